What follows belongs to an exercise in optimizing a design on an open flow for small area, a short achievable clock period and few clock cycles per item; a production flow would make more cautious choices.
Where RTL was checked, it was by simulation tests only, not by an equivalence proof against the original.
Order is by start time. A run may have started before the one above it ended, and the first run may already hold edits.
Not every run is shown, and edits may drop behaviour that the tests do not exercise.
Function not checked in runs 3 to 8, 11, 19 and 22: the RTL went through the layout flow alone.
Power figures rest on the tool's default switching activity, not on a simulated workload.

==> design/flow/config.mk <==
export PLATFORM = sky130hd
export DESIGN_NAME = mpuTop
export DESIGN_NICKNAME = mpuTop
export VERILOG_FILES = /design/flow/design.v
export SDC_FILE = /design/flow/constraint.sdc
export NUM_CORES = 4
export LEC_CHECK = 0
export CAP_MARGIN = 20
export CORE_AREA = 10 10 390 390
export DIE_AREA = 0 0 400 400
export PLACE_DENSITY = 0.4
export SLEW_MARGIN = 20
==> design/flow/constraint.sdc <==
create_clock -name core_clock -period 5.0 [get_ports {clk}]
set_input_delay 1.0000 -clock core_clock [delete_from_list [all_inputs] [get_ports {clk}]]
set_output_delay 1.0000 -clock core_clock [all_outputs]
set_load 0.01 [all_outputs]
==> design/flow/design.v <==
`timescale 1ns/1ns
`default_nettype none
package mpuPkg;
    typedef struct packed {
        logic [18-1:0]    tag;
        logic [10-1:0]  index;
        logic                     which;
        logic [31-1:0] newVal;
    } msgFieldsT;
    typedef struct packed {
        logic [32-1:0]    tempProp;
        logic [32-1:0]    prop;
        logic [32-1:0]    unused;
        logic [30-1:0] edgeDeg;
        logic                       spare;
        logic                       active;
    } vertexRecT;
    typedef logic [256-1:0] vertexPairU;
    typedef struct packed {
        logic                                            valid;
        logic [288-256-18-2:0]   pad;
        logic [18-1:0]                           tag;
        vertexPairU                                      data;
    } cacheLineT;
    typedef struct packed {
        msgFieldsT               msg;
        vertexPairU              base;       
        logic                    hit;
        logic [32-1:0] result;
        logic                    update;
        logic                    send;
    } updateJobT;
    typedef struct packed {
        logic [18-1:0]                                    tag;
        logic [10-1:0]                                  index;
        logic                                                     which;
        logic [33-18-10-2:0]      offset;
    } vertexIdT;
    localparam int VREC_WIDTH = 3*32 + 30 + 2;
    function automatic vertexRecT getVtx(input vertexPairU pair, input logic which);
        getVtx = which ? pair[VREC_WIDTH +: VREC_WIDTH] : pair[0 +: VREC_WIDTH];
    endfunction
    function automatic logic [32-1:0] byteSwap(input logic [32-1:0] value);
        byteSwap = {value[7:0], value[15:8], value[23:16], value[31:24]};
    endfunction
endpackage
`default_nettype wire
`timescale 1ns/1ns
`default_nettype none
module msgDecode
(
    input  wire                  clk,
    input  wire                  reset,
    input  wire [64-1:0] MsgData,
    input  wire                  MsgEmpty,
    input  wire                  busy,
    output logic                 MsgRead,
    output mpuPkg::msgFieldsT            msgFields,
    output logic                 msgValid
);
    typedef enum logic [1:0] {
        POP_IDLE,
        POP_READ,        
        POP_CAPTURE,     
        POP_VALID        
    } popStateT;
    popStateT popState;
    always_ff @(posedge clk) begin
        if (reset) begin
            popState <= POP_IDLE;
        end else begin
            case (popState)
                POP_IDLE: begin
                    if (!MsgEmpty && !busy) begin
                        popState <= POP_READ;
                    end
                end
                POP_READ:    popState <= POP_CAPTURE;
                POP_CAPTURE: popState <= POP_VALID;
                default:     popState <= POP_IDLE;    
            endcase
        end
    end
    assign MsgRead  = (popState == POP_READ);
    assign msgValid = (popState == POP_VALID);
    always_ff @(posedge clk) begin
        if (popState == POP_CAPTURE) begin
            msgFields.tag    <= MsgData[46 +: 18];
            msgFields.index  <= MsgData[36 +: 10];
            msgFields.which  <= MsgData[35];
            msgFields.newVal <= MsgData[31-1:0];
        end
    end
endmodule
`default_nettype wire
`timescale 1ns/1ns
`default_nettype none
module vertexExecute
#(
    parameter logic [4-1:0] peNum = '0
) (
    input  wire                     clk,
    input  wire                     reset,
    input  mpuPkg::msgFieldsT          msgFields,
    input  wire                     msgValid,
    input  mpuPkg::cacheLineT          CacheReadData,
    input  wire [256-1:0]   ReadData,
    input  wire                     ReadReady,
    input  wire                     done,
    output logic [10-1:0] CacheAddr,
    output logic                    StartRead,
    output logic [33-1:0]  ReadAddress,
    output logic                    busy,
    output mpuPkg::updateJobT               job,
    output logic                    jobValid
);
    typedef enum logic [2:0] {
        EX_IDLE,
        EX_CACHE_WAIT,
        EX_HIT_TEST,
        EX_FETCH,
        EX_REDUCE
    } exStateT;
    exStateT                 exState;
    logic                    lineHit;
    mpuPkg::vertexRecT               selRec;
    logic [32-1:0] tempProp;
    logic [32-1:0] prop;
    logic [32-1:0] newValExt;
    logic                    doUpdate;
    logic                    doSend;
    assign lineHit = CacheReadData.valid && (CacheReadData.tag == job.msg.tag);
    assign selRec    = mpuPkg::getVtx(job.base, job.msg.which);
    assign tempProp  = mpuPkg::byteSwap(selRec.tempProp);
    assign prop      = mpuPkg::byteSwap(selRec.prop);
    assign newValExt = {{(32-31){1'b0}}, job.msg.newVal};
    assign doUpdate  = newValExt < tempProp;
    assign doSend    = doUpdate && !selRec.active && (selRec.edgeDeg != '0);
    always_ff @(posedge clk) begin
        if (reset) begin
            exState <= EX_IDLE;
        end else begin
            case (exState)
                EX_IDLE: begin
                    if (msgValid) begin
                        exState <= EX_CACHE_WAIT;
                    end
                end
                EX_CACHE_WAIT: exState <= EX_HIT_TEST;     
                EX_HIT_TEST:   exState <= lineHit ? EX_REDUCE : EX_FETCH;
                EX_FETCH: begin
                    if (ReadReady) begin
                        exState <= EX_REDUCE;
                    end
                end
                default:       exState <= EX_IDLE;
            endcase
        end
    end
    always_ff @(posedge clk) begin
        if (reset) begin
            busy      <= 1'b0;
            StartRead <= 1'b0;
            jobValid  <= 1'b0;
        end else begin
            StartRead <= (exState == EX_HIT_TEST) && !lineHit;
            jobValid  <= (exState == EX_REDUCE);
            if (msgValid) begin
                busy <= 1'b1;
            end else if (done) begin
                busy <= 1'b0;
            end
        end
    end
    always_ff @(posedge clk) begin
        if (reset) begin
            CacheAddr <= '0;
        end else if (msgValid && exState == EX_IDLE) begin
            CacheAddr <= msgFields.index;
        end
    end
    always_ff @(posedge clk) begin
        if (msgValid && exState == EX_IDLE) begin
            job.msg   <= msgFields;
        end
        if (exState == EX_HIT_TEST) begin
            job.hit     <= lineHit;
            job.base    <= CacheReadData.data;     
            ReadAddress <= {1'b0, peNum, job.msg.tag[13-1:0], job.msg.index,
                            {5{1'b0}}};
        end
        if (exState == EX_FETCH && ReadReady) begin
            job.base <= ReadData;
        end
        if (exState == EX_REDUCE) begin
            job.update <= doUpdate;
            job.result <= doUpdate ? newValExt : prop;
            job.send   <= doSend;
        end
    end
endmodule
`default_nettype wire
`timescale 1ns/1ns
`default_nettype none
module resultWriter
(
    input  wire            clk,
    input  wire            reset,
    input  mpuPkg::updateJobT job,
    input  wire            jobValid,
    input  wire            AvFull,
    output logic           CacheWriteEn,
    output mpuPkg::cacheLineT      CacheWriteData,
    output logic           AvWrite,
    output mpuPkg::vertexIdT       AvData,
    output logic           done
);
    logic       pending;      
    logic       needWrite;
    logic       canIssue;
    mpuPkg::vertexRecT  oldRec;
    mpuPkg::vertexRecT  newRec;
    mpuPkg::vertexPairU newData;
    assign needWrite = !job.hit || job.update;     
    assign canIssue  = pending && !AvFull;
    assign CacheWriteEn = canIssue && needWrite;
    assign AvWrite      = canIssue && job.send;    
    assign done         = pending && (!needWrite || !AvFull);
    always_ff @(posedge clk) begin
        if (reset) begin
            pending <= 1'b0;
        end else if (jobValid) begin
            pending <= 1'b1;
        end else if (done) begin
            pending <= 1'b0;
        end
    end
    always_comb begin
        oldRec          = mpuPkg::getVtx(job.base, job.msg.which);
        newRec          = oldRec;
        newRec.tempProp = mpuPkg::byteSwap(job.result);
        newRec.prop     = mpuPkg::byteSwap(job.result);
        newRec.active   = oldRec.active | job.send;
        newData         = job.base;
        if (job.update) begin
            if (job.msg.which) begin     
                newData[mpuPkg::VREC_WIDTH +: mpuPkg::VREC_WIDTH] = newRec;
            end else begin
                newData[0 +: mpuPkg::VREC_WIDTH] = newRec;
            end
        end
    end
    always_comb begin
        CacheWriteData.valid = 1'b1;
        CacheWriteData.pad   = '0;
        CacheWriteData.tag   = job.msg.tag;
        CacheWriteData.data  = newData;
    end
    always_comb begin
        AvData.tag    = job.msg.tag;
        AvData.index  = job.msg.index;
        AvData.which  = job.msg.which;
        AvData.offset = '0;
    end
endmodule
`default_nettype wire
`timescale 1ns/1ns
`default_nettype none
module mpuTop
#(
    parameter logic [4-1:0] peNum = '0
) (
    input  wire                     clk,
    input  wire                     reset,
    input  wire [64-1:0]    MsgData,
    input  wire                     MsgEmpty,
    input  wire [288-1:0]   CacheReadData,
    input  wire [256-1:0]   ReadData,
    input  wire                     ReadReady,
    input  wire                     AvFull,
    output logic                    MsgRead,
    output logic [10-1:0] CacheAddr,
    output logic                    CacheWriteEn,
    output logic [288-1:0]  CacheWriteData,
    output logic                    StartRead,
    output logic [33-1:0]  ReadAddress,
    output logic                    AvWrite,
    output logic [33-1:0] AvData
);
    mpuPkg::msgFieldsT msgFields;
    logic      msgValid;
    logic      busy;         
    mpuPkg::updateJobT job;
    mpuPkg::cacheLineT cacheReadLine;
    mpuPkg::cacheLineT cacheWriteLine;
    mpuPkg::vertexIdT  avId;
    assign cacheReadLine  = CacheReadData;
    assign CacheWriteData = cacheWriteLine;
    assign AvData         = avId;
    logic      jobValid;
    logic      done;
    msgDecode decodeInst (
        .clk       (clk),
        .reset     (reset),
        .MsgData   (MsgData),
        .MsgEmpty  (MsgEmpty),
        .busy      (busy),
        .MsgRead   (MsgRead),
        .msgFields (msgFields),
        .msgValid  (msgValid)
    );
    vertexExecute #(
        .peNum (peNum)
    ) executeInst (
        .clk           (clk),
        .reset         (reset),
        .msgFields     (msgFields),
        .msgValid      (msgValid),
        .CacheReadData (cacheReadLine),
        .ReadData      (ReadData),
        .ReadReady     (ReadReady),
        .done          (done),
        .CacheAddr     (CacheAddr),
        .StartRead     (StartRead),
        .ReadAddress   (ReadAddress),
        .busy          (busy),
        .job           (job),
        .jobValid      (jobValid)
    );
    resultWriter writerInst (
        .clk            (clk),
        .reset          (reset),
        .job            (job),
        .jobValid       (jobValid),
        .AvFull         (AvFull),
        .CacheWriteEn   (CacheWriteEn),
        .CacheWriteData (cacheWriteLine),
        .AvWrite        (AvWrite),
        .AvData         (avId),
        .done           (done)
    );
endmodule
`default_nettype wire
==> design/flow/run.sh <==
#!/bin/bash
# synth_recipe.tcl (not shown) runs the flow's synth.tcl, then flattens the netlist and writes it again
# the make line also repeats each setting of config.mk as NAME=value (left out here)
make -C /OpenROAD-flow-scripts/flow DESIGN_CONFIG=/design/flow/config.mk WORK_HOME=/design/flow/orfs CLKGATE_MAP_FILE= SYNTH_SCRIPT=/design/flow/synth_recipe.tcl finish
==> results of run 1 <==
[cells in the final DEF, fill, tap and decap left out, types with 2 or more instances in the layout]
master	instances
nor2_1	16
o21ai_0	4
bufinv_16	4
edfxtp_1	434
inv_6	3
clkbuf_16	61
nand4_1	14
xor2_1	3
diode_2	18
nand3_1	4
inv_1	3
clkdlybuf4s50_1	935
a21o_1	3
and3b_1	2
a211oi_1	2
ha_1	33
xnor2_1	15
nand2b_1	3
buf_12	9
clkinv_1	9
buf_4	25
o211ai_1	2
clkinv_4	2
nand2_1	352
nor3_1	7
a21oi_1	25
nor4_1	15
clkbuf_1	19
dfxtp_1	19
conb_1	28
clkinv_2	13
mux2_4	29
mux2i_1	35
mux2_2	290
[worst max-delay path: stages (launching register included)]
cell             delay (ps)
edfxtp_1                370
buf_12                  330
and2_2                  650
buf_4                   350
nand2_1                 190
nand2_1                 120
clkdlybuf4s50_1         580
[power breakdown]
part           total (W)  internal, W  leakage [nW]  switching [W]
sequential       0.00500      0.00478          4.10       0.000220
combinational    0.00252      0.00130          7.27        0.00122
clock            0.00423      0.00244         0.918        0.00179
[cell usage after synthesis, types with 7 or more instances]
master    count  area [um2]
nor4_1       15        93.8
clkbuf_1    165         619
mux2i_1      35         350
nor3_1        7        35.0
edfxtp_1    434       13000
buf_4        75         563
ha_1         34         425
dfxtp_1      19         380
a21oi_1      25         125
nand2_1     354        1330
xnor2_1      15         131
mux2_4       29         435
nor2_1       16        60.1
buf_2        21         105
mux2_2      290        3270
nand4_1      14        87.6
[kinds of logic after synthesis]
group                    Yosys count  synth area share
AO/OA/AOI/OAI                     44            0.0123
XOR/XNOR                          18           0.00735
adder cells (fa/ha/maj)           34            0.0198
buffers and inverters            271            0.0631
flip-flops                       453             0.625
multiplexers                     355             0.189
other                              2          0.000350
AND/OR/NAND/NOR                  430            0.0828
[final cells by class]
cell class	count	area share
sequential	453	0.391
timing repair buffer	970	0.284
multi-input combinational	909	0.200
tap	1903	0.0693
clock buffer	80	0.0465
clock inverter	32	0.00787
antenna	18	0.00131
inverter	4	0.000510
[stage by stage]
stage	hold WS (ps)	util
after floorplan	400	-
after global placement	400	0.226
after detailed placement	405	0.226
after CTS	404	0.239
after global routing	411	0.239
final	402	0.239
[path summary, 6_finish.rpt]
kind / startpoint / end / slack, ps / cells after the start
min: decodeInst.msgFields[8]$_DFFE_PP_ / executeInst.job[299]$_DFFE_PP_ / 400 / 0
max: executeInst.job[322]$_DFFE_PP_ / CacheWriteData[193] / 730 / 6
min reg2reg: decodeInst.msgFields[8]$_DFFE_PP_ / executeInst.job[299]$_DFFE_PP_ / 400 / 0
max reg2reg: executeInst.job[322]$_DFFE_PP_ / executeInst.job[32]$_DFFE_PP_ / 1020 / 12
[state kept, by name (all words and copies together) (netlist names)]
name / count
executeInst.StartRead: 1
executeInst.CacheAddr: 10
executeInst.job: 351
writerInst.pending: 1
decodeInst.popState: 2
executeInst.ReadAddress: 23
executeInst.jobValid: 1
executeInst.busy: 1
decodeInst.msgFields: 60
executeInst.exState: 3
[layer usage]
| metal | vias up | GRT usage |
|---|---|---|
| met5 | - | 0 |
| met4 | 30 | 0.0344 |
| met3 | 187 | 0.0480 |
| met2 | 639 | 0.239 |
| met1 | 7535 | 0.142 |
| li1 | 7204 | - |
==> qor.yml, run 1 <==
outcome:
  status: "finished clean"
clock_tree:
  post_cts_buffers: 0
  cts_buffer_depth: 3
  cts_root_buf: "clkbuf_16"
  clkLatencyLatePin_ps: 660
  numCtsBuffers: 60
  holdBufCountCts: 0
  h-tree-depth: 2
  post_cts_resized: 0
  cts_sinks: 453
  cts_tree: "done"
  clk_pin_slew_ps: 70
power_and_ir_drop:
  leakage_nw: 12.3
  power_w: 0.0117
  power_density_nw_per_um2: 342
  ir_worst_vdd_v: 0.000236
drt:
  vias: 15600
  ant_nets: 0
  wl_um: 112000
  highest_layer: "met5"
  detail_route.iter0.violations: 907
  dr_wl_met3_um: 9990
  wl_per_cell_um: 25.5
  wl_met2_um: 58100
  route.detailed.drc: 0
  m1WireLength_um: 40600
  dr.pass1.iters: 5
  viasPerCell: 3.57
timing:
  finalSetupViolations: 0
  period_needed_ps: 4270
  clock_skew_ps: 35.9
  drv_slew: 0
  setup_tns_ps: 0
  worstMarginPinSlew_ps: 885
  fmaxAchievable_ghz: 0.234
  hold_viol_final: 0
  worst_slack_ps: 732
  slew_headroom: 0.405
  period_share: 0.854
  rsz0062_at_grt: "false"
global_route:
  grt_pass1_wl_um: 145000
  grt_pass1_vias: 16700
  grt_usage: 0.131
  grt_overflow: 0
  grt_max_degree: 86
  antenna_found_initial: 64
floorplan:
  die-area_um2: 160000
  start_util: 0.150
  core-area_um2: 143000
  die_h_um: 400
  rows: 139
  die_x_um: 400
  design.portCount: 981
cells_and_area:
  nets: 3045
  syn_to_final_growth_pct: 60.0
  drive_gt1_frac: 0.184
  fin_area_um2: 34300
  multiInputGateArea_um2: 6860
  nFillCells: 15300
  stdcell_count: 4369
  ff_latch_area_um2: 13400
critical_path:
  crit_fanout: 53
  crit_arrival_ps: 3270
  critical_path_class: "reg -> out"
  cp-end-kind: "output pin"
  worst_setup_path_start_kind: "register"
  crit_required_ps: 4000
synth:
  synth_edf_count: 434
  synth_warnings: 3
  syn_area_per_cell_um2: 13.4
  synth-seq-cells: 453
  synth_cell_types: 48
  netlist_instances: 1607
  ys_seq_area_frac: 0.625
  synth_ff_type: "edfxtp_1"
  synthArstFlopShare: 0
  syn_area_um2: 21500
hold_path:
  hold_path_class: "reg -> reg"
place:
  gp_congestion: 0.779
  dp_hpwl_um: 90000
  dp.cells: 4239
  placed_area_um2: 32400
  place_ws_ps: 764
  port_buffers: 935
flow_run:
  cap_violations: 0
Testbench counts, summed over its fixed seeds: cycles 27,885, items 2,400.
==> run 2, diff against run 1 <==
==> design/flow/design.v (replaced) <==
`timescale 1ns/1ns
`default_nettype none
package mpuPkg;
    typedef struct packed {
        logic [18-1:0]    tag;
        logic [10-1:0]  index;
        logic                     which;
        logic [31-1:0] newVal;
    } msgFieldsT;
    typedef struct packed {
        logic [32-1:0]    tempProp;
        logic [32-1:0]    prop;
        logic [32-1:0]    unused;
        logic [30-1:0] edgeDeg;
        logic                       spare;
        logic                       active;
    } vertexRecT;
    typedef logic [256-1:0] vertexPairU;
    typedef struct packed {
        logic                                            valid;
        logic [288-256-18-2:0]   pad;
        logic [18-1:0]                           tag;
        vertexPairU                                      data;
    } cacheLineT;
    typedef struct packed {
        msgFieldsT               msg;
        vertexPairU              base;       
        logic                    hit;
        logic [32-1:0] result;
        logic                    update;
        logic                    send;
    } updateJobT;
    typedef struct packed {
        logic [18-1:0]                                    tag;
        logic [10-1:0]                                  index;
        logic                                                     which;
        logic [33-18-10-2:0]      offset;
    } vertexIdT;
    localparam int VREC_WIDTH = 3*32 + 30 + 2;
    function automatic vertexRecT getVtx(input vertexPairU pair, input logic which);
        getVtx = which ? pair[VREC_WIDTH +: VREC_WIDTH] : pair[0 +: VREC_WIDTH];
    endfunction
    function automatic logic [32-1:0] byteSwap(input logic [32-1:0] value);
        byteSwap = {value[7:0], value[15:8], value[23:16], value[31:24]};
    endfunction
endpackage
`default_nettype wire
`timescale 1ns/1ns
`default_nettype none
module mpuTop
#(
    parameter logic [4-1:0] peNum = '0
) (
    input  wire                     clk,
    input  wire                     reset,
    input  wire [64-1:0]    MsgData,
    input  wire                     MsgEmpty,
    input  wire [288-1:0]   CacheReadData,
    input  wire [256-1:0]   ReadData,
    input  wire                     ReadReady,
    input  wire                     AvFull,
    output logic                    MsgRead,
    output logic [10-1:0] CacheAddr,
    output logic                    CacheWriteEn,
    output logic [288-1:0]  CacheWriteData,
    output logic                    StartRead,
    output logic [33-1:0]  ReadAddress,
    output logic                    AvWrite,
    output logic [33-1:0] AvData
);
    localparam int VW = mpuPkg::VREC_WIDTH;
    logic stAddr;     
    logic stLook;     
    logic stFetch;    
    logic stPush;     
    logic idle;
    mpuPkg::msgFieldsT msg;
    logic [10-1:0] idxReg;
    mpuPkg::cacheLineT cacheLine;
    logic                    hit;
    logic [256-1:0]  base;
    logic [256-1:0]  newData;
    logic [32-1:0] newValExt;
    logic [1:0]              lt;
    logic [1:0]              updV;
    logic [1:0]              degNz;
    logic                    update;
    logic                    push;
    logic                    finish;      
    logic                    done;
    assign idle      = !(stAddr || stLook || stFetch || stPush);
    assign cacheLine = CacheReadData;
    assign hit       = cacheLine.valid && (cacheLine.tag == msg.tag);
    assign newValExt = {{(32-31){1'b0}}, msg.newVal};
    assign base = stFetch ? ReadData : cacheLine.data;
    mpuPkg::vertexRecT rec0, rec1, nrec0, nrec1;
    assign rec0 = base[0 +: VW];
    assign rec1 = base[VW +: VW];
    assign lt[0]    = newValExt < mpuPkg::byteSwap(rec0.tempProp);
    assign lt[1]    = newValExt < mpuPkg::byteSwap(rec1.tempProp);
    assign updV[0]  = lt[0] && !msg.which;
    assign updV[1]  = lt[1] && msg.which;
    assign degNz[0] = rec0.edgeDeg != '0;
    assign degNz[1] = rec1.edgeDeg != '0;
    always_comb begin
        nrec0 = rec0;
        nrec1 = rec1;
        if (updV[0]) begin
            nrec0.tempProp = mpuPkg::byteSwap(newValExt);
            nrec0.prop     = mpuPkg::byteSwap(newValExt);
        end
        if (updV[1]) begin
            nrec1.tempProp = mpuPkg::byteSwap(newValExt);
            nrec1.prop     = mpuPkg::byteSwap(newValExt);
        end
        nrec0.active = rec0.active || (updV[0] && degNz[0]);
        nrec1.active = rec1.active || (updV[1] && degNz[1]);
    end
    assign newData = {nrec1, nrec0};
    assign update = |updV;
    assign push   = msg.which ? (updV[1] && !rec1.active && degNz[1])
                              : (updV[0] && !rec0.active && degNz[0]);
    assign finish = (stLook && hit) || (stFetch && ReadReady);
    assign done   = (finish && !(push && AvFull)) || (stPush && !AvFull);
    assign MsgRead      = !reset && !MsgEmpty && (idle || done);
    assign StartRead    = stLook && !hit;
    assign CacheWriteEn = (stLook && hit && update) || (stFetch && ReadReady);
    assign AvWrite      = !AvFull && ((finish && push) || stPush);
    assign CacheAddr    = stAddr ? MsgData[36 +: 10] : idxReg;
    always_ff @(posedge clk) begin
        if (reset) begin
            stAddr  <= 1'b0;
            stLook  <= 1'b0;
            stFetch <= 1'b0;
            stPush  <= 1'b0;
        end else begin
            stAddr  <= MsgRead;
            stLook  <= stAddr;
            stFetch <= (stLook && !hit) || (stFetch && !ReadReady);
            stPush  <= (finish && push && AvFull) || (stPush && AvFull);
        end
    end
    always_ff @(posedge clk) begin
        if (reset) begin
            idxReg <= '0;
        end else if (stAddr) begin
            idxReg <= MsgData[36 +: 10];
        end
    end
    always_ff @(posedge clk) begin
        if (stAddr) begin
            msg.tag    <= MsgData[46 +: 18];
            msg.which  <= MsgData[35];
            msg.newVal <= MsgData[31-1:0];
        end
    end
    assign msg.index = idxReg;
    assign CacheWriteData = {1'b1, {(288-256-18-1){1'b0}}, msg.tag, newData};
    assign ReadAddress    = {1'b0, peNum, msg.tag[13-1:0], idxReg,
                             {5{1'b0}}};
    assign AvData         = {msg.tag, idxReg, msg.which,
                             {(33-18-10-1){1'b0}}};
endmodule
`default_nettype wire
==> qor.yml, run 2 <==
drt:
  highest_layer: "met5"  # unchanged
  wl_per_cell_um: 31.6  # was 25.5 um
  wl_um: 127000  # was 112000 um
  dr_wl_met3_um: 11400  # was 9990 um
  viasPerCell: 3.21  # was 3.57
  ant_nets: 0  # unchanged
  vias: 12900  # was 15600
  dr.pass1.iters: 5  # unchanged
  route.detailed.drc: 0  # unchanged
  m1WireLength_um: 55100  # was 40600 um
  detail_route.iter0.violations: 591  # was 907
  wl_met2_um: 58300  # was 58100 um
synth:
  synthArstFlopShare: 0  # unchanged
  synthTopCellsByCount: "mux2_2 (144), mux2i_1 (125), buf_4 (102)"  # was edfxtp_1 (434), nand2_1 (354), mux2_2 (290)
  syn_area_um2: 9010  # was 21500 um2
  synth.most_common_cell: "mux2_2"  # was edfxtp_1
  synth_cell_types: 50  # was 48
  ys_seq_area_frac: 0.198  # was 0.625
  synth_top_area_cell: "mux2_2"  # was edfxtp_1
  synth-seq-cells: 64  # was 453
  synthTopCellsByArea: "mux2_2 (18%), edfxtp_1 (17%), mux2i_1 (14%)"  # was edfxtp_1 (61%), mux2_2 (15%), nand2_1 (6.2%)
  synth_edf_count: 50  # was 434
  syn_area_per_cell_um2: 9.22  # was 13.4 um2
  netlist_instances: 977  # was 1607
  synth_warnings: 2  # was 3
  synth_top_area_share: 0.180  # was 0.607
  synth_ff_type: "edfxtp_1"  # unchanged
power_and_ir_drop:
  p_comb_frac: 0.612  # was 0.214
  seqPwrFrac: 0.166  # was 0.426
  p_int_w: 0.00251  # was 0.00852 W
  power_switching_w: 0.00147  # was 0.00323 W
  leakage_nw: 9.26  # was 12.3 nW
  power_density_nw_per_um2: 160  # was 342 nW/um2
  power_w: 0.00398  # was 0.0117 W
  p_sw_frac: 0.370  # was 0.275
  ir_worst_vdd_v: 0.000169  # was 0.000236 V
  clock_power_share: 0.222  # was 0.360
timing:
  worst_slack_ps: -110  # was 732 ps
  drv_slew: 0  # unchanged
  timing.hold.ws_ps: 672  # was 402 ps
  finalSetupViolations: 42  # was 0
  period_needed_ps: 5110  # was 4270 ps
  fmaxAchievable_ghz: 0.196  # was 0.234 GHz
  period_share: 1.02  # was 0.854
  clock_skew_ps: 10.1  # was 35.9 ps
  hold_viol_final: 0  # unchanged
  slew_headroom: 0.306  # was 0.405
  worstMarginPinSlew_ps: 1030  # was 885 ps
  rsz0062_at_grt: "true"  # was false
clock_tree:
  cts_root_buf: "clkbuf_16"  # unchanged
  h-tree-depth: 3  # was 2
  clk_pin_slew_ps: 80  # was 70 ps
  cts_tree: "done"  # unchanged
  cts_buffer_depth: 2  # was 3
  clkLatencyLatePin_ps: 430  # was 660 ps
  holdBufCountCts: 0  # unchanged
  cts_sinks: 64  # was 453
  numCtsBuffers: 9  # was 60
global_route:
  antenna_found_initial: 119  # was 64
  grt_max_degree: 96  # was 86
  grt_overflow: 0  # unchanged
  grt_pass1_vias: 13400  # was 16700
  grt_usage: 0.149  # was 0.131
  grt_pass1_wl_um: 153000  # was 145000 um
flow_run:
  cap_violations: 0  # unchanged
floorplan:
  die-area_um2: 160000  # unchanged
  core-area_um2: 143000  # unchanged
  die_x_um: 400  # unchanged
  design.portCount: 981  # unchanged
  start_util: 0.0628  # was 0.150
  die_h_um: 400  # unchanged
  rows: 139  # unchanged
critical_path:
  r2r-start: "stFetch$_SDFF_PP0_"  # was executeInst.job[322]$_DFFE_PP_
  max_stage_delay_ps: 520  # was 650 ps
  crit_top_cell: "buf_12"  # was nand2_1
  crit_fanout: 8  # was 53
  crit_slowest_cell: "clkdlybuf4s50_1"  # was and2_2
  cp-end-kind: "output pin"  # unchanged
  r2r_slack_ps: 1160  # was 1020 ps
  worstReg2RegEnd: "stPush$_SDFF_PP0_"  # was executeInst.job[32]$_DFFE_PP_
  path_cells: "clkdlybuf4s50_1, mux2i_2, ha_1, o21a_1, o21ai_4, o221ai_2, buf_4, nor3b_4, buf_6, buf_12, buf_12, buf_12, mux2i_2, buf_4, buf_12"  # was buf_12, and2_2, buf_4, nand2_1, nand2_1, clkdlybuf4s50_1
  crit_required_ps: 4000  # about the same
  r2r_cells: 20  # was 12
  critical_path_class: "in -> out"  # was reg -> out
  crit_start: "ReadData[238]"  # was executeInst.job[322]$_DFFE_PP_
  crit_end: "CacheWriteData[238]"  # was CacheWriteData[193]
  crit_arrival_ps: 4110  # was 3270 ps
  worst_setup_path_start_kind: "primary input"  # was register
place:
  dp_hpwl_um: 113000  # was 90000 um
  port_buffers: 935  # unchanged
  placed_area_um2: 21700  # was 32400 um2
  gp_congestion: 0.858  # was 0.779
outcome:
  status: "complete, but fails checks"  # was finished clean
  so_faults: "negative setup slack"
cells_and_area:
  nets: 2780  # was 3045
  largest_reg_flops: 50  # was 351
  final_common_cell: "clkdlybuf4s50_1"  # unchanged
  drive_gt1_frac: 0.373  # was 0.184
  final_cell_mix: "clkdlybuf4s50_1 (741), buf_4 (242), mux2_2 (142), mux2i_1 (84), nor2b_1 (72)"  # was clkdlybuf4s50_1 (935), edfxtp_1 (434), nand2_1 (352), mux2_2 (290), clkbuf_16 (61)
  nFillCells: 16100  # was 15300
  regMostFlops: "msg"  # was executeInst.job
  fin_area_um2: 24800  # was 34300 um2
  fin_util: 0.173  # was 0.239
  reg_top3: "msg x50, idxReg x10"  # was executeInst.job x351, decodeInst.msgFields x60, executeInst.ReadAddress x23
  syn_to_final_growth_pct: 175  # was 60.0%
hold_path:
  hold_path_class: "reg -> reg"  # unchanged
## run 2: changes by cell type in the layout (fill, tap and decap cells not counted), sizes merged, moves of 64 or more
| cell | previous run | this run |
|---|---|---|
| mux2 | 320 | 145 |
| a211oi | 2 | 66 |
| clkdlybuf4s50 | 935 | 741 |
| nor2b | 2 | 72 |
| mux2i | 35 | 125 |
| nand2 | 354 | 21 |
| buf | 35 | 437 |
| edfxtp | 434 | 50 |
## run 2: cells by family (layout without fill, tap and decap cells)
| logic type | Yosys count | after routing | share of synthesized area |
|---|---|---|---|
| AO/OA/AOI/OAI | 192 | 192 | 0.137 |
| XOR/XNOR | 18 | 18 | 0.0175 |
| adder cells (fa/ha/maj) | 60 | 60 | 0.0833 |
| buffers and inverters | 192 | 1301 | 0.130 |
| flip-flops | 64 | 64 | 0.198 |
| multiplexers | 270 | 270 | 0.320 |
| other | 2 | 44 | 0.000833 |
| AND/OR/NAND/NOR | 179 | 179 | 0.113 |
## run 2: worst min-delay path by stage
stage               depth (start not counted)              endpoint  slack, ps            startpoint
CTS                                         2  idxReg[2]$_SDFF_PP0_        690  idxReg[2]$_SDFF_PP0_
global placement                            2     stPush$_SDFF_PP0_        620     stPush$_SDFF_PP0_
finish                                      2  idxReg[2]$_SDFF_PP0_        670  idxReg[2]$_SDFF_PP0_
global route                                2  idxReg[9]$_SDFF_PP0_        750  idxReg[9]$_SDFF_PP0_
floorplan                                   2     stPush$_SDFF_PP0_        570     stPush$_SDFF_PP0_
detailed placement                          2     stPush$_SDFF_PP0_        620     stPush$_SDFF_PP0_
## run 2: repair_timing
| item | 4_1_cts | 5_1_grt |
|---|---|---|
| pin swaps | 58 | 47 |
| setup buffers | 102 | 50 |
| gates resized for setup | 502 | 163 |
| setup endpoints to repair | 133 | 132 |
| cloned | 6 | 4 |
| endpoints found under the hold margin | 0 | 0 |
## run 2: area by class of cell
cell class	count	area (um2)	area share
diodes	16	40.0	0.00162
multi-input cells	747	7420	0.299
repair buffers	1251	12700	0.511
clock inverters	6	116	0.00470
inverters	34	128	0.00515
well taps	1903	2380	0.0961
flip-flops and latches	64	1790	0.0722
clock buffers	10	239	0.00965
## run 2: power groups by stage
stage	Clock, W	Combinational (W)	Sequential, W
6_report	0.000884	0.00243	0.000659
5_1_grt	0.000948	0.00258	0.000665
4_1_cts	0.000959	0.00236	0.000661
3_5_place_dp	0	0.00213	0.000671
3_3_place_gp	0	0.00213	0.000672
2_1_floorplan	0	0.000647	0.000643
## run 2: worst max-delay path, delay by kind of cell
| family | cells | cell delay, ps |
|---|---|---|
| simple gates | 1 | 270 |
| buf+inv | 8 | 1510 |
| fa+ha+maj | 1 | 300 |
| compound gates | 3 | 490 |
| mux | 2 | 500 |
## run 2: per-layer routing
metal  vias to the layer above  global-route usage
li1                       5784                   -
met1                      6096               0.189
met2                       777               0.245
met3                       217              0.0545
met4                        46              0.0213
met5                         -                   0
## run 2: metrics by stage
stage               instances  worst slack, ps  TNS, ps
finish                   4031             -110    -1750
global route             4019             -243   -11240
CTS                      3979             -212    -7250
detailed placement       3860            -1250  -105790
global placement         3860            -1260  -105620
floorplan                1003              416        0
Testbench counts for the RTL of run 2, summed over its fixed seeds: cycles 9,769, items 2,400.
==> run 3, diff against run 2 <==
--- a/design/flow/design.v
+++ b/design/flow/design.v
@@ -94,10 +94,34 @@
     assign newValExt = {{(32-31){1'b0}}, msg.newVal};
     assign base = stFetch ? ReadData : cacheLine.data;
     mpuPkg::vertexRecT rec0, rec1, nrec0, nrec1;
-    assign rec0 = base[0 +: VW];
-    assign rec1 = base[VW +: VW];
-    assign lt[0]    = newValExt < mpuPkg::byteSwap(rec0.tempProp);
-    assign lt[1]    = newValExt < mpuPkg::byteSwap(rec1.tempProp);
+    mpuPkg::vertexRecT cRec0, cRec1, rRec0, rRec1;
+    function automatic logic lessThan(input logic [31:0] a, input logic [31:0] b);
+        logic [31:0] l, g;
+        for (int i = 0; i < 32; i++) begin
+            l[i] = !a[i] && b[i];
+            g[i] = a[i] && !b[i];
+        end
+        for (int w = 16; w >= 1; w = w / 2) begin
+            for (int j = 0; j < w; j++) begin
+                l[j] = l[2*j+1] || (!g[2*j+1] && l[2*j]);
+                g[j] = g[2*j+1] || (!l[2*j+1] && g[2*j]);
+            end
+        end
+        lessThan = l[0];
+    endfunction
+    assign rec0  = base[0 +: VW];
+    assign rec1  = base[VW +: VW];
+    assign cRec0 = cacheLine.data[0 +: VW];
+    assign cRec1 = cacheLine.data[VW +: VW];
+    assign rRec0 = ReadData[0 +: VW];
+    assign rRec1 = ReadData[VW +: VW];
+    logic ltC0, ltC1, ltR0, ltR1;
+    assign ltC0 = lessThan(newValExt, mpuPkg::byteSwap(cRec0.tempProp));
+    assign ltC1 = lessThan(newValExt, mpuPkg::byteSwap(cRec1.tempProp));
+    assign ltR0 = lessThan(newValExt, mpuPkg::byteSwap(rRec0.tempProp));
+    assign ltR1 = lessThan(newValExt, mpuPkg::byteSwap(rRec1.tempProp));
+    assign lt[0] = stFetch ? ltR0 : ltC0;
+    assign lt[1] = stFetch ? ltR1 : ltC1;
     assign updV[0]  = lt[0] && !msg.which;
     assign updV[1]  = lt[1] && msg.which;
     assign degNz[0] = rec0.edgeDeg != '0;
==> design/flow/flow/run.sh (new file) <==
#!/bin/bash
set -euo pipefail
cat >> config.mk <<EOC
export BUFFER_PORTS_ARGS = -buffer_cell sky130_fd_sc_hd__buf_1
EOC
bash standard.sh > flow.log 2>&1
==> design/flow/standard.sh (new file) <==
#!/bin/bash
# synth_recipe.tcl (not shown) runs the flow's synth.tcl, then flattens the netlist and writes it again
# the make line also repeats each setting of config.mk as NAME=value (left out here)
make -C /OpenROAD-flow-scripts/flow DESIGN_CONFIG=/design/flow/config.mk WORK_HOME=/design/flow/orfs CLKGATE_MAP_FILE= SYNTH_SCRIPT=/design/flow/synth_recipe.tcl "${@:-finish}"
--- a/design/flow/config.mk
+++ b/design/flow/config.mk
@@ -6,7 +6,8 @@
 export NUM_CORES = 4
 export LEC_CHECK = 0
 export CAP_MARGIN = 20
-export CORE_AREA = 10 10 390 390
-export DIE_AREA = 0 0 400 400
-export PLACE_DENSITY = 0.4
+export CORE_AREA = 10 10 330 330
+export DIE_AREA = 0 0 340 340
+export PLACE_DENSITY = 0.5
 export SLEW_MARGIN = 20
+export BUFFER_PORTS_ARGS = -buffer_cell sky130_fd_sc_hd__buf_1
removed: design/flow/run.sh
==> qor.yml, run 3 <==
outcome:
  status: "finished clean"  # was complete, but fails checks
power_and_ir_drop:
  power_density_nw_per_um2: 182  # was 160 nW/um2
  ir_worst_vdd_v: 0.000133  # was 0.000169 V
  leakage_nw: 5.51  # was 9.26 nW
critical_path:
  path_buf_inv: 5  # was 8
  crit_arrival_ps: 3900  # was 4110 ps
  path_cells: "clkbuf_2, nor2b_1, maj3_1, maj3_1, a21oi_1, o21ai_1, maj3_2, a211oi_4, nor4_4, buf_6, clkbuf_16, buf_12, mux2i_2, buf_2"  # was clkdlybuf4s50_1, mux2i_2, ha_1, o21a_1, o21ai_4, o221ai_2, buf_4, nor3b_4, buf_6, buf_12, buf_12, buf_12, mux2i_2, buf_4, buf_12
  crit_slowest_cell: "maj3_2"  # was clkdlybuf4s50_1
  worst_setup_path_start_kind: "primary input"  # unchanged
  crit_fanout: 8  # unchanged
  crit_required_ps: 4000  # about the same
  cp-end-kind: "output pin"  # unchanged
  max_stage_delay_ps: 420  # was 520 ps
  cp.depth: 14  # was 15
  crit_top_cell: "maj3_1"  # was buf_12
  r2r_cells: 14  # was 20
  critical_path_class: "in -> out"  # unchanged
  r2r_slack_ps: 1480  # was 1160 ps
  cp_top_family: "adder cells"  # was buffers and inverters
cells_and_area:
  fin_util: 0.162  # was 0.173
  final_cell_mix: "buf_1 (852), buf_4 (178), mux2i_1 (158), mux2_2 (152), a21oi_1 (85)"  # was clkdlybuf4s50_1 (741), buf_4 (242), mux2_2 (142), mux2i_1 (84), nor2b_1 (72)
  regMostFlops: "msg"  # unchanged
  largest_reg_flops: 50  # unchanged
  ff_latch_area_um2: 1790  # unchanged
  nets: 2715  # was 2780
  syn_to_final_growth_pct: 66.1  # was 175%
  multiInputGateArea_um2: 7230  # was 7420 um2
  nFillCells: 11800  # was 16100
  final_common_cell: "buf_1"  # was clkdlybuf4s50_1
  drive_gt1_frac: 0.225  # was 0.373
  stdcell_count: 3491  # was 4031
  fin_area_um2: 16500  # was 24800 um2
  reg_top3: "msg x50, idxReg x10"  # unchanged
hold_path:
  hold_depth: 3  # was 2
  hold_path_class: "reg -> reg"  # unchanged
global_route:
  grt_pass1_wl_um: 138000  # was 153000 um
  grt_overflow: 0  # unchanged
  grt_usage: 0.178  # was 0.149
  grt_pass1_vias: 13400  # about the same
  antenna_found_initial: 101  # was 119
  grt_max_degree: 60  # was 96
floorplan:
  die_x_um: 340  # was 400 um
  rows: 117  # was 139
  start_util: 0.0978  # was 0.0628
  design.portCount: 981  # unchanged
  die-area_um2: 116000  # was 160000 um2
  die_h_um: 340  # was 400 um
  core-area_um2: 102000  # was 143000 um2
synth:
  synth-seq-cells: 64  # unchanged
  synth_warnings: 2  # unchanged
  syn_area_per_cell_um2: 8.80  # was 9.22 um2
  synth_cell_types: 74  # was 50
  synthArstFlopShare: 0  # unchanged
  synth_ff_type: "edfxtp_1"  # unchanged
  synthTopCellsByArea: "mux2_2 (17%), mux2i_1 (16%), edfxtp_1 (15%)"  # was mux2_2 (18%), edfxtp_1 (17%), mux2i_1 (14%)
  ys_seq_area_frac: 0.179  # was 0.198
  synth_top_area_cell: "mux2_2"  # unchanged
  synthTopCellsByCount: "mux2i_1 (161), mux2_2 (152), buf_4 (98)"  # was mux2_2 (144), mux2i_1 (125), buf_4 (102)
  synth_top_area_share: 0.172  # was 0.180
  synth_edf_count: 50  # unchanged
  netlist_instances: 1131  # was 977
  synth.most_common_cell: "mux2i_1"  # was mux2_2
  syn_area_um2: 9950  # was 9010 um2
place:
  port_buffers: 935  # unchanged
  place_ws_ps: -130  # was -1250 ps
  dp_hpwl_um: 100000  # was 113000 um
  gp_congestion: 0.942  # was 0.858
  dp.cells: 3442  # was 3860
  placed_area_um2: 15800  # was 21700 um2
timing:
  worstMarginPinSlew_ps: 909  # was 1030 ps
  drv_slew: 0  # unchanged
  hold_viol_final: 0  # unchanged
  period_needed_ps: 4900  # was 5110 ps
  fmaxAchievable_ghz: 0.204  # was 0.196 GHz
  slew_headroom: 0.394  # was 0.306
  worst_slack_ps: 97.4  # was -110 ps
  clock_skew_ps: 14.0  # was 10.1 ps
  timing.hold.ws_ps: 646  # was 672 ps
  period_share: 0.981  # was 1.02
  finalSetupViolations: 0  # was 42
drt:
  route.detailed.drc: 0  # unchanged
  vias: 13600  # was 12900
  dr.pass1.iters: 6  # was 5
  viasPerCell: 3.90  # was 3.21
  wl_um: 111000  # was 127000 um
  detail_route.iter0.violations: 932  # was 591
  ant_nets: 0  # unchanged
  wl_per_cell_um: 31.8  # was 31.6 um
clock_tree:
  holdBufCountCts: 0  # unchanged
  cts_root_buf: "clkbuf_16"  # unchanged
  clk_pin_slew_ps: 80  # about the same
  clkLatencyLatePin_ps: 390  # was 430 ps
  h-tree-depth: 3  # unchanged
  cts_buffer_depth: 2  # unchanged
  numCtsBuffers: 9  # unchanged
  cts_sinks: 64  # unchanged
  cts_tree: "done"  # unchanged
flow_run:
  cap_violations: 0  # unchanged
run 3: area by class of cell:
class	count	share of cell area
inverter	55	0.0129
antenna	16	0.00242
tap	1368	0.104
timing repair buffer	1090	0.318
clock inverter	7	0.00333
multi-input combinational	882	0.438
clock buffer	9	0.0136
sequential	64	0.108
run 3: metrics by stage:
stage | setup TNS (ps) | total power (W)
global route | -10.7 | 0.00319
CTS | 0 | 0.00304
floorplan | 0 | 0.00137
finish | 0 | 0.00301
global placement | -4200 | 0.00225
detailed placement | -3500 | 0.00226
run 3: path summary, 6_finish.rpt:
check,from,to
setup / recovery,ReadData[104],CacheWriteData[74]
hold / removal,stLook$_SDFF_PP0_,stFetch$_SDFF_PP0_
setup reg to reg,msg[5]$_DFFE_PP_,stPush$_SDFF_PP0_
hold reg to reg,stLook$_SDFF_PP0_,stFetch$_SDFF_PP0_
run 3: report_power, final:
part           internal, W  total [W]  switching (W)  leakage, nW
registers         0.000605   0.000659      0.0000536        0.579
clock network     0.000342   0.000709       0.000367        0.133
logic             0.000705    0.00164       0.000938         4.79
total              0.00165    0.00301        0.00136         5.51
run 3: metal layers:
layer / GRT usage / wire length (um) / vias up / part of all wire
li1: - / - / 5997 / -
met1: 0.226 / 46800 / 6523 / 0.42
met2: 0.307 / 52900 / 893 / 0.48
met3: 0.0448 / 9020 / 173 / 0.081
met4: 0.0264 / 2230 / 24 / 0.020
met5: 0 / 175 / - / 0.0016
run 3: what timing repair did:
action,CTS,global route
setup endpoints to repair,95,93
setup buffers,7,8
pin swaps,1,22
resized for setup,27,64
gates cloned,0,3
run 3: logic make-up after synthesis:
group           synth area share
mux                        0.350
simple gates               0.134
buf+inv                    0.123
compound gates             0.123
fa+ha+maj                 0.0747
flops                      0.179
xor+xnor                  0.0158
other cells             0.000755
run 3: tightest hold or removal path, cell delays in order, from the launching register on:
cell     delay [ps]
dfxtp_1         350
and2_1          150
a21oi_1          40
nor2_1           70
==> run 4, diff against run 3 <==
==> design/flow/flow/run.sh (replaced) <==
#!/bin/bash
set -euo pipefail
HERE=$(pwd)
cat >> config.mk <<EOC
export BUFFER_PORTS_ARGS = -buffer_cell sky130_fd_sc_hd__buf_1
export PLACE_PINS_ARGS = -min_distance 1 -min_distance_in_tracks -exclude left:90-110
export PRE_IO_PLACEMENT_TCL = $HERE/flow/pins.tcl
EOC
bash standard.sh > flow.log 2>&1
==> design/flow/flow/pins.tcl (new file) <==
# Clock pin in the middle of the left edge, alone in the excluded stretch
place_pin -pin_name clk -layer met3 -location {0 100} -pin_size {0.6 0.6} -force_to_die_boundary
--- a/design/flow/config.mk
+++ b/design/flow/config.mk
@@ -6,8 +6,10 @@
 export NUM_CORES = 4
 export LEC_CHECK = 0
 export CAP_MARGIN = 20
-export CORE_AREA = 10 10 330 330
-export DIE_AREA = 0 0 340 340
-export PLACE_DENSITY = 0.5
+export CORE_AREA = 5 5 195 195
+export DIE_AREA = 0 0 200 200
+export PLACE_DENSITY = 0.6
 export SLEW_MARGIN = 20
 export BUFFER_PORTS_ARGS = -buffer_cell sky130_fd_sc_hd__buf_1
+export PLACE_PINS_ARGS = -min_distance 1 -min_distance_in_tracks -exclude left:90-110
+export PRE_IO_PLACEMENT_TCL = /design/flow/flow/pins.tcl
==> qor.yml, run 4 <==
outcome:
  status: "finished clean"  # unchanged
power_and_ir_drop:
  clock_power_share: 0.282  # was 0.235
  p_comb_frac: 0.469  # was 0.546
  power_density_nw_per_um2: 192  # was 182 nW/um2
  p_sw_frac: 0.410  # was 0.451
  ir_worst_vdd_v: 0.000158  # was 0.000133 V
  leakage_nw: 4.59  # was 5.51 nW
  seqPwrFrac: 0.249  # was 0.219
  power_switching_w: 0.00110  # was 0.00136 W
  p_int_w: 0.00158  # was 0.00165 W
critical_path:
  r2r_cells: 10  # was 14
  worstReg2RegEnd: "stPush$_SDFF_PP0_"  # unchanged
  r2r_slack_ps: 1700  # was 1480 ps
  cp-end-kind: "output pin"  # unchanged
  worst_setup_path_start_kind: "primary input"  # unchanged
  critical_path_class: "in -> out"  # unchanged
  crit_arrival_ps: 3920  # was 3900 ps
  crit_required_ps: 4000  # about the same
  r2r-start: "msg[20]$_DFFE_PP_"  # was msg[5]$_DFFE_PP_
  crit_fanout: 8  # unchanged
timing:
  hold_viol_final: 0  # unchanged
  slew_headroom: 0.333  # was 0.394
  fmaxAchievable_ghz: 0.203  # was 0.204 GHz
  clock_skew_ps: 8.32  # was 14.0 ps
  period_needed_ps: 4920  # was 4900 ps
  period_share: 0.983  # was 0.981
  worstMarginPinSlew_ps: 1000  # was 909 ps
  drv_slew: 0  # unchanged
  setup_tns_ps: 0  # unchanged
  finalSetupViolations: 0  # unchanged
floorplan:
  design.portCount: 981  # unchanged
  start_util: 0.280  # was 0.0978
  rows: 69  # was 117
  die-area_um2: 40000  # was 116000 um2
  die_h_um: 200  # was 340 um
  die_x_um: 200  # was 340 um
  core-area_um2: 35600  # was 102000 um2
synth:
  synth_cell_types: 74  # unchanged
  synthTopCellsByCount: "mux2i_1 (161), mux2_2 (152), buf_4 (98)"  # unchanged
  synth_edf_count: 50  # unchanged
  synth_top_area_share: 0.172  # unchanged
  syn_area_per_cell_um2: 8.80  # unchanged
  synth_top_area_cell: "mux2_2"  # unchanged
  synth_ff_type: "edfxtp_1"  # unchanged
  ys_seq_area_frac: 0.179  # unchanged
  synthArstFlopShare: 0  # unchanged
  synthTopCellsByArea: "mux2_2 (17%), mux2i_1 (16%), edfxtp_1 (15%)"  # unchanged
  syn_area_um2: 9950  # unchanged
  synth-seq-cells: 64  # unchanged
  netlist_instances: 1131  # unchanged
  synth_warnings: 2  # unchanged
  synth.most_common_cell: "mux2i_1"  # unchanged
cells_and_area:
  drive_gt1_frac: 0.130  # was 0.225
  stdcell_count: 2471  # was 3491
  largest_reg_flops: 50  # unchanged
  nFillCells: 3794  # was 11800
  reg_top3: "msg x50, idxReg x10"  # unchanged
  regMostFlops: "msg"  # unchanged
  nets: 2592  # was 2715
  final_cell_mix: "buf_1 (918), mux2i_1 (160), mux2_2 (153), a21oi_1 (84), maj3_1 (60)"  # was buf_1 (852), buf_4 (178), mux2i_1 (158), mux2_2 (152), a21oi_1 (85)
  final_common_cell: "buf_1"  # unchanged
  syn_to_final_growth_pct: 40.2  # was 66.1%
hold_path:
  hold-path-endpoint: "stPush$_SDFF_PP0_"  # was stFetch$_SDFF_PP0_
  hold_path_class: "reg -> reg"  # unchanged
  hold_depth: 3  # unchanged
  worstHoldStart: "stPush$_SDFF_PP0_"  # was stLook$_SDFF_PP0_
drt:
  route.detailed.drc: 0  # unchanged
  wl_per_cell_um: 24.0  # was 31.8 um
  ant_nets: 0  # unchanged
  dr.pass1.iters: 14  # was 6
  vias: 13000  # was 13600
  detail_route.iter0.violations: 788  # was 932
  wl_um: 59200  # was 111000 um
  viasPerCell: 5.25  # was 3.90
clock_tree:
  clkLatencyLatePin_ps: 340  # was 390 ps
  cts_buffer_depth: 2  # unchanged
  clk_pin_slew_ps: 70  # was 80 ps
  cts_sinks: 64  # unchanged
  h-tree-depth: 3  # unchanged
  cts_root_buf: "clkbuf_16"  # unchanged
  cts_tree: "done"  # unchanged
  numCtsBuffers: 9  # unchanged
  holdBufCountCts: 0  # unchanged
place:
  dp_hpwl_um: 50400  # was 100000 um
  gp_congestion: 0.989  # was 0.942
  dp.cells: 2425  # was 3442
  port_buffers: 935  # unchanged
global_route:
  grt_pass1_vias: 12800  # was 13400
  grt_pass1_wl_um: 78300  # was 138000 um
  grt_overflow: 0  # unchanged
  grt_usage: 0.260  # was 0.178
  grt_max_degree: 67  # was 60
  antenna_found_initial: 27  # was 101
flow_run:
  cap_violations: 0  # unchanged
## run 4: cell type report
| class | instances | area, um2 | area share |
|---|---|---|---|
| Multi-Input combinational cell | 882 | 7100 | 0.509 |
| Timing Repair Buffer | 967 | 3880 | 0.278 |
| Sequential cell | 64 | 1790 | 0.128 |
| Tap cell | 461 | 577 | 0.0413 |
| Clock buffer | 9 | 225 | 0.0161 |
| Inverter | 55 | 210 | 0.0151 |
| Clock inverter | 7 | 103 | 0.00735 |
| Antenna cell | 26 | 65.1 | 0.00466 |
## run 4: worst max path at each step
stage | startpoint | to | cells past startpoint
after floorplan | ReadData[116] | CacheWriteData[101] | 11
after global routing | ReadData[116] | CacheWriteData[92] | 15
after CTS | ReadData[116] | CacheWriteData[100] | 13
after detailed placement | ReadData[116] | CacheWriteData[100] | 13
after global placement | ReadData[116] | CacheWriteData[100] | 13
final | ReadData[104] | CacheWriteData[95] | 14
## run 4: cells by family (layout without fill, tap and decap cells)
logic type / count (synthesis) / in the layout / share of synthesized area
other: 2 / 54 / 0.000755
buffers and inverters: 211 / 1038 / 0.123
AND/OR/NAND/NOR: 247 / 247 / 0.134
flip-flops: 64 / 64 / 0.179
multiplexers: 327 / 327 / 0.350
XOR/XNOR: 18 / 18 / 0.0158
adder cells (fa/ha/maj): 73 / 73 / 0.0747
AO/OA/AOI/OAI: 189 / 189 / 0.123
## run 4: through the flow
stage | instance area, um2 | utilization | hold WS, ps | setup slack, ps | power [W]
floorplan | 10100 | - | 579 | 697 | 0.00137
global placement | 13400 | 0.378 | 618 | -139 | 0.00188
detailed placement | 13400 | 0.378 | 631 | -113 | 0.00189
CTS | 13800 | 0.387 | 643 | 23.4 | 0.00268
global route | 13900 | 0.392 | 683 | -9.01 | 0.00282
finish | 13900 | 0.392 | 646 | 84.0 | 0.00268
## run 4: power groups by stage
stage               logic [W]  registers, W  clock network (W)
floorplan            0.000725      0.000645                  0
global placement      0.00120      0.000677                  0
detailed placement    0.00122      0.000677                  0
CTS                   0.00122      0.000665           0.000788
global route          0.00135      0.000671           0.000801
finish                0.00126      0.000667           0.000756
## run 4: worst max-delay path, cell delays in order
cell	delay, ps
buf_1	100
nand2b_1	160
maj3_1	370
maj3_1	360
o21ai_0	330
a31oi_1	160
and3b_1	210
a211oi_2	320
nor4_4	100
clkbuf_16	170
buf_12	140
buf_12	140
mux2i_2	180
buf_2	160
## run 4: routing by layer
layer | routed length (um) | part of all wire | global-route usage | up-vias
met2 | 28000 | 0.47 | 0.429 | 978
li1 | - | - | - | 5760
met5 | 13 | 0.00022 | 0 | -
met4 | 3430 | 0.058 | 0.157 | 2
met3 | 6380 | 0.11 | 0.0844 | 226
met1 | 21300 | 0.36 | 0.293 | 6015
## run 4: timing repair
action	in CTS	in global routing
endpoints found under the setup margin	34	53
pin swaps	1	9
hold endpoints to repair	0	0
setup buffers	0	4
gates resized for setup	1	35
==> run 5, diff against run 4 <==
--- a/design/flow/config.mk
+++ b/design/flow/config.mk
@@ -9,6 +9,7 @@
 export CORE_AREA = 5 5 195 195
 export DIE_AREA = 0 0 200 200
 export PLACE_DENSITY = 0.6
+export SETUP_SLACK_MARGIN = 0.5
 export SLEW_MARGIN = 20
 export BUFFER_PORTS_ARGS = -buffer_cell sky130_fd_sc_hd__buf_1
 export PLACE_PINS_ARGS = -min_distance 1 -min_distance_in_tracks -exclude left:90-110
==> qor.yml, run 5 <==
floorplan:
  design.portCount: 981  # unchanged
  die-area_um2: 40000  # unchanged
  rows: 69  # unchanged
  core-area_um2: 35600  # unchanged
  start_util: 0.280  # unchanged
  die_h_um: 200  # unchanged
  die_x_um: 200  # unchanged
synth:
  synthTopCellsByCount: "mux2i_1 (161), mux2_2 (152), buf_4 (98)"  # unchanged
  synth_warnings: 2  # unchanged
  synth_mux_area_frac: 0.350  # unchanged
  ys_seq_area_frac: 0.179  # unchanged
  syn_area_per_cell_um2: 8.80  # unchanged
  synth_compound_area_frac: 0.123  # unchanged
  synth_top_area_share: 0.172  # unchanged
  synth_edf_count: 50  # unchanged
  synth-seq-cells: 64  # unchanged
  synthArstFlopShare: 0  # unchanged
  synth_cell_types: 74  # unchanged
  synth_top_area_cell: "mux2_2"  # unchanged
  syn_area_um2: 9950  # unchanged
  synthSimpleGateAreaFrac: 0.134  # unchanged
  synth_comb_area_leader: "multiplexers"  # unchanged
  synthTopCellsByArea: "mux2_2 (17%), mux2i_1 (16%), edfxtp_1 (15%)"  # unchanged
  synth_ff_type: "edfxtp_1"  # unchanged
  netlist_instances: 1131  # unchanged
  synth-xor-area-share: 0.0158  # unchanged
  synth.most_common_cell: "mux2i_1"  # unchanged
  synth-adder-area-share: 0.0747  # unchanged
drt:
  vias: 13400  # was 13000
  wl_um: 62600  # was 59200 um
  dr.pass1.iters: 8  # was 14
  wl_per_cell_um: 25.0  # was 24.0 um
  viasPerCell: 5.34  # was 5.25
  detail_route.iter0.violations: 805  # was 788
  ant_nets: 0  # unchanged
  route.detailed.drc: 0  # unchanged
timing:
  slew_headroom: 0.333  # about the same
  drv_slew: 0  # unchanged
  period_needed_ps: 4890  # was 4920 ps
  period_share: 0.978  # was 0.983
  hold_viol_final: 0  # unchanged
  rsz0062_at_grt: "true"
  finalSetupViolations: 0  # unchanged
  worstMarginPinSlew_ps: 1000  # about the same
  clock_skew_ps: 10.7  # was 8.32 ps
  timing.hold.ws_ps: 658  # was 646 ps
  fmaxAchievable_ghz: 0.204  # was 0.203 GHz
clock_tree:
  numCtsBuffers: 9  # unchanged
  cts_tree: "done"  # unchanged
  clkLatencyLatePin_ps: 350  # was 340 ps
  h-tree-depth: 3  # unchanged
  cts_root_buf: "clkbuf_16"  # unchanged
  cts_sinks: 64  # unchanged
  holdBufCountCts: 0  # unchanged
  clk_pin_slew_ps: 80  # was 70 ps
  cts_buffer_depth: 2  # unchanged
power_and_ir_drop:
  ir_worst_vdd_v: 0.000157  # was 0.000158 V
  p_sw_frac: 0.407  # was 0.410
  p_comb_frac: 0.516  # was 0.469
  power_density_nw_per_um2: 192  # about the same
  clock_power_share: 0.258  # was 0.282
  leakage_nw: 5.34  # was 4.59 nW
  power_switching_w: 0.00121  # was 0.00110 W
  p_int_w: 0.00176  # was 0.00158 W
  seqPwrFrac: 0.226  # was 0.249
critical_path:
  crit_arrival_ps: 3890  # was 3920 ps
  crit_required_ps: 4000  # about the same
  critical_path_class: "in -> out"  # unchanged
  cp_top_family: "buffers and inverters"  # was compound AO/OA/AOI/OAI gates
  crit_fanout: 8  # unchanged
  max_stage_delay_ps: 490  # was 370 ps
  crit_slowest_cell: "a2111o_1"  # was maj3_1
  worst_setup_path_start_kind: "primary input"  # unchanged
  path_buf_inv: 7  # was 5
  cp-end-kind: "output pin"  # unchanged
  path_cells: "buf_2, nor2b_1, maj3_2, a2111o_1, a21oi_2, buf_4, buf_4, nand4_1, o32a_1, nand2_4, nor4_4, buf_6, buf_12, buf_12, mux2i_1, buf_2"  # was buf_1, nand2b_1, maj3_1, maj3_1, o21ai_0, a31oi_1, and3b_1, a211oi_2, nor4_4, clkbuf_16, buf_12, buf_12, mux2i_2, buf_2
place:
  gp_congestion: 0.989  # unchanged
  port_buffers: 935  # unchanged
  dp.cells: 2425  # unchanged
  placed_area_um2: 13400  # unchanged
  dp_hpwl_um: 50400  # unchanged
cells_and_area:
  final_cell_mix: "buf_1 (801), mux2i_1 (157), mux2_2 (152), buf_2 (107), edfxtp_1 (50)"  # was buf_1 (918), mux2i_1 (160), mux2_2 (153), a21oi_1 (84), maj3_1 (60)
  largest_reg_flops: 50  # unchanged
  ff_latch_area_um2: 1790  # unchanged
  nFillCells: 3677  # was 3794
  stdcell_count: 2508  # was 2471
  multiInputGateArea_um2: 7690  # was 7100 um2
  syn_to_final_growth_pct: 54.6  # was 40.2%
  final_common_cell: "buf_1"  # unchanged
  reg_top3: "msg x50, idxReg x10"  # unchanged
  fin_area_um2: 15400  # was 13900 um2
  nets: 2625  # was 2592
  drive_gt1_frac: 0.262  # was 0.130
  regMostFlops: "msg"  # unchanged
flow_run:
  cap_violations: 0  # unchanged
global_route:
  grt_usage: 0.274  # was 0.260
  grt_overflow: 0  # unchanged
  grt_pass1_wl_um: 82000  # was 78300 um
  grt_max_degree: 63  # was 67
  antenna_found_initial: 28  # was 27
  grt_pass1_vias: 13100  # was 12800
outcome:
  status: "finished clean"  # unchanged
hold_path:
  hold_path_class: "reg -> reg"  # unchanged
[run 5: changes by cell type in the layout (fill, tap and decap cells not counted), moves of 16 or more]
cell / delta
a21oi_2: +42
nor2_4: +24
maj3_2: +16
a21oi_1: -44
buf_1: -117
maj3_1: -16
buf_6: +21
buf_2: +102
nor2_1: -32
[run 5: worst register-to-register path, stage by stage (launching register included)]
cell and delay [ps]:
edfxtp_1 500, inv_1 350, nor2_1 140, a2111oi_0 400, nor2_1 140, nor3_2 310
o32a_1 260, nand2_4 80, or3b_2 530, buf_4 180, a2111oi_2 290
[run 5: power by group through the flow]
stage | registers [W] | clock network, W | logic (W)
global route | 0.000675 | 0.000801 | 0.00161
finish | 0.000670 | 0.000763 | 0.00153
floorplan | 0.000645 | 0 | 0.000725
CTS | 0.000666 | 0.000788 | 0.00140
detailed placement | 0.000677 | 0 | 0.00122
global placement | 0.000677 | 0 | 0.00120
[run 5: kinds of logic after synthesis]
group / Yosys count
flip-flops: 64
other: 2
multiplexers: 327
buffers and inverters: 211
AND/OR/NAND/NOR: 247
adder cells (fa/ha/maj): 73
XOR/XNOR: 18
AO/OA/AOI/OAI: 189
[run 5: stage by stage]
step | worst slack (ps) | TNS (ps) | total power (W) | utilization
after floorplan | 697 | 0 | 0.00137 | -
after global placement | -139 | -2910 | 0.00188 | 0.378
after detailed placement | -113 | -2490 | 0.00189 | 0.378
after CTS | 116 | 0 | 0.00285 | 0.410
after global routing | -11.4 | -11.4 | 0.00309 | 0.432
final | 109 | 0 | 0.00296 | 0.433
[run 5: area by class of cell]
cell class / count / share of cell area
Clock inverter: 7 / 0.00667
Antenna cell: 30 / 0.00488
Clock buffer: 9 / 0.0146
Sequential cell: 64 / 0.116
Timing Repair Buffer: 1000 / 0.306
Tap cell: 461 / 0.0375
Multi-Input combinational cell: 882 / 0.500
Inverter: 55 / 0.0137
[run 5: path summary, 6_finish.rpt]
| path | start | endpoint | slack, ps | cells past startpoint |
|---|---|---|---|---|
| worst max-delay path | CacheReadData[100] | CacheWriteData[95] | 110 | 16 |
| worst min-delay path | idxReg[6]$_SDFF_PP0_ | idxReg[6]$_SDFF_PP0_ | 660 | 2 |
| worst max register to register | msg[11]$_DFFE_PP_ | stPush$_SDFF_PP0_ | 1720 | 10 |
| worst min register to register | idxReg[6]$_SDFF_PP0_ | idxReg[6]$_SDFF_PP0_ | 660 | 2 |
[run 5: repair_timing]
| item | CTS | global route |
|---|---|---|
| setup buffers | 14 | 11 |
| pin swaps | 24 | 20 |
| gates cloned | 9 | 3 |
| gates resized for setup | 177 | 200 |
| endpoints found under the setup margin | 133 | 132 |
[run 5: metal layers]
layer	up-vias	share of wire	wire [um]	global-route usage
met5	-	0.00021	13	0
met4	2	0.059	3720	0.177
met3	246	0.11	6830	0.0858
met2	1023	0.48	29700	0.443
met1	6283	0.36	22300	0.314
li1	5850	-	-	-
==> run 6, diff against run 5 <==
--- a/design/flow/config.mk
+++ b/design/flow/config.mk
@@ -9,7 +9,7 @@
 export CORE_AREA = 5 5 195 195
 export DIE_AREA = 0 0 200 200
 export PLACE_DENSITY = 0.6
-export SETUP_SLACK_MARGIN = 0.5
+export SETUP_SLACK_MARGIN = 1.0
 export SLEW_MARGIN = 20
 export BUFFER_PORTS_ARGS = -buffer_cell sky130_fd_sc_hd__buf_1
 export PLACE_PINS_ARGS = -min_distance 1 -min_distance_in_tracks -exclude left:90-110
==> qor.yml, run 6 <==
drt:
  wl_per_cell_um: 24.5  # was 25.0 um
  viasPerCell: 5.27  # was 5.34
  ant_nets: 0  # unchanged
  vias: 13300  # was 13400
  route.detailed.drc: 0  # unchanged
  dr.pass1.iters: 7  # was 8
  wl_um: 61900  # was 62600 um
  detail_route.iter0.violations: 908  # was 805
floorplan:
  die-area_um2: 40000  # unchanged
  die_h_um: 200  # unchanged
  core-area_um2: 35600  # unchanged
  rows: 69  # unchanged
  die_x_um: 200  # unchanged
  start_util: 0.280  # unchanged
  design.portCount: 981  # unchanged
synth:
  synth_ff_type: "edfxtp_1"  # unchanged
  synthArstFlopShare: 0  # unchanged
  synth_top_area_share: 0.172  # unchanged
  synth_comb_area_leader: "multiplexers"  # unchanged
  synthSimpleGateAreaFrac: 0.134  # unchanged
  synth-adder-area-share: 0.0747  # unchanged
  synth.most_common_cell: "mux2i_1"  # unchanged
  synthTopCellsByArea: "mux2_2 (17%), mux2i_1 (16%), edfxtp_1 (15%)"  # unchanged
  synth_mux_area_frac: 0.350  # unchanged
  synth_warnings: 2  # unchanged
  synth_edf_count: 50  # unchanged
  syn_area_per_cell_um2: 8.80  # unchanged
  ys_seq_area_frac: 0.179  # unchanged
  synth_cell_types: 74  # unchanged
  synthTopCellsByCount: "mux2i_1 (161), mux2_2 (152), buf_4 (98)"  # unchanged
  netlist_instances: 1131  # unchanged
  synth-seq-cells: 64  # unchanged
  synth-xor-area-share: 0.0158  # unchanged
  synth_compound_area_frac: 0.123  # unchanged
  synth_top_area_cell: "mux2_2"  # unchanged
  syn_area_um2: 9950  # unchanged
power_and_ir_drop:
  leakage_nw: 5.65  # was 5.34 nW
  power_w: 0.00314  # was 0.00296 W
  power_density_nw_per_um2: 187  # was 192 nW/um2
  ir_worst_vdd_v: 0.000131  # was 0.000157 V
flow_run:
  cap_violations: 0  # unchanged
place:
  port_buffers: 935  # unchanged
  dp_hpwl_um: 49800  # was 50400 um
  placed_area_um2: 14400  # was 13400 um2
  gp_congestion: 0.982  # was 0.989
  place_ws_ps: -70.7  # was -113 ps
clock_tree:
  cts_tree: "done"  # unchanged
  h-tree-depth: 3  # unchanged
  clkLatencyLatePin_ps: 360  # was 350 ps
  cts_buffer_depth: 2  # unchanged
  numCtsBuffers: 9  # unchanged
  cts_root_buf: "clkbuf_16"  # unchanged
  clk_pin_slew_ps: 60  # was 80 ps
  cts_sinks: 64  # unchanged
timing:
  hold_viol_final: 0  # unchanged
  setup_tns_ps: 0  # unchanged
  slew_headroom: 0.328  # was 0.333
  worst_slack_ps: 115  # was 109 ps
  worstMarginPinSlew_ps: 1010  # was 1000 ps
  rsz0062_at_grt: "true"  # unchanged
  clock_skew_ps: 9.84  # was 10.7 ps
  period_share: 0.977  # was 0.978
  drv_slew: 0  # unchanged
  period_needed_ps: 4890  # about the same
  fmaxAchievable_ghz: 0.205  # was 0.204 GHz
  finalSetupViolations: 0  # unchanged
cells_and_area:
  largest_reg_flops: 50  # unchanged
  final_cell_mix: "buf_1 (803), mux2_2 (166), mux2i_1 (113), buf_6 (69), a21oi_2 (56)"  # was buf_1 (801), mux2i_1 (157), mux2_2 (152), buf_2 (107), edfxtp_1 (50)
  drive_gt1_frac: 0.310  # was 0.262
  fin_util: 0.470  # was 0.433
  syn_to_final_growth_pct: 68.1  # was 54.6%
  nFillCells: 3399  # was 3677
  final_common_cell: "buf_1"  # unchanged
  reg_top3: "msg x50, idxReg x10"  # unchanged
  nets: 2656  # was 2625
  regMostFlops: "msg"  # unchanged
  fin_area_um2: 16700  # was 15400 um2
critical_path:
  crit_required_ps: 4000  # about the same
  critical_path_class: "in -> out"  # unchanged
  path_cells: "buf_6, nor2b_4, maj3_2, maj3_2, maj3_2, a211oi_2, buf_4, and3b_2, a211oi_4, nor4_4, buf_6, buf_12, buf_16, mux2_2, clkbuf_2"  # was buf_2, nor2b_1, maj3_2, a2111o_1, a21oi_2, buf_4, buf_4, nand4_1, o32a_1, nand2_4, nor4_4, buf_6, buf_12, buf_12, mux2i_1, buf_2
  crit_fanout: 7  # was 8
  cp-end-kind: "output pin"  # unchanged
  worst_setup_path_start_kind: "primary input"  # unchanged
  cp_top_family: "adder cells"  # was buffers and inverters
  path_buf_inv: 6  # was 7
  max_stage_delay_ps: 330  # was 490 ps
  crit_top_cell: "maj3_2"
  crit_slowest_cell: "maj3_2"  # was a2111o_1
  crit_arrival_ps: 3890  # about the same
global_route:
  grt_usage: 0.273  # was 0.274
  grt_max_degree: 70  # was 63
  grt_pass1_vias: 13300  # was 13100
  grt_pass1_wl_um: 82000  # about the same
  grt_overflow: 0  # unchanged
  antenna_found_initial: 18  # was 28
outcome:
  status: "finished clean"  # unchanged
hold_path:
  hold_path_class: "reg -> reg"  # unchanged
==> run 6: cell type report <==
class                           count  area, um2  area share
Clock inverter                      7       78.8     0.00471
Inverter                           55        218      0.0130
Clock buffer                        9        225      0.0135
Multi-Input combinational cell    882       8350       0.499
Timing Repair Buffer             1031       5460       0.326
Antenna cell                       13       32.5     0.00194
Sequential cell                    64       1790       0.107
Tap cell                          461        577      0.0345
==> run 6: cell families after synthesis <==
family / Yosys count
other cells: 2
compound gates: 189
flops: 64
simple gates: 247
xor+xnor: 18
mux: 327
fa+ha+maj: 73
buf+inv: 211
==> run 6: worst min-delay path, cell delays in order (launching register included) <==
cell and delay [ps]:
dfxtp_1 310, inv_1 60, and2_1 190, a2111oi_2 50
==> run 6: worst paths after layout <==
check                           cells after the start         startpoint                  to  slack [ps]
worst min register to register                      3  stPush$_SDFF_PP0_   stPush$_SDFF_PP0_         650
worst max register to register                     14   msg[5]$_DFFE_PP_   stPush$_SDFF_PP0_        1670
worst max-delay path                               15      ReadData[116]  CacheWriteData[68]         110
worst min-delay path                                3  stPush$_SDFF_PP0_   stPush$_SDFF_PP0_         650
==> run 6: report_power, final <==
part | internal, W | switching (W)
clock network | 0.000391 | 0.000285
registers | 0.000606 | 0.0000625
logic | 0.000881 | 0.000911
total | 0.00188 | 0.00126
==> run 6: routing by layer <==
layer  wire length (um)  GRT usage  up-vias
met5                 48          0        -
met4               3660      0.160        8
met3               7200     0.0957      251
met2              29700      0.459     1005
met1              21300      0.298     6152
li1                   -          -     5882
==> run 6: per-stage QoR <==
step,hold WS [ps],instances
6_report,652,2522
4_1_cts,650,2498
3_3_place_gp,629,2432
3_5_place_dp,635,2432
5_1_grt,681,2520
2_1_floorplan,596,1157
==> run 6: timing repair <==
item	CTS	global route
setup buffers	34	9
gates cloned	16	2
hold buffers	0	0
pin swaps	31	16
resized for setup	282	76
setup endpoints to repair	196	134
==> run 7, diff against run 6 <==
--- a/design/flow/design.v
+++ b/design/flow/design.v
@@ -44,6 +44,89 @@
         byteSwap = {value[7:0], value[15:8], value[23:16], value[31:24]};
     endfunction
 endpackage
+`default_nettype wire
+`timescale 1ns/1ns
+`default_nettype none
+module ltLeaf (
+    input  wire [1:0] a,
+    input  wire [1:0] b,
+    output logic      l,
+    output logic      e
+);
+    assign l = (!a[1] && b[1]) || ((a[1] == b[1]) && !a[0] && b[0]);
+    assign e = (a == b);
+endmodule
+module ltJoinP (
+    input  wire  lh,
+    input  wire  eh,
+    input  wire  ll,
+    input  wire  el,
+    output logic nl,
+    output logic ne
+);
+    assign nl = !(lh || (eh && ll));
+    assign ne = !(eh && el);
+endmodule
+module ltJoinN (
+    input  wire  nlh,
+    input  wire  neh,
+    input  wire  nll,
+    input  wire  nel,
+    output logic l,
+    output logic e
+);
+    assign l = !(nlh && (neh || nll));
+    assign e = !(neh || nel);
+endmodule
+module lessThan32 (
+    input  wire [31:0] a,
+    input  wire [31:0] b,
+    output logic       lt
+);
+    logic [15:0] l1, e1;
+    logic [7:0]  l2, e2;
+    logic [3:0]  l3, e3;
+    logic [1:0]  l4, e4;
+    logic        e5;
+    for (genvar i = 0; i < 16; i++) begin : g1
+        ltLeaf leaf (.a(a[2*i +: 2]), .b(b[2*i +: 2]), .l(l1[i]), .e(e1[i]));
+    end
+    for (genvar i = 0; i < 8; i++) begin : g2
+        ltJoinP join2 (.lh(l1[2*i+1]), .eh(e1[2*i+1]), .ll(l1[2*i]), .el(e1[2*i]),
+                       .nl(l2[i]), .ne(e2[i]));
+    end
+    for (genvar i = 0; i < 4; i++) begin : g3
+        ltJoinN join3 (.nlh(l2[2*i+1]), .neh(e2[2*i+1]), .nll(l2[2*i]), .nel(e2[2*i]),
+                       .l(l3[i]), .e(e3[i]));
+    end
+    for (genvar i = 0; i < 2; i++) begin : g4
+        ltJoinP join4 (.lh(l3[2*i+1]), .eh(e3[2*i+1]), .ll(l3[2*i]), .el(e3[2*i]),
+                       .nl(l4[i]), .ne(e4[i]));
+    end
+    ltJoinN join5 (.nlh(l4[1]), .neh(e4[1]), .nll(l4[0]), .nel(e4[0]), .l(lt), .e(e5));
+endmodule
+`default_nettype wire
+`timescale 1ns/1ns
+`default_nettype none
+module lineBit (
+    input  wire  c,      
+    input  wire  r,      
+    input  wire  sc,     
+    input  wire  sr,     
+    output logic o
+);
+    assign o = (c && sc) || (r && sr);
+endmodule
+module propBit (
+    input  wire  c,
+    input  wire  r,
+    input  wire  sc,     
+    input  wire  sr,     
+    input  wire  n,      
+    output logic o
+);
+    assign o = (c && sc) || (r && sr) || n;
+endmodule
 `default_nettype wire
 `timescale 1ns/1ns
 `default_nettype none
@@ -93,22 +176,8 @@
     assign hit       = cacheLine.valid && (cacheLine.tag == msg.tag);
     assign newValExt = {{(32-31){1'b0}}, msg.newVal};
     assign base = stFetch ? ReadData : cacheLine.data;
-    mpuPkg::vertexRecT rec0, rec1, nrec0, nrec1;
+    mpuPkg::vertexRecT rec0, rec1;
     mpuPkg::vertexRecT cRec0, cRec1, rRec0, rRec1;
-    function automatic logic lessThan(input logic [31:0] a, input logic [31:0] b);
-        logic [31:0] l, g;
-        for (int i = 0; i < 32; i++) begin
-            l[i] = !a[i] && b[i];
-            g[i] = a[i] && !b[i];
-        end
-        for (int w = 16; w >= 1; w = w / 2) begin
-            for (int j = 0; j < w; j++) begin
-                l[j] = l[2*j+1] || (!g[2*j+1] && l[2*j]);
-                g[j] = g[2*j+1] || (!l[2*j+1] && g[2*j]);
-            end
-        end
-        lessThan = l[0];
-    endfunction
     assign rec0  = base[0 +: VW];
     assign rec1  = base[VW +: VW];
     assign cRec0 = cacheLine.data[0 +: VW];
@@ -116,36 +185,46 @@
     assign rRec0 = ReadData[0 +: VW];
     assign rRec1 = ReadData[VW +: VW];
     logic ltC0, ltC1, ltR0, ltR1;
-    assign ltC0 = lessThan(newValExt, mpuPkg::byteSwap(cRec0.tempProp));
-    assign ltC1 = lessThan(newValExt, mpuPkg::byteSwap(cRec1.tempProp));
-    assign ltR0 = lessThan(newValExt, mpuPkg::byteSwap(rRec0.tempProp));
-    assign ltR1 = lessThan(newValExt, mpuPkg::byteSwap(rRec1.tempProp));
+    lessThan32 cmpC0 (.a(newValExt), .b(mpuPkg::byteSwap(cRec0.tempProp)), .lt(ltC0));
+    lessThan32 cmpC1 (.a(newValExt), .b(mpuPkg::byteSwap(cRec1.tempProp)), .lt(ltC1));
+    lessThan32 cmpR0 (.a(newValExt), .b(mpuPkg::byteSwap(rRec0.tempProp)), .lt(ltR0));
+    lessThan32 cmpR1 (.a(newValExt), .b(mpuPkg::byteSwap(rRec1.tempProp)), .lt(ltR1));
     assign lt[0] = stFetch ? ltR0 : ltC0;
     assign lt[1] = stFetch ? ltR1 : ltC1;
     assign updV[0]  = lt[0] && !msg.which;
     assign updV[1]  = lt[1] && msg.which;
     assign degNz[0] = rec0.edgeDeg != '0;
     assign degNz[1] = rec1.edgeDeg != '0;
-    always_comb begin
-        nrec0 = rec0;
-        nrec1 = rec1;
-        if (updV[0]) begin
-            nrec0.tempProp = mpuPkg::byteSwap(newValExt);
-            nrec0.prop     = mpuPkg::byteSwap(newValExt);
-        end
-        if (updV[1]) begin
-            nrec1.tempProp = mpuPkg::byteSwap(newValExt);
-            nrec1.prop     = mpuPkg::byteSwap(newValExt);
-        end
-        nrec0.active = rec0.active || (updV[0] && degNz[0]);
-        nrec1.active = rec1.active || (updV[1] && degNz[1]);
-    end
-    assign newData = {nrec1, nrec0};
+    logic                    selC, selR;
+    logic [1:0]              propC, propR;
+    logic [32-1:0] nvSwap;
+    logic [32-1:0] nvGate [2];
+    assign selC   = !stFetch;
+    assign selR   = stFetch;
+    assign nvSwap = mpuPkg::byteSwap(newValExt);
+    for (genvar v = 0; v < 2; v++) begin : gVtx
+        assign propC[v]  = selC && !updV[v];
+        assign propR[v]  = selR && !updV[v];
+        assign nvGate[v] = nvSwap & {32{updV[v]}};
+        for (genvar k = 0; k < VW; k++) begin : gBit
+            if (k >= 64) begin : gProp
+                propBit pb (.c(cacheLine.data[v*VW+k]), .r(ReadData[v*VW+k]),
+                             .sc(propC[v]), .sr(propR[v]), .n(nvGate[v][k%32]),
+                             .o(newData[v*VW+k]));
+            end else if (k == 0) begin : gActive
+                assign newData[v*VW] = (v == 0 ? rec0.active : rec1.active) ||
+                                       (updV[v] && degNz[v]);
+            end else begin : gPlain
+                lineBit lb (.c(cacheLine.data[v*VW+k]), .r(ReadData[v*VW+k]),
+                            .sc(selC), .sr(selR), .o(newData[v*VW+k]));
+            end
+        end
+    end
     assign update = |updV;
     assign push   = msg.which ? (updV[1] && !rec1.active && degNz[1])
                               : (updV[0] && !rec0.active && degNz[0]);
     assign finish = (stLook && hit) || (stFetch && ReadReady);
-    assign done   = (finish && !(push && AvFull)) || (stPush && !AvFull);
+    assign done   = (finish || stPush) && !AvFull;
     assign MsgRead      = !reset && !MsgEmpty && (idle || done);
     assign StartRead    = stLook && !hit;
     assign CacheWriteEn = (stLook && hit && update) || (stFetch && ReadReady);
@@ -161,7 +240,7 @@
             stAddr  <= MsgRead;
             stLook  <= stAddr;
             stFetch <= (stLook && !hit) || (stFetch && !ReadReady);
-            stPush  <= (finish && push && AvFull) || (stPush && AvFull);
+            stPush  <= ((finish && push) || stPush) && AvFull;
         end
     end
     always_ff @(posedge clk) begin
--- a/design/flow/config.mk
+++ b/design/flow/config.mk
@@ -9,8 +9,9 @@
 export CORE_AREA = 5 5 195 195
 export DIE_AREA = 0 0 200 200
 export PLACE_DENSITY = 0.6
-export SETUP_SLACK_MARGIN = 1.0
 export SLEW_MARGIN = 20
+export SYNTH_HIERARCHICAL = 1
+export SYNTH_MINIMUM_KEEP_SIZE = 0
 export BUFFER_PORTS_ARGS = -buffer_cell sky130_fd_sc_hd__buf_1
 export PLACE_PINS_ARGS = -min_distance 1 -min_distance_in_tracks -exclude left:90-110
 export PRE_IO_PLACEMENT_TCL = /design/flow/flow/pins.tcl
==> qor.yml, run 7 <==
drt:
  viasPerCell: 5.35  # was 5.27
  wl_um: 58400  # was 61900 um
  ant_nets: 0  # unchanged
  vias: 13100  # was 13300
  wl_per_cell_um: 23.8  # was 24.5 um
  dr.pass1.iters: 8  # was 7
  detail_route.iter0.violations: 756  # was 908
  route.detailed.drc: 0  # unchanged
timing:
  clock_skew_ps: 29.2  # was 9.84 ps
  hold_viol_final: 0  # unchanged
  rsz0062_at_grt: "false"  # was true
  finalSetupViolations: 0  # unchanged
  drv_slew: 0  # unchanged
  worstMarginPinSlew_ps: 920  # was 1010 ps
  period_share: 0.934  # was 0.977
  fmaxAchievable_ghz: 0.214  # was 0.205 GHz
  slew_headroom: 0.387  # was 0.328
  worst_slack_ps: 329  # was 115 ps
  period_needed_ps: 4670  # was 4890 ps
cells_and_area:
  multiInputGateArea_um2: 6830  # was 8350 um2
  ff_latch_area_um2: 1790  # unchanged
  reg_top3: "msg x50, idxReg x10"  # unchanged
  largest_reg_flops: 50  # unchanged
  final_common_cell: "buf_1"  # unchanged
  nFillCells: 3813  # was 3399
  drive_gt1_frac: 0.0589  # was 0.310
  stdcell_count: 2459  # was 2522
  final_cell_mix: "buf_1 (932), inv_1 (129), a221o_1 (128), a22o_1 (126), and2_1 (122)"  # was buf_1 (803), mux2_2 (166), mux2i_1 (113), buf_6 (69), a21oi_2 (56)
  syn_to_final_growth_pct: 41.3  # was 68.1%
  fin_area_um2: 13700  # was 16700 um2
  nets: 2660  # was 2656
  regMostFlops: "msg"  # unchanged
flow_run:
  cap_violations: 0  # unchanged
clock_tree:
  cts_tree: "done"  # unchanged
  numCtsBuffers: 9  # unchanged
  post_cts_resized: 0  # was 282
  cts_root_buf: "clkbuf_16"  # unchanged
  cts_sinks: 64  # unchanged
  holdBufCountCts: 0  # unchanged
  post_cts_buffers: 0  # was 34
  clkLatencyLatePin_ps: 370  # was 360 ps
  clk_pin_slew_ps: 50  # was 60 ps
  cts_buffer_depth: 2  # unchanged
  h-tree-depth: 3  # unchanged
hold_path:
  hold_path_class: "reg -> reg"  # unchanged
critical_path:
  crit_slowest_cell: "a221o_1"  # was maj3_2
  max_stage_delay_ps: 350  # was 330 ps
  path_cells: "buf_1, ha_1, and2_1, nand2_1, o21ai_2, a21oi_2, o21ai_2, mux2i_1, nor2_2, buf_4, nor2_4, buf_12, a221o_1, buf_1"  # was buf_6, nor2b_4, maj3_2, maj3_2, maj3_2, a211oi_2, buf_4, and3b_2, a211oi_4, nor4_4, buf_6, buf_12, buf_16, mux2_2, clkbuf_2
  worst_setup_path_start_kind: "primary input"  # unchanged
  cp-end-kind: "output pin"  # unchanged
  crit_fanout: 38  # was 7
  crit_arrival_ps: 3670  # was 3890 ps
  crit_required_ps: 4000  # about the same
  critical_path_class: "in -> out"  # unchanged
floorplan:
  die_x_um: 200  # unchanged
  die-area_um2: 40000  # unchanged
  core-area_um2: 35600  # unchanged
  start_util: 0.273  # was 0.280
  rows: 69  # unchanged
  design.portCount: 981  # unchanged
  die_h_um: 200  # unchanged
synth:
  syn_area_per_cell_um2: 8.86  # was 8.80 um2
  synth_warnings: 11  # was 2
  netlist_instances: 1097  # was 1131
  syn_area_um2: 9720  # was 9950 um2
power_and_ir_drop:
  power_w: 0.00273  # was 0.00314 W
  leakage_nw: 5.05  # was 5.65 nW
  power_density_nw_per_um2: 199  # was 187 nW/um2
  ir_worst_vdd_v: 0.000146  # was 0.000131 V
global_route:
  grt_pass1_vias: 13200  # was 13300
  grt_max_degree: 127  # was 70
  grt_usage: 0.259  # was 0.273
  grt_overflow: 0  # unchanged
  antenna_found_initial: 12  # was 18
  grt_pass1_wl_um: 78200  # was 82000 um
place:
  gp_congestion: 0.926  # was 0.982
  placed_area_um2: 13400  # was 14400 um2
  port_buffers: 935  # unchanged
  place_ws_ps: 290  # was -70.7 ps
  dp.cells: 2433  # was 2432
  dp_hpwl_um: 49200  # was 49800 um
outcome:
  status: "finished clean"  # unchanged
-- run 7: final cells by class --
cell class | instances | area share
sequential | 64 | 0.130
multi-input combinational | 829 | 0.497
antenna | 10 | 0.00182
clock inverter | 6 | 0.00620
clock buffer | 10 | 0.0167
timing repair buffer | 949 | 0.270
inverter | 130 | 0.0358
tap | 461 | 0.0420
-- run 7: worst paths after layout --
kind / slack [ps] / from / cells after the start / endpoint
worst min-delay path: 660 / idxReg[8]$_SDFF_PP0_ / 2 / idxReg[8]$_SDFF_PP0_
worst min register to register: 660 / idxReg[8]$_SDFF_PP0_ / 2 / idxReg[8]$_SDFF_PP0_
worst max-delay path: 330 / ReadData[255] / 14 / CacheWriteData[203]
worst max register to register: 2070 / msg[15]$_DFFE_PP_ / 13 / stPush$_SDFF_PP0_
-- run 7: power by group --
part / internal, W / leakage [nW] / switching, W / total, W
clock: 0.000436 / 0.149 / 0.000281 / 0.000717
combinational: 0.000566 / 4.32 / 0.000767 / 0.00133
sequential: 0.000608 / 0.578 / 0.0000700 / 0.000677
-- run 7: critical path, delay by kind of cell --
kind / cells / cell delay, ps
compound gates: 4 / 870
fa+ha+maj: 1 / 290
buf+inv: 4 / 720
mux: 1 / 110
simple gates: 4 / 620
-- run 7: through the flow --
step	utilization	setup TNS, ps	hold slack [ps]
2_1_floorplan	-	-77550	575
3_3_place_gp	0.376	0	625
3_5_place_dp	0.376	0	638
4_1_cts	0.385	0	654
5_1_grt	0.386	0	683
6_report	0.386	0	658
-- run 7: routing by layer --
layer  wire length (um)  track usage  part of all wire  vias to the layer above
met5                 75            0            0.0013                        -
met4               3900        0.161             0.067                       10
met3               7880        0.114              0.13                      202
met2              27500        0.447              0.47                      940
met1              19100        0.256              0.33                     6078
li1                   -            -                 -                     5915
==> run 8, diff against run 7 <==
--- a/design/flow/design.v
+++ b/design/flow/design.v
@@ -47,14 +47,15 @@
 `default_nettype wire
 `timescale 1ns/1ns
 `default_nettype none
-module ltLeaf (
-    input  wire [1:0] a,
-    input  wire [1:0] b,
-    output logic      l,
-    output logic      e
-);
-    assign l = (!a[1] && b[1]) || ((a[1] == b[1]) && !a[0] && b[0]);
-    assign e = (a == b);
+module ltBit (
+    input  wire  a,
+    input  wire  na,
+    input  wire  b,
+    output logic nl,
+    output logic ne
+);
+    assign nl = !(na && b);
+    assign ne = a ^ b;
 endmodule
 module ltJoinP (
     input  wire  lh,
@@ -80,16 +81,22 @@
 endmodule
 module lessThan32 (
     input  wire [31:0] a,
+    input  wire [31:0] na,
     input  wire [31:0] b,
     output logic       lt
 );
+    logic [31:0] l0, e0;
     logic [15:0] l1, e1;
     logic [7:0]  l2, e2;
     logic [3:0]  l3, e3;
     logic [1:0]  l4, e4;
     logic        e5;
+    for (genvar i = 0; i < 32; i++) begin : g0
+        ltBit bit0 (.a(a[i]), .na(na[i]), .b(b[i]), .nl(l0[i]), .ne(e0[i]));
+    end
     for (genvar i = 0; i < 16; i++) begin : g1
-        ltLeaf leaf (.a(a[2*i +: 2]), .b(b[2*i +: 2]), .l(l1[i]), .e(e1[i]));
+        ltJoinN join1 (.nlh(l0[2*i+1]), .neh(e0[2*i+1]), .nll(l0[2*i]), .nel(e0[2*i]),
+                       .l(l1[i]), .e(e1[i]));
     end
     for (genvar i = 0; i < 8; i++) begin : g2
         ltJoinP join2 (.lh(l1[2*i+1]), .eh(e1[2*i+1]), .ll(l1[2*i]), .el(e1[2*i]),
@@ -123,9 +130,10 @@
     input  wire  sc,     
     input  wire  sr,     
     input  wire  n,      
+    input  wire  u,      
     output logic o
 );
-    assign o = (c && sc) || (r && sr) || n;
+    assign o = (c && sc) || (r && sr) || (n && u);
 endmodule
 `default_nettype wire
 `timescale 1ns/1ns
@@ -184,33 +192,31 @@
     assign cRec1 = cacheLine.data[VW +: VW];
     assign rRec0 = ReadData[0 +: VW];
     assign rRec1 = ReadData[VW +: VW];
-    logic ltC0, ltC1, ltR0, ltR1;
-    lessThan32 cmpC0 (.a(newValExt), .b(mpuPkg::byteSwap(cRec0.tempProp)), .lt(ltC0));
-    lessThan32 cmpC1 (.a(newValExt), .b(mpuPkg::byteSwap(cRec1.tempProp)), .lt(ltC1));
-    lessThan32 cmpR0 (.a(newValExt), .b(mpuPkg::byteSwap(rRec0.tempProp)), .lt(ltR0));
-    lessThan32 cmpR1 (.a(newValExt), .b(mpuPkg::byteSwap(rRec1.tempProp)), .lt(ltR1));
-    assign lt[0] = stFetch ? ltR0 : ltC0;
-    assign lt[1] = stFetch ? ltR1 : ltC1;
-    assign updV[0]  = lt[0] && !msg.which;
-    assign updV[1]  = lt[1] && msg.which;
-    assign degNz[0] = rec0.edgeDeg != '0;
-    assign degNz[1] = rec1.edgeDeg != '0;
+    logic [32-1:0] nvInv;
+    logic [1:0] ltC, ltR;
+    assign nvInv = ~newValExt;
+    lessThan32 cmpC0 (.a(newValExt), .na(nvInv), .b(mpuPkg::byteSwap(cRec0.tempProp)), .lt(ltC[0]));
+    lessThan32 cmpC1 (.a(newValExt), .na(nvInv), .b(mpuPkg::byteSwap(cRec1.tempProp)), .lt(ltC[1]));
+    lessThan32 cmpR0 (.a(newValExt), .na(nvInv), .b(mpuPkg::byteSwap(rRec0.tempProp)), .lt(ltR[0]));
+    lessThan32 cmpR1 (.a(newValExt), .na(nvInv), .b(mpuPkg::byteSwap(rRec1.tempProp)), .lt(ltR[1]));
     logic                    selC, selR;
+    logic [1:0]              whichV;       
     logic [1:0]              propC, propR;
     logic [32-1:0] nvSwap;
-    logic [32-1:0] nvGate [2];
     assign selC   = !stFetch;
     assign selR   = stFetch;
     assign nvSwap = mpuPkg::byteSwap(newValExt);
+    assign whichV = {msg.which, !msg.which};
     for (genvar v = 0; v < 2; v++) begin : gVtx
-        assign propC[v]  = selC && !updV[v];
-        assign propR[v]  = selR && !updV[v];
-        assign nvGate[v] = nvSwap & {32{updV[v]}};
+        assign lt[v]     = selR ? ltR[v] : ltC[v];
+        assign updV[v]   = lt[v] && whichV[v];
+        assign propC[v]  = selC && !(ltC[v] && whichV[v]);
+        assign propR[v]  = selR && !(ltR[v] && whichV[v]);
         for (genvar k = 0; k < VW; k++) begin : gBit
             if (k >= 64) begin : gProp
                 propBit pb (.c(cacheLine.data[v*VW+k]), .r(ReadData[v*VW+k]),
-                             .sc(propC[v]), .sr(propR[v]), .n(nvGate[v][k%32]),
-                             .o(newData[v*VW+k]));
+                            .sc(propC[v]), .sr(propR[v]), .n(nvSwap[k%32]), .u(updV[v]),
+                            .o(newData[v*VW+k]));
             end else if (k == 0) begin : gActive
                 assign newData[v*VW] = (v == 0 ? rec0.active : rec1.active) ||
                                        (updV[v] && degNz[v]);
@@ -220,9 +226,11 @@
             end
         end
     end
-    assign update = |updV;
-    assign push   = msg.which ? (updV[1] && !rec1.active && degNz[1])
-                              : (updV[0] && !rec0.active && degNz[0]);
+    assign degNz[0] = rec0.edgeDeg != '0;
+    assign degNz[1] = rec1.edgeDeg != '0;
+    assign update   = |updV;
+    assign push     = msg.which ? (updV[1] && !rec1.active && degNz[1])
+                                : (updV[0] && !rec0.active && degNz[0]);
     assign finish = (stLook && hit) || (stFetch && ReadReady);
     assign done   = (finish || stPush) && !AvFull;
     assign MsgRead      = !reset && !MsgEmpty && (idle || done);
==> qor.yml, run 8 <==
synth:
  netlist_instances: 1189  # was 1097
  syn_area_um2: 9500  # was 9720 um2
  synth_warnings: 8  # was 11
  syn_area_per_cell_um2: 7.99  # was 8.86 um2
clock_tree:
  cts_root_buf: "clkbuf_16"  # unchanged
  holdBufCountCts: 0  # unchanged
  numCtsBuffers: 9  # unchanged
  post_cts_resized: 0  # unchanged
  post_cts_buffers: 0  # unchanged
  cts_buffer_depth: 2  # unchanged
  h-tree-depth: 3  # unchanged
floorplan:
  die_x_um: 200  # unchanged
  rows: 69  # unchanged
  start_util: 0.267  # was 0.273
  design.portCount: 981  # unchanged
  die_h_um: 200  # unchanged
place:
  gp_congestion: 1.14  # was 0.926
  port_buffers: 935  # unchanged
  placed_area_um2: 13200  # was 13400 um2
  dp.cells: 2539  # was 2433
  dp_hpwl_um: 55900  # was 49200 um
global_route:
  grt_usage: 0.299
  grt_pass1_vias: 14300
  grt_max_degree: 128
  grt_overflow: 6
  grt_pass1_wl_um: 88900
outcome:
  status: "did not finish"  # was finished clean
  firstError: "[ERROR GRT-0116] Global routing finished with congestion. Check the congestion regions in the DRC Viewer."
  stop_stage: "5_1_grt"
[run 8: worst max-delay path by stage]
stage | from | to | slack [ps] | cells after the start
global placement | CacheReadData[243] | CacheWriteData[246] | 240 | 14
floorplan | stFetch$_SDFF_PP0_ | CacheWriteData[192] | -530 | 6
detailed placement | CacheReadData[243] | CacheWriteData[246] | 160 | 14
CTS | CacheReadData[243] | CacheWriteData[246] | 160 | 14
[run 8: power groups by stage]
stage	Clock [W]	Sequential, W	Combinational [W]
2_1_floorplan	0	0.000672	0.000778
4_1_cts	0.000635	0.000690	0.00136
3_5_place_dp	0	0.000702	0.00135
3_3_place_gp	0	0.000700	0.00134
[run 8: through the flow]
| step | hold slack, ps | setup slack, ps |
|---|---|---|
| after floorplan | 563 | -532 |
| after global placement | 593 | 242 |
| after detailed placement | 619 | 159 |
| after CTS | 632 | 157 |
[run 8: layer usage]
metal / overflow / global-route usage
met3: 0 / 0.154
met1: 0 / 0.340
met4: 2 / 0.193
met5: 0 / 0.0323
met2: 4 / 0.436
==> run 9, diff against run 8 <==
--- a/design/flow/design.v
+++ b/design/flow/design.v
@@ -47,15 +47,14 @@
 `default_nettype wire
 `timescale 1ns/1ns
 `default_nettype none
-module ltBit (
-    input  wire  a,
-    input  wire  na,
-    input  wire  b,
-    output logic nl,
-    output logic ne
-);
-    assign nl = !(na && b);
-    assign ne = a ^ b;
+module ltLeaf (
+    input  wire [1:0] a,
+    input  wire [1:0] b,
+    output logic      l,
+    output logic      e
+);
+    assign l = (!a[1] && b[1]) || ((a[1] == b[1]) && !a[0] && b[0]);
+    assign e = (a == b);
 endmodule
 module ltJoinP (
     input  wire  lh,
@@ -81,22 +80,16 @@
 endmodule
 module lessThan32 (
     input  wire [31:0] a,
-    input  wire [31:0] na,
     input  wire [31:0] b,
     output logic       lt
 );
-    logic [31:0] l0, e0;
     logic [15:0] l1, e1;
     logic [7:0]  l2, e2;
     logic [3:0]  l3, e3;
     logic [1:0]  l4, e4;
     logic        e5;
-    for (genvar i = 0; i < 32; i++) begin : g0
-        ltBit bit0 (.a(a[i]), .na(na[i]), .b(b[i]), .nl(l0[i]), .ne(e0[i]));
-    end
     for (genvar i = 0; i < 16; i++) begin : g1
-        ltJoinN join1 (.nlh(l0[2*i+1]), .neh(e0[2*i+1]), .nll(l0[2*i]), .nel(e0[2*i]),
-                       .l(l1[i]), .e(e1[i]));
+        ltLeaf leaf (.a(a[2*i +: 2]), .b(b[2*i +: 2]), .l(l1[i]), .e(e1[i]));
     end
     for (genvar i = 0; i < 8; i++) begin : g2
         ltJoinP join2 (.lh(l1[2*i+1]), .eh(e1[2*i+1]), .ll(l1[2*i]), .el(e1[2*i]),
@@ -130,10 +123,9 @@
     input  wire  sc,     
     input  wire  sr,     
     input  wire  n,      
-    input  wire  u,      
     output logic o
 );
-    assign o = (c && sc) || (r && sr) || (n && u);
+    assign o = (c && sc) || (r && sr) || n;
 endmodule
 `default_nettype wire
 `timescale 1ns/1ns
@@ -192,31 +184,28 @@
     assign cRec1 = cacheLine.data[VW +: VW];
     assign rRec0 = ReadData[0 +: VW];
     assign rRec1 = ReadData[VW +: VW];
-    logic [32-1:0] nvInv;
-    logic [1:0] ltC, ltR;
-    assign nvInv = ~newValExt;
-    lessThan32 cmpC0 (.a(newValExt), .na(nvInv), .b(mpuPkg::byteSwap(cRec0.tempProp)), .lt(ltC[0]));
-    lessThan32 cmpC1 (.a(newValExt), .na(nvInv), .b(mpuPkg::byteSwap(cRec1.tempProp)), .lt(ltC[1]));
-    lessThan32 cmpR0 (.a(newValExt), .na(nvInv), .b(mpuPkg::byteSwap(rRec0.tempProp)), .lt(ltR[0]));
-    lessThan32 cmpR1 (.a(newValExt), .na(nvInv), .b(mpuPkg::byteSwap(rRec1.tempProp)), .lt(ltR[1]));
+    lessThan32 cmp0 (.a(newValExt), .b(mpuPkg::byteSwap(rec0.tempProp)), .lt(lt[0]));
+    lessThan32 cmp1 (.a(newValExt), .b(mpuPkg::byteSwap(rec1.tempProp)), .lt(lt[1]));
+    assign updV[0]  = lt[0] && !msg.which;
+    assign updV[1]  = lt[1] && msg.which;
+    assign degNz[0] = rec0.edgeDeg != '0;
+    assign degNz[1] = rec1.edgeDeg != '0;
     logic                    selC, selR;
-    logic [1:0]              whichV;       
     logic [1:0]              propC, propR;
     logic [32-1:0] nvSwap;
+    logic [32-1:0] nvGate [2];
     assign selC   = !stFetch;
     assign selR   = stFetch;
     assign nvSwap = mpuPkg::byteSwap(newValExt);
-    assign whichV = {msg.which, !msg.which};
     for (genvar v = 0; v < 2; v++) begin : gVtx
-        assign lt[v]     = selR ? ltR[v] : ltC[v];
-        assign updV[v]   = lt[v] && whichV[v];
-        assign propC[v]  = selC && !(ltC[v] && whichV[v]);
-        assign propR[v]  = selR && !(ltR[v] && whichV[v]);
+        assign propC[v]  = selC && !updV[v];
+        assign propR[v]  = selR && !updV[v];
+        assign nvGate[v] = nvSwap & {32{updV[v]}};
         for (genvar k = 0; k < VW; k++) begin : gBit
             if (k >= 64) begin : gProp
                 propBit pb (.c(cacheLine.data[v*VW+k]), .r(ReadData[v*VW+k]),
-                            .sc(propC[v]), .sr(propR[v]), .n(nvSwap[k%32]), .u(updV[v]),
-                            .o(newData[v*VW+k]));
+                             .sc(propC[v]), .sr(propR[v]), .n(nvGate[v][k%32]),
+                             .o(newData[v*VW+k]));
             end else if (k == 0) begin : gActive
                 assign newData[v*VW] = (v == 0 ? rec0.active : rec1.active) ||
                                        (updV[v] && degNz[v]);
@@ -226,11 +215,9 @@
             end
         end
     end
-    assign degNz[0] = rec0.edgeDeg != '0;
-    assign degNz[1] = rec1.edgeDeg != '0;
-    assign update   = |updV;
-    assign push     = msg.which ? (updV[1] && !rec1.active && degNz[1])
-                                : (updV[0] && !rec0.active && degNz[0]);
+    assign update = |updV;
+    assign push   = msg.which ? (updV[1] && !rec1.active && degNz[1])
+                              : (updV[0] && !rec0.active && degNz[0]);
     assign finish = (stLook && hit) || (stFetch && ReadReady);
     assign done   = (finish || stPush) && !AvFull;
     assign MsgRead      = !reset && !MsgEmpty && (idle || done);
==> qor.yml, run 9 <==
outcome:
  status: "finished clean"  # was did not finish
drt:
  detail_route.iter0.violations: 870
  wl_per_cell_um: 28.3
  vias: 12400
  highest_layer: "met5"
  dr_wl_met3_um: 6670
  wl_um: 65400
  route.detailed.drc: 0
  viasPerCell: 5.37
  wl_met2_um: 29800
  dr.pass1.iters: 8
  ant_nets: 0
  m1WireLength_um: 23000
floorplan:
  die-area_um2: 40000
  die_x_um: 200  # unchanged
  design.portCount: 981  # unchanged
  start_util: 0.246  # was 0.267
  rows: 69  # unchanged
  core-area_um2: 35600
  die_h_um: 200  # unchanged
timing:
  hold_viol_final: 0
  drv_slew: 0
  period_share: 0.940
  slew_headroom: 0.332
  period_needed_ps: 4700
  worst_slack_ps: 301
  clock_skew_ps: 7.73
  worstMarginPinSlew_ps: 1000
  fmaxAchievable_ghz: 0.213
  rsz0062_at_grt: "false"
  finalSetupViolations: 0
place:
  gp_congestion: 1.09  # was 1.14
  place_ws_ps: 314  # was 159 ps
  dp_hpwl_um: 56100  # was 55900 um
  port_buffers: 935  # unchanged
  dp.cells: 2256  # was 2539
global_route:
  grt_pass1_vias: 12300
  grt_overflow: 0
  grt_max_degree: 74
  grt_usage: 0.295
  grt_pass1_wl_um: 85000
  antenna_found_initial: 45
critical_path:
  max_stage_delay_ps: 380
  critical_path_class: "reg -> out"
  cp-end-kind: "output pin"
  r2r_cells: 12
  crit_arrival_ps: 3700
  crit_fanout: 42
  crit_slowest_cell: "mux2_2"
  worst_setup_path_start_kind: "register"
  crit_required_ps: 4000
  path_cells: "buf_12, mux2_2, ha_1, and2_1, nand2_1, nor2_1, a21oi_2, o21ai_2, nor2b_4, buf_4, o211ai_2, a211oi_1, buf_1"
hold_path:
  hold_depth: 2
  hold_path_class: "reg -> reg"
clock_tree:
  cts_root_buf: "clkbuf_16"  # unchanged
  cts_sinks: 64
  post_cts_resized: 0  # unchanged
  holdBufCountCts: 0  # unchanged
  clkLatencyLatePin_ps: 360
  cts_tree: "done"
  numCtsBuffers: 9  # unchanged
  post_cts_buffers: 0  # unchanged
  clk_pin_slew_ps: 70
  h-tree-depth: 3  # unchanged
  cts_buffer_depth: 2  # unchanged
synth:
  syn_area_um2: 8740  # was 9500 um2
  synth_warnings: 11  # was 8
  netlist_instances: 929  # was 1189
  syn_area_per_cell_um2: 9.41  # was 7.99 um2
cells_and_area:
  reg_top3: "msg x50, idxReg x10"
  stdcell_count: 2316
  largest_reg_flops: 50
  drive_gt1_frac: 0.0867
  final_common_cell: "buf_1"
  nFillCells: 3917
  regMostFlops: "msg"
  syn_to_final_growth_pct: 47.5
  nets: 2451
  final_cell_mix: "buf_1 (934), a221o_1 (128), a22o_1 (127), mux2_2 (72), inv_1 (65)"
power_and_ir_drop:
  p_comb_frac: 0.474
  ir_worst_vdd_v: 0.000182
  power_density_nw_per_um2: 215
  p_sw_frac: 0.404
  power_switching_w: 0.00112
  p_int_w: 0.00165
  power_w: 0.00277
  clock_power_share: 0.289
  leakage_nw: 4.52
  seqPwrFrac: 0.237
flow_run:
  cap_violations: 0
[run 9: metrics by stage]
stage | cell area (um2) | hold slack (ps) | TNS (ps) | util
floorplan | 8980 | 591 | -113920 | -
global placement | 12400 | 621 | 0 | 0.350
detailed placement | 12400 | 630 | 0 | 0.350
CTS | 12800 | 654 | 0 | 0.359
global route | 12900 | 684 | 0 | 0.362
finish | 12900 | 654 | 0 | 0.362
[run 9: path summary, 6_finish.rpt]
check / end / start / slack (ps)
max reg2reg: stPush$_SDFF_PP0_ / stFetch$_SDFF_PP0_ / 1740
min: stAddr$_SDFF_PP0_ / stPush$_SDFF_PP0_ / 650
max: AvWrite / stFetch$_SDFF_PP0_ / 300
min reg2reg: stAddr$_SDFF_PP0_ / stPush$_SDFF_PP0_ / 650
[run 9: final cells by class]
cell class                 instances  area [um2]  area share
clock inverter                     7         125     0.00970
sequential                        64        1790       0.139
multi-input combinational        712        6090       0.472
inverter                          66         251      0.0195
antenna                           44         110     0.00854
tap                              461         577      0.0447
timing repair buffer             953        3720       0.289
clock buffer                       9         225      0.0175
[run 9: power by group through the flow]
stage	sequential, W	combinational, W	clock (W)
6_report	0.000657	0.00132	0.000802
2_1_floorplan	0.000657	0.000749	0
3_5_place_dp	0.000668	0.00129	0
5_1_grt	0.000662	0.00140	0.000846
3_3_place_gp	0.000667	0.00128	0
4_1_cts	0.000657	0.00130	0.000820
[run 9: layer usage]
layer,vias up,track usage
met5,-,0
met1,5795,0.319
li1,5433,-
met3,236,0.0885
met4,4,0.247
met2,979,0.473
[run 9: worst max-delay path, delay by kind of cell (launching register included)]
kind / cells / cell delay (ps)
muxes: 1 / 380
buffers and inverters: 3 / 820
adders and majority gates: 1 / 290
AOI/OAI and AO/OA: 4 / 660
and+or+nand+nor: 4 / 760
DFF: 1 / 370
Testbench counts for the RTL of run 9, summed over its fixed seeds: cycles 9,769, items 2,400.
==> run 10, diff against run 9 <==
--- a/design/flow/design.v
+++ b/design/flow/design.v
@@ -47,14 +47,15 @@
 `default_nettype wire
 `timescale 1ns/1ns
 `default_nettype none
-module ltLeaf (
-    input  wire [1:0] a,
-    input  wire [1:0] b,
-    output logic      l,
-    output logic      e
-);
-    assign l = (!a[1] && b[1]) || ((a[1] == b[1]) && !a[0] && b[0]);
-    assign e = (a == b);
+module ltBit (
+    input  wire  a,
+    input  wire  na,
+    input  wire  b,
+    output logic nl,
+    output logic ne
+);
+    assign nl = !(na && b);
+    assign ne = a ^ b;
 endmodule
 module ltJoinP (
     input  wire  lh,
@@ -80,16 +81,22 @@
 endmodule
 module lessThan32 (
     input  wire [31:0] a,
+    input  wire [31:0] na,
     input  wire [31:0] b,
     output logic       lt
 );
+    logic [31:0] l0, e0;
     logic [15:0] l1, e1;
     logic [7:0]  l2, e2;
     logic [3:0]  l3, e3;
     logic [1:0]  l4, e4;
     logic        e5;
+    for (genvar i = 0; i < 32; i++) begin : g0
+        ltBit bit0 (.a(a[i]), .na(na[i]), .b(b[i]), .nl(l0[i]), .ne(e0[i]));
+    end
     for (genvar i = 0; i < 16; i++) begin : g1
-        ltLeaf leaf (.a(a[2*i +: 2]), .b(b[2*i +: 2]), .l(l1[i]), .e(e1[i]));
+        ltJoinN join1 (.nlh(l0[2*i+1]), .neh(e0[2*i+1]), .nll(l0[2*i]), .nel(e0[2*i]),
+                       .l(l1[i]), .e(e1[i]));
     end
     for (genvar i = 0; i < 8; i++) begin : g2
         ltJoinP join2 (.lh(l1[2*i+1]), .eh(e1[2*i+1]), .ll(l1[2*i]), .el(e1[2*i]),
@@ -156,6 +163,7 @@
     logic stLook;     
     logic stFetch;    
     logic stPush;     
+    logic cmpSelR;    
     logic idle;
     mpuPkg::msgFieldsT msg;
     logic [10-1:0] idxReg;
@@ -184,8 +192,13 @@
     assign cRec1 = cacheLine.data[VW +: VW];
     assign rRec0 = ReadData[0 +: VW];
     assign rRec1 = ReadData[VW +: VW];
-    lessThan32 cmp0 (.a(newValExt), .b(mpuPkg::byteSwap(rec0.tempProp)), .lt(lt[0]));
-    lessThan32 cmp1 (.a(newValExt), .b(mpuPkg::byteSwap(rec1.tempProp)), .lt(lt[1]));
+    logic [32-1:0] nvInv;
+    logic [32-1:0] cmpT0, cmpT1;
+    assign nvInv = ~newValExt;
+    assign cmpT0 = cmpSelR ? rRec0.tempProp : cRec0.tempProp;
+    assign cmpT1 = cmpSelR ? rRec1.tempProp : cRec1.tempProp;
+    lessThan32 cmp0 (.a(newValExt), .na(nvInv), .b(mpuPkg::byteSwap(cmpT0)), .lt(lt[0]));
+    lessThan32 cmp1 (.a(newValExt), .na(nvInv), .b(mpuPkg::byteSwap(cmpT1)), .lt(lt[1]));
     assign updV[0]  = lt[0] && !msg.which;
     assign updV[1]  = lt[1] && msg.which;
     assign degNz[0] = rec0.edgeDeg != '0;
@@ -231,11 +244,14 @@
             stLook  <= 1'b0;
             stFetch <= 1'b0;
             stPush  <= 1'b0;
+            cmpSelR <= 1'b0;
         end else begin
             stAddr  <= MsgRead;
             stLook  <= stAddr;
             stFetch <= (stLook && !hit) || (stFetch && !ReadReady);
             stPush  <= ((finish && push) || stPush) && AvFull;
+            cmpSelR <= (stLook && !hit) || (stFetch && !ReadReady) ||
+                       (((finish && push) || stPush) && AvFull);
         end
     end
     always_ff @(posedge clk) begin
==> qor.yml, run 10 <==
synth:
  netlist_instances: 966  # was 929
  syn_area_per_cell_um2: 8.88  # was 9.41 um2
  syn_area_um2: 8580  # was 8740 um2
  synth_warnings: 11  # unchanged
global_route:
  grt_overflow: 0  # unchanged
  grt_usage: 0.323  # was 0.295
  grt_pass1_vias: 12400  # was 12300
  antenna_found_initial: 63  # was 45
  grt_pass1_wl_um: 91200  # was 85000 um
  grt_max_degree: 70  # was 74
place:
  port_buffers: 935  # unchanged
  gp_congestion: 1.18  # was 1.09
  dp_hpwl_um: 62900  # was 56100 um
  dp.cells: 2301  # was 2256
  place_ws_ps: 123  # was 314 ps
floorplan:
  design.portCount: 981  # unchanged
  die_h_um: 200  # unchanged
  die-area_um2: 40000  # unchanged
  rows: 69  # unchanged
  core-area_um2: 35600  # unchanged
  start_util: 0.241  # was 0.246
  die_x_um: 200  # unchanged
clock_tree:
  clk_pin_slew_ps: 70  # about the same
  cts_tree: "done"  # unchanged
  cts_root_buf: "clkbuf_16"  # unchanged
  numCtsBuffers: 9  # unchanged
  cts_buffer_depth: 2  # unchanged
  cts_sinks: 65  # was 64
  clkLatencyLatePin_ps: 360  # about the same
  h-tree-depth: 3  # unchanged
critical_path:
  crit_slowest_cell: "dfxtp_4"  # was mux2_2
  r2r_slack_ps: 1680  # was 1740 ps
  crit_start: "cmpSelR$_SDFF_PP0_"  # was stFetch$_SDFF_PP0_
  crit_fanout: 44  # was 42
  path_cells: "buf_12, mux2_2, xor2_1, nor2_1, nand2_1, nor2_1, nand2_1, o21ai_4, buf_4, a21oi_4, buf_12, buf_12, a221o_1, buf_1"  # was buf_12, mux2_2, ha_1, and2_1, nand2_1, nor2_1, a21oi_2, o21ai_2, nor2b_4, buf_4, o211ai_2, a211oi_1, buf_1
  r2r-start: "cmpSelR$_SDFF_PP0_"  # was stFetch$_SDFF_PP0_
  cp-end-kind: "output pin"  # unchanged
  crit_end: "CacheWriteData[192]"  # was AvWrite
  crit_required_ps: 4000  # about the same
  crit_top_cell: "buf_12"
  r2r_cells: 12  # unchanged
  critical_path_class: "reg -> out"  # unchanged
  worstReg2RegEnd: "cmpSelR$_SDFF_PP0_"  # was stPush$_SDFF_PP0_
  worst_setup_path_start_kind: "register"  # unchanged
  max_stage_delay_ps: 460  # was 380 ps
  crit_arrival_ps: 3840  # was 3700 ps
power_and_ir_drop:
  leakage_nw: 4.37  # was 4.52 nW
  seqPwrFrac: 0.251  # was 0.237
  power_switching_w: 0.00114  # was 0.00112 W
  power_density_nw_per_um2: 205  # was 215 nW/um2
  p_comb_frac: 0.500  # was 0.474
  p_int_w: 0.00148  # was 0.00165 W
  ir_worst_vdd_v: 0.000127  # was 0.000182 V
  p_sw_frac: 0.436  # was 0.404
  clock_power_share: 0.249  # was 0.289
flow_run:
  cap_violations: 0  # unchanged
drt:
  wl_per_cell_um: 29.9  # was 28.3 um
  dr.pass1.iters: 6  # was 8
  ant_nets: 0  # unchanged
  detail_route.iter0.violations: 958  # was 870
  vias: 12600  # was 12400
  wl_um: 70900  # was 65400 um
  route.detailed.drc: 0  # unchanged
  viasPerCell: 5.33  # was 5.37
timing:
  period_needed_ps: 4840  # was 4700 ps
  finalSetupViolations: 0  # unchanged
  fmaxAchievable_ghz: 0.207  # was 0.213 GHz
  clock_skew_ps: 13.1  # was 7.73 ps
  drv_slew: 0  # unchanged
  slew_headroom: 0.378  # was 0.332
  period_share: 0.968  # was 0.940
  setup_tns_ps: 0  # unchanged
  worstMarginPinSlew_ps: 933  # was 1000 ps
  rsz0062_at_grt: "false"  # unchanged
  worst_slack_ps: 162  # was 301 ps
  hold_viol_final: 0  # unchanged
outcome:
  status: "finished clean"  # unchanged
cells_and_area:
  drive_gt1_frac: 0.0968  # was 0.0867
  nets: 2468  # was 2451
  syn_to_final_growth_pct: 48.8  # was 47.5%
  fin_util: 0.359  # was 0.362
  regMostFlops: "msg"  # unchanged
  final_common_cell: "buf_1"  # unchanged
  nFillCells: 3985  # was 3917
  multiInputGateArea_um2: 6060  # was 6090 um2
  stdcell_count: 2368  # was 2316
  final_cell_mix: "buf_1 (935), a221o_1 (128), a22o_1 (126), nand2_1 (87), nor2_1 (79)"  # was buf_1 (934), a221o_1 (128), a22o_1 (127), mux2_2 (72), inv_1 (65)
  reg_top3: "msg x50, idxReg x10"  # unchanged
  ff_latch_area_um2: 1810  # was 1790 um2
  largest_reg_flops: 50  # unchanged
hold_path:
  hold_path_class: "reg -> reg"  # unchanged
run 10: layout make-up:
| class | count | share of cell area |
|---|---|---|
| multi-input cells | 787 | 0.474 |
| repair buffers | 959 | 0.297 |
| flip-flops and latches | 65 | 0.142 |
| well taps | 461 | 0.0452 |
| clock buffers | 9 | 0.0176 |
| inverters | 33 | 0.00980 |
| diodes | 47 | 0.00921 |
| clock inverters | 7 | 0.00490 |
run 10: power groups by stage:
stage	sequential, W	clock, W	combinational (W)
floorplan	0.000658	0	0.000724
global placement	0.000669	0	0.00128
detailed placement	0.000671	0	0.00129
CTS	0.000659	0.000668	0.00129
global route	0.000663	0.000695	0.00139
finish	0.000659	0.000652	0.00131
run 10: critical path: cells and delay by family (launching register included):
family | cells | cell delay, ps
AOI/OAI and AO/OA | 3 | 680
xor gates and xnor gates | 1 | 190
DFF | 1 | 460
muxes | 1 | 410
and+or+nand+nor | 4 | 650
buffers and inverters | 5 | 980
run 10: how the worst min path moves through the flow:
| stage | start | to | cells after the start |
|---|---|---|---|
| 6_report | stPush$_SDFF_PP0_ | stPush$_SDFF_PP0_ | 2 |
| 5_1_grt | stPush$_SDFF_PP0_ | stPush$_SDFF_PP0_ | 2 |
| 4_1_cts | stPush$_SDFF_PP0_ | stPush$_SDFF_PP0_ | 2 |
| 3_5_place_dp | stPush$_SDFF_PP0_ | stPush$_SDFF_PP0_ | 2 |
| 3_3_place_gp | stPush$_SDFF_PP0_ | stPush$_SDFF_PP0_ | 2 |
| 2_1_floorplan | stPush$_SDFF_PP0_ | stPush$_SDFF_PP0_ | 2 |
run 10: repair_timing:
| item | CTS | global route |
|---|---|---|
| hold buffers | 0 | 0 |
| endpoints found under the setup margin | 0 | 31 |
| setup buffers | 0 | 4 |
| gates resized for setup | 0 | 1 |
run 10: stage by stage:
stage | hold WS (ps) | total power, W | cell area (um2)
5_1_grt | 512 | 0.00275 | 12800
3_5_place_dp | 477 | 0.00196 | 12300
3_3_place_gp | 466 | 0.00195 | 12300
2_1_floorplan | 452 | 0.00138 | 8770
4_1_cts | 485 | 0.00262 | 12600
6_report | 496 | 0.00262 | 12800
run 10: layer usage:
metal / vias to the layer above / global-route usage / share of wire
met3: 258 / 0.116 / 0.11
li1: 5523 / - / -
met5: - / 0.0108 / 0.0016
met4: 18 / 0.240 / 0.083
met1: 5845 / 0.335 / 0.34
met2: 970 / 0.536 / 0.46
Testbench counts for the RTL of run 10, summed over its fixed seeds: cycles 9,769, items 2,400.
==> run 11, diff against run 10 <==
--- a/design/flow/design.v
+++ b/design/flow/design.v
@@ -163,7 +163,7 @@
     logic stLook;     
     logic stFetch;    
     logic stPush;     
-    logic cmpSelR;    
+    logic [3:0] cmpSelR;
     logic idle;
     mpuPkg::msgFieldsT msg;
     logic [10-1:0] idxReg;
@@ -195,8 +195,10 @@
     logic [32-1:0] nvInv;
     logic [32-1:0] cmpT0, cmpT1;
     assign nvInv = ~newValExt;
-    assign cmpT0 = cmpSelR ? rRec0.tempProp : cRec0.tempProp;
-    assign cmpT1 = cmpSelR ? rRec1.tempProp : cRec1.tempProp;
+    for (genvar q = 0; q < 4; q++) begin : gCmpSel
+        assign cmpT0[8*q +: 8] = cmpSelR[q] ? rRec0.tempProp[8*q +: 8] : cRec0.tempProp[8*q +: 8];
+        assign cmpT1[8*q +: 8] = cmpSelR[q] ? rRec1.tempProp[8*q +: 8] : cRec1.tempProp[8*q +: 8];
+    end
     lessThan32 cmp0 (.a(newValExt), .na(nvInv), .b(mpuPkg::byteSwap(cmpT0)), .lt(lt[0]));
     lessThan32 cmp1 (.a(newValExt), .na(nvInv), .b(mpuPkg::byteSwap(cmpT1)), .lt(lt[1]));
     assign updV[0]  = lt[0] && !msg.which;
@@ -238,20 +240,26 @@
     assign CacheWriteEn = (stLook && hit && update) || (stFetch && ReadReady);
     assign AvWrite      = !AvFull && ((finish && push) || stPush);
     assign CacheAddr    = stAddr ? MsgData[36 +: 10] : idxReg;
+    logic fetchNext, pushNext, idleNext;
+    assign fetchNext = (stLook && !hit) || (stFetch && !ReadReady);
+    assign pushNext  = ((finish && push) || stPush) && AvFull;
+    assign idleNext  = !MsgRead && !stAddr && !fetchNext && !pushNext;
     always_ff @(posedge clk) begin
         if (reset) begin
             stAddr  <= 1'b0;
             stLook  <= 1'b0;
             stFetch <= 1'b0;
             stPush  <= 1'b0;
-            cmpSelR <= 1'b0;
+            cmpSelR <= '0;
         end else begin
             stAddr  <= MsgRead;
             stLook  <= stAddr;
-            stFetch <= (stLook && !hit) || (stFetch && !ReadReady);
-            stPush  <= ((finish && push) || stPush) && AvFull;
-            cmpSelR <= (stLook && !hit) || (stFetch && !ReadReady) ||
-                       (((finish && push) || stPush) && AvFull);
+            stFetch <= fetchNext;
+            stPush  <= pushNext;
+            cmpSelR[0] <= fetchNext;
+            cmpSelR[1] <= fetchNext || pushNext;
+            cmpSelR[2] <= fetchNext || idleNext;
+            cmpSelR[3] <= fetchNext || pushNext || idleNext;
         end
     end
     always_ff @(posedge clk) begin
--- a/design/flow/config.mk
+++ b/design/flow/config.mk
@@ -9,6 +9,7 @@
 export CORE_AREA = 5 5 195 195
 export DIE_AREA = 0 0 200 200
 export PLACE_DENSITY = 0.6
+export SETUP_SLACK_MARGIN = 0.6
 export SLEW_MARGIN = 20
 export SYNTH_HIERARCHICAL = 1
 export SYNTH_MINIMUM_KEEP_SIZE = 0
==> qor.yml, run 11 <==
hold_path:
  hold_path_class: "reg -> reg"  # unchanged
  worstHoldStart: "stAddr$_SDFF_PP0_"  # was stPush$_SDFF_PP0_
  hold_depth: 0  # was 2
  hold-path-endpoint: "msg[55]$_DFFE_PP_"  # was stPush$_SDFF_PP0_
cells_and_area:
  syn_to_final_growth_pct: 58.3  # was 48.8%
  ff_latch_area_um2: 1850  # was 1810 um2
  reg_top3: "msg x50, idxReg x10, cmpSelR x4"  # was msg x50, idxReg x10
  largest_reg_flops: 50  # unchanged
  fin_area_um2: 13900  # was 12800 um2
  stdcell_count: 2409  # was 2368
  final_cell_mix: "buf_1 (821), a221o_1 (128), a22o_1 (126), clkbuf_2 (88), nand2_1 (84)"  # was buf_1 (935), a221o_1 (128), a22o_1 (126), nand2_1 (87), nor2_1 (79)
  nets: 2514  # was 2468
  fin_util: 0.389  # was 0.359
  final_common_cell: "buf_1"  # unchanged
  multiInputGateArea_um2: 6360  # was 6060 um2
  drive_gt1_frac: 0.190  # was 0.0968
  nFillCells: 3808  # was 3985
  regMostFlops: "msg"  # unchanged
drt:
  wl_um: 73500  # was 70900 um
  wl_per_cell_um: 30.5  # was 29.9 um
  dr.pass1.iters: 11  # was 6
  route.detailed.drc: 0  # unchanged
  vias: 13000  # was 12600
  ant_nets: 0  # unchanged
  detail_route.iter0.violations: 980  # was 958
  viasPerCell: 5.40  # was 5.33
clock_tree:
  cts_tree: "done"  # unchanged
  clkLatencyLatePin_ps: 350  # was 360 ps
  cts_sinks: 67  # was 65
  cts_buffer_depth: 2  # unchanged
  clk_pin_slew_ps: 70  # about the same
  cts_root_buf: "clkbuf_16"  # unchanged
  holdBufCountCts: 0  # unchanged
  h-tree-depth: 3  # unchanged
  numCtsBuffers: 9  # unchanged
floorplan:
  die-area_um2: 40000  # unchanged
  rows: 69  # unchanged
  die_h_um: 200  # unchanged
  core-area_um2: 35600  # unchanged
  design.portCount: 981  # unchanged
  die_x_um: 200  # unchanged
  start_util: 0.246  # was 0.241
timing:
  fmaxAchievable_ghz: 0.224  # was 0.207 GHz
  drv_slew: 0  # unchanged
  finalSetupViolations: 0  # unchanged
  rsz0062_at_grt: "true"  # was false
  period_needed_ps: 4460  # was 4840 ps
  timing.hold.ws_ps: 621  # was 496 ps
  clock_skew_ps: 9.93  # was 13.1 ps
  period_share: 0.892  # was 0.968
  slew_headroom: 0.393  # was 0.378
  hold_viol_final: 0  # unchanged
  worstMarginPinSlew_ps: 911  # was 933 ps
critical_path:
  r2r_cells: 15  # was 12
  r2r-start: "cmpSelR[3]$_SDFF_PP0_"  # was cmpSelR$_SDFF_PP0_
  crit_fanout: 8  # was 44
  cp-end-kind: "output pin"  # unchanged
  worstReg2RegEnd: "cmpSelR[1]$_SDFF_PP0_"  # was cmpSelR$_SDFF_PP0_
  worst_setup_path_start_kind: "primary input"  # was register
  critical_path_class: "in -> out"  # was reg -> out
  crit_required_ps: 4000  # about the same
  crit_arrival_ps: 3460  # was 3840 ps
  r2r_slack_ps: 1490  # was 1680 ps
place:
  dp_hpwl_um: 61600  # was 62900 um
  dp.cells: 2312  # was 2301
  gp_congestion: 1.22  # was 1.18
  placed_area_um2: 12500  # was 12300 um2
  port_buffers: 935  # unchanged
global_route:
  antenna_found_initial: 53  # was 63
  grt_usage: 0.330  # was 0.323
  grt_max_degree: 74  # was 70
  grt_overflow: 0  # unchanged
  grt_pass1_vias: 12800  # was 12400
  grt_pass1_wl_um: 93200  # was 91200 um
power_and_ir_drop:
  ir_worst_vdd_v: 0.000115  # was 0.000127 V
  power_w: 0.00293  # was 0.00262 W
  leakage_nw: 5.31  # was 4.37 nW
  power_density_nw_per_um2: 212  # was 205 nW/um2
synth:
  netlist_instances: 977  # was 966
  syn_area_per_cell_um2: 8.95  # was 8.88 um2
  synth_warnings: 11  # unchanged
  syn_area_um2: 8750  # was 8580 um2
outcome:
  status: "finished clean"  # unchanged
flow_run:
  cap_violations: 0  # unchanged
-- run 11: where the power goes --
group | internal (W) | total [W] | switching [W] | leakage, nW
sequential | 0.000633 | 0.000673 | 0.0000405 | 0.602
combinational | 0.000679 | 0.00159 | 0.000906 | 4.57
clock | 0.000388 | 0.000675 | 0.000286 | 0.145
-- run 11: what timing repair did --
item                                    CTS  global route
endpoints found under the hold margin     0             0
endpoints found under the setup margin  131           130
resized for setup                        39           154
pin swaps                                18            31
setup buffers                            21             7
cloned                                    6             5
-- run 11: worst max-delay path by stage --
stage,from,endpoint,cells after the start
after floorplan,cmpSelR[0]$_SDFF_PP0_,CacheWriteData[192],13
after global placement,ReadData[127],CacheWriteData[66],13
after detailed placement,ReadData[127],CacheWriteData[98],13
after CTS,CacheReadData[249],CacheWriteData[215],15
after global routing,CacheReadData[249],AvWrite,14
final,CacheReadData[249],CacheWriteData[233],15
-- run 11: stage by stage --
stage	setup WS, ps	setup TNS [ps]
after floorplan	-350	-41390
after global placement	57.4	0
after detailed placement	17.0	0
after CTS	551	0
after global routing	429	0
final	542	0
-- run 11: worst max-delay path: stages --
cell and delay [ps]:
buf_6 90, mux2_4 280, xor2_2 180, o21ai_2 220
a21oi_2 80, o21ai_2 200, a21oi_2 110, o21ai_4 170
buf_12 140, buf_12 100, a21oi_4 60, buf_12 170
clkbuf_16 170, a221o_1 310, buf_2 150
-- run 11: layer usage --
| metal | GRT usage | routed length [um] |
|---|---|---|
| met5 | 0 | 53 |
| met4 | 0.258 | 6860 |
| met3 | 0.123 | 7920 |
| met2 | 0.541 | 33900 |
| met1 | 0.340 | 24800 |
-- run 11: layout make-up --
type | count | share of cell area
diodes | 42 | 0.00759
clock buffers | 10 | 0.0165
clock inverters | 6 | 0.00470
inverters | 38 | 0.0104
multi-input cells | 790 | 0.459
flip-flops and latches | 67 | 0.134
well taps | 461 | 0.0416
repair buffers | 995 | 0.327
==> run 12, diff against run 11 <==
--- a/design/flow/design.v
+++ b/design/flow/design.v
@@ -163,7 +163,7 @@
     logic stLook;     
     logic stFetch;    
     logic stPush;     
-    logic [3:0] cmpSelR;
+    logic cmpSelR;    
     logic idle;
     mpuPkg::msgFieldsT msg;
     logic [10-1:0] idxReg;
@@ -195,10 +195,8 @@
     logic [32-1:0] nvInv;
     logic [32-1:0] cmpT0, cmpT1;
     assign nvInv = ~newValExt;
-    for (genvar q = 0; q < 4; q++) begin : gCmpSel
-        assign cmpT0[8*q +: 8] = cmpSelR[q] ? rRec0.tempProp[8*q +: 8] : cRec0.tempProp[8*q +: 8];
-        assign cmpT1[8*q +: 8] = cmpSelR[q] ? rRec1.tempProp[8*q +: 8] : cRec1.tempProp[8*q +: 8];
-    end
+    assign cmpT0 = cmpSelR ? rRec0.tempProp : cRec0.tempProp;
+    assign cmpT1 = cmpSelR ? rRec1.tempProp : cRec1.tempProp;
     lessThan32 cmp0 (.a(newValExt), .na(nvInv), .b(mpuPkg::byteSwap(cmpT0)), .lt(lt[0]));
     lessThan32 cmp1 (.a(newValExt), .na(nvInv), .b(mpuPkg::byteSwap(cmpT1)), .lt(lt[1]));
     assign updV[0]  = lt[0] && !msg.which;
@@ -240,26 +238,20 @@
     assign CacheWriteEn = (stLook && hit && update) || (stFetch && ReadReady);
     assign AvWrite      = !AvFull && ((finish && push) || stPush);
     assign CacheAddr    = stAddr ? MsgData[36 +: 10] : idxReg;
-    logic fetchNext, pushNext, idleNext;
-    assign fetchNext = (stLook && !hit) || (stFetch && !ReadReady);
-    assign pushNext  = ((finish && push) || stPush) && AvFull;
-    assign idleNext  = !MsgRead && !stAddr && !fetchNext && !pushNext;
     always_ff @(posedge clk) begin
         if (reset) begin
             stAddr  <= 1'b0;
             stLook  <= 1'b0;
             stFetch <= 1'b0;
             stPush  <= 1'b0;
-            cmpSelR <= '0;
+            cmpSelR <= 1'b0;
         end else begin
             stAddr  <= MsgRead;
             stLook  <= stAddr;
-            stFetch <= fetchNext;
-            stPush  <= pushNext;
-            cmpSelR[0] <= fetchNext;
-            cmpSelR[1] <= fetchNext || pushNext;
-            cmpSelR[2] <= fetchNext || idleNext;
-            cmpSelR[3] <= fetchNext || pushNext || idleNext;
+            stFetch <= (stLook && !hit) || (stFetch && !ReadReady);
+            stPush  <= ((finish && push) || stPush) && AvFull;
+            cmpSelR <= (stLook && !hit) || (stFetch && !ReadReady) ||
+                       (((finish && push) || stPush) && AvFull);
         end
     end
     always_ff @(posedge clk) begin
--- a/design/flow/config.mk
+++ b/design/flow/config.mk
@@ -7,9 +7,10 @@
 export LEC_CHECK = 0
 export CAP_MARGIN = 20
 export CORE_AREA = 5 5 195 195
+export CTS_BUF_LIST = sky130_fd_sc_hd__clkbuf_8
 export DIE_AREA = 0 0 200 200
 export PLACE_DENSITY = 0.6
-export SETUP_SLACK_MARGIN = 0.6
+export SETUP_SLACK_MARGIN = 0.3
 export SLEW_MARGIN = 20
 export SYNTH_HIERARCHICAL = 1
 export SYNTH_MINIMUM_KEEP_SIZE = 0
==> qor.yml, run 12 <==
drt:
  detail_route.iter0.violations: 861  # was 980
  route.detailed.drc: 0  # unchanged
  ant_nets: 0  # unchanged
  vias: 12500  # was 13000
  viasPerCell: 5.28  # was 5.40
  wl_per_cell_um: 28.5  # was 30.5 um
  dr.pass1.iters: 9  # was 11
  wl_um: 67200  # was 73500 um
critical_path:
  worst_setup_path_start_kind: "register"  # was primary input
  crit_required_ps: 4000  # about the same
  critical_path_class: "reg -> out"  # was in -> out
  crit_arrival_ps: 3600  # was 3460 ps
  cp-end-kind: "output pin"  # unchanged
  crit_fanout: 32  # was 8
floorplan:
  design.portCount: 981  # unchanged
  die_x_um: 200  # unchanged
  start_util: 0.241  # was 0.246
  die_h_um: 200  # unchanged
  die-area_um2: 40000  # unchanged
  core-area_um2: 35600  # unchanged
  rows: 69  # unchanged
synth:
  netlist_instances: 966  # was 977
  synth_warnings: 11  # unchanged
  syn_area_per_cell_um2: 8.88  # was 8.95 um2
  syn_area_um2: 8580  # was 8750 um2
timing:
  worstMarginPinSlew_ps: 990  # was 911 ps
  period_needed_ps: 4600  # was 4460 ps
  hold_viol_final: 0  # unchanged
  drv_slew: 0  # unchanged
  period_share: 0.919  # was 0.892
  rsz0062_at_grt: "true"  # unchanged
  clock_skew_ps: 17.5  # was 9.93 ps
  slew_headroom: 0.340  # was 0.393
  finalSetupViolations: 0  # unchanged
  fmaxAchievable_ghz: 0.218  # was 0.224 GHz
global_route:
  grtUsageMet3: 0.125  # was 0.123
  grt_usage: 0.301  # was 0.330
  met2_usage: 0.493  # was 0.541
  use_met1: 0.307  # was 0.340
  antenna_found_initial: 40  # was 53
  grt_pass1_vias: 12200  # was 12800
  grt_max_degree: 87  # was 74
  grt_overflow: 0  # unchanged
  grt_pass1_wl_um: 86500  # was 93200 um
  grt_busiest_layer: "met2"  # unchanged
cells_and_area:
  reg_top3: "msg x50, idxReg x10"  # was msg x50, idxReg x10, cmpSelR x4
  final_common_cell: "buf_1"  # unchanged
  nets: 2478  # was 2514
  final_cell_mix: "buf_1 (933), a221o_1 (128), a22o_1 (126), nand2_1 (87), nor2_1 (77)"  # was buf_1 (821), a221o_1 (128), a22o_1 (126), clkbuf_2 (88), nand2_1 (84)
  syn_to_final_growth_pct: 49.1  # was 58.3%
  fin_area_um2: 12800  # was 13900 um2
  drive_gt1_frac: 0.104  # was 0.190
  regMostFlops: "msg"  # unchanged
  largest_reg_flops: 50  # unchanged
power_and_ir_drop:
  power_w: 0.00249  # was 0.00293 W
  leakage_nw: 4.40  # was 5.31 nW
  ir_worst_vdd_v: 0.000137  # was 0.000115 V
  power_density_nw_per_um2: 194  # was 212 nW/um2
clock_tree:
  clk_pin_slew_ps: 100  # was 70 ps
  h-tree-depth: 3  # unchanged
  numCtsBuffers: 9  # unchanged
  cts_sinks: 65  # was 67
  clkLatencyLatePin_ps: 380  # was 350 ps
  cts_root_buf: "clkbuf_8"  # was clkbuf_16
  cts_tree: "done"  # unchanged
  cts_buffer_depth: 2  # unchanged
place:
  gp_congestion: 1.13  # was 1.22
  port_buffers: 935  # unchanged
  dp_hpwl_um: 58400  # was 61600 um
  placed_area_um2: 12300  # was 12500 um2
hold_path:
  hold_path_class: "reg -> reg"  # unchanged
outcome:
  status: "finished clean"  # unchanged
flow_run:
  cap_violations: 0  # unchanged
==> run 12: area by class of cell <==
class                           count  area, um2
Inverter                           33        126
Fill cell                        3905      22800
Antenna cell                       30       75.1
Clock buffer                        9        124
Clock inverter                      7       77.6
Timing Repair Buffer              969       3930
Multi-Input combinational cell    787       6080
Tap cell                          461        577
Sequential cell                    65       1810
==> run 12: timing repair <==
action | CTS | global route
setup buffers | 3 | 11
cloned | 1 | 1
endpoints found under the setup margin | 9 | 129
gates resized for setup | 1 | 13
hold buffers | 0 | 0
pin swaps | 0 | 2
==> run 12: critical path, stage by stage (launching register included) <==
cell	delay, ps
dfxtp_4	360
buf_12	130
bufbuf_16	330
mux2_2	380
xor2_1	240
o21ai_2	100
a21oi_2	190
o21ai_2	90
a21oi_2	180
o21ai_4	100
buf_4	180
a21oi_4	230
buf_12	250
a221o_1	190
buf_1	230
==> run 12: metrics by stage <==
step | utilization | std cells | setup TNS, ps | hold slack, ps | setup slack [ps]
after floorplan | - | 1000 | -7880 | 452 | -123
after global placement | 0.345 | 2299 | 0 | 468 | 344
after detailed placement | 0.345 | 2299 | 0 | 482 | 306
after CTS | 0.353 | 2319 | 0 | 497 | 286
after global routing | 0.359 | 2357 | 0 | 526 | 267
final | 0.360 | 2361 | 0 | 510 | 404
==> run 12: path summary, 6_finish.rpt <==
path | startpoint | endpoint | slack (ps) | cells past startpoint
worst min register to register | stPush$_SDFF_PP0_ | stPush$_SDFF_PP0_ | 510 | 2
worst max-delay path | cmpSelR$_SDFF_PP0_ | CacheWriteData[225] | 400 | 14
worst min-delay path | stPush$_SDFF_PP0_ | stPush$_SDFF_PP0_ | 510 | 2
worst max register to register | cmpSelR$_SDFF_PP0_ | cmpSelR$_SDFF_PP0_ | 1880 | 13
==> run 12: power breakdown <==
part	internal (W)	total, W	switching [W]
Sequential	0.000611	0.000661	0.0000502
Clock	0.000235	0.000509	0.000274
Combinational	0.000533	0.00132	0.000782
Total	0.00138	0.00249	0.00111
==> run 12: routing by layer <==
metal | share of wire | vias to the layer above
met2 | 0.46 | 996
met5 | 0.0014 | -
met1 | 0.34 | 5708
li1 | - | 5513
met3 | 0.12 | 246
met4 | 0.086 | 14
Testbench counts for the RTL of run 12, summed over its fixed seeds: cycles 9,769, items 2,400.
==> run 13, diff against run 12 <==
==> design/flow/flow/run.sh (replaced) <==
#!/bin/bash
set -euo pipefail
HERE=$(pwd)
cat >> config.mk <<EOC
export BUFFER_PORTS_ARGS = -buffer_cell sky130_fd_sc_hd__buf_1
export PLACE_PINS_ARGS = -min_distance 1 -min_distance_in_tracks -exclude left:95-115
export PRE_IO_PLACEMENT_TCL = $HERE/flow/pins.tcl
EOC
bash standard.sh > flow.log 2>&1
==> design/flow/flow/pins.tcl (replaced) <==
# Clock pin in the middle of the left edge, alone in the excluded stretch
place_pin -pin_name clk -layer met3 -location {0 105} -pin_size {0.6 0.6} -force_to_die_boundary
==> design/flow/config.mk (replaced) <==
export PLATFORM = sky130hd
export DESIGN_NAME = mpuTop
export DESIGN_NICKNAME = mpuTop
export VERILOG_FILES = /design/flow/design.v
export SDC_FILE = /design/flow/constraint.sdc
export NUM_CORES = 4
export LEC_CHECK = 0
export CAP_MARGIN = 20
export CORE_AREA = 7 7 203 203
export DIE_AREA = 0 0 210 210
export PLACE_DENSITY = 0.55
export SETUP_SLACK_MARGIN = 0.3
export SLEW_MARGIN = 20
export SYNTH_HIERARCHICAL = 1
export SYNTH_MINIMUM_KEEP_SIZE = 0
export BUFFER_PORTS_ARGS = -buffer_cell sky130_fd_sc_hd__buf_1
export PLACE_PINS_ARGS = -min_distance 1 -min_distance_in_tracks -exclude left:95-115
export PRE_IO_PLACEMENT_TCL = /design/flow/flow/pins.tcl
==> qor.yml, run 13 <==
drt:
  dr.pass1.iters: 6  # was 9
  vias: 12600  # was 12500
  viasPerCell: 5.18  # was 5.28
  wl_um: 66200  # was 67200 um
  wl_per_cell_um: 27.2  # was 28.5 um
  route.detailed.drc: 0  # unchanged
  ant_nets: 0  # unchanged
  detail_route.iter0.violations: 1142  # was 861
timing:
  rsz0062_at_grt: "false"  # was true
  clock_skew_ps: 8.25  # was 17.5 ps
  drv_slew: 0  # unchanged
  slew_headroom: 0.414  # was 0.340
  period_share: 0.911  # was 0.919
  hold_viol_final: 0  # unchanged
  worstMarginPinSlew_ps: 879  # was 990 ps
  finalSetupViolations: 0  # unchanged
  fmaxAchievable_ghz: 0.220  # was 0.218 GHz
  period_needed_ps: 4550  # was 4600 ps
  setup_tns_ps: 0  # unchanged
global_route:
  grt_overflow: 0  # unchanged
  grt_max_degree: 76  # was 87
  grt_pass1_vias: 12800  # was 12200
  grt_usage: 0.275  # was 0.301
  grt_pass1_wl_um: 88900  # was 86500 um
  antenna_found_initial: 60  # was 40
critical_path:
  cp-end-kind: "output pin"  # unchanged
  cp.depth: 14  # unchanged
  r2r_cells: 13  # unchanged
  crit_arrival_ps: 3550  # was 3600 ps
  cp_top_family: "compound AO/OA/AOI/OAI gates"  # was buffers and inverters
  max_stage_delay_ps: 380  # about the same
  crit_required_ps: 4000  # about the same
  worstReg2RegEnd: "stPush$_SDFF_PP0_"  # was cmpSelR$_SDFF_PP0_
  worst_setup_path_start_kind: "primary input"  # was register
  path_cells: "buf_1, mux2_1, xor2_1, nor2_1, nand2_1, o21ai_2, a21oi_2, o21ai_2, nor2b_4, buf_12, nor2_4, buf_12, a221o_1, buf_1"  # was buf_12, bufbuf_16, mux2_2, xor2_1, o21ai_2, a21oi_2, o21ai_2, a21oi_2, o21ai_4, buf_4, a21oi_4, buf_12, a221o_1, buf_1
  critical_path_class: "in -> out"  # was reg -> out
  crit_fanout: 64  # was 32
  r2r-start: "cmpSelR$_SDFF_PP0_"  # unchanged
  path_buf_inv: 4  # was 5
  crit_slowest_cell: "a221o_1"  # was mux2_2
  r2r_slack_ps: 1950  # was 1880 ps
flow_run:
  cap_violations: 0  # unchanged
place:
  gp_congestion: 1.13  # about the same
  placed_area_um2: 12400  # was 12300 um2
  port_buffers: 935  # unchanged
  dp_hpwl_um: 56800  # was 58400 um
cells_and_area:
  fin_util: 0.343  # was 0.360
  nets: 2473  # was 2478
  final_cell_mix: "buf_1 (935), a221o_1 (128), a22o_1 (126), nand2_1 (87), nor2_1 (76)"  # was buf_1 (933), a221o_1 (128), a22o_1 (126), nand2_1 (87), nor2_1 (77)
  reg_top3: "msg x50, idxReg x10"  # unchanged
  fin_area_um2: 12900  # was 12800 um2
  drive_gt1_frac: 0.0987  # was 0.104
  nFillCells: 4230  # was 3905
  final_common_cell: "buf_1"  # unchanged
  largest_reg_flops: 50  # unchanged
  regMostFlops: "msg"  # unchanged
  syn_to_final_growth_pct: 50.8  # was 49.1%
synth:
  netlist_instances: 966  # unchanged
  syn_area_um2: 8580  # unchanged
  synth_warnings: 11  # unchanged
  syn_area_per_cell_um2: 8.88  # unchanged
clock_tree:
  clkLatencyLatePin_ps: 350  # was 380 ps
  clk_pin_slew_ps: 60  # was 100 ps
  cts_tree: "done"  # unchanged
  h-tree-depth: 3  # unchanged
  cts_sinks: 65  # unchanged
  cts_root_buf: "clkbuf_16"  # was clkbuf_8
  holdBufCountCts: 0  # unchanged
  numCtsBuffers: 9  # unchanged
  cts_buffer_depth: 2  # unchanged
floorplan:
  die-area_um2: 44100  # was 40000 um2
  die_h_um: 210  # was 200 um
  design.portCount: 981  # unchanged
  core-area_um2: 37800  # was 35600 um2
  start_util: 0.227  # was 0.241
  die_x_um: 210  # was 200 um
  rows: 71  # was 69
power_and_ir_drop:
  leakage_nw: 4.40  # about the same
  ir_worst_vdd_v: 0.000152  # was 0.000137 V
  power_density_nw_per_um2: 202  # was 194 nW/um2
  power_w: 0.00261  # was 0.00249 W
hold_path:
  hold_path_class: "reg -> reg"  # unchanged
  hold-path-endpoint: "stPush$_SDFF_PP0_"  # unchanged
  hold_depth: 2  # unchanged
  worstHoldStart: "stPush$_SDFF_PP0_"  # unchanged
outcome:
  status: "finished clean"  # unchanged
==> run 13: repair_timing <==
item | CTS | global route
endpoints found under the hold margin | 0 | 0
setup buffers | 4 | 1
pin swaps | 1 | 1
gates cloned | 2 | 0
endpoints found under the setup margin | 65 | 55
gates resized for setup | 6 | 2
==> run 13: through the flow <==
step	hold WS (ps)	setup WS, ps	cells
2_1_floorplan	452	-123	1000
3_3_place_gp	475	-49.9	2353
3_5_place_dp	482	-34.8	2353
4_1_cts	532	358	2375
5_1_grt	551	300	2430
6_report	531	447	2436
==> run 13: cell type report <==
class | instances | area [um2] | area share
multi-input cells | 788 | 6050 | 0.467
inverters | 33 | 126 | 0.00977
clock inverters | 7 | 81.3 | 0.00628
repair buffers | 963 | 3860 | 0.298
clock buffers | 9 | 225 | 0.0174
flip-flops and latches | 65 | 1810 | 0.140
diodes | 60 | 150 | 0.0116
well taps | 511 | 639 | 0.0494
==> run 13: worst register-to-register path: cells and delay by family (launching register included) <==
family	cells	cell delay, ps
multiplexers	1	380
AND/OR/NAND/NOR	3	670
flip-flops	1	340
AO/OA/AOI/OAI	5	800
buffers and inverters	3	590
XOR/XNOR	1	190
==> run 13: report_power, final <==
part,leakage [nW],internal (W),total [W],switching [W]
Combinational,3.67,0.000529,0.00128,0.000755
Sequential,0.588,0.000612,0.000656,0.0000442
Clock,0.148,0.000395,0.000674,0.000279
==> run 13: routing by layer <==
| layer | wire length, um | vias up | share of wire | track usage |
|---|---|---|---|---|
| li1 | - | 5551 | - | - |
| met1 | 21500 | 5780 | 0.33 | 0.262 |
| met2 | 30700 | 960 | 0.46 | 0.439 |
| met3 | 6790 | 319 | 0.10 | 0.110 |
| met4 | 7090 | 6 | 0.11 | 0.279 |
| met5 | 36 | - | 0.00054 | 0.0300 |
==> run 13: worst max-delay path by stage <==
stage	start	endpoint	slack, ps
2_1_floorplan	cmpSelR$_SDFF_PP0_	CacheWriteData[100]	-120
3_3_place_gp	ReadData[127]	CacheWriteData[96]	-50
3_5_place_dp	ReadData[127]	CacheWriteData[96]	-30
4_1_cts	cmpSelR$_SDFF_PP0_	CacheWriteData[104]	360
5_1_grt	cmpSelR$_SDFF_PP0_	CacheWriteData[125]	300
6_report	ReadData[127]	CacheWriteData[82]	450
==> run 14, diff against run 13 <==
==> design/flow/flow/run.sh (replaced) <==
#!/bin/bash
set -euo pipefail
HERE=$(pwd)
cat >> config.mk <<EOC
export BUFFER_PORTS_ARGS = -buffer_cell sky130_fd_sc_hd__buf_1
export PLACE_PINS_ARGS = -min_distance 1 -min_distance_in_tracks -exclude left:90-110
export PRE_IO_PLACEMENT_TCL = $HERE/flow/pins.tcl
EOC
bash standard.sh > flow.log 2>&1
==> design/flow/flow/pins.tcl (replaced) <==
# Clock pin in the middle of the left edge, alone in the excluded stretch
place_pin -pin_name clk -layer met3 -location {0 100} -pin_size {0.6 0.6} -force_to_die_boundary
==> design/flow/config.mk (replaced) <==
export PLATFORM = sky130hd
export DESIGN_NAME = mpuTop
export DESIGN_NICKNAME = mpuTop
export VERILOG_FILES = /design/flow/design.v
export SDC_FILE = /design/flow/constraint.sdc
export NUM_CORES = 4
export LEC_CHECK = 0
export CAP_MARGIN = 20
export CORE_AREA = 5 5 195 195
export DIE_AREA = 0 0 200 200
export PLACE_DENSITY = 0.6
export SETUP_SLACK_MARGIN = 0.3
export SLEW_MARGIN = 20
export SYNTH_HIERARCHICAL = 1
export SYNTH_MINIMUM_KEEP_SIZE = 0
export BUFFER_PORTS_ARGS = -buffer_cell sky130_fd_sc_hd__buf_1
export PLACE_PINS_ARGS = -min_distance 1 -min_distance_in_tracks -exclude left:90-110
export PRE_IO_PLACEMENT_TCL = /design/flow/flow/pins.tcl
==> qor.yml, run 14 <==
outcome:
  status: "finished clean"  # unchanged
place:
  port_buffers: 935  # unchanged
  dp_hpwl_um: 58400  # was 56800 um
  gp_congestion: 1.13  # about the same
clock_tree:
  cts_root_buf: "clkbuf_16"  # unchanged
  cts_sinks: 65  # unchanged
  cts_tree: "done"  # unchanged
  cts_buffer_depth: 2  # unchanged
  holdBufCountCts: 0  # unchanged
  numCtsBuffers: 9  # unchanged
  clk_pin_slew_ps: 70  # was 60 ps
  h-tree-depth: 3  # unchanged
  clkLatencyLatePin_ps: 350  # about the same
floorplan:
  rows: 69  # was 71
  design.portCount: 981  # unchanged
  start_util: 0.241  # was 0.227
  die-area_um2: 40000  # was 44100 um2
  die_x_um: 200  # was 210 um
  die_h_um: 200  # was 210 um
  core-area_um2: 35600  # was 37800 um2
timing:
  hold_viol_final: 0  # unchanged
  drv_slew: 0  # unchanged
  setup_tns_ps: 0  # unchanged
  period_needed_ps: 4610  # was 4550 ps
  clock_skew_ps: 10.9  # was 8.25 ps
  worstMarginPinSlew_ps: 997  # was 879 ps
  rsz0062_at_grt: "false"  # unchanged
  fmaxAchievable_ghz: 0.217  # was 0.220 GHz
  finalSetupViolations: 0  # unchanged
  timing.hold.ws_ps: 500  # was 531 ps
  period_share: 0.922  # was 0.911
  slew_headroom: 0.336  # was 0.414
synth:
  syn_area_per_cell_um2: 8.88  # unchanged
  synth_warnings: 11  # unchanged
  netlist_instances: 966  # unchanged
  syn_area_um2: 8580  # unchanged
critical_path:
  path_cells: "buf_1, mux2_1, xor2_2, nor2_1, nand2_1, o21ai_4, a21oi_2, o21ai_2, nor2b_4, buf_12, nor2_4, buf_4, a221o_1, buf_1"  # was buf_1, mux2_1, xor2_1, nor2_1, nand2_1, o21ai_2, a21oi_2, o21ai_2, nor2b_4, buf_12, nor2_4, buf_12, a221o_1, buf_1
  cp-end-kind: "output pin"  # unchanged
  max_stage_delay_ps: 390  # was 380 ps
  r2r-start: "cmpSelR$_SDFF_PP0_"  # unchanged
  crit_start: "ReadData[127]"  # unchanged
  crit_required_ps: 4000  # about the same
  crit_arrival_ps: 3610  # was 3550 ps
  crit_fanout: 30  # was 64
  crit_slowest_cell: "a221o_1"  # unchanged
  crit_top_cell: "buf_1"
  worst_setup_path_start_kind: "primary input"  # unchanged
  critical_path_class: "in -> out"  # unchanged
power_and_ir_drop:
  p_comb_frac: 0.495  # was 0.491
  seqPwrFrac: 0.248  # was 0.251
  p_int_w: 0.00154  # about the same
  power_density_nw_per_um2: 206  # was 202 nW/um2
  power_w: 0.00267  # was 0.00261 W
  clock_power_share: 0.257  # was 0.258
  p_sw_frac: 0.423  # was 0.413
  power_switching_w: 0.00113  # was 0.00108 W
  leakage_nw: 4.47  # was 4.40 nW
  ir_worst_vdd_v: 0.000146  # was 0.000152 V
global_route:
  grt_pass1_wl_um: 86600  # was 88900 um
  antenna_found_initial: 41  # was 60
  grt_overflow: 0  # unchanged
  grt_usage: 0.301  # was 0.275
  grt_pass1_vias: 12200  # was 12800
  grt_max_degree: 87  # was 76
drt:
  wl_um: 67900  # was 66200 um
  vias: 12600  # about the same
  dr.pass1.iters: 7  # was 6
  ant_nets: 0  # unchanged
  viasPerCell: 5.32  # was 5.18
  detail_route.iter0.violations: 937  # was 1142
  wl_per_cell_um: 28.7  # was 27.2 um
  route.detailed.drc: 0  # unchanged
cells_and_area:
  drive_gt1_frac: 0.105  # was 0.0987
  multiInputGateArea_um2: 6070  # was 6050 um2
  largest_reg_flops: 50  # unchanged
  nFillCells: 3898  # was 4230
  nets: 2482  # was 2473
  reg_top3: "msg x50, idxReg x10"  # unchanged
  ff_latch_area_um2: 1810  # about the same
  final_common_cell: "buf_1"  # unchanged
  syn_to_final_growth_pct: 51.0  # was 50.8%
  final_cell_mix: "buf_1 (933), a221o_1 (128), a22o_1 (126), nand2_1 (87), nor2_1 (77)"  # was buf_1 (935), a221o_1 (128), a22o_1 (126), nand2_1 (87), nor2_1 (76)
  regMostFlops: "msg"  # unchanged
hold_path:
  worstHoldStart: "stPush$_SDFF_PP0_"  # unchanged
  hold_path_class: "reg -> reg"  # unchanged
flow_run:
  cap_violations: 0  # unchanged
==> run 14: cell count changes in the layout (fill, tap and decap cells not counted), moves of 2 or more <==
cell,before,now
o21ai_2,42,39
diode_2,60,32
buf_1,935,933
clkinv_4,0,2
inv_6,5,2
xor2_2,0,2
clkbuf_2,0,2
clkbuf_16,9,11
buf_6,1,3
o21ai_4,0,3
buf_4,17,22
xor2_1,62,60
==> run 14: metrics by stage <==
step | cell area, um2 | worst slack [ps] | cells | utilization
4_1_cts | 12600 | 328 | 2319 | 0.355
6_report | 13000 | 389 | 2367 | 0.364
3_3_place_gp | 12300 | 344 | 2299 | 0.345
3_5_place_dp | 12300 | 306 | 2299 | 0.345
2_1_floorplan | 8730 | -123 | 1000 | -
5_1_grt | 12900 | 304 | 2363 | 0.364
==> run 14: final cells by class <==
class / instances / area share
antenna: 32 / 0.00618
multi-input combinational: 787 / 0.468
tap: 461 / 0.0445
clock buffer: 9 / 0.0174
clock inverter: 7 / 0.00599
timing repair buffer: 973 / 0.308
inverter: 33 / 0.00975
sequential: 65 / 0.140
==> run 14: path summary, 6_finish.rpt <==
kind                    endpoint  cells after the start  slack [ps]
min            stPush$_SDFF_PP0_                      2         500
max          CacheWriteData[125]                     14         390
min reg2reg    stPush$_SDFF_PP0_                      2         500
max reg2reg   cmpSelR$_SDFF_PP0_                     13        1980
==> run 14: power groups by stage <==
stage / Combinational (W) / Sequential [W] / Clock, W
after floorplan: 0.000720 / 0.000658 / 0
after global placement: 0.00126 / 0.000673 / 0
after detailed placement: 0.00127 / 0.000674 / 0
after CTS: 0.00128 / 0.000663 / 0.000706
after global routing: 0.00140 / 0.000666 / 0.000727
final: 0.00132 / 0.000661 / 0.000687
==> run 14: worst max-delay path, delay by kind of cell <==
family	cells	cell delay, ps
buf+inv	4	630
compound gates	4	840
mux	1	380
xor+xnor	1	220
simple gates	4	510
==> run 14: timing repair <==
action                     in CTS  in global routing
pin swaps                       0                  3
gates cloned                    1                  4
setup endpoints to repair       2                 83
resized for setup               1                 11
setup buffers                   3                 12
==> run 14: per-layer routing <==
layer  track usage  vias to the layer above  routed length, um
met5             0                        -                 76
met4         0.226                       12               6010
met3         0.124                      275               7940
met2         0.495                      975              31100
met1         0.307                     5801              22800
li1              -                     5535                  -
==> run 15, diff against run 14 <==
==> design/flow/flow/run.sh (replaced) <==
#!/bin/bash
set -euo pipefail
HERE=$(pwd)
cat >> config.mk <<EOC
export BUFFER_PORTS_ARGS = -buffer_cell sky130_fd_sc_hd__buf_1
export PLACE_PINS_ARGS = -min_distance 1 -min_distance_in_tracks -exclude left:95-115
export PRE_IO_PLACEMENT_TCL = $HERE/flow/pins.tcl
EOC
bash standard.sh > flow.log 2>&1
==> design/flow/flow/pins.tcl (replaced) <==
# Clock pin in the middle of the left edge, alone in the excluded stretch
place_pin -pin_name clk -layer met3 -location {0 105} -pin_size {0.6 0.6} -force_to_die_boundary
==> design/flow/config.mk (replaced) <==
export PLATFORM = sky130hd
export DESIGN_NAME = mpuTop
export DESIGN_NICKNAME = mpuTop
export VERILOG_FILES = /design/flow/design.v
export SDC_FILE = /design/flow/constraint.sdc
export NUM_CORES = 4
export LEC_CHECK = 0
export CAP_MARGIN = 20
export CORE_AREA = 7 7 203 203
export CTS_BUF_LIST = sky130_fd_sc_hd__clkbuf_8
export DIE_AREA = 0 0 210 210
export PLACE_DENSITY = 0.55
export SETUP_SLACK_MARGIN = 0.3
export SLEW_MARGIN = 20
export SYNTH_HIERARCHICAL = 1
export SYNTH_MINIMUM_KEEP_SIZE = 0
export BUFFER_PORTS_ARGS = -buffer_cell sky130_fd_sc_hd__buf_1
export PLACE_PINS_ARGS = -min_distance 1 -min_distance_in_tracks -exclude left:95-115
export PRE_IO_PLACEMENT_TCL = /design/flow/flow/pins.tcl
==> qor.yml, run 15 <==
critical_path:
  path_cells: "buf_12, buf_16, buf_8, mux2_2, xor2_1, nor2_2, a21oi_2, o21ai_2, a21oi_2, o21ai_4, buf_6, a21oi_4, buf_12, a221o_1, buf_1"  # was buf_1, mux2_1, xor2_2, nor2_1, nand2_1, o21ai_4, a21oi_2, o21ai_2, nor2b_4, buf_12, nor2_4, buf_4, a221o_1, buf_1
  r2r_cells: 14  # was 13
  r2r_slack_ps: 1950  # was 1980 ps
  max_stage_delay_ps: 370  # was 390 ps
  cp.depth: 15  # was 14
  path_buf_inv: 6  # was 4
  crit_end: "CacheWriteData[224]"  # was CacheWriteData[125]
  r2r-start: "cmpSelR$_SDFF_PP0_"  # unchanged
  critical_path_class: "reg -> out"  # was in -> out
  worst_setup_path_start_kind: "register"  # was primary input
  crit_start: "cmpSelR$_SDFF_PP0_"  # was ReadData[127]
  crit_fanout: 30  # unchanged
  cp_top_family: "buffers and inverters"  # was compound AO/OA/AOI/OAI gates
  worstReg2RegEnd: "cmpSelR$_SDFF_PP0_"  # unchanged
  cp-end-kind: "output pin"  # unchanged
  crit_slowest_cell: "dfxtp_4"  # was a221o_1
  crit_required_ps: 4000  # about the same
  crit_arrival_ps: 3560  # was 3610 ps
cells_and_area:
  multiInputGateArea_um2: 6100  # was 6070 um2
  nFillCells: 4226  # was 3898
  drive_gt1_frac: 0.111  # was 0.105
  nets: 2485  # was 2482
  largest_reg_flops: 50  # unchanged
  ff_latch_area_um2: 1810  # unchanged
  final_cell_mix: "buf_1 (934), a221o_1 (128), a22o_1 (126), nand2_1 (87), nor2_1 (67)"  # was buf_1 (933), a221o_1 (128), a22o_1 (126), nand2_1 (87), nor2_1 (77)
  syn_to_final_growth_pct: 52.5  # was 51.0%
  fin_area_um2: 13100  # was 13000 um2
  reg_top3: "msg x50, idxReg x10"  # unchanged
  final_common_cell: "buf_1"  # unchanged
  regMostFlops: "msg"  # unchanged
  stdcell_count: 2447  # was 2367
floorplan:
  design.portCount: 981  # unchanged
  rows: 71  # was 69
  start_util: 0.227  # was 0.241
  die_h_um: 210  # was 200 um
  die-area_um2: 44100  # was 40000 um2
  core-area_um2: 37800  # was 35600 um2
  die_x_um: 210  # was 200 um
drt:
  vias: 12700  # was 12600
  detail_route.iter0.violations: 1081  # was 937
  wl_per_cell_um: 27.6  # was 28.7 um
  dr.pass1.iters: 5  # was 7
  route.detailed.drc: 0  # unchanged
  wl_um: 67500  # was 67900 um
  viasPerCell: 5.18  # was 5.32
  ant_nets: 0  # unchanged
place:
  port_buffers: 935  # unchanged
  gp_congestion: 1.13  # about the same
  dp.cells: 2353  # was 2299
  placed_area_um2: 12400  # was 12300 um2
  dp_hpwl_um: 56800  # was 58400 um
timing:
  period_needed_ps: 4560  # was 4610 ps
  rsz0062_at_grt: "false"  # unchanged
  hold_viol_final: 0  # unchanged
  period_share: 0.912  # was 0.922
  slew_headroom: 0.410  # was 0.336
  drv_slew: 0  # unchanged
  worstMarginPinSlew_ps: 885  # was 997 ps
  clock_skew_ps: 12.0  # was 10.9 ps
  fmaxAchievable_ghz: 0.219  # was 0.217 GHz
  finalSetupViolations: 0  # unchanged
flow_run:
  cap_violations: 0  # unchanged
power_and_ir_drop:
  leakage_nw: 4.46  # was 4.47 nW
  ir_worst_vdd_v: 0.000112  # was 0.000146 V
  power_density_nw_per_um2: 189  # was 206 nW/um2
synth:
  syn_area_per_cell_um2: 8.88  # unchanged
  syn_area_um2: 8580  # unchanged
  synth_warnings: 11  # unchanged
  netlist_instances: 966  # unchanged
clock_tree:
  cts_sinks: 65  # unchanged
  cts_buffer_depth: 2  # unchanged
  numCtsBuffers: 9  # unchanged
  clkLatencyLatePin_ps: 380  # was 350 ps
  cts_tree: "done"  # unchanged
  h-tree-depth: 3  # unchanged
  cts_root_buf: "clkbuf_8"  # was clkbuf_16
  clk_pin_slew_ps: 90  # was 70 ps
outcome:
  status: "finished clean"  # unchanged
global_route:
  antenna_found_initial: 62  # was 41
  grt_pass1_wl_um: 88700  # was 86600 um
  grt_max_degree: 76  # was 87
  grt_overflow: 0  # unchanged
  grt_pass1_vias: 12800  # was 12200
  grt_usage: 0.275  # was 0.301
hold_path:
  hold_depth: 2  # unchanged
  hold_path_class: "reg -> reg"  # unchanged
==> run 15: worst register-to-register path, delay by kind of cell, from the launching register on <==
family,cells,cell delay [ps]
XOR/XNOR,1,180
multiplexers,1,370
flip-flops,1,370
AND/OR/NAND/NOR,3,600
AO/OA/AOI/OAI,5,820
buffers and inverters,4,670
==> run 15: worst min-delay path by stage <==
stage	endpoint	slack, ps	from
global placement	stPush$_SDFF_PP0_	480	stPush$_SDFF_PP0_
finish	stPush$_SDFF_PP0_	500	stPush$_SDFF_PP0_
global route	stPush$_SDFF_PP0_	530	stPush$_SDFF_PP0_
detailed placement	stPush$_SDFF_PP0_	480	stPush$_SDFF_PP0_
CTS	stPush$_SDFF_PP0_	500	stPush$_SDFF_PP0_
floorplan	stPush$_SDFF_PP0_	450	stPush$_SDFF_PP0_
==> run 15: metal layers <==
metal | global-route usage | part of all wire
met2 | 0.437 | 0.47
met4 | 0.280 | 0.10
met3 | 0.114 | 0.10
met5 | 0.0300 | 0.00084
met1 | 0.260 | 0.33
==> run 15: per-stage QoR <==
| step | TNS (ps) | setup WS, ps | util | hold WS [ps] | total power (W) |
|---|---|---|---|---|---|
| after floorplan | -7880 | -123 | - | 452 | 0.00138 |
| after global placement | -542 | -49.9 | 0.328 | 475 | 0.00191 |
| after detailed placement | -372 | -34.8 | 0.328 | 482 | 0.00192 |
| after CTS | 0 | 300 | 0.335 | 503 | 0.00245 |
| after global routing | 0 | 289 | 0.346 | 528 | 0.00262 |
| final | 0 | 438 | 0.347 | 504 | 0.00248 |
==> run 15: what timing repair did <==
item	in CTS	in global routing
hold buffers	0	0
gates cloned	2	4
setup endpoints to repair	65	89
setup buffers	4	9
gates resized for setup	6	25
pin swaps	1	6
==> run 15: layout make-up <==
| type | instances | area share |
|---|---|---|
| antenna | 59 | 0.0113 |
| clock buffer | 9 | 0.00946 |
| clock inverter | 7 | 0.00621 |
| inverter | 33 | 0.00966 |
| multi-input combinational | 788 | 0.466 |
| sequential | 65 | 0.139 |
| tap | 511 | 0.0489 |
| timing repair buffer | 975 | 0.310 |
==> run 15: report_power, final <==
group	switching (W)	leakage, nW	internal (W)
logic	0.000777	3.77	0.000552
clock network	0.000254	0.102	0.000239
registers	0.0000444	0.588	0.000611
total	0.00108	4.46	0.00140
==> run 16, diff against run 15 <==
--- a/design/flow/design.v
+++ b/design/flow/design.v
@@ -79,10 +79,20 @@
     assign l = !(nlh && (neh || nll));
     assign e = !(neh || nel);
 endmodule
+module ltJoinLast (
+    input  wire  nlh,
+    input  wire  neh,
+    input  wire  nll,
+    input  wire  en,
+    output logic l
+);
+    assign l = en && !(nlh && (neh || nll));
+endmodule
 module lessThan32 (
     input  wire [31:0] a,
     input  wire [31:0] na,
     input  wire [31:0] b,
+    input  wire        en,
     output logic       lt
 );
     logic [31:0] l0, e0;
@@ -90,7 +100,6 @@
     logic [7:0]  l2, e2;
     logic [3:0]  l3, e3;
     logic [1:0]  l4, e4;
-    logic        e5;
     for (genvar i = 0; i < 32; i++) begin : g0
         ltBit bit0 (.a(a[i]), .na(na[i]), .b(b[i]), .nl(l0[i]), .ne(e0[i]));
     end
@@ -110,7 +119,7 @@
         ltJoinP join4 (.lh(l3[2*i+1]), .eh(e3[2*i+1]), .ll(l3[2*i]), .el(e3[2*i]),
                        .nl(l4[i]), .ne(e4[i]));
     end
-    ltJoinN join5 (.nlh(l4[1]), .neh(e4[1]), .nll(l4[0]), .nel(e4[0]), .l(lt), .e(e5));
+    ltJoinLast join5 (.nlh(l4[1]), .neh(e4[1]), .nll(l4[0]), .en(en), .l(lt));
 endmodule
 `default_nettype wire
 `timescale 1ns/1ns
@@ -172,7 +181,6 @@
     logic [256-1:0]  base;
     logic [256-1:0]  newData;
     logic [32-1:0] newValExt;
-    logic [1:0]              lt;
     logic [1:0]              updV;
     logic [1:0]              degNz;
     logic                    update;
@@ -197,10 +205,10 @@
     assign nvInv = ~newValExt;
     assign cmpT0 = cmpSelR ? rRec0.tempProp : cRec0.tempProp;
     assign cmpT1 = cmpSelR ? rRec1.tempProp : cRec1.tempProp;
-    lessThan32 cmp0 (.a(newValExt), .na(nvInv), .b(mpuPkg::byteSwap(cmpT0)), .lt(lt[0]));
-    lessThan32 cmp1 (.a(newValExt), .na(nvInv), .b(mpuPkg::byteSwap(cmpT1)), .lt(lt[1]));
-    assign updV[0]  = lt[0] && !msg.which;
-    assign updV[1]  = lt[1] && msg.which;
+    lessThan32 cmp0 (.a(newValExt), .na(nvInv), .b(mpuPkg::byteSwap(cmpT0)), .en(!msg.which),
+                     .lt(updV[0]));
+    lessThan32 cmp1 (.a(newValExt), .na(nvInv), .b(mpuPkg::byteSwap(cmpT1)), .en(msg.which),
+                     .lt(updV[1]));
     assign degNz[0] = rec0.edgeDeg != '0;
     assign degNz[1] = rec1.edgeDeg != '0;
     logic                    selC, selR;
==> qor.yml, run 16 <==
timing:
  rsz0062_at_grt: "true"  # was false
  fmaxAchievable_ghz: 0.223  # was 0.219 GHz
  period_share: 0.899  # was 0.912
  worstMarginPinSlew_ps: 968  # was 885 ps
  drv_slew: 0  # unchanged
  clock_skew_ps: 22.5  # was 12.0 ps
  finalSetupViolations: 0  # unchanged
  period_needed_ps: 4490  # was 4560 ps
  hold_viol_final: 0  # unchanged
  setup_tns_ps: 0  # unchanged
  slew_headroom: 0.354  # was 0.410
critical_path:
  r2r-start: "cmpSelR$_SDFF_PP0_"  # unchanged
  crit_fanout: 64  # was 30
  crit_arrival_ps: 3490  # was 3560 ps
  worstReg2RegEnd: "cmpSelR$_SDFF_PP0_"  # unchanged
  crit_end: "CacheWriteData[101]"  # was CacheWriteData[224]
  cp_top_family: "simple AND/OR/NAND/NOR gates"  # was buffers and inverters
  critical_path_class: "reg -> out"  # unchanged
  path_cells: "buf_12, mux2_2, xor2_1, nor2_1, nand2_1, nor2_1, nand2_1, o21ai_1, and2_4, nor2_4, buf_12, a221o_1, buf_1"  # was buf_12, buf_16, buf_8, mux2_2, xor2_1, nor2_2, a21oi_2, o21ai_2, a21oi_2, o21ai_4, buf_6, a21oi_4, buf_12, a221o_1, buf_1
  r2r_cells: 13  # was 14
  path_buf_inv: 3  # was 6
  max_stage_delay_ps: 390  # was 370 ps
  r2r_slack_ps: 2030  # was 1950 ps
  crit_start: "cmpSelR$_SDFF_PP0_"  # unchanged
  crit_slowest_cell: "dfxtp_2"  # was dfxtp_4
  worst_setup_path_start_kind: "register"  # unchanged
  cp-end-kind: "output pin"  # unchanged
  crit_required_ps: 4000  # about the same
  cp.depth: 13  # was 15
cells_and_area:
  reg_top3: "msg x50, idxReg x10"  # unchanged
  nets: 2468  # was 2485
  largest_reg_flops: 50  # unchanged
  stdcell_count: 2446  # was 2447
  regMostFlops: "msg"  # unchanged
  fin_area_um2: 12800  # was 13100 um2
  multiInputGateArea_um2: 6050  # was 6100 um2
  final_cell_mix: "buf_1 (934), a221o_1 (128), a22o_1 (126), nand2_1 (85), nor2_1 (76)"  # was buf_1 (934), a221o_1 (128), a22o_1 (126), nand2_1 (87), nor2_1 (67)
  syn_to_final_growth_pct: 49.0  # was 52.5%
  nFillCells: 4249  # was 4226
  final_common_cell: "buf_1"  # unchanged
  ff_latch_area_um2: 1810  # about the same
  drive_gt1_frac: 0.0995  # was 0.111
power_and_ir_drop:
  power_switching_w: 0.00109  # was 0.00108 W
  p_int_w: 0.00137  # was 0.00140 W
  p_comb_frac: 0.526  # was 0.536
  ir_worst_vdd_v: 0.000152  # was 0.000112 V
  leakage_nw: 4.35  # was 4.46 nW
  clock_power_share: 0.208  # was 0.199
  power_density_nw_per_um2: 192  # was 189 nW/um2
  seqPwrFrac: 0.267  # was 0.264
  p_sw_frac: 0.445  # was 0.434
drt:
  dr.pass1.iters: 7  # was 5
  vias: 12800  # was 12700
  route.detailed.drc: 0  # unchanged
  detail_route.iter0.violations: 913  # was 1081
  wl_per_cell_um: 30.6  # was 27.6 um
  ant_nets: 0  # unchanged
  viasPerCell: 5.24  # was 5.18
  wl_um: 74900  # was 67500 um
global_route:
  grt_usage: 0.313  # was 0.275
  grt_max_degree: 65  # was 76
  grt_pass1_wl_um: 98700  # was 88700 um
  grt_pass1_vias: 13200  # was 12800
  grt_overflow: 0  # unchanged
  antenna_found_initial: 76  # was 62
clock_tree:
  clk_pin_slew_ps: 80  # was 90 ps
  cts_sinks: 65  # unchanged
  clkLatencyLatePin_ps: 390  # was 380 ps
  cts_buffer_depth: 2  # unchanged
  numCtsBuffers: 9  # unchanged
  cts_tree: "done"  # unchanged
  holdBufCountCts: 0  # unchanged
  h-tree-depth: 3  # unchanged
  cts_root_buf: "clkbuf_8"  # unchanged
hold_path:
  hold_depth: 2  # unchanged
  hold_path_class: "reg -> reg"  # unchanged
floorplan:
  design.portCount: 981  # unchanged
  start_util: 0.228  # was 0.227
  core-area_um2: 37800  # unchanged
  die-area_um2: 44100  # unchanged
  die_x_um: 210  # unchanged
  rows: 71  # unchanged
  die_h_um: 210  # unchanged
place:
  gp_congestion: 1.17  # was 1.13
  placed_area_um2: 12400  # unchanged
  port_buffers: 935  # unchanged
  dp_hpwl_um: 66100  # was 56800 um
  dp.cells: 2352  # was 2353
outcome:
  status: "finished clean"  # unchanged
synth:
  netlist_instances: 965  # was 966
  synth_warnings: 11  # unchanged
  syn_area_um2: 8620  # was 8580 um2
  syn_area_per_cell_um2: 8.93  # was 8.88 um2
flow_run:
  cap_violations: 0  # unchanged
-- run 16: cell type report --
| cell class | instances | area share |
|---|---|---|
| Clock buffer | 9 | 0.00965 |
| Tap cell | 511 | 0.0498 |
| Timing Repair Buffer | 959 | 0.297 |
| Antenna cell | 75 | 0.0146 |
| Inverter | 35 | 0.0103 |
| Sequential cell | 65 | 0.141 |
| Clock inverter | 7 | 0.00653 |
| Multi-Input combinational cell | 785 | 0.471 |
-- run 16: worst min-delay path by stage --
| stage | start | slack [ps] | to |
|---|---|---|---|
| 2_1_floorplan | stPush$_SDFF_PP0_ | 460 | stPush$_SDFF_PP0_ |
| 3_3_place_gp | stPush$_SDFF_PP0_ | 480 | stPush$_SDFF_PP0_ |
| 3_5_place_dp | stPush$_SDFF_PP0_ | 490 | stPush$_SDFF_PP0_ |
| 4_1_cts | stPush$_SDFF_PP0_ | 510 | stPush$_SDFF_PP0_ |
| 5_1_grt | stPush$_SDFF_PP0_ | 540 | stPush$_SDFF_PP0_ |
| 6_report | stPush$_SDFF_PP0_ | 500 | stPush$_SDFF_PP0_ |
-- run 16: stage by stage --
step	hold WS [ps]	setup slack [ps]	total power [W]	util
floorplan	459	318	0.00136	-
global placement	484	333	0.00193	0.328
detailed placement	492	318	0.00193	0.328
CTS	508	340	0.00246	0.333
global route	539	299	0.00258	0.339
finish	504	507	0.00246	0.340
-- run 16: tightest hold or removal path, delay by kind of cell, from the launching register on --
kind | cells | cell delay, ps
DFF | 1 | 350
AOI/OAI and AO/OA | 1 | 50
and+or+nand+nor | 1 | 70
-- run 16: power groups by stage --
stage | Clock (W) | Combinational (W) | Sequential (W)
6_report | 0.000510 | 0.00129 | 0.000656
3_5_place_dp | 0 | 0.00126 | 0.000668
3_3_place_gp | 0 | 0.00126 | 0.000667
2_1_floorplan | 0 | 0.000706 | 0.000657
5_1_grt | 0.000552 | 0.00137 | 0.000661
4_1_cts | 0.000533 | 0.00127 | 0.000656
-- run 16: repair_timing --
item | 4_1_cts | 5_1_grt
endpoints found under the hold margin | 0 | 0
gates resized for setup | 1 | 6
setup buffers | 0 | 3
endpoints found under the setup margin | 40 | 73
gates cloned | 0 | 0
pin swaps | 0 | 1
-- run 16: layer usage --
layer	up-vias	wire length, um	global-route usage
met2	993	34400	0.486
met5	-	117	0.0311
met4	12	9190	0.370
li1	5548	-	-
met3	382	7200	0.120
met1	5894	24000	0.292
Testbench counts for the RTL of run 16, summed over its fixed seeds: cycles 9,769, items 2,400.
==> run 17, diff against run 16 <==
--- a/design/flow/config.mk
+++ b/design/flow/config.mk
@@ -10,7 +10,7 @@
 export CTS_BUF_LIST = sky130_fd_sc_hd__clkbuf_8
 export DIE_AREA = 0 0 210 210
 export PLACE_DENSITY = 0.55
-export SETUP_SLACK_MARGIN = 0.3
+export SETUP_SLACK_MARGIN = 0.45
 export SLEW_MARGIN = 20
 export SYNTH_HIERARCHICAL = 1
 export SYNTH_MINIMUM_KEEP_SIZE = 0
==> qor.yml, run 17 <==
global_route:
  grt_max_degree: 86  # was 65
  grt_overflow: 0  # unchanged
  grt_pass1_vias: 13300  # was 13200
  grt_pass1_wl_um: 103000  # was 98700 um
  grt_usage: 0.328  # was 0.313
  antenna_found_initial: 67  # was 76
synth:
  synth_warnings: 11  # unchanged
  netlist_instances: 965  # unchanged
  syn_area_per_cell_um2: 8.93  # unchanged
  syn_area_um2: 8620  # unchanged
critical_path:
  r2r-start: "cmpSelR$_SDFF_PP0_"  # unchanged
  crit_fanout: 8  # was 64
  crit_end: "CacheWriteData[65]"  # was CacheWriteData[101]
  r2r_cells: 13  # unchanged
  cp-end-kind: "output pin"  # unchanged
  worst_setup_path_start_kind: "primary input"  # was register
  r2r_slack_ps: 1980  # was 2030 ps
  crit_arrival_ps: 3520  # was 3490 ps
  worstReg2RegEnd: "cmpSelR$_SDFF_PP0_"  # unchanged
  crit_start: "CacheReadData[127]"  # was cmpSelR$_SDFF_PP0_
  critical_path_class: "in -> out"  # was reg -> out
  crit_required_ps: 4000  # about the same
place:
  placed_area_um2: 12400  # about the same
  gp_congestion: 1.16  # was 1.17
  port_buffers: 935  # unchanged
  dp_hpwl_um: 68700  # was 66100 um
timing:
  slew_headroom: 0.477  # was 0.354
  rsz0062_at_grt: "true"  # unchanged
  drv_slew: 0  # unchanged
  period_needed_ps: 4520  # was 4490 ps
  setup_tns_ps: 0  # unchanged
  period_share: 0.903  # was 0.899
  clock_skew_ps: 11.0  # was 22.5 ps
  hold_viol_final: 0  # unchanged
  worstMarginPinSlew_ps: 784  # was 968 ps
  finalSetupViolations: 0  # unchanged
  fmaxAchievable_ghz: 0.221  # was 0.223 GHz
clock_tree:
  numCtsBuffers: 9  # unchanged
  cts_tree: "done"  # unchanged
  cts_buffer_depth: 2  # unchanged
  clkLatencyLatePin_ps: 410  # was 390 ps
  holdBufCountCts: 0  # unchanged
  clk_pin_slew_ps: 80  # about the same
  h-tree-depth: 3  # unchanged
  cts_sinks: 65  # unchanged
  cts_root_buf: "clkbuf_8"  # unchanged
cells_and_area:
  nFillCells: 4192  # was 4249
  regMostFlops: "msg"  # unchanged
  nets: 2489  # was 2468
  final_cell_mix: "buf_1 (913), a221o_1 (128), a22o_1 (126), nand2_1 (85), mux2_2 (65)"  # was buf_1 (934), a221o_1 (128), a22o_1 (126), nand2_1 (85), nor2_1 (76)
  largest_reg_flops: 50  # unchanged
  syn_to_final_growth_pct: 54.7  # was 49.0%
  fin_util: 0.353  # was 0.340
  fin_area_um2: 13300  # was 12800 um2
  reg_top3: "msg x50, idxReg x10"  # unchanged
  final_common_cell: "buf_1"  # unchanged
  drive_gt1_frac: 0.140  # was 0.0995
drt:
  dr.pass1.iters: 22  # was 7
  wl_um: 78700  # was 74900 um
  ant_nets: 0  # unchanged
  wl_per_cell_um: 32.0  # was 30.6 um
  vias: 13100  # was 12800
  detail_route.iter0.violations: 1279  # was 913
  viasPerCell: 5.33  # was 5.24
  route.detailed.drc: 0  # unchanged
floorplan:
  design.portCount: 981  # unchanged
  die-area_um2: 44100  # unchanged
  core-area_um2: 37800  # unchanged
  start_util: 0.228  # unchanged
  rows: 71  # unchanged
  die_h_um: 210  # unchanged
  die_x_um: 210  # unchanged
flow_run:
  cap_violations: 0  # unchanged
power_and_ir_drop:
  leakage_nw: 4.61  # was 4.35 nW
  ir_worst_vdd_v: 0.000143  # was 0.000152 V
  power_density_nw_per_um2: 192  # about the same
hold_path:
  hold_path_class: "reg -> reg"  # unchanged
outcome:
  status: "finished clean"  # unchanged
run 17: cell count changes in the layout (fill, tap and decap cells not counted), sizes merged:
cell / before / now
inv: 38 / 35
bufinv: 1 / 2
diode: 75 / 66
buf: 958 / 961
clkbuf: 10 / 28
clkinv: 2 / 4
run 17: critical path: stages:
cell      delay, ps
clkbuf_2        130
mux2_4          310
xor2_2          200
nor2_2          130
nand2_1          80
o21ai_2         220
a21oi_2         110
o21ai_1         140
and2_4          170
buf_6           120
nor2_4           50
buf_12          150
buf_12          140
a221o_1         370
buf_4           170
run 17: metal layers:
layer | global-route usage | routed length (um)
met2 | 0.518 | 35600
met3 | 0.104 | 6900
met1 | 0.318 | 25700
met4 | 0.381 | 10500
met5 | 0.00444 | 51
run 17: power breakdown:
group	switching, W	leakage [nW]	internal (W)
Combinational	0.000815	3.91	0.000548
Clock	0.000256	0.116	0.000286
Sequential	0.0000390	0.588	0.000610
Total	0.00111	4.61	0.00144
run 17: how the worst min path moves through the flow:
stage | startpoint | end | slack [ps] | cells past startpoint
6_report | stPush$_SDFF_PP0_ | stPush$_SDFF_PP0_ | 510 | 2
3_5_place_dp | stPush$_SDFF_PP0_ | stPush$_SDFF_PP0_ | 490 | 2
5_1_grt | stPush$_SDFF_PP0_ | stPush$_SDFF_PP0_ | 530 | 2
3_3_place_gp | stPush$_SDFF_PP0_ | stPush$_SDFF_PP0_ | 480 | 2
4_1_cts | stPush$_SDFF_PP0_ | stPush$_SDFF_PP0_ | 510 | 2
2_1_floorplan | stPush$_SDFF_PP0_ | stPush$_SDFF_PP0_ | 460 | 2
run 17: cell type report:
| type | instances | area (um2) | area share |
|---|---|---|---|
| antenna | 66 | 165 | 0.0124 |
| clock buffer | 9 | 124 | 0.00929 |
| clock inverter | 7 | 103 | 0.00770 |
| inverter | 35 | 140 | 0.0105 |
| multi-input combinational | 785 | 6190 | 0.464 |
| sequential | 65 | 1810 | 0.136 |
| tap | 511 | 639 | 0.0480 |
| timing repair buffer | 980 | 4160 | 0.312 |
run 17: timing repair:
item | 4_1_cts | 5_1_grt
resized for setup | 13 | 61
pin swaps | 3 | 13
setup buffers | 7 | 12
endpoints found under the setup margin | 85 | 124
cloned | 2 | 3
run 17: through the flow:
step / cells / power [W] / hold WS [ps] / setup WS [ps]
after CTS: 2377 / 0.00252 / 507 / 412
after global routing: 2446 / 0.00267 / 527 / 397
after floorplan: 999 / 0.00136 / 459 / 470
after global placement: 2352 / 0.00193 / 483 / 196
after detailed placement: 2352 / 0.00194 / 486 / 156
final: 2458 / 0.00255 / 509 / 484
==> run 18, diff against run 17 <==
--- a/design/flow/config.mk
+++ b/design/flow/config.mk
@@ -7,10 +7,9 @@
 export LEC_CHECK = 0
 export CAP_MARGIN = 20
 export CORE_AREA = 7 7 203 203
-export CTS_BUF_LIST = sky130_fd_sc_hd__clkbuf_8
 export DIE_AREA = 0 0 210 210
 export PLACE_DENSITY = 0.55
-export SETUP_SLACK_MARGIN = 0.45
+export SETUP_SLACK_MARGIN = 0.3
 export SLEW_MARGIN = 20
 export SYNTH_HIERARCHICAL = 1
 export SYNTH_MINIMUM_KEEP_SIZE = 0
==> qor.yml, run 18 <==
outcome:
  status: "finished clean"  # unchanged
critical_path:
  crit_start: "CacheReadData[103]"  # was CacheReadData[127]
  path_buf_inv: 3  # was 5
  path_cells: "buf_1, mux2_2, xor2_1, nor2_1, nand2_1, nor2_1, nand2_1, o21ai_1, and2_4, nor2_4, buf_12, a221o_1, buf_1"  # was clkbuf_2, mux2_4, xor2_2, nor2_2, nand2_1, o21ai_2, a21oi_2, o21ai_1, and2_4, buf_6, nor2_4, buf_12, buf_12, a221o_1, buf_4
  cp-end-kind: "output pin"  # unchanged
  critical_path_class: "in -> out"  # unchanged
  crit_arrival_ps: 3570  # was 3520 ps
  r2r-start: "cmpSelR$_SDFF_PP0_"  # unchanged
  max_stage_delay_ps: 370  # about the same
  crit_required_ps: 4000  # about the same
  cp_top_family: "simple AND/OR/NAND/NOR gates"  # was compound AO/OA/AOI/OAI gates
  crit_fanout: 64  # was 8
  worst_setup_path_start_kind: "primary input"  # unchanged
  crit_slowest_cell: "a221o_1"  # unchanged
place:
  port_buffers: 935  # unchanged
  gp_congestion: 1.17  # was 1.16
  dp_hpwl_um: 66100  # was 68700 um
  placed_area_um2: 12400  # about the same
global_route:
  grt_max_degree: 65  # was 86
  grt_overflow: 0  # unchanged
  grt_usage: 0.313  # was 0.328
  grt_pass1_wl_um: 98800  # was 103000 um
  grt_pass1_vias: 13200  # was 13300
  antenna_found_initial: 76  # was 67
timing:
  timing.hold.ws_ps: 499  # was 509 ps
  worstMarginPinSlew_ps: 971  # was 784 ps
  period_needed_ps: 4570  # was 4520 ps
  setup_tns_ps: 0  # unchanged
  slew_headroom: 0.353  # was 0.477
  finalSetupViolations: 0  # unchanged
  drv_slew: 0  # unchanged
  hold_viol_final: 0  # unchanged
  period_share: 0.913  # was 0.903
  clock_skew_ps: 10.2  # was 11.0 ps
  fmaxAchievable_ghz: 0.219  # was 0.221 GHz
  rsz0062_at_grt: "false"  # was true
cells_and_area:
  largest_reg_flops: 50  # unchanged
  syn_to_final_growth_pct: 49.5  # was 54.7%
  final_cell_mix: "buf_1 (935), a221o_1 (128), a22o_1 (126), nand2_1 (85), nor2_1 (76)"  # was buf_1 (913), a221o_1 (128), a22o_1 (126), nand2_1 (85), mux2_2 (65)
  fin_util: 0.341  # was 0.353
  final_common_cell: "buf_1"  # unchanged
  nFillCells: 4236  # was 4192
  regMostFlops: "msg"  # unchanged
  reg_top3: "msg x50, idxReg x10"  # unchanged
  fin_area_um2: 12900  # was 13300 um2
  nets: 2465  # was 2489
  multiInputGateArea_um2: 6050  # was 6190 um2
  ff_latch_area_um2: 1810  # about the same
  drive_gt1_frac: 0.0975  # was 0.140
drt:
  wl_um: 74900  # was 78700 um
  route.detailed.drc: 0  # unchanged
  highest_layer: "met5"  # unchanged
  dr_wl_met3_um: 7080  # was 6900 um
  wl_met2_um: 34300  # was 35600 um
  wl_per_cell_um: 30.6  # was 32.0 um
  viasPerCell: 5.25  # was 5.33
  vias: 12800  # was 13100
  ant_nets: 0  # unchanged
  detail_route.iter0.violations: 968  # was 1279
  m1WireLength_um: 24100  # was 25700 um
  dr.pass1.iters: 7  # was 22
floorplan:
  die-area_um2: 44100  # unchanged
  rows: 71  # unchanged
  start_util: 0.228  # unchanged
  die_x_um: 210  # unchanged
  core-area_um2: 37800  # unchanged
  design.portCount: 981  # unchanged
  die_h_um: 210  # unchanged
power_and_ir_drop:
  power_density_nw_per_um2: 204  # was 192 nW/um2
  ir_worst_vdd_v: 0.000147  # was 0.000143 V
  leakage_nw: 4.37  # was 4.61 nW
  power_w: 0.00263  # was 0.00255 W
synth:
  syn_area_per_cell_um2: 8.93  # unchanged
  syn_area_um2: 8620  # unchanged
  synth_warnings: 11  # unchanged
  netlist_instances: 965  # unchanged
clock_tree:
  numCtsBuffers: 9  # unchanged
  post_cts_buffers: 0  # was 7
  clk_pin_slew_ps: 60  # was 80 ps
  cts_buffer_depth: 2  # unchanged
  post_cts_resized: 0  # was 13
  cts_root_buf: "clkbuf_16"  # was clkbuf_8
  cts_sinks: 65  # unchanged
  h-tree-depth: 3  # unchanged
  clkLatencyLatePin_ps: 350  # was 410 ps
  holdBufCountCts: 0  # unchanged
  cts_tree: "done"  # unchanged
hold_path:
  worstHoldStart: "stPush$_SDFF_PP0_"  # unchanged
  hold_path_class: "reg -> reg"  # unchanged
flow_run:
  cap_violations: 0  # unchanged
## run 18: final cells by class
cell class	count	area share
well taps	511	0.0496
clock buffers	9	0.0175
repair buffers	956	0.291
diodes	76	0.0148
flip-flops and latches	65	0.141
inverters	35	0.0103
clock inverters	7	0.00651
multi-input cells	785	0.470
## run 18: worst min-delay path: cells and delay by family (launching register included)
kind            cells  cell delay [ps]
simple gates        1               70
compound gates      1               50
flops               1              340
## run 18: stage by stage
stage | instances | worst slack (ps)
detailed placement | 2352 | 318
finish | 2444 | 434
global route | 2433 | 300
CTS | 2368 | 311
global placement | 2352 | 333
floorplan | 999 | 318
## run 18: path summary, 6_finish.rpt
| kind | end | slack (ps) | cells after the start |
|---|---|---|---|
| setup / recovery | CacheWriteData[96] | 430 | 13 |
| hold / removal | stPush$_SDFF_PP0_ | 500 | 2 |
| setup reg to reg | cmpSelR$_SDFF_PP0_ | 2080 | 12 |
| hold reg to reg | stPush$_SDFF_PP0_ | 500 | 2 |
## run 18: routing by layer
metal / up-vias / track usage
met4: 14 / 0.370
met1: 5881 / 0.292
met3: 380 / 0.120
met5: - / 0.0311
met2: 1023 / 0.487
li1: 5542 / -
## run 18: report_power, final
| part | total (W) | leakage (nW) | internal [W] | switching, W |
|---|---|---|---|---|
| logic | 0.00128 | 3.63 | 0.000508 | 0.000776 |
| clock network | 0.000685 | 0.149 | 0.000396 | 0.000289 |
| registers | 0.000656 | 0.588 | 0.000612 | 0.0000448 |
==> run 19, diff against run 18 <==
--- a/design/flow/design.v
+++ b/design/flow/design.v
@@ -172,7 +172,8 @@
     logic stLook;     
     logic stFetch;    
     logic stPush;     
-    logic cmpSelR;    
+    logic [1:0] cmpSelC;
+    logic [1:0] cmpSelR;
     logic idle;
     mpuPkg::msgFieldsT msg;
     logic [10-1:0] idxReg;
@@ -203,8 +204,10 @@
     logic [32-1:0] nvInv;
     logic [32-1:0] cmpT0, cmpT1;
     assign nvInv = ~newValExt;
-    assign cmpT0 = cmpSelR ? rRec0.tempProp : cRec0.tempProp;
-    assign cmpT1 = cmpSelR ? rRec1.tempProp : cRec1.tempProp;
+    assign cmpT0 = (rRec0.tempProp & {32{cmpSelR[0]}}) |
+                   (cRec0.tempProp & {32{cmpSelC[0]}});
+    assign cmpT1 = (rRec1.tempProp & {32{cmpSelR[1]}}) |
+                   (cRec1.tempProp & {32{cmpSelC[1]}});
     lessThan32 cmp0 (.a(newValExt), .na(nvInv), .b(mpuPkg::byteSwap(cmpT0)), .en(!msg.which),
                      .lt(updV[0]));
     lessThan32 cmp1 (.a(newValExt), .na(nvInv), .b(mpuPkg::byteSwap(cmpT1)), .en(msg.which),
@@ -246,20 +249,27 @@
     assign CacheWriteEn = (stLook && hit && update) || (stFetch && ReadReady);
     assign AvWrite      = !AvFull && ((finish && push) || stPush);
     assign CacheAddr    = stAddr ? MsgData[36 +: 10] : idxReg;
+    logic fetchNext, pushNext, idleNext;
+    assign fetchNext = (stLook && !hit) || (stFetch && !ReadReady);
+    assign pushNext  = ((finish && push) || stPush) && AvFull;
+    assign idleNext  = !MsgRead && !stAddr && !fetchNext && !pushNext;
     always_ff @(posedge clk) begin
         if (reset) begin
             stAddr  <= 1'b0;
             stLook  <= 1'b0;
             stFetch <= 1'b0;
             stPush  <= 1'b0;
-            cmpSelR <= 1'b0;
+            cmpSelC <= '0;
+            cmpSelR <= '0;
         end else begin
             stAddr  <= MsgRead;
             stLook  <= stAddr;
-            stFetch <= (stLook && !hit) || (stFetch && !ReadReady);
-            stPush  <= ((finish && push) || stPush) && AvFull;
-            cmpSelR <= (stLook && !hit) || (stFetch && !ReadReady) ||
-                       (((finish && push) || stPush) && AvFull);
+            stFetch <= fetchNext;
+            stPush  <= pushNext;
+            cmpSelC[0] <= stAddr || idleNext;
+            cmpSelC[1] <= stAddr || idleNext || pushNext;
+            cmpSelR[0] <= fetchNext || pushNext;
+            cmpSelR[1] <= fetchNext || pushNext || idleNext;
         end
     end
     always_ff @(posedge clk) begin
--- a/design/flow/config.mk
+++ b/design/flow/config.mk
@@ -7,6 +7,7 @@
 export LEC_CHECK = 0
 export CAP_MARGIN = 20
 export CORE_AREA = 7 7 203 203
+export CTS_BUF_LIST = sky130_fd_sc_hd__clkbuf_8
 export DIE_AREA = 0 0 210 210
 export PLACE_DENSITY = 0.55
 export SETUP_SLACK_MARGIN = 0.3
==> qor.yml, run 19 <==
global_route:
  grt_overflow: 0  # unchanged
  grt_pass1_wl_um: 93700  # was 98800 um
  antenna_found_initial: 63  # was 76
  grt_max_degree: 96  # was 65
  grt_pass1_vias: 13200  # about the same
  grt_usage: 0.290  # was 0.313
clock_tree:
  cts_sinks: 68  # was 65
  h-tree-depth: 3  # unchanged
  clk_pin_slew_ps: 100  # was 60 ps
  clkLatencyLatePin_ps: 370  # was 350 ps
  holdBufCountCts: 0  # unchanged
  numCtsBuffers: 9  # unchanged
  cts_buffer_depth: 2  # unchanged
  cts_root_buf: "clkbuf_8"  # was clkbuf_16
  cts_tree: "done"  # unchanged
cells_and_area:
  nets: 2479  # was 2465
  multiInputGateArea_um2: 5970  # was 6050 um2
  regMostFlops: "msg"  # unchanged
  ff_latch_area_um2: 1880  # was 1810 um2
  final_common_cell: "buf_1"  # unchanged
  largest_reg_flops: 50  # unchanged
  nFillCells: 4240  # was 4236
  final_cell_mix: "buf_1 (932), a22o_1 (190), a221o_1 (128), nand2_1 (85), and2_1 (72)"  # was buf_1 (935), a221o_1 (128), a22o_1 (126), nand2_1 (85), nor2_1 (76)
  reg_top3: "msg x50, idxReg x10"  # unchanged
  drive_gt1_frac: 0.0732  # was 0.0975
  syn_to_final_growth_pct: 49.2  # was 49.5%
critical_path:
  worst_setup_path_start_kind: "primary input"  # unchanged
  crit_arrival_ps: 3560  # was 3570 ps
  r2r_cells: 14  # was 12
  r2r_slack_ps: 1930  # was 2080 ps
  worstReg2RegEnd: "cmpSelC[0]$_SDFF_PP0_"  # was cmpSelR$_SDFF_PP0_
  cp-end-kind: "output pin"  # unchanged
  crit_fanout: 15  # was 64
  crit_required_ps: 4000  # about the same
  critical_path_class: "in -> out"  # unchanged
  r2r-start: "cmpSelR[0]$_SDFF_PP0_"  # was cmpSelR$_SDFF_PP0_
timing:
  setup_tns_ps: 0  # unchanged
  drv_slew: 0  # unchanged
  clock_skew_ps: 12.1  # was 10.2 ps
  fmaxAchievable_ghz: 0.219  # about the same
  period_share: 0.912  # was 0.913
  rsz0062_at_grt: "false"  # unchanged
  finalSetupViolations: 0  # unchanged
  worst_slack_ps: 438  # was 434 ps
  hold_viol_final: 0  # unchanged
  period_needed_ps: 4560  # was 4570 ps
  timing.hold.ws_ps: 657  # was 499 ps
  slew_headroom: 0.357  # was 0.353
  worstMarginPinSlew_ps: 964  # was 971 ps
hold_path:
  hold_path_class: "reg -> reg"  # unchanged
  hold_depth: 2  # unchanged
  hold-path-endpoint: "idxReg[0]$_SDFF_PP0_"  # was stPush$_SDFF_PP0_
  worstHoldStart: "idxReg[0]$_SDFF_PP0_"  # was stPush$_SDFF_PP0_
synth:
  netlist_instances: 981  # was 965
  synth_warnings: 11  # unchanged
  syn_area_per_cell_um2: 8.79  # was 8.93 um2
  syn_area_um2: 8620  # about the same
place:
  place_ws_ps: 44.4  # was 318 ps
  dp_hpwl_um: 61000  # was 66100 um
  port_buffers: 935  # unchanged
  gp_congestion: 1.19  # was 1.17
floorplan:
  start_util: 0.228  # about the same
  design.portCount: 981  # unchanged
  die_x_um: 210  # unchanged
  die_h_um: 210  # unchanged
  core-area_um2: 37800  # unchanged
  die-area_um2: 44100  # unchanged
  rows: 71  # unchanged
drt:
  vias: 13000  # was 12800
  wl_per_cell_um: 28.5  # was 30.6 um
  dr.pass1.iters: 5  # was 7
  ant_nets: 0  # unchanged
  viasPerCell: 5.27  # was 5.25
  route.detailed.drc: 0  # unchanged
  wl_um: 70200  # was 74900 um
  detail_route.iter0.violations: 1014  # was 968
outcome:
  status: "finished clean"  # unchanged
power_and_ir_drop:
  ir_worst_vdd_v: 0.000114  # was 0.000147 V
  power_w: 0.00259  # was 0.00263 W
  leakage_nw: 4.50  # was 4.37 nW
  power_density_nw_per_um2: 201  # was 204 nW/um2
flow_run:
  cap_violations: 0  # unchanged
[run 19: final cells by class]
class,instances,area share
Timing Repair Buffer,960,0.297
Multi-Input combinational cell,788,0.464
Sequential cell,68,0.146
Clock inverter,7,0.00652
Antenna cell,76,0.0148
Clock buffer,9,0.00963
Tap cell,511,0.0497
Inverter,39,0.0115
[run 19: power breakdown]
part / internal [W] / switching (W) / leakage [nW] / total, W
combinational: 0.000556 / 0.000824 / 3.78 / 0.00138
clock: 0.000239 / 0.000269 / 0.103 / 0.000508
sequential: 0.000639 / 0.0000597 / 0.614 / 0.000699
total: 0.00143 / 0.00115 / 4.50 / 0.00259
[run 19: what timing repair did]
item	in CTS	in global routing
setup buffers	0	2
cloned	0	1
pin swaps	0	5
resized for setup	6	16
setup endpoints to repair	55	78
[run 19: worst max-delay path by stage]
stage	start	end	slack, ps	cells past startpoint
global route	ReadData[123]	AvWrite	310	15
detailed placement	ReadData[127]	AvWrite	40	15
floorplan	stFetch$_SDFF_PP0_	CacheWriteData[100]	-1270	3
CTS	cmpSelC[1]$_SDFF_PP0_	CacheWriteData[218]	300	14
global placement	ReadData[103]	AvWrite	110	15
finish	ReadData[123]	CacheWriteData[65]	440	14
[run 19: critical path: stages]
cell and delay [ps]:
buf_1 90, a22o_1 270, xor2_1 190, nor2_1 170
a21oi_2 90, o21ai_2 200, a21oi_2 100, o21ai_1 180
and2_4 260, buf_4 180, nor2_4 60, buf_6 180
a221o_1 420, buf_1 160
[run 19: per-layer routing]
metal,vias to the layer above,share of wire,global-route usage
li1,5650,-,-
met4,2,0.11,0.314
met3,324,0.087,0.0940
met2,982,0.47,0.464
met5,-,0.00013,0.00222
met1,5998,0.33,0.283
[run 19: per-stage QoR]
step                std cells  instance area (um2)  utilization
global placement         2363                12400        0.327
detailed placement       2363                12400        0.327
CTS                      2379                12600        0.333
floorplan                1015                 8750            -
finish                   2458                12900        0.341
global route             2444                12800        0.340
==> run 20, diff against run 19 <==
--- a/design/flow/design.v
+++ b/design/flow/design.v
@@ -172,8 +172,7 @@
     logic stLook;     
     logic stFetch;    
     logic stPush;     
-    logic [1:0] cmpSelC;
-    logic [1:0] cmpSelR;
+    logic cmpSelR;    
     logic idle;
     mpuPkg::msgFieldsT msg;
     logic [10-1:0] idxReg;
@@ -204,10 +203,8 @@
     logic [32-1:0] nvInv;
     logic [32-1:0] cmpT0, cmpT1;
     assign nvInv = ~newValExt;
-    assign cmpT0 = (rRec0.tempProp & {32{cmpSelR[0]}}) |
-                   (cRec0.tempProp & {32{cmpSelC[0]}});
-    assign cmpT1 = (rRec1.tempProp & {32{cmpSelR[1]}}) |
-                   (cRec1.tempProp & {32{cmpSelC[1]}});
+    assign cmpT0 = cmpSelR ? rRec0.tempProp : cRec0.tempProp;
+    assign cmpT1 = cmpSelR ? rRec1.tempProp : cRec1.tempProp;
     lessThan32 cmp0 (.a(newValExt), .na(nvInv), .b(mpuPkg::byteSwap(cmpT0)), .en(!msg.which),
                      .lt(updV[0]));
     lessThan32 cmp1 (.a(newValExt), .na(nvInv), .b(mpuPkg::byteSwap(cmpT1)), .en(msg.which),
@@ -249,27 +246,20 @@
     assign CacheWriteEn = (stLook && hit && update) || (stFetch && ReadReady);
     assign AvWrite      = !AvFull && ((finish && push) || stPush);
     assign CacheAddr    = stAddr ? MsgData[36 +: 10] : idxReg;
-    logic fetchNext, pushNext, idleNext;
-    assign fetchNext = (stLook && !hit) || (stFetch && !ReadReady);
-    assign pushNext  = ((finish && push) || stPush) && AvFull;
-    assign idleNext  = !MsgRead && !stAddr && !fetchNext && !pushNext;
     always_ff @(posedge clk) begin
         if (reset) begin
             stAddr  <= 1'b0;
             stLook  <= 1'b0;
             stFetch <= 1'b0;
             stPush  <= 1'b0;
-            cmpSelC <= '0;
-            cmpSelR <= '0;
+            cmpSelR <= 1'b0;
         end else begin
             stAddr  <= MsgRead;
             stLook  <= stAddr;
-            stFetch <= fetchNext;
-            stPush  <= pushNext;
-            cmpSelC[0] <= stAddr || idleNext;
-            cmpSelC[1] <= stAddr || idleNext || pushNext;
-            cmpSelR[0] <= fetchNext || pushNext;
-            cmpSelR[1] <= fetchNext || pushNext || idleNext;
+            stFetch <= (stLook && !hit) || (stFetch && !ReadReady);
+            stPush  <= ((finish && push) || stPush) && AvFull;
+            cmpSelR <= (stLook && !hit) || (stFetch && !ReadReady) ||
+                       (((finish && push) || stPush) && AvFull);
         end
     end
     always_ff @(posedge clk) begin
--- a/design/flow/config.mk
+++ b/design/flow/config.mk
@@ -10,7 +10,7 @@
 export CTS_BUF_LIST = sky130_fd_sc_hd__clkbuf_8
 export DIE_AREA = 0 0 210 210
 export PLACE_DENSITY = 0.55
-export SETUP_SLACK_MARGIN = 0.3
+export SETUP_SLACK_MARGIN = 0.2
 export SLEW_MARGIN = 20
 export SYNTH_HIERARCHICAL = 1
 export SYNTH_MINIMUM_KEEP_SIZE = 0
==> qor.yml, run 20 <==
outcome:
  status: "finished clean"  # unchanged
place:
  place_ws_ps: 318  # was 44.4 ps
  dp_hpwl_um: 66100  # was 61000 um
  gp_congestion: 1.17  # was 1.19
  dp.cells: 2352  # was 2363
  placed_area_um2: 12400  # about the same
  port_buffers: 935  # unchanged
cells_and_area:
  fin_area_um2: 12800  # was 12900 um2
  nets: 2465  # was 2479
  syn_to_final_growth_pct: 48.3  # was 49.2%
  drive_gt1_frac: 0.0969  # was 0.0732
  stdcell_count: 2446  # was 2458
  final_cell_mix: "buf_1 (935), a221o_1 (128), a22o_1 (126), nand2_1 (85), nor2_1 (76)"  # was buf_1 (932), a22o_1 (190), a221o_1 (128), nand2_1 (85), and2_1 (72)
  largest_reg_flops: 50  # unchanged
  nFillCells: 4252  # was 4240
  final_common_cell: "buf_1"  # unchanged
  multiInputGateArea_um2: 6040  # was 5970 um2
  reg_top3: "msg x50, idxReg x10"  # unchanged
  ff_latch_area_um2: 1810  # was 1880 um2
  regMostFlops: "msg"  # unchanged
timing:
  finalSetupViolations: 0  # unchanged
  period_share: 0.922  # was 0.912
  worst_slack_ps: 392  # was 438 ps
  worstMarginPinSlew_ps: 967  # was 964 ps
  period_needed_ps: 4610  # was 4560 ps
  clock_skew_ps: 22.1  # was 12.1 ps
  fmaxAchievable_ghz: 0.217  # was 0.219 GHz
  hold_viol_final: 0  # unchanged
  drv_slew: 0  # unchanged
  slew_headroom: 0.355  # was 0.357
  setup_tns_ps: 0  # unchanged
  rsz0062_at_grt: "false"  # unchanged
synth:
  syn_area_um2: 8620  # about the same
  syn_area_per_cell_um2: 8.93  # was 8.79 um2
  netlist_instances: 965  # was 981
  synth_warnings: 11  # unchanged
clock_tree:
  clkLatencyLatePin_ps: 390  # was 370 ps
  clk_pin_slew_ps: 90  # was 100 ps
  post_cts_buffers: 0  # unchanged
  cts_sinks: 65  # was 68
  h-tree-depth: 3  # unchanged
  cts_root_buf: "clkbuf_8"  # unchanged
  numCtsBuffers: 9  # unchanged
  cts_buffer_depth: 2  # unchanged
  cts_tree: "done"  # unchanged
drt:
  dr.pass1.iters: 5  # unchanged
  wl_um: 74800  # was 70200 um
  viasPerCell: 5.25  # was 5.27
  route.detailed.drc: 0  # unchanged
  ant_nets: 0  # unchanged
  wl_per_cell_um: 30.6  # was 28.5 um
  detail_route.iter0.violations: 986  # was 1014
  vias: 12800  # was 13000
critical_path:
  crit_required_ps: 4000  # about the same
  crit_slowest_cell: "dfxtp_2"  # was a221o_1
  path_cells: "buf_12, mux2_2, xor2_1, nor2_1, nand2_1, nor2_1, nand2_1, o21ai_1, and2_4, nor2_4, buf_12, a221o_1, buf_1"  # was buf_1, a22o_1, xor2_1, nor2_1, a21oi_2, o21ai_2, a21oi_2, o21ai_1, and2_4, buf_4, nor2_4, buf_6, a221o_1, buf_1
  crit_fanout: 64  # was 15
  max_stage_delay_ps: 390  # was 420 ps
  worst_setup_path_start_kind: "register"  # was primary input
  crit_arrival_ps: 3610  # was 3560 ps
  cp-end-kind: "output pin"  # unchanged
  critical_path_class: "reg -> out"  # was in -> out
floorplan:
  die-area_um2: 44100  # unchanged
  rows: 71  # unchanged
  start_util: 0.228  # about the same
  design.portCount: 981  # unchanged
  core-area_um2: 37800  # unchanged
  die_x_um: 210  # unchanged
  die_h_um: 210  # unchanged
global_route:
  grt_overflow: 0  # unchanged
  grt_usage: 0.313  # was 0.290
  antenna_found_initial: 76  # was 63
  grt_pass1_wl_um: 98700  # was 93700 um
  grt_max_degree: 65  # was 96
  grt_pass1_vias: 13200  # about the same
power_and_ir_drop:
  power_w: 0.00245  # was 0.00259 W
  leakage_nw: 4.32  # was 4.50 nW
  power_density_nw_per_um2: 192  # was 201 nW/um2
  ir_worst_vdd_v: 0.000153  # was 0.000114 V
hold_path:
  hold_path_class: "reg -> reg"  # unchanged
flow_run:
  cap_violations: 0  # unchanged
-- run 20: cell types whose count changed in the layout (fill, tap and decap cells not counted), sizes merged, moves of 2 or more --
cell,delta
a211oi,+2
clkbuf,-4
diode,+2
o311ai,-2
a21boi,+2
nor3,-4
nor2b,+13
dfxtp,-3
nor2,+30
a22o,-64
inv,-3
mux2,+65
a21oi,-2
and2,-41
-- run 20: worst max-delay path: cells and delay by family, from the launching register on --
family	cells	cell delay, ps
AOI/OAI and AO/OA	2	500
xor gates and xnor gates	1	180
muxes	1	380
and+or+nand+nor	6	1060
DFF	1	390
buffers and inverters	3	580
-- run 20: timing repair --
| item | CTS | global route |
|---|---|---|
| setup endpoints to repair | 0 | 71 |
| endpoints found under the hold margin | 0 | 0 |
| hold buffers | 0 | 0 |
| gates resized for setup | 0 | 3 |
-- run 20: power breakdown --
group | internal, W | leakage (nW) | switching [W]
registers | 0.000611 | 0.588 | 0.0000446
logic | 0.000507 | 3.63 | 0.000775
clock network | 0.000240 | 0.103 | 0.000270
total | 0.00136 | 4.32 | 0.00109
-- run 20: final timing paths --
check                     startpoint            endpoint  slack, ps  cells after the start
setup / recovery  cmpSelR$_SDFF_PP0_  CacheWriteData[96]        390                     13
hold / removal     stPush$_SDFF_PP0_   stPush$_SDFF_PP0_        510                      2
setup reg to reg  cmpSelR$_SDFF_PP0_  cmpSelR$_SDFF_PP0_       2020                     13
hold reg to reg    stPush$_SDFF_PP0_   stPush$_SDFF_PP0_        510                      2
-- run 20: stage by stage --
stage | utilization | hold WS [ps]
finish | 0.338 | 506
global route | 0.338 | 539
CTS | 0.333 | 508
detailed placement | 0.328 | 492
global placement | 0.328 | 484
floorplan | - | 459
-- run 20: layout make-up --
type,instances,share of cell area
Inverter,35,0.0104
Clock buffer,9,0.00969
Timing Repair Buffer,956,0.293
Multi-Input combinational cell,785,0.473
Clock inverter,7,0.00656
Sequential cell,65,0.142
Antenna cell,78,0.0153
Tap cell,511,0.0500
-- run 20: metal layers --
metal  part of all wire  global-route usage  up-vias
met5             0.0014              0.0311        -
met4               0.12               0.370       10
met3              0.095               0.120      384
met2               0.46               0.486     1005
met1               0.32               0.292     5890
li1                   -                   -     5541
Testbench counts for the RTL of run 20, summed over its fixed seeds: cycles 9,769, items 2,400.
==> run 21, diff against run 20 <==
==> design/flow/flow/run.sh (replaced) <==
#!/bin/bash
set -euo pipefail
HERE=$(pwd)
cat >> config.mk <<EOC
export BUFFER_PORTS_ARGS = -buffer_cell sky130_fd_sc_hd__buf_1
export PLACE_PINS_ARGS = -min_distance 1 -min_distance_in_tracks -exclude left:100-120
export PRE_IO_PLACEMENT_TCL = $HERE/flow/pins.tcl
EOC
bash standard.sh > flow.log 2>&1
==> design/flow/flow/pins.tcl (replaced) <==
# Clock pin in the middle of the left edge, alone in the excluded stretch
place_pin -pin_name clk -layer met3 -location {0 110} -pin_size {0.6 0.6} -force_to_die_boundary
==> design/flow/config.mk (replaced) <==
export PLATFORM = sky130hd
export DESIGN_NAME = mpuTop
export DESIGN_NICKNAME = mpuTop
export VERILOG_FILES = /design/flow/design.v
export SDC_FILE = /design/flow/constraint.sdc
export NUM_CORES = 4
export LEC_CHECK = 0
export CAP_MARGIN = 20
export CORE_AREA = 8 8 212 212
export CTS_BUF_LIST = sky130_fd_sc_hd__clkbuf_8
export DIE_AREA = 0 0 220 220
export PLACE_DENSITY = 0.5
export SETUP_SLACK_MARGIN = 0.3
export SLEW_MARGIN = 20
export SYNTH_HIERARCHICAL = 1
export SYNTH_MINIMUM_KEEP_SIZE = 0
export BUFFER_PORTS_ARGS = -buffer_cell sky130_fd_sc_hd__buf_1
export PLACE_PINS_ARGS = -min_distance 1 -min_distance_in_tracks -exclude left:100-120
export PRE_IO_PLACEMENT_TCL = /design/flow/flow/pins.tcl
==> qor.yml, run 21 <==
drt:
  vias: 12600  # was 12800
  wl_um: 75000  # was 74800 um
  route.detailed.drc: 0  # unchanged
  detail_route.iter0.violations: 826  # was 986
  viasPerCell: 5.13  # was 5.25
  ant_nets: 0  # unchanged
  dr.pass1.iters: 7  # was 5
  wl_per_cell_um: 30.5  # was 30.6 um
clock_tree:
  cts_sinks: 65  # unchanged
  clk_pin_slew_ps: 80  # was 90 ps
  cts_buffer_depth: 2  # unchanged
  clkLatencyLatePin_ps: 370  # was 390 ps
  holdBufCountCts: 0  # unchanged
  numCtsBuffers: 9  # unchanged
  h-tree-depth: 3  # unchanged
  cts_root_buf: "clkbuf_8"  # unchanged
  cts_tree: "done"  # unchanged
synth:
  syn_area_um2: 8620  # unchanged
  synth_warnings: 11  # unchanged
  syn_area_per_cell_um2: 8.93  # unchanged
  netlist_instances: 965  # unchanged
global_route:
  grt_overflow: 0  # unchanged
  antenna_found_initial: 64  # was 76
  grt_pass1_vias: 13100  # was 13200
  grt_max_degree: 96  # was 65
  grt_pass1_wl_um: 97600  # was 98700 um
  grt_usage: 0.285  # was 0.313
timing:
  fmaxAchievable_ghz: 0.222  # was 0.217 GHz
  slew_headroom: 0.395  # was 0.355
  period_share: 0.902  # was 0.922
  drv_slew: 0  # unchanged
  worstMarginPinSlew_ps: 907  # was 967 ps
  setup_tns_ps: 0  # unchanged
  finalSetupViolations: 0  # unchanged
  hold_viol_final: 0  # unchanged
  clock_skew_ps: 5.88  # was 22.1 ps
  rsz0062_at_grt: "false"  # unchanged
  period_needed_ps: 4510  # was 4610 ps
cells_and_area:
  drive_gt1_frac: 0.112  # was 0.0969
  reg_top3: "msg x50, idxReg x10"  # unchanged
  syn_to_final_growth_pct: 50.5  # was 48.3%
  regMostFlops: "msg"  # unchanged
  final_common_cell: "buf_1"  # unchanged
  nets: 2472  # was 2465
  largest_reg_flops: 50  # unchanged
  final_cell_mix: "buf_1 (931), a221o_1 (128), a22o_1 (126), nand2_1 (84), mux2_2 (66)"  # was buf_1 (935), a221o_1 (128), a22o_1 (126), nand2_1 (85), nor2_1 (76)
floorplan:
  die_h_um: 220  # was 210 um
  design.portCount: 981  # unchanged
  rows: 74  # was 71
  start_util: 0.211  # was 0.228
  core-area_um2: 40900  # was 37800 um2
  die-area_um2: 48400  # was 44100 um2
  die_x_um: 220  # was 210 um
place:
  gp_congestion: 1.13  # was 1.17
  port_buffers: 935  # unchanged
  dp_hpwl_um: 65300  # was 66100 um
critical_path:
  crit_required_ps: 4000  # about the same
  r2r-start: "cmpSelR$_SDFF_PP0_"  # unchanged
  cp-end-kind: "output pin"  # unchanged
  crit_start: "cmpSelR$_SDFF_PP0_"  # unchanged
  worst_setup_path_start_kind: "register"  # unchanged
  crit_arrival_ps: 3510  # was 3610 ps
  worstReg2RegEnd: "stPush$_SDFF_PP0_"  # was cmpSelR$_SDFF_PP0_
  crit_end: "CacheWriteData[91]"  # was CacheWriteData[96]
  r2r_slack_ps: 1930  # was 2020 ps
  max_stage_delay_ps: 420  # was 390 ps
  path_cells: "buf_16, mux2_2, xor2_2, nor2_2, nand2_1, o21ai_2, a21oi_2, o21ai_1, and2_4, buf_12, nor2_4, bufbuf_16, a221o_1, buf_1"  # was buf_12, mux2_2, xor2_1, nor2_1, nand2_1, nor2_1, nand2_1, o21ai_1, and2_4, nor2_4, buf_12, a221o_1, buf_1
  r2r_cells: 15  # was 13
  crit_slowest_cell: "dfxtp_4"  # was dfxtp_2
  crit_fanout: 32  # was 64
  critical_path_class: "reg -> out"  # unchanged
hold_path:
  worstHoldStart: "stPush$_SDFF_PP0_"  # unchanged
  hold_path_class: "reg -> reg"  # unchanged
power_and_ir_drop:
  ir_worst_vdd_v: 0.0000959  # was 0.000153 V
  power_w: 0.00239  # was 0.00245 W
  clock_power_share: 0.180  # was 0.208
  p_comb_frac: 0.544  # was 0.524
  power_density_nw_per_um2: 184  # was 192 nW/um2
  seqPwrFrac: 0.275  # was 0.268
  p_sw_frac: 0.448  # was 0.445
  p_int_w: 0.00132  # was 0.00136 W
  power_switching_w: 0.00107  # was 0.00109 W
  leakage_nw: 4.41  # was 4.32 nW
flow_run:
  cap_violations: 0  # unchanged
outcome:
  status: "finished clean"  # unchanged
run 21: critical path: cells and delay by family (launching register included):
family                 cells  cell delay [ps]
AO/OA/AOI/OAI              4              760
XOR/XNOR                   1              200
buffers and inverters      4              820
flip-flops                 1              420
multiplexers               1              400
AND/OR/NAND/NOR            4              510
run 21: stage by stage:
| stage | hold slack, ps | util | worst slack [ps] | std cells | cell area [um2] |
|---|---|---|---|---|---|
| floorplan | 459 | - | 318 | 999 | 8780 |
| global placement | 483 | 0.303 | 345 | 2373 | 12400 |
| detailed placement | 496 | 0.303 | 334 | 2373 | 12400 |
| CTS | 507 | 0.309 | 304 | 2392 | 12700 |
| global route | 566 | 0.317 | 301 | 2451 | 13000 |
| finish | 504 | 0.317 | 490 | 2456 | 13000 |
run 21: power groups by stage:
stage	clock [W]	combinational, W	sequential [W]
after global routing	0.000478	0.00138	0.000662
after CTS	0.000459	0.00127	0.000658
final	0.000430	0.00130	0.000657
after detailed placement	0	0.00126	0.000670
after floorplan	0	0.000706	0.000657
after global placement	0	0.00126	0.000668
run 21: metal layers:
metal  GRT usage  wire, um  vias up
met4       0.316      8390        4
li1            -         -     5525
met2       0.461     35900      910
met1       0.266     24000     5804
met5      0.0198        24        -
met3      0.0987      6610      356
run 21: how the worst min path moves through the flow:
stage / endpoint / slack [ps] / cells after the start
floorplan: stPush$_SDFF_PP0_ / 460 / 2
global placement: stPush$_SDFF_PP0_ / 480 / 2
detailed placement: stPush$_SDFF_PP0_ / 500 / 2
CTS: stPush$_SDFF_PP0_ / 510 / 2
global route: stPush$_SDFF_PP0_ / 570 / 2
finish: stPush$_SDFF_PP0_ / 500 / 2
run 21: final cells by class:
class | count | area [um2]
Fill cell | 4695 | 28000
Tap cell | 532 | 666
Multi-Input combinational cell | 785 | 6110
Inverter | 35 | 133
Timing Repair Buffer | 963 | 3920
Sequential cell | 65 | 1810
Antenna cell | 60 | 150
Clock buffer | 9 | 124
Clock inverter | 7 | 51.3
run 21: what timing repair did:
item                                    in CTS  in global routing
pin swaps                                    1                  1
gates resized for setup                      8                 25
endpoints found under the setup margin      74                129
cloned                                       2                  2
setup buffers                                1                  2
==> run 22, diff against run 21 <==
--- a/design/flow/design.v
+++ b/design/flow/design.v
@@ -172,7 +172,6 @@
     logic stLook;     
     logic stFetch;    
     logic stPush;     
-    logic cmpSelR;    
     logic idle;
     mpuPkg::msgFieldsT msg;
     logic [10-1:0] idxReg;
@@ -201,14 +200,17 @@
     assign rRec0 = ReadData[0 +: VW];
     assign rRec1 = ReadData[VW +: VW];
     logic [32-1:0] nvInv;
-    logic [32-1:0] cmpT0, cmpT1;
+    logic [1:0]              updC, updR;
     assign nvInv = ~newValExt;
-    assign cmpT0 = cmpSelR ? rRec0.tempProp : cRec0.tempProp;
-    assign cmpT1 = cmpSelR ? rRec1.tempProp : cRec1.tempProp;
-    lessThan32 cmp0 (.a(newValExt), .na(nvInv), .b(mpuPkg::byteSwap(cmpT0)), .en(!msg.which),
-                     .lt(updV[0]));
-    lessThan32 cmp1 (.a(newValExt), .na(nvInv), .b(mpuPkg::byteSwap(cmpT1)), .en(msg.which),
-                     .lt(updV[1]));
+    lessThan32 cmpC0 (.a(newValExt), .na(nvInv), .b(mpuPkg::byteSwap(cRec0.tempProp)),
+                      .en(stLook && !msg.which), .lt(updC[0]));
+    lessThan32 cmpC1 (.a(newValExt), .na(nvInv), .b(mpuPkg::byteSwap(cRec1.tempProp)),
+                      .en(stLook && msg.which), .lt(updC[1]));
+    lessThan32 cmpR0 (.a(newValExt), .na(nvInv), .b(mpuPkg::byteSwap(rRec0.tempProp)),
+                      .en(stFetch && !msg.which), .lt(updR[0]));
+    lessThan32 cmpR1 (.a(newValExt), .na(nvInv), .b(mpuPkg::byteSwap(rRec1.tempProp)),
+                      .en(stFetch && msg.which), .lt(updR[1]));
+    assign updV = updC | updR;
     assign degNz[0] = rec0.edgeDeg != '0;
     assign degNz[1] = rec1.edgeDeg != '0;
     logic                    selC, selR;
@@ -219,8 +221,8 @@
     assign selR   = stFetch;
     assign nvSwap = mpuPkg::byteSwap(newValExt);
     for (genvar v = 0; v < 2; v++) begin : gVtx
-        assign propC[v]  = selC && !updV[v];
-        assign propR[v]  = selR && !updV[v];
+        assign propC[v]  = selC && !updC[v];
+        assign propR[v]  = selR && !updR[v];
         assign nvGate[v] = nvSwap & {32{updV[v]}};
         for (genvar k = 0; k < VW; k++) begin : gBit
             if (k >= 64) begin : gProp
@@ -252,14 +254,11 @@
             stLook  <= 1'b0;
             stFetch <= 1'b0;
             stPush  <= 1'b0;
-            cmpSelR <= 1'b0;
         end else begin
             stAddr  <= MsgRead;
             stLook  <= stAddr;
             stFetch <= (stLook && !hit) || (stFetch && !ReadReady);
             stPush  <= ((finish && push) || stPush) && AvFull;
-            cmpSelR <= (stLook && !hit) || (stFetch && !ReadReady) ||
-                       (((finish && push) || stPush) && AvFull);
         end
     end
     always_ff @(posedge clk) begin
==> design/flow/flow/run.sh (replaced) <==
#!/bin/bash
set -euo pipefail
HERE=$(pwd)
cat >> config.mk <<EOC
export BUFFER_PORTS_ARGS = -buffer_cell sky130_fd_sc_hd__buf_1
export PLACE_PINS_ARGS = -min_distance 1 -min_distance_in_tracks -exclude left:95-115
export PRE_IO_PLACEMENT_TCL = $HERE/flow/pins.tcl
EOC
bash standard.sh > flow.log 2>&1
==> design/flow/flow/pins.tcl (replaced) <==
# Clock pin in the middle of the left edge, alone in the excluded stretch
place_pin -pin_name clk -layer met3 -location {0 105} -pin_size {0.6 0.6} -force_to_die_boundary
==> design/flow/config.mk (replaced) <==
export PLATFORM = sky130hd
export DESIGN_NAME = mpuTop
export DESIGN_NICKNAME = mpuTop
export VERILOG_FILES = /design/flow/design.v
export SDC_FILE = /design/flow/constraint.sdc
export NUM_CORES = 4
export LEC_CHECK = 0
export CAP_MARGIN = 20
export CORE_AREA = 7 7 203 203
export CTS_BUF_LIST = sky130_fd_sc_hd__clkbuf_8
export DIE_AREA = 0 0 210 210
export PLACE_DENSITY = 0.55
export SETUP_SLACK_MARGIN = 0.3
export SLEW_MARGIN = 20
export SYNTH_HIERARCHICAL = 1
export SYNTH_MINIMUM_KEEP_SIZE = 0
export BUFFER_PORTS_ARGS = -buffer_cell sky130_fd_sc_hd__buf_1
export PLACE_PINS_ARGS = -min_distance 1 -min_distance_in_tracks -exclude left:95-115
export PRE_IO_PLACEMENT_TCL = /design/flow/flow/pins.tcl
==> qor.yml, run 22 <==
global_route:
  antenna_found_initial: 16  # was 64
  grt_pass1_wl_um: 81200  # was 97600 um
  grt_usage: 0.239  # was 0.285
  grt_overflow: 0  # unchanged
  grt_max_degree: 107  # was 96
  grt_pass1_vias: 13900  # was 13100
drt:
  wl_um: 57700  # was 75000 um
  viasPerCell: 5.13  # about the same
  wl_per_cell_um: 22.5  # was 30.5 um
  ant_nets: 0  # unchanged
  dr.pass1.iters: 6  # was 7
  detail_route.iter0.violations: 777  # was 826
  vias: 13100  # was 12600
  route.detailed.drc: 0  # unchanged
outcome:
  status: "finished clean"  # unchanged
hold_path:
  hold_depth: 2  # unchanged
  hold-path-endpoint: "stAddr$_SDFF_PP0_"  # was stPush$_SDFF_PP0_
  hold_path_class: "reg -> reg"  # unchanged
  worstHoldStart: "stPush$_SDFF_PP0_"  # unchanged
cells_and_area:
  multiInputGateArea_um2: 6760  # was 6110 um2
  reg_top3: "msg x50, idxReg x10"  # unchanged
  nets: 2638  # was 2472
  fin_area_um2: 13300  # was 13000 um2
  final_cell_mix: "buf_1 (933), nand2_1 (163), nor2_1 (145), a221o_1 (128), a22o_1 (127)"  # was buf_1 (931), a221o_1 (128), a22o_1 (126), nand2_1 (84), mux2_2 (66)
  ff_latch_area_um2: 1790  # was 1810 um2
  final_common_cell: "buf_1"  # unchanged
  regMostFlops: "msg"  # unchanged
  drive_gt1_frac: 0.0852  # was 0.112
  syn_to_final_growth_pct: 43.6  # was 50.5%
  nFillCells: 4140  # was 4695
  largest_reg_flops: 50  # unchanged
critical_path:
  cp-end-kind: "output pin"  # unchanged
  r2r-start: "msg[30]$_DFFE_PP_"  # was cmpSelR$_SDFF_PP0_
  path_cells: "buf_1, xor2_1, nor2_1, a21oi_2, o21ai_2, a21oi_2, o21ai_1, and2_1, nor2_4, buf_4, nor2_1, a221o_1, buf_1"  # was buf_16, mux2_2, xor2_2, nor2_2, nand2_1, o21ai_2, a21oi_2, o21ai_1, and2_4, buf_12, nor2_4, bufbuf_16, a221o_1, buf_1
  crit_slowest_cell: "buf_4"  # was dfxtp_4
  crit_arrival_ps: 3530  # was 3510 ps
  max_stage_delay_ps: 290  # was 420 ps
  r2r_slack_ps: 2520  # was 1930 ps
  critical_path_class: "in -> out"  # was reg -> out
  crit_required_ps: 4000  # about the same
  worst_setup_path_start_kind: "primary input"  # was register
  crit_fanout: 18  # was 32
  worstReg2RegEnd: "stPush$_SDFF_PP0_"  # unchanged
  r2r_cells: 11  # was 15
floorplan:
  rows: 71  # was 74
  design.portCount: 981  # unchanged
  start_util: 0.245  # was 0.211
  die_x_um: 210  # was 220 um
  core-area_um2: 37800  # was 40900 um2
  die_h_um: 210  # was 220 um
  die-area_um2: 44100  # was 48400 um2
synth:
  netlist_instances: 1135  # was 965
  syn_area_um2: 9250  # was 8620 um2
  synth_warnings: 11  # unchanged
  syn_area_per_cell_um2: 8.15  # was 8.93 um2
clock_tree:
  cts_root_buf: "clkbuf_8"  # unchanged
  cts_sinks: 64  # was 65
  holdBufCountCts: 0  # unchanged
  clkLatencyLatePin_ps: 370  # about the same
  clk_pin_slew_ps: 70  # was 80 ps
  post_cts_resized: 0  # was 8
  cts_tree: "done"  # unchanged
  h-tree-depth: 3  # unchanged
  post_cts_buffers: 0  # was 1
  cts_buffer_depth: 2  # unchanged
  numCtsBuffers: 9  # unchanged
timing:
  fmaxAchievable_ghz: 0.221  # was 0.222 GHz
  clock_skew_ps: 17.6  # was 5.88 ps
  period_share: 0.905  # was 0.902
  worstMarginPinSlew_ps: 1160  # was 907 ps
  period_needed_ps: 4530  # was 4510 ps
  rsz0062_at_grt: "false"  # unchanged
  hold_viol_final: 0  # unchanged
  finalSetupViolations: 0  # unchanged
  drv_slew: 0  # unchanged
  setup_tns_ps: 0  # unchanged
  slew_headroom: 0.230  # was 0.395
place:
  gp_congestion: 0.987  # was 1.13
  placed_area_um2: 13000  # was 12400 um2
  dp_hpwl_um: 48700  # was 65300 um
  port_buffers: 935  # unchanged
power_and_ir_drop:
  leakage_nw: 4.66  # was 4.41 nW
  ir_worst_vdd_v: 0.000117  # was 0.0000959 V
  power_density_nw_per_um2: 182  # was 184 nW/um2
flow_run:
  cap_violations: 0  # unchanged
==> run 22: critical path: cells and delay by family <==
family / cells / cell delay, ps
AO/OA/AOI/OAI: 5 / 960
XOR/XNOR: 1 / 250
buffers and inverters: 3 / 600
AND/OR/NAND/NOR: 4 / 670
==> run 22: area by class of cell <==
type                    count  area share
flip-flops and latches     64       0.135
diodes                     21     0.00396
multi-input cells         969       0.509
clock inverters             6     0.00810
well taps                 511      0.0481
repair buffers            949       0.276
inverters                  32     0.00932
clock buffers              10      0.0104
==> run 22: routing by layer <==
metal / vias to the layer above / track usage / share of wire
met4: 0 / 0.190 / 0.079
met2: 945 / 0.439 / 0.51
met1: 5972 / 0.214 / 0.32
met3: 239 / 0.0757 / 0.088
met5: - / 0.00333 / 0
li1: 5993 / - / -
==> run 22: per-stage QoR <==
| stage | setup WS (ps) | power [W] | util | hold WS (ps) | instances |
|---|---|---|---|---|---|
| after floorplan | -485 | 0.00134 | - | 552 | 1173 |
| final | 475 | 0.00241 | 0.352 | 590 | 2562 |
| after detailed placement | 455 | 0.00182 | 0.344 | 574 | 2525 |
| after CTS | 437 | 0.00244 | 0.351 | 586 | 2541 |
| after global placement | 541 | 0.00181 | 0.344 | 589 | 2525 |
| after global routing | 344 | 0.00255 | 0.352 | 650 | 2557 |
==> run 22: worst max path at each step <==
stage	startpoint	endpoint	cells after the start
6_report	ReadData[123]	CacheWriteData[70]	13
5_1_grt	CacheReadData[230]	CacheWriteData[201]	13
4_1_cts	ReadData[123]	CacheWriteData[70]	13
3_5_place_dp	ReadData[123]	CacheWriteData[70]	13
3_3_place_gp	ReadData[103]	CacheWriteData[70]	13
2_1_floorplan	stFetch$_SDFF_PP0_	CacheWriteData[100]	5
==> run 22: report_power, final <==
group / switching, W / total [W] / leakage, nW / internal (W)
clock network: 0.000251 / 0.000596 / 0.128 / 0.000345
registers: 0.0000589 / 0.000665 / 0.578 / 0.000607
logic: 0.000684 / 0.00115 / 3.95 / 0.000469
total: 0.000994 / 0.00241 / 4.66 / 0.00142

==> re-timing with driven ports <==
Ports are ideal in the flow. The routed layouts listed here were re-timed in OpenROAD.
Step 1 assumes that a clkbuf_16 drives the clock port and a buf_2 every other input.
Step 2 also shifts input and output timing later by t, the mid clock arrival at the registers, as if the neighbouring blocks saw the same clock.
Three values: ideal ports, drivers, drivers and shift; two values: the first two.
| run | t, ns | setup slack, ns | worst hold slack (ns) | latest minus earliest clock arrival (ns) | worst register clock-pin slew, ns |
|---|---|---|---|---|---|
| run 1 | 0.708 | 0.732 / 0.661 / 1.024 | 0.402 / 0.402 / 0.402 | 0.037 / 0.037 | 0.07 / 0.07 |
| run 2 | 0.492 | -0.110 / -0.255 / -0.255 | 0.672 / 0.672 / 0.672 | 0.017 / 0.017 | 0.08 / 0.08 |
| run 3 | 0.447 | 0.097 / 0.051 / 0.051 | 0.646 / 0.646 / 0.646 | 0.022 / 0.021 | 0.09 / 0.09 |
| run 4 | 0.374 | 0.084 / 0.051 / 0.051 | 0.646 / 0.646 / 0.646 | 0.016 / 0.016 | 0.07 / 0.07 |
| run 5 | 0.379 | 0.109 / 0.067 / 0.067 | 0.658 / 0.658 / 0.658 | 0.014 / 0.014 | 0.08 / 0.08 |
| run 6 | 0.386 | 0.115 / 0.061 / 0.061 | 0.652 / 0.652 / 0.652 | 0.011 / 0.011 | 0.07 / 0.07 |
| run 7 | 0.386 | 0.329 / 0.279 / 0.279 | 0.658 / 0.658 / 0.658 | 0.029 / 0.029 | 0.08 / 0.08 |
| run 9 | 0.391 | 0.301 / 0.264 / 0.295 | 0.654 / 0.654 / 0.654 | 0.009 / 0.009 | 0.07 / 0.07 |
| run 10 | 0.393 | 0.162 / 0.122 / 0.185 | 0.496 / 0.496 / 0.496 | 0.013 / 0.013 | 0.07 / 0.07 |
| run 11 | 0.383 | 0.542 / 0.490 / 0.490 | 0.621 / 0.621 / 0.621 | 0.011 / 0.011 | 0.07 / 0.07 |
| run 12 | 0.408 | 0.404 / 0.369 / 0.384 | 0.510 / 0.510 / 0.510 | 0.025 / 0.025 | 0.10 / 0.10 |
| run 13 | 0.386 | 0.447 / 0.405 / 0.405 | 0.531 / 0.531 / 0.531 | 0.008 / 0.008 | 0.07 / 0.07 |
| run 14 | 0.382 | 0.389 / 0.350 / 0.350 | 0.500 / 0.500 / 0.500 | 0.017 / 0.017 | 0.07 / 0.07 |
| run 15 | 0.407 | 0.438 / 0.403 / 0.428 | 0.504 / 0.504 / 0.504 | 0.012 / 0.013 | 0.09 / 0.09 |
| run 16 | 0.416 | 0.507 / 0.463 / 0.463 | 0.504 / 0.504 / 0.504 | 0.023 / 0.023 | 0.11 / 0.11 |
| run 17 | 0.428 | 0.484 / 0.444 / 0.444 | 0.509 / 0.509 / 0.509 | 0.019 / 0.019 | 0.09 / 0.09 |
| run 18 | 0.392 | 0.434 / 0.375 / 0.375 | 0.499 / 0.499 / 0.499 | 0.012 / 0.011 | 0.07 / 0.07 |
| run 19 | 0.393 | 0.438 / 0.397 / 0.397 | 0.657 / 0.657 / 0.657 | 0.013 / 0.012 | 0.10 / 0.10 |
| run 20 | 0.414 | 0.392 / 0.354 / 0.354 | 0.506 / 0.506 / 0.506 | 0.023 / 0.023 | 0.11 / 0.11 |
| run 21 | 0.405 | 0.490 / 0.439 / 0.439 | 0.504 / 0.504 / 0.504 | 0.010 / 0.010 | 0.09 / 0.09 |
| run 22 | 0.397 | 0.475 / 0.446 / 0.446 | 0.590 / 0.590 / 0.590 | 0.018 / 0.018 | 0.09 / 0.09 |
The setup slack of run 2, which loses most, moves by -0.145 ns with the drivers and by -0.145 ns with both steps.
